From an optimization exercise on the open Yosys and OpenROAD flow, aimed at small area, a short achievable clock period and few clock cycles; shortcuts taken in it are not production practice. Where RTL was checked, it was by simulation tests only, not by an equivalence proof against the original. Runs are listed by start time; runs that overlapped did not see each other's results, and the first one shown may already differ from the original design. Some runs may be left out. An edit can pass the tests and still lose a function that they never use. The RTL of runs 2, 6, 7, 16 and 20 was laid out without a check of its function. Power figures rest on the tool's default switching activity, not on a simulated workload.

**flow/config.mk**
```make
export PLATFORM = sky130hd
export DESIGN_NAME = pairwise_genotype_tract_lengths
export DESIGN_NICKNAME = pairwise_genotype_tract_lengths
export VERILOG_FILES = /design/flow/design.v
export SDC_FILE = /design/flow/constraint.sdc
export NUM_CORES = 4
export LEC_CHECK = 0
export CAP_MARGIN = 20
export CORE_MARGIN = 2
export CORE_UTILIZATION = 40
export SLEW_MARGIN = 20
```
**flow/constraint.sdc**
```tcl
create_clock -name core_clock -period 5.5 [get_ports {clk}]
set_input_delay 1.1000 -clock core_clock [delete_from_list [all_inputs] [get_ports {clk}]]
set_output_delay 1.1000 -clock core_clock [all_outputs]
set_load 0.01 [all_outputs]
```
**flow/design.v**
```verilog
package pgtl_pkg;
    localparam int SAMPLE_COUNT = 8;
    localparam int PAIR_SLOTS   = SAMPLE_COUNT * (SAMPLE_COUNT - 1) / 2;
    localparam int SLOT_W       = (PAIR_SLOTS > 1) ? $clog2(PAIR_SLOTS) : 1;
    localparam int POS_W        = 31;
    localparam int GENO_W       = 16;
    localparam int SAMPLE_W     = 3;
    localparam int CODE_W       = 2;
    localparam logic [CODE_W-1:0] GT_HOM_REF = 2'd0;
    localparam logic [CODE_W-1:0] GT_HOM_ALT = 2'd2;
    localparam logic [POS_W-1:0] LONG_TRACT_MIN_RESET = 31'd10000;
    typedef enum logic {
        ST_IDLE,
        ST_SCAN
    } state_t;
    typedef struct packed {
        logic [SAMPLE_W-1:0] first;
        logic [SAMPLE_W-1:0] second;
    } pair_t;
    typedef struct packed {
        logic              clear;
        logic              rd_en;
        logic [SLOT_W-1:0] rd_addr;
        logic              wr_en;
        logic [SLOT_W-1:0] wr_addr;
        logic [POS_W-1:0]  wr_data;
    } store_req_t;
    function automatic logic [SLOT_W-1:0] pair_slot(input int i, input int j);
        int s;
        s = ((i * (2 * SAMPLE_COUNT - i - 1)) >> 1) + (j - i - 1);
        pair_slot = s[SLOT_W-1:0];
    endfunction
    function automatic pair_t pair_of_slot(input logic [SLOT_W-1:0] slot);
        pair_t p;
        logic [31:0] iv;
        logic [31:0] jv;
        p = '0;
        for (int i = 0; i < SAMPLE_COUNT; i++)
        begin
            for (int j = i + 1; j < SAMPLE_COUNT; j++)
            begin
                if (pair_slot(i, j) == slot)
                begin
                    iv       = i;
                    jv       = j;
                    p.first  = iv[SAMPLE_W-1:0];
                    p.second = jv[SAMPLE_W-1:0];
                end
            end
        end
        pair_of_slot = p;
    endfunction
endpackage
module pgtl_pos_store
(
    input  logic                       clk,
    input  logic                       rst_n,
    input  pgtl_pkg::store_req_t       req,
    output logic [pgtl_pkg::POS_W-1:0] rd_data
);
    logic [pgtl_pkg::POS_W-1:0]    mem [pgtl_pkg::PAIR_SLOTS];
    logic [pgtl_pkg::PAIR_SLOTS-1:0] valid_reg;
    logic [pgtl_pkg::PAIR_SLOTS-1:0] valid_next;
    logic [pgtl_pkg::POS_W-1:0]    rd_data_reg;
    logic                          rd_valid_reg;
    always_comb
    begin
        valid_next = valid_reg;
        if (req.clear)
            valid_next = '0;
        else if (req.wr_en)
            valid_next[req.wr_addr] = 1'b1;
    end
    always_ff @(posedge clk or negedge rst_n)
    begin
        if (!rst_n)
        begin
            valid_reg    <= '0;
            rd_valid_reg <= 1'b0;
        end
        else
        begin
            valid_reg <= valid_next;
            if (req.rd_en)
                rd_valid_reg <= valid_reg[req.rd_addr];
        end
    end
    always_ff @(posedge clk)
    begin
        if (req.wr_en)
            mem[req.wr_addr] <= req.wr_data;
        if (req.rd_en)
            rd_data_reg <= mem[req.rd_addr];
    end
    assign rd_data = rd_valid_reg ? rd_data_reg : '0;
endmodule
module pairwise_genotype_tract_lengths
(
    input  logic                          clk,
    input  logic                          rst_n,
    input  logic                          cfg_valid,
    output logic                          cfg_ready,
    input  logic [pgtl_pkg::POS_W-1:0]    cfg_long_tract_min,
    input  logic                          site_valid,
    output logic                          site_ready,
    input  logic                          site_new_scaffold,
    input  logic                          site_is_indel,
    input  logic [pgtl_pkg::POS_W-1:0]    site_position,
    input  logic [pgtl_pkg::GENO_W-1:0]   site_genotypes,
    output logic                          result_valid,
    input  logic                          result_ready,
    output logic [pgtl_pkg::SAMPLE_W-1:0] result_first_sample,
    output logic [pgtl_pkg::SAMPLE_W-1:0] result_second_sample,
    output logic [pgtl_pkg::POS_W-1:0]    result_tract_length,
    output logic                          result_long_tract,
    output logic                          result_last_of_site
);
    logic [pgtl_pkg::POS_W-1:0] long_min_reg;
    pgtl_pkg::state_t               state_reg, state_next;
    logic [pgtl_pkg::PAIR_SLOTS-1:0] mask_reg, mask_next;
    logic [pgtl_pkg::POS_W-1:0]     pos_reg;
    logic                          b_valid_reg, b_valid_next;
    logic [pgtl_pkg::SLOT_W-1:0]   b_slot_reg;
    logic                          b_last_reg;
    logic                          out_valid_reg, out_valid_next;
    logic [pgtl_pkg::SAMPLE_W-1:0] out_first_reg;
    logic [pgtl_pkg::SAMPLE_W-1:0] out_second_reg;
    logic [pgtl_pkg::POS_W-1:0]    out_len_reg;
    logic                          out_long_reg;
    logic                          out_last_reg;
    logic                           site_fire;
    logic [pgtl_pkg::PAIR_SLOTS-1:0] site_mask;
    logic [pgtl_pkg::SLOT_W-1:0]    a_slot;
    logic [pgtl_pkg::PAIR_SLOTS-1:0] mask_rest;
    logic                           a_issue;
    logic                           out_free;
    logic                           b_fire;
    logic [pgtl_pkg::POS_W-1:0]     prev_pos;
    logic [pgtl_pkg::POS_W-1:0]     len;
    pgtl_pkg::pair_t                b_pair;
    pgtl_pkg::store_req_t           store_req;
    assign cfg_ready = 1'b1;
    always_ff @(posedge clk or negedge rst_n)
    begin
        if (!rst_n)
            long_min_reg <= pgtl_pkg::LONG_TRACT_MIN_RESET;
        else if (cfg_valid)
            long_min_reg <= cfg_long_tract_min;
    end
    always_comb
    begin
        logic [pgtl_pkg::CODE_W-1:0] ci;
        logic [pgtl_pkg::CODE_W-1:0] cj;
        site_mask = '0;
        for (int i = 0; i < pgtl_pkg::SAMPLE_COUNT; i++)
        begin
            for (int j = i + 1; j < pgtl_pkg::SAMPLE_COUNT; j++)
            begin
                ci = site_genotypes[pgtl_pkg::CODE_W*i +: pgtl_pkg::CODE_W];
                cj = site_genotypes[pgtl_pkg::CODE_W*j +: pgtl_pkg::CODE_W];
                site_mask[pgtl_pkg::pair_slot(i, j)] =
                    (ci == pgtl_pkg::GT_HOM_REF && cj == pgtl_pkg::GT_HOM_ALT) ||
                    (ci == pgtl_pkg::GT_HOM_ALT && cj == pgtl_pkg::GT_HOM_REF);
            end
        end
    end
    always_comb
    begin
        logic [31:0] kv;
        kv     = '0;
        a_slot = '0;
        for (int k = pgtl_pkg::PAIR_SLOTS - 1; k >= 0; k--)
        begin
            if (mask_reg[k])
            begin
                kv     = k;
                a_slot = kv[pgtl_pkg::SLOT_W-1:0];
            end
        end
    end
    assign mask_rest = mask_reg & (mask_reg - {{(pgtl_pkg::PAIR_SLOTS-1){1'b0}}, 1'b1});
    assign out_free  = !out_valid_reg || result_ready;
    assign b_fire    = b_valid_reg && out_free;
    assign a_issue   = (state_reg == pgtl_pkg::ST_SCAN) && (!b_valid_reg || b_fire);
    assign site_ready = (state_reg == pgtl_pkg::ST_IDLE) && !b_valid_reg;
    assign site_fire = site_valid && site_ready;
    always_comb
    begin
        state_next = state_reg;
        unique case (state_reg)
            pgtl_pkg::ST_IDLE:
            begin
                if (site_fire && !site_is_indel && (site_mask != '0))
                    state_next = pgtl_pkg::ST_SCAN;
            end
            pgtl_pkg::ST_SCAN:
            begin
                if (a_issue && (mask_rest == '0))
                    state_next = pgtl_pkg::ST_IDLE;
            end
            default:
                state_next = pgtl_pkg::ST_IDLE;
        endcase
    end
    always_comb
    begin
        mask_next      = mask_reg;
        b_valid_next   = b_valid_reg;
        out_valid_next = out_valid_reg;
        unique case (state_reg)
            pgtl_pkg::ST_IDLE:
            begin
                if (site_fire && !site_is_indel)
                    mask_next = site_mask;
            end
            pgtl_pkg::ST_SCAN:
            begin
                if (a_issue)
                    mask_next = mask_rest;
            end
            default:
                mask_next = '0;
        endcase
        if (a_issue)
            b_valid_next = 1'b1;
        else if (b_fire)
            b_valid_next = 1'b0;
        if (b_fire)
            out_valid_next = 1'b1;
        else if (result_ready)
            out_valid_next = 1'b0;
    end
    always_ff @(posedge clk or negedge rst_n)
    begin
        if (!rst_n)
        begin
            state_reg     <= pgtl_pkg::ST_IDLE;
            mask_reg      <= '0;
            b_valid_reg   <= 1'b0;
            out_valid_reg <= 1'b0;
        end
        else
        begin
            state_reg     <= state_next;
            mask_reg      <= mask_next;
            b_valid_reg   <= b_valid_next;
            out_valid_reg <= out_valid_next;
        end
    end
    always_ff @(posedge clk)
    begin
        if (site_fire)
            pos_reg <= site_position;
        if (a_issue)
        begin
            b_slot_reg <= a_slot;
            b_last_reg <= (mask_rest == '0);
        end
        if (b_fire)
        begin
            out_first_reg  <= b_pair.first;
            out_second_reg <= b_pair.second;
            out_len_reg    <= len;
            out_long_reg   <= (len >= long_min_reg);
            out_last_reg   <= b_last_reg;
        end
    end
    always_comb
    begin
        store_req.clear   = site_fire && site_new_scaffold;
        store_req.rd_en   = a_issue;
        store_req.rd_addr = a_slot;
        store_req.wr_en   = b_fire;
        store_req.wr_addr = b_slot_reg;
        store_req.wr_data = pos_reg;
    end
    pgtl_pos_store u_store
    (
        .clk     (clk),
        .rst_n   (rst_n),
        .req     (store_req),
        .rd_data (prev_pos)
    );
    assign len    = (pos_reg >= prev_pos) ? (pos_reg - prev_pos) : '0;
    assign b_pair = pgtl_pkg::pair_of_slot(b_slot_reg);
    assign result_valid         = out_valid_reg;
    assign result_first_sample  = out_first_reg;
    assign result_second_sample = out_second_reg;
    assign result_tract_length  = out_len_reg;
    assign result_long_tract    = out_long_reg;
    assign result_last_of_site  = out_last_reg;
endmodule
```
**flow/run.sh**
```bash
#!/bin/bash
# synth_recipe.tcl (not shown) runs the flow's synth.tcl, then flattens the netlist and writes it again
# the make line also repeats each setting of config.mk as NAME=value (left out here)
make -C /OpenROAD-flow-scripts/flow DESIGN_CONFIG=/design/flow/config.mk WORK_HOME=/design/flow/orfs CLKGATE_MAP_FILE= SYNTH_SCRIPT=/design/flow/synth_recipe.tcl finish
```
==> impl_metrics.toml, run 1 <==
[die]
die_area_um2 = 116000
fp-row-count = 123
die_x_um = 340
die_h_um = 340
core_area_um2 = 112000
initial_utilization_pct = 40.3
io_pins = 127

[critical_path]
crit_path_max_fanout = 18
reg2reg_to = "out_long_reg"
criticalPathCategory = "reg -> reg"
r2r-start = "u_store.rd_valid_reg"
worstSetupStartpointType = "register"
crit_arrival_ps = 5570
rrSetupSlack_ps = 440
setup.worst_path.end_class = "register"
cp.required_ps = 6020
r2r_cells = 18

[hold_path]
hold_start = "b_last_reg"
whs_path_depth = 0
hold_class = "reg -> reg"
min_to = "out_last_reg"

[cells_and_area]
design_area_um2 = 52200
diodes = 0
regMostFlops = "u_store.mem"
drive_above_1_share_pct = 9.08
area_delta_synth_final_pct = 15.3
fill_cells = 9899
multi_input_area_um2 = 12700
largest_reg_flops = 868
nets = 3740
seq_area_um2 = 31600

[cts]
cts_buffers = 108
clockBufferDepth = 3
worstSkewPairLatency_ps = 710
htreeDepth = 3
cts_hold_buffers = 0
clkTransAtPathRegs_ps = 60
postCtsSetupRepairBufs = 0
clock_sinks = 1066
cts_tree = "built"
cts-resized-gates = 0
cts_root_buf = "clkbuf_16"

[sta]
worst_pin_slew_ps = 1130
post-route-period-util_pct = 91.9
period_minus_slack_ps = 5060
finalHoldViolations = 0
rsz0062_at_grt = "false"
drv_slew = 0
slew_headroom_pct = 24.7
fin_worst_skew_ps = 36.0
clock.fmax_mhz = 198
tns_ps = 0
worst_slack_ps = 444
setup_viol = 0

[global_routing]
grt_max_degree = 144
antenna_found_initial = 2
grt_usage_pct = 21.7
grt_pass1_vias = 28400
gr-total-overflow = 0
grt_pass1_wl_mm = 189

[synthesis]
ys_ff_latch = 1066
avgSynthCellArea_um2 = 13.1
ys_types = 74
async_flop_share_pct = 8.54
synth_area_leader_cell = "edfxtp_1"
synth_edf_count = 975
synth_top_area_share_pct = 64.7
synth_ff_type = "edfxtp_1"
syn_nets = 3617
synth_seq_area_share_pct = 69.7
synth.area.top_cells = "edfxtp_1, dfrtp_1, nand2_1, a211oi_1, and3_1"
synthCells = 3463
synth_warnings = 2
syn_area_um2 = 45300

[routing]
route.detailed.drc = 0
via_per_inst = 5.72
dr_total_vias = 29600
drtPass1Iterations = 5
wl_per_cell_um = 24.8
final_antenna_net_count = 0
wl_mm = 128
drt_iter0_markers = 2845

[run]
maxCapViolCount = 0

[placement]
placed_area_um2 = 48700
dp_hpwl_mm = 78.1
numPortBuffers = 125
detailedPlace.worstSlack_ps = 244
gp_congestion = 0.862

[status]
status = "no timing/DRC/antenna violations"
## synth_stat cells, types with 16 or more instances
cell	n
nand2_1	525
nand3_1	74
a21o_1	22
mux2i_1	68
nand2b_1	19
xor2_1	16
a311oi_1	50
clkbuf_1	140
xnor2_1	38
nor4_1	77
buf_2	72
o22ai_1	56
nor2_1	147
o21ai_0	99
and3_1	196
dfrtp_1	86
a31oi_1	52
a211oi_1	217
edfxtp_1	975
ha_1	68
nor3_1	37
inv_1	61
a21oi_1	191
## cell families after synthesis
kind of cell / share of synthesized area, %
flops: 69.7
compound gates: 11.0
xor+xnor: 1.04
fa+ha+maj: 1.95
simple gates: 11.9
buf+inv: 2.81
mux: 1.55
other cells: 0.00828
## worst max path at each step
| stage | startpoint | endpoint | depth (start not counted) |
|---|---|---|---|
| 6_report | u_store.rd_valid_reg | out_long_reg | 18 |
| 5_1_grt | u_store.rd_valid_reg | out_long_reg | 21 |
| 3_3_place_gp | u_store.rd_valid_reg | out_long_reg | 21 |
| 2_1_floorplan | result_ready | u_store.mem[17][0] | 5 |
| 3_5_place_dp | u_store.rd_valid_reg | out_long_reg | 21 |
| 4_1_cts | u_store.rd_valid_reg | out_long_reg | 21 |
## layer usage
metal,up-vias,wire length [µm],GRT usage (%)
li1,13500,-,-
met1,14800,56700,31.4
met5,-,8,0
met2,1135,58900,33.9
met4,2,3930,6.75
met3,209,8660,3.13
## worst max-delay path: stages, from the launching register on
cell and delay [ps]:
dfrtp_2 570, and2_1 190, ha_1 160, inv_1 60
fa_1 430, nand3_1 130, a21oi_1 90, o311ai_0 540
a21oi_1 220, nand2_1 140, a21oi_1 90, a21oi_1 230
mux2_2 350, a2111oi_0 540, ha_1 250, nand4_1 140
nor4_1 390, o21ai_0 150, o31ai_1 200
## placed cells by master (no fill, tap or decap), drive strengths merged, types with 12 or more instances in the layout
cell,n
mux2i,68
nand2b,20
dfrtp,86
a31oi,53
a21o,22
edfxtp,975
and3,196
ha,68
inv,67
o22ai,56
nand4,12
nor3,37
buf,123
or3,15
xnor2,38
nor4,78
a311oi,50
o21ai,103
clkinv,46
nand3,75
nand2,525
nor2,147
xor2,16
a211oi,218
clkbuf,143
clkdlybuf4s50,123
a21oi,191
## through the flow
step                hold WS [ps]  cells  util (%)
floorplan                    400   3463         -
global placement             405   4975      43.3
detailed placement           405   4975      43.3
CTS                          418   5177      46.4
global route                 430   5178      46.4
finish                       419   5178      46.4
## final cells by class
type                            instances  area share, %
Sequential cell                      1066           60.5
Multi-Input combinational cell       2099           24.3
Clock buffer                          143           5.61
Timing Repair Buffer                  246           4.43
Tap cell                             1500           3.60
Clock inverter                         59           1.04
Inverter                               65          0.487
Testbench counts, summed over its fixed seeds: cycles 31,557.
Power of run 1 is not shown: the default activity estimate is doubtful for this run.
==> inputs of run 2 (changes only) <==
==> flow/design.v (replaced) <==
package pgtl_pkg;
    localparam int SAMPLE_COUNT = 8;
    localparam int PAIR_SLOTS   = SAMPLE_COUNT * (SAMPLE_COUNT - 1) / 2;
    localparam int POS_W        = 31;
    localparam int GENO_W       = 16;
    localparam int SAMPLE_W     = 3;
    localparam int CODE_W       = 2;
    localparam logic [POS_W-1:0] LONG_TRACT_MIN_RESET = 31'd10000;
    function automatic int pair_slot(input int i, input int j);
        pair_slot = ((i * (2 * SAMPLE_COUNT - i - 1)) >> 1) + (j - i - 1);
    endfunction
endpackage
module pgtl_pos_store
(
    input  logic                         clk,
    input  logic                         rst_n,
    input  logic                         clear,
    input  logic [pgtl_pkg::PAIR_SLOTS-1:0] sel,
    input  logic                         wr_en,
    input  logic [pgtl_pkg::POS_W-1:0]   wr_data,
    output logic [pgtl_pkg::POS_W-1:0]   rd_data
);
    logic [pgtl_pkg::POS_W-1:0]      mem [pgtl_pkg::PAIR_SLOTS];
    logic [pgtl_pkg::PAIR_SLOTS-1:0] valid_reg;
    always_ff @(posedge clk or negedge rst_n)
    begin
        if (!rst_n)
            valid_reg <= '0;
        else if (clear)
            valid_reg <= '0;
        else if (wr_en)
            valid_reg <= valid_reg | sel;
    end
    always_ff @(posedge clk)
    begin
        for (int k = 0; k < pgtl_pkg::PAIR_SLOTS; k++)
            if (wr_en && sel[k])
                mem[k] <= wr_data;
    end
    always_comb
    begin
        rd_data = '0;
        for (int k = 0; k < pgtl_pkg::PAIR_SLOTS; k++)
            rd_data = rd_data | (mem[k] & {pgtl_pkg::POS_W{sel[k] & valid_reg[k]}});
    end
endmodule
module pairwise_genotype_tract_lengths
(
    input  logic                          clk,
    input  logic                          rst_n,
    input  logic                          cfg_valid,
    output logic                          cfg_ready,
    input  logic [pgtl_pkg::POS_W-1:0]    cfg_long_tract_min,
    input  logic                          site_valid,
    output logic                          site_ready,
    input  logic                          site_new_scaffold,
    input  logic                          site_is_indel,
    input  logic [pgtl_pkg::POS_W-1:0]    site_position,
    input  logic [pgtl_pkg::GENO_W-1:0]   site_genotypes,
    output logic                          result_valid,
    input  logic                          result_ready,
    output logic [pgtl_pkg::SAMPLE_W-1:0] result_first_sample,
    output logic [pgtl_pkg::SAMPLE_W-1:0] result_second_sample,
    output logic [pgtl_pkg::POS_W-1:0]    result_tract_length,
    output logic                          result_long_tract,
    output logic                          result_last_of_site
);
    localparam int NP = pgtl_pkg::PAIR_SLOTS;
    localparam int PW = pgtl_pkg::POS_W;
    localparam int NS = pgtl_pkg::SAMPLE_COUNT;
    function automatic logic [NP-1:0] lowest(input logic [NP-1:0] m);
        logic seen;
        seen = 1'b0;
        for (int k = 0; k < NP; k++)
        begin
            lowest[k] = m[k] & !seen;
            seen      = seen | m[k];
        end
    endfunction
    logic [PW-1:0] long_min_reg;
    assign cfg_ready = 1'b1;
    always_ff @(posedge clk or negedge rst_n)
    begin
        if (!rst_n)
            long_min_reg <= pgtl_pkg::LONG_TRACT_MIN_RESET;
        else if (cfg_valid)
            long_min_reg <= cfg_long_tract_min;
    end
    logic                        s_valid;
    logic                        s_ns;
    logic                        s_indel;
    logic [PW-1:0]               s_pos;
    logic [pgtl_pkg::GENO_W-1:0] s_geno;
    logic [NP-1:0]               s_mask;
    logic                        s_zero;
    logic                        s_go;
    logic                        s_leave;
    logic                        pend_clear;
    assign site_ready = !s_valid;
    always_ff @(posedge clk)
    begin
        if (!s_valid)
        begin
            s_ns    <= site_new_scaffold;
            s_indel <= site_is_indel;
            s_pos   <= site_position;
            s_geno  <= site_genotypes;
        end
    end
    always_comb
    begin
        logic [NS-1:0] ref_s;
        logic [NS-1:0] alt_s;
        for (int i = 0; i < NS; i++)
        begin
            ref_s[i] = (s_geno[2*i +: 2] == 2'd0);
            alt_s[i] = (s_geno[2*i +: 2] == 2'd2);
        end
        s_mask = '0;
        for (int i = 0; i < NS; i++)
            for (int j = i + 1; j < NS; j++)
                s_mask[pgtl_pkg::pair_slot(i, j)] =
                    !s_indel && ((ref_s[i] && alt_s[j]) || (alt_s[i] && ref_s[j]));
    end
    assign s_zero = (s_mask == '0);
    logic          a_valid;
    logic [NP-1:0] a_oh;
    logic [NP-1:0] a_rest;
    logic          a_last;
    logic [PW-1:0] a_pos;
    logic          adv;
    logic          a_fire;
    logic          a_need;
    logic [NP-1:0] rest_low;
    logic [NP-1:0] rest_next;
    logic [NP-1:0] s_low;
    logic [NP-1:0] s_rest;
    logic          clear;
    logic [PW-1:0] rd_data;
    logic [pgtl_pkg::SAMPLE_W-1:0] a_first;
    logic [pgtl_pkg::SAMPLE_W-1:0] a_second;
    logic          out_valid;
    assign adv     = !out_valid || result_ready;
    assign a_fire  = a_valid && adv;
    assign a_need  = !a_valid || (a_fire && a_last);
    assign s_go    = s_valid && !s_zero && a_need;
    assign s_leave = s_valid && (s_zero || a_need);
    assign clear   = s_go && (s_ns || pend_clear);
    assign rest_low  = lowest(a_rest);
    assign rest_next = a_rest & ~rest_low;
    assign s_low     = lowest(s_mask);
    assign s_rest    = s_mask & ~s_low;
    always_ff @(posedge clk or negedge rst_n)
    begin
        if (!rst_n)
        begin
            s_valid    <= 1'b0;
            a_valid    <= 1'b0;
            pend_clear <= 1'b0;
        end
        else
        begin
            if (!s_valid)
                s_valid <= site_valid;
            else if (s_leave)
                s_valid <= 1'b0;
            if (s_go)
                pend_clear <= 1'b0;
            else if (s_valid && s_zero && s_ns)
                pend_clear <= 1'b1;
            if (s_go)
                a_valid <= 1'b1;
            else if (a_fire && a_last)
                a_valid <= 1'b0;
        end
    end
    always_ff @(posedge clk)
    begin
        if (a_fire && !a_last)
        begin
            a_oh   <= rest_low;
            a_rest <= rest_next;
            a_last <= (rest_next == '0);
        end
        else if (s_go)
        begin
            a_oh   <= s_low;
            a_rest <= s_rest;
            a_last <= (s_rest == '0);
            a_pos  <= s_pos;
        end
    end
    pgtl_pos_store u_store
    (
        .clk     (clk),
        .rst_n   (rst_n),
        .clear   (clear),
        .sel     (a_oh),
        .wr_en   (a_fire),
        .wr_data (a_pos),
        .rd_data (rd_data)
    );
    always_comb
    begin
        a_first  = '0;
        a_second = '0;
        for (int i = 0; i < NS; i++)
            for (int j = i + 1; j < NS; j++)
                if (a_oh[pgtl_pkg::pair_slot(i, j)])
                begin
                    a_first  = a_first  | i[pgtl_pkg::SAMPLE_W-1:0];
                    a_second = a_second | j[pgtl_pkg::SAMPLE_W-1:0];
                end
    end
    logic                          b_valid;
    logic [PW-1:0]                 b_prev;
    logic [PW-1:0]                 b_pos;
    logic [pgtl_pkg::SAMPLE_W-1:0] b_first;
    logic [pgtl_pkg::SAMPLE_W-1:0] b_second;
    logic                          b_last;
    logic [PW:0]                   b_diff;
    logic [PW-1:0]                 b_len;
    always_ff @(posedge clk or negedge rst_n)
    begin
        if (!rst_n)
        begin
            b_valid   <= 1'b0;
            out_valid <= 1'b0;
        end
        else if (adv)
        begin
            b_valid   <= a_valid;
            out_valid <= b_valid;
        end
    end
    always_ff @(posedge clk)
    begin
        if (adv)
        begin
            b_prev   <= rd_data;
            b_pos    <= a_pos;
            b_first  <= a_first;
            b_second <= a_second;
            b_last   <= a_last;
        end
    end
    assign b_diff = {1'b0, b_pos} - {1'b0, b_prev};
    assign b_len  = b_diff[PW] ? '0 : b_diff[PW-1:0];
    logic [pgtl_pkg::SAMPLE_W-1:0] out_first;
    logic [pgtl_pkg::SAMPLE_W-1:0] out_second;
    logic [PW-1:0]                 out_len;
    logic                          out_long;
    logic                          out_last;
    always_ff @(posedge clk)
    begin
        if (adv)
        begin
            out_first  <= b_first;
            out_second <= b_second;
            out_len    <= b_len;
            out_long   <= (b_len >= long_min_reg);
            out_last   <= b_last;
        end
    end
    assign result_valid         = out_valid;
    assign result_first_sample  = out_first;
    assign result_second_sample = out_second;
    assign result_tract_length  = out_len;
    assign result_long_tract    = out_long;
    assign result_last_of_site  = out_last;
endmodule
==> run 2 against run 1 <==
  * Count of clock-buffer cells in the layout rose by 13
  * Critical endpoint is now out_long
  * Utilization is 0.16 points higher
  * First-iteration DRC count increased by 30%
  * Fmax increased by 2.8%
  * Worst hold slack got worse by 1.1 ps
  * Largest cell class unchanged
  * Sequential cell count rose by 110
  * Worst setup slack better by 140 ps
  * Critical path type unchanged
  * Cell count shrank 11%
  * Clock skew is 6.0 ps lower
  * Design area grew 0.77%
==> impl_metrics.toml, run 2 <==
[status]
status = "no timing/DRC/antenna violations"

[synthesis]
syn_nets = 2990
avgSynthCellArea_um2 = 16.0
ys_types = 72
async_flop_share_pct = 5.44
synthCells = 2842
synth.area.top_cells = "edfxtp_1, dfrtp_1, a22oi_1, a221oi_1, a22o_1"
synth_edf_count = 1112
syn_area_um2 = 45600
synth_seq_area_share_pct = 76.8
synth_area_leader_cell = "edfxtp_1"
ys_ff_latch = 1176
synth_most_common_cell = "edfxtp_1"
synth_ff_type = "edfxtp_1"
synth_common_cells = "edfxtp_1, a22oi_1, nor2_1"
synth_warnings = 3
synth_top_area_share_pct = 73.3

[routing]
route.detailed.drc = 0
wl_mm = 137
drt_iter0_markers = 3686
via_per_inst = 6.04
dr_total_vias = 27800
wl_per_cell_um = 29.8
drtPass1Iterations = 6
final_antenna_net_count = 0

[die]
core_area_um2 = 113000
die_h_um = 342
io_pins = 127
die_x_um = 342
die_area_um2 = 117000
fp-row-count = 123
initial_utilization_pct = 40.4

[cells_and_area]
drive_above_1_share_pct = 10.7
nets = 3152
multi_input_area_um2 = 9780
layout_commonest_cell = "edfxtp_1"
seq_area_um2 = 35000
regMostFlops = "u_store.mem"
final_cell_mix = "edfxtp_1, a22oi_1, nor2_1"
largest_reg_flops = 868
area_delta_synth_final_pct = 15.3
fill_cells = 9537

[critical_path]
reg2reg_to = "out_long"
criticalPathCategory = "reg -> reg"
setup.worst_path.end_class = "register"
rrSetupSlack_ps = 580
cp.required_ps = 5910
crit_arrival_ps = 5330
crit_path_max_fanout = 21
r2r-start = "b_prev[1]"
r2r_cells = 19
worstSetupStartpointType = "register"

[sta]
post-route-period-util_pct = 89.4
rsz0062_at_grt = "false"
worst_pin_slew_ps = 1120
tns_ps = 0
finalHoldViolations = 0
setup_viol = 0
period_minus_slack_ps = 4920
fin_worst_skew_ps = 30.0
clock.fmax_mhz = 203
drv_slew = 0
slew_headroom_pct = 25.7

[cts]
htreeDepth = 3
clock_sinks = 1176
worstSkewPairLatency_ps = 720
cts_tree = "built"
cts_hold_buffers = 0
clockBufferDepth = 3
cts_root_buf = "clkbuf_16"
postCtsSetupRepairBufs = 0
cts_buffers = 118
clkTransAtPathRegs_ps = 60
cts-resized-gates = 0

[hold_path]
hold_start = "b_first[1]"
whs_path_depth = 0
hold_class = "reg -> reg"
min_to = "out_first[1]"

[placement]
gp_congestion = 0.821
numPortBuffers = 125
dp_hpwl_mm = 75.5

[run]
maxCapViolCount = 0

[power_and_ir_drop]
power_density_nw_per_um2 = 641
ir_worst_vdd_mv = 0.489
design_power_total_mw = 33.7
leakagePower_nw = 17.8

[global_routing]
grt_usage_pct = 23.1
grt_max_degree = 75
antenna_found_initial = 5
grt_pass1_vias = 27200
grt_pass1_wl_mm = 194
gr-total-overflow = 0
## run 2: per-layer routing
metal	share of wire [%]	routed length (µm)	global-route usage [%]	vias to the layer above
li1	-	-	-	11800
met1	39	53800	31.3	14200
met3	9.8	13400	3.93	284
met2	48	65400	38.0	1600
met4	3.3	4460	7.77	2
met5	0.0095	13	0	-
## run 2: power breakdown
group	switching, mW	total, mW	internal (mW)	leakage [nW]
Combinational	7.16	10.1	2.91	4.91
Sequential	1.83	15.9	14.0	11.1
Clock	3.42	7.76	4.34	1.82
Total	12.4	33.7	21.3	17.8
## run 2: cells by family after synthesis
kind of cell             count (synthesis)  share of synthesized area [%]
AND/OR/NAND/NOR                        641                           7.12
other                                    1                        0.00823
AO/OA/AOI/OAI                          674                           11.3
adder cells (fa/ha/maj)                 67                           1.83
buffers and inverters                  233                           2.00
XOR/XNOR                                49                          0.942
multiplexers                             1                         0.0247
flip-flops                            1176                           76.8
## run 2: per-stage QoR
step                      util [%]  std cells  area [µm²]  hold slack (ps)  setup slack (ps)
after CTS                     46.6       4597       52500              419               543
after floorplan                  -       2842       45600              400               682
after detailed placement      43.3       4381       48800              405               532
final                         46.6       4603       52600              418               581
after global routing          46.6       4600       52600              432               272
after global placement        43.3       4381       48800              404               520
## run 2: area by class of cell
| cell class | count | area share (%) |
|---|---|---|
| clock buffers | 156 | 6.08 |
| multi-input cells | 1433 | 18.6 |
| diodes | 3 | 0.0143 |
| clock inverters | 60 | 0.983 |
| repair buffers | 198 | 3.62 |
| well taps | 1500 | 3.57 |
| flip-flops and latches | 1176 | 66.6 |
| inverters | 77 | 0.550 |
## run 2: worst max-delay path by stage
stage / start / to / slack, ps / cells past startpoint
6_report: b_prev[1] / out_long / 580 / 19
5_1_grt: b_pos[1] / out_long / 270 / 17
4_1_cts: b_prev[1] / out_long / 540 / 19
3_5_place_dp: b_prev[1] / out_long / 530 / 19
3_3_place_gp: b_prev[1] / out_long / 520 / 19
2_1_floorplan: s_indel / a_last / 680 / 9
## run 2: critical path: stages, from the launching register on
cell and delay, ps:
edfxtp_1 360, inv_1 110, ha_1 230, nor2b_1 150, o31a_1 290, o31ai_1 440, o21ai_0 370, nand4b_1 250
a21o_1 150, a31o_2 430, nor2_1 140, ha_1 320, a21o_1 190, a21o_1 170, a21o_1 180, a21o_1 170
a21oi_1 130, nor2b_1 60, o21ai_0 270, o311ai_0 210
==> inputs of run 3 (changes only) <==
--- a/flow/design.v
+++ b/flow/design.v
@@ -9,6 +9,58 @@
     function automatic int pair_slot(input int i, input int j);
         pair_slot = ((i * (2 * SAMPLE_COUNT - i - 1)) >> 1) + (j - i - 1);
     endfunction
+    function automatic logic [POS_W:0] prefix_carries(input logic [POS_W-1:0] p,
+                                                      input logic [POS_W-1:0] g,
+                                                      input logic cin);
+        logic [POS_W:0] gg;
+        logic [POS_W:0] pp;
+        logic [POS_W:0] ng;
+        logic [POS_W:0] np;
+        gg = {g, cin};
+        pp = {p, 1'b0};
+        for (int l = 0; (1 << l) <= POS_W; l++)
+        begin
+            ng = gg;
+            np = pp;
+            for (int i = 0; i <= POS_W; i++)
+            begin
+                if (((i >> l) & 1) == 1)
+                begin
+                    ng[i] = gg[i] | (pp[i] & gg[((i >> l) << l) - 1]);
+                    np[i] = pp[i] & pp[((i >> l) << l) - 1];
+                end
+            end
+            gg = ng;
+            pp = np;
+        end
+        prefix_carries = gg;
+    endfunction
+    function automatic logic carry_out(input logic [POS_W:0] a,
+                                       input logic [POS_W:0] b,
+                                       input logic cin);
+        logic [POS_W+1:0] gg;
+        logic [POS_W+1:0] pp;
+        logic [POS_W+1:0] ng;
+        logic [POS_W+1:0] np;
+        gg = {a & b, cin};
+        pp = {a | b, 1'b0};
+        for (int l = 0; (1 << l) <= POS_W + 1; l++)
+        begin
+            ng = gg;
+            np = pp;
+            for (int i = 0; i <= POS_W + 1; i++)
+            begin
+                if (((i >> l) & 1) == 1)
+                begin
+                    ng[i] = gg[i] | (pp[i] & gg[((i >> l) << l) - 1]);
+                    np[i] = pp[i] & pp[((i >> l) << l) - 1];
+                end
+            end
+            gg = ng;
+            pp = np;
+        end
+        carry_out = gg[POS_W+1];
+    endfunction
 endpackage
 module pgtl_pos_store
 (
@@ -68,14 +120,19 @@
     localparam int NP = pgtl_pkg::PAIR_SLOTS;
     localparam int PW = pgtl_pkg::POS_W;
     localparam int NS = pgtl_pkg::SAMPLE_COUNT;
-    function automatic logic [NP-1:0] lowest(input logic [NP-1:0] m);
-        logic seen;
-        seen = 1'b0;
-        for (int k = 0; k < NP; k++)
-        begin
-            lowest[k] = m[k] & !seen;
-            seen      = seen | m[k];
+    function automatic logic [NP-1:0] below(input logic [NP-1:0] m);
+        logic [NP-1:0] o;
+        logic [NP-1:0] n;
+        o = m;
+        for (int l = 0; (1 << l) < NP; l++)
+        begin
+            n = o;
+            for (int i = 0; i < NP; i++)
+                if (((i >> l) & 1) == 1)
+                    n[i] = o[i] | o[((i >> l) << l) - 1];
+            o = n;
         end
+        below = {o[NP-2:0], 1'b0};
     endfunction
     logic [PW-1:0] long_min_reg;
     assign cfg_ready = 1'b1;
@@ -86,55 +143,58 @@
         else if (cfg_valid)
             long_min_reg <= cfg_long_tract_min;
     end
-    logic                        s_valid;
-    logic                        s_ns;
-    logic                        s_indel;
-    logic [PW-1:0]               s_pos;
-    logic [pgtl_pkg::GENO_W-1:0] s_geno;
-    logic [NP-1:0]               s_mask;
-    logic                        s_zero;
-    logic                        s_go;
-    logic                        s_leave;
-    logic                        pend_clear;
-    assign site_ready = !s_valid;
-    always_ff @(posedge clk)
-    begin
-        if (!s_valid)
-        begin
-            s_ns    <= site_new_scaffold;
-            s_indel <= site_is_indel;
-            s_pos   <= site_position;
-            s_geno  <= site_genotypes;
-        end
-    end
+    logic          s_empty;
+    logic          s_valid;
+    logic          s_ns;
+    logic          s_nz;
+    logic [PW-1:0] s_pos;
+    logic [NP-1:0] s_mask;
+    logic [NP-1:0] in_mask;
+    logic          in_nz;
+    logic          s_take;
+    logic          s_leave;
+    logic          pend_clear;
+    assign site_ready = s_empty;
+    assign s_valid    = !s_empty;
     always_comb
     begin
         logic [NS-1:0] ref_s;
         logic [NS-1:0] alt_s;
         for (int i = 0; i < NS; i++)
         begin
-            ref_s[i] = (s_geno[2*i +: 2] == 2'd0);
-            alt_s[i] = (s_geno[2*i +: 2] == 2'd2);
+            ref_s[i] = (site_genotypes[2*i +: 2] == 2'd0);
+            alt_s[i] = (site_genotypes[2*i +: 2] == 2'd2);
         end
-        s_mask = '0;
+        in_mask = '0;
         for (int i = 0; i < NS; i++)
             for (int j = i + 1; j < NS; j++)
-                s_mask[pgtl_pkg::pair_slot(i, j)] =
-                    !s_indel && ((ref_s[i] && alt_s[j]) || (alt_s[i] && ref_s[j]));
+                in_mask[pgtl_pkg::pair_slot(i, j)] =
+                    !site_is_indel && ((ref_s[i] && alt_s[j]) || (alt_s[i] && ref_s[j]));
+        in_nz = !site_is_indel && (ref_s != '0) && (alt_s != '0);
+    end
+    always_ff @(posedge clk)
+    begin
+        if (s_empty)
+        begin
+            s_ns   <= site_new_scaffold;
+            s_nz   <= in_nz;
+            s_pos  <= site_position;
+            s_mask <= in_mask;
+        end
     end
-    assign s_zero = (s_mask == '0);
     logic          a_valid;
     logic [NP-1:0] a_oh;
     logic [NP-1:0] a_rest;
-    logic          a_last;
     logic [PW-1:0] a_pos;
+    logic          a_more;
     logic          adv;
     logic          a_fire;
-    logic          a_need;
-    logic [NP-1:0] rest_low;
-    logic [NP-1:0] rest_next;
-    logic [NP-1:0] s_low;
-    logic [NP-1:0] s_rest;
+    logic          a_upd;
+    logic [NP-1:0] s_m;
+    logic [NP-1:0] bl_r;
+    logic [NP-1:0] bl_s;
+    logic [NP-1:0] lo_r;
+    logic [NP-1:0] lo_s;
     logic          clear;
     logic [PW-1:0] rd_data;
     logic [pgtl_pkg::SAMPLE_W-1:0] a_first;
@@ -142,52 +202,59 @@
     logic          out_valid;
     assign adv     = !out_valid || result_ready;
     assign a_fire  = a_valid && adv;
-    assign a_need  = !a_valid || (a_fire && a_last);
-    assign s_go    = s_valid && !s_zero && a_need;
-    assign s_leave = s_valid && (s_zero || a_need);
-    assign clear   = s_go && (s_ns || pend_clear);
-    assign rest_low  = lowest(a_rest);
-    assign rest_next = a_rest & ~rest_low;
-    assign s_low     = lowest(s_mask);
-    assign s_rest    = s_mask & ~s_low;
+    assign a_upd   = adv || !a_valid;
+    assign s_take  = a_upd && !a_more && s_valid && s_nz;
+    assign s_leave = s_valid && (!s_nz || (a_upd && !a_more));
+    assign clear   = s_take && (s_ns || pend_clear);
+    assign s_m  = s_mask & {NP{s_valid}};
+    assign bl_r = below(a_rest);
+    assign bl_s = below(s_m);
+    assign lo_r = a_rest & ~bl_r;
+    assign lo_s = s_m & ~bl_s;
     always_ff @(posedge clk or negedge rst_n)
     begin
         if (!rst_n)
         begin
-            s_valid    <= 1'b0;
+            s_empty    <= 1'b1;
             a_valid    <= 1'b0;
+            a_more     <= 1'b0;
             pend_clear <= 1'b0;
         end
         else
         begin
-            if (!s_valid)
-                s_valid <= site_valid;
+            if (s_empty)
+                s_empty <= !site_valid;
             else if (s_leave)
-                s_valid <= 1'b0;
-            if (s_go)
+                s_empty <= 1'b1;
+            if (s_take)
                 pend_clear <= 1'b0;
-            else if (s_valid && s_zero && s_ns)
+            else if (s_valid && !s_nz && s_ns)
                 pend_clear <= 1'b1;
-            if (s_go)
-                a_valid <= 1'b1;
-            else if (a_fire && a_last)
-                a_valid <= 1'b0;
+            if (a_upd)
+            begin
+                if (a_more)
+                    a_more <= ((a_rest & bl_r) != '0);
+                else
+                    a_more <= ((s_m & bl_s) != '0);
+                a_valid <= a_more || (s_valid && s_nz);
+            end
         end
     end
     always_ff @(posedge clk)
     begin
-        if (a_fire && !a_last)
+        if (a_upd)
         begin
-            a_oh   <= rest_low;
-            a_rest <= rest_next;
-            a_last <= (rest_next == '0);
-        end
-        else if (s_go)
-        begin
-            a_oh   <= s_low;
-            a_rest <= s_rest;
-            a_last <= (s_rest == '0);
-            a_pos  <= s_pos;
+            if (a_more)
+            begin
+                a_oh   <= lo_r;
+                a_rest <= a_rest & bl_r;
+            end
+            else
+            begin
+                a_oh   <= lo_s;
+                a_rest <= s_m & bl_s;
+                a_pos  <= s_pos;
+            end
         end
     end
     pgtl_pos_store u_store
@@ -213,13 +280,18 @@
                 end
     end
     logic                          b_valid;
-    logic [PW-1:0]                 b_prev;
-    logic [PW-1:0]                 b_pos;
+    logic [PW-1:0]                 b_p;
+    logic [PW-1:0]                 b_g;
     logic [pgtl_pkg::SAMPLE_W-1:0] b_first;
     logic [pgtl_pkg::SAMPLE_W-1:0] b_second;
     logic                          b_last;
-    logic [PW:0]                   b_diff;
+    logic [PW:0]                   b_c;
+    logic                          b_fwd;
     logic [PW-1:0]                 b_len;
+    logic [PW:0]                   m_s;
+    logic [PW:0]                   m_k;
+    logic                          m_geq;
+    logic                          min_zero;
     always_ff @(posedge clk or negedge rst_n)
     begin
         if (!rst_n)
@@ -237,15 +309,29 @@
     begin
         if (adv)
         begin
-            b_prev   <= rd_data;
-            b_pos    <= a_pos;
+            b_p      <= a_pos ^ ~rd_data;
+            b_g      <= a_pos & ~rd_data;
             b_first  <= a_first;
             b_second <= a_second;
-            b_last   <= a_last;
+            b_last   <= !a_more;
+        end
+    end
+    assign b_c   = pgtl_pkg::prefix_carries(b_p, b_g, 1'b1);
+    assign b_fwd = b_c[PW];
+    assign b_len = b_fwd ? (b_p ^ b_c[PW-1:0]) : '0;
+    always_comb
+    begin
+        m_s = '0;
+        m_k = '0;
+        m_k[0] = 1'b1;
+        for (int i = 0; i < PW; i++)
+        begin
+            m_s[i]   = b_p[i] ^ ~long_min_reg[i];
+            m_k[i+1] = b_g[i] | (b_p[i] & ~long_min_reg[i]);
         end
     end
-    assign b_diff = {1'b0, b_pos} - {1'b0, b_prev};
-    assign b_len  = b_diff[PW] ? '0 : b_diff[PW-1:0];
+    assign m_geq    = pgtl_pkg::carry_out(m_s, m_k, 1'b1);
+    assign min_zero = (long_min_reg == '0);
     logic [pgtl_pkg::SAMPLE_W-1:0] out_first;
     logic [pgtl_pkg::SAMPLE_W-1:0] out_second;
     logic [PW-1:0]                 out_len;
@@ -258,7 +344,7 @@
             out_first  <= b_first;
             out_second <= b_second;
             out_len    <= b_len;
-            out_long   <= (b_len >= long_min_reg);
+            out_long   <= b_fwd ? m_geq : min_zero;
             out_last   <= b_last;
         end
     end
--- a/flow/config.mk
+++ b/flow/config.mk
@@ -7,5 +7,8 @@
 export LEC_CHECK = 0
 export CAP_MARGIN = 20
 export CORE_MARGIN = 2
-export CORE_UTILIZATION = 40
+export CORE_UTILIZATION = 50
+export CTS_CLUSTER_DIAMETER = 80
+export CTS_CLUSTER_SIZE = 25
+export SETUP_SLACK_MARGIN = 3.0
 export SLEW_MARGIN = 20
==> run 3 against run 2 <==
  * Design area grew 2.0%
  * Worst setup slack gained 2100 ps
  * First-iteration DRC count grew 17%
  * Clock skew shrank 0.50 ps
  * Still clean on timing, DRC and antenna
  * Fmax grew 77%
  * Cell count shrank 5.5%
  * Sequential cell count grew 12
  * Count of clock-buffer cells in the layout shrank 71
==> impl_metrics.toml, run 3 <==
[status]
status = "no timing/DRC/antenna violations"

[sta]
drv_slew = 0
hold_slack_ps = 425
setup_viol = 0
fin_worst_skew_ps = 29.5
worst_pin_slew_ps = 1240
period_minus_slack_ps = 2780
post-route-period-util_pct = 50.5
finalHoldViolations = 0
tns_ps = 0
rsz0062_at_grt = "true"
clock.fmax_mhz = 360
slew_headroom_pct = 17.7
worst_slack_ps = 2720

[critical_path]
crit_path_max_fanout = 8
crit_path_start = "b_g[7]"
reg2reg_to = "out_len[21]"
setup.worst_path.end_class = "register"
rrSetupSlack_ps = 2720
endpoint = "out_len[21]"
worstSetupStartpointType = "register"
r2r_cells = 11
r2r-start = "b_g[7]"
cp.required_ps = 5920
criticalPathCategory = "reg -> reg"
crit_arrival_ps = 3190

[synthesis]
synth_edf_count = 1123
syn_nets = 2970
synth_seq_area_share_pct = 77.3
synth.area.top_cells = "edfxtp_1, a22oi_1, dfrtp_1, a221oi_1, a22o_1"
avgSynthCellArea_um2 = 16.2
synth_most_common_cell = "edfxtp_1"
synth_area_leader_cell = "edfxtp_1"
synth_common_cells = "edfxtp_1, a22oi_1, nor2_1"
async_flop_share_pct = 5.47
synth_warnings = 3
synth_top_area_share_pct = 73.7
ys_types = 73
synthCells = 2820
ys_ff_latch = 1188
syn_area_um2 = 45700
synth_ff_type = "edfxtp_1"

[cells_and_area]
seq_area_um2 = 35400
drive_above_1_share_pct = 18.5
regMostFlops = "u_store.mem"
layout_commonest_cell = "edfxtp_1"
area_delta_synth_final_pct = 17.3
fill_cells = 6768
largest_reg_flops = 868
final_cell_mix = "edfxtp_1, a22oi_1, buf_4"
nets = 3284
multi_input_area_um2 = 11400
instances_no_fill = 4350

[cts]
cts_root_buf = "clkbuf_16"
htreeDepth = 2
cts_tree = "built"
clockBufferDepth = 3
worstSkewPairLatency_ps = 680
clock_sinks = 1188
clkTransAtPathRegs_ps = 100
cts_buffers = 56

[global_routing]
grt_pass1_wl_mm = 204
grt_max_degree = 96
antenna_found_initial = 9
gr-total-overflow = 0
grt_usage_pct = 30.4
grt_pass1_vias = 27800

[hold_path]
hold_class = "reg -> reg"

[routing]
final_antenna_net_count = 0
dr_total_vias = 29200
route.detailed.drc = 0
wl_mm = 148
drtPass1Iterations = 6
drt_iter0_markers = 4299
wl_per_cell_um = 34.0
via_per_inst = 6.70

[placement]
gp_congestion = 0.927
detailedPlace.worstSlack_ps = 1590
numPortBuffers = 125
post-place-cells = 4060
dp_hpwl_mm = 81.1

[power_and_ir_drop]
ir_worst_vdd_mv = 0.487
power_density_nw_per_um2 = 515
design_power_total_mw = 27.6
leakagePower_nw = 18.0

[die]
initial_utilization_pct = 50.7
io_pins = 127
die_area_um2 = 93900
die_x_um = 306
die_h_um = 306
fp-row-count = 110
core_area_um2 = 90300

[run]
maxCapViolCount = 0
[run 3: changes by cell type in the layout (fill, tap and decap cells not counted), sizes merged, moves of 25 or more]
cell	delta
buf	+171
clkbuf	-69
a22oi	+62
nor3	+47
clkdlybuf4s50	-41
dlygate4sd2	+39
clkinv	-36
nor2	-33
a221oi	-32
a22o	-31
inv	-25
[run 3: layout make-up]
cell class | count | share of cell area, %
Sequential cell | 1188 | 65.9
Tap cell | 1176 | 2.74
Multi-Input combinational cell | 1459 | 21.2
Antenna cell | 1 | 0.00467
Timing Repair inverter | 1 | 0.0140
Clock inverter | 12 | 0.222
Timing Repair Buffer | 370 | 6.58
Inverter | 58 | 0.443
Clock buffer | 85 | 2.86
[run 3: cell families after synthesis]
group	after synthesis	share of synthesized area [%]
AO/OA/AOI/OAI	677	11.1
XOR/XNOR	45	0.862
adder cells (fa/ha/maj)	73	1.95
buffers and inverters	195	1.62
flip-flops	1188	77.3
multiplexers	2	0.0438
other	1	0.00820
AND/OR/NAND/NOR	639	7.13
[run 3: worst min path at each step]
stage	start	endpoint	slack [ps]	depth (start not counted)
global placement	s_pos[1]	a_pos[1]	400	0
global route	s_pos[24]	a_pos[24]	430	0
floorplan	s_pos[0]	a_pos[0]	400	0
finish	s_pos[26]	a_pos[26]	430	0
CTS	s_pos[2]	a_pos[2]	430	0
detailed placement	s_pos[2]	a_pos[2]	400	0
[run 3: worst max-delay path, cell delays in order (launching register included)]
cell and delay (ps):
edfxtp_1 450, a211o_1 340, a211oi_2 230, a21oi_4 150, a21boi_4 210, o31ai_4 70
buf_6 140, a211o_4 360, a31oi_4 200, buf_12 180, buf_12 150, nor2_4 30
[run 3: where the power goes]
| group | switching, mW | leakage, nW | internal [mW] |
|---|---|---|---|
| Sequential | 1.05 | 11.3 | 12.5 |
| Combinational | 6.23 | 5.91 | 3.05 |
| Clock | 2.81 | 0.796 | 1.98 |
[run 3: repair_timing]
| action | 4_1_cts | 5_1_grt |
|---|---|---|
| hold buffers | 0 | 0 |
| gates resized for setup | 281 | 106 |
| setup buffers | 110 | 56 |
| setup endpoints to repair | 1147 | 313 |
| pin swaps | 92 | 75 |
| cloned | 17 | 9 |
[run 3: metrics by stage]
stage	util, %	instance area (µm²)
2_1_floorplan	-	45900
3_3_place_gp	53.9	48700
3_5_place_dp	54.0	48800
5_1_grt	59.4	53600
6_report	59.4	53600
4_1_cts	58.2	52600
[run 3: routing by layer]
metal | vias to the layer above | share of wire [%] | global-route usage [%] | wire length, µm
met5 | - | 0.030 | 0 | 44
met4 | 6 | 5.1 | 11.5 | 7520
met3 | 373 | 11 | 3.96 | 16200
met2 | 2027 | 47 | 50.2 | 69600
met1 | 14700 | 37 | 41.7 | 54400
li1 | 12100 | - | - | -
Testbench counts for the RTL of run 3, summed over its fixed seeds: cycles 25,627.
==> inputs of run 4 (changes only) <==
--- a/flow/config.mk
+++ b/flow/config.mk
@@ -7,7 +7,7 @@
 export LEC_CHECK = 0
 export CAP_MARGIN = 20
 export CORE_MARGIN = 2
-export CORE_UTILIZATION = 50
+export CORE_UTILIZATION = 65
 export CTS_CLUSTER_DIAMETER = 80
 export CTS_CLUSTER_SIZE = 25
 export SETUP_SLACK_MARGIN = 3.0
==> run 4 against run 3 <==
  * Area after synthesis unchanged
  * Count of clock-buffer cells in the layout down 3
  * Fmax up 1.7%
  * Critical path type unchanged
  * Largest cell class unchanged
  * Worst hold slack better by 2.8 ps
==> impl_metrics.toml, run 4 <==
[status]
status = "no timing/DRC/antenna violations"

[placement]
gp_congestion = 0.898
detailedPlace.worstSlack_ps = 1570
numPortBuffers = 125
dp_hpwl_mm = 79.2
placed_area_um2 = 48400

[critical_path]
crit_path_start = "b_g[7]"
crit_path_max_fanout = 8
rrSetupSlack_ps = 2770
setup.worst_path.end_class = "register"
crit_top_cell = "a211o_1"
r2r-start = "b_g[7]"
worstSetupStartpointType = "register"
slowest_stage = "edfxtp_1"
cpPeakStageDelay_ps = 480
cpLargestDelayFamily = "compound AO/OA/AOI/OAI gates"
criticalPathCategory = "reg -> reg"
cp.buffers_inverters = 3
worst-path-stages = 11
cp_cell_sequence = "a211o_1 > a211oi_2 > a21oi_4 > a21boi_4 > o31ai_4 > a211o_1 > a31oi_4 > buf_6 > buf_12 > buf_16 > nor2b_1"
cp.required_ps = 5930
endpoint = "out_len[15]"
crit_arrival_ps = 3160
reg2reg_to = "out_len[15]"
r2r_cells = 11

[synthesis]
synth_common_cells = "edfxtp_1, a22oi_1, nor2_1"
async_flop_share_pct = 5.47
synth_area_leader_cell = "edfxtp_1"
synth.area.top_cells = "edfxtp_1, a22oi_1, dfrtp_1, a221oi_1, a22o_1"
avgSynthCellArea_um2 = 16.2
syn_nets = 2970
synth_warnings = 3
ys_ff_latch = 1188
synth_edf_count = 1123
synth_seq_area_share_pct = 77.3
synth_top_area_share_pct = 73.7
synth_most_common_cell = "edfxtp_1"
ys_types = 73
syn_area_um2 = 45700
synthCells = 2820
synth_ff_type = "edfxtp_1"

[die]
die_area_um2 = 72500
die_h_um = 269
io_pins = 127
core_area_um2 = 69800
die_x_um = 269
initial_utilization_pct = 65.5
fp-row-count = 97

[cts]
htreeDepth = 2
cts_root_buf = "clkbuf_16"
clock_sinks = 1188
clkTransAtPathRegs_ps = 90
cts_tree = "built"
worstSkewPairLatency_ps = 690
clockBufferDepth = 3
cts_hold_buffers = 0
cts_buffers = 55

[hold_path]
whs_path_depth = 0
hold_class = "reg -> reg"

[global_routing]
antenna_found_initial = 2
grt_pass1_vias = 28200
grt_pass1_wl_mm = 198
gr-total-overflow = 0
grt_usage_pct = 38.3
grt_max_degree = 91

[sta]
worst_slack_ps = 2770
finalHoldViolations = 0
drv_slew = 0
tns_ps = 0
worst_pin_slew_ps = 1110
slew_headroom_pct = 26.1
rsz0062_at_grt = "true"
hold_slack_ps = 428
period_minus_slack_ps = 2730
post-route-period-util_pct = 49.6
setup_viol = 0
clock.fmax_mhz = 366
fin_worst_skew_ps = 36.2

[run]
maxCapViolCount = 0

[power_and_ir_drop]
leakagePower_nw = 18.0
ir_worst_vdd_mv = 0.375
power_density_nw_per_um2 = 519

[cells_and_area]
final_cell_mix = "edfxtp_1, a22oi_1, buf_4"
drive_above_1_share_pct = 17.9
largest_reg_flops = 868
nets = 3277
regMostFlops = "u_store.mem"
fin_util_pct = 76.4
design_area_um2 = 53300
area_delta_synth_final_pct = 16.5
layout_commonest_cell = "edfxtp_1"

[routing]
drtPass1Iterations = 6
wl_per_cell_um = 34.8
dr_total_vias = 29900
via_per_inst = 7.29
drt_iter0_markers = 4846
route.detailed.drc = 0
final_antenna_net_count = 0
wl_mm = 143
run 4: stage by stage:
| stage | total power [mW] | cells |
|---|---|---|
| 6_report | 27.6 | 4101 |
| 2_1_floorplan | 17.4 | 2820 |
| 3_3_place_gp | 20.6 | 3814 |
| 3_5_place_dp | 20.8 | 3817 |
| 5_1_grt | 28.3 | 4099 |
| 4_1_cts | 26.5 | 4020 |
run 4: worst min path at each step:
stage | startpoint | endpoint | slack (ps)
floorplan | s_pos[0] | a_pos[0] | 400
global placement | s_pos[16] | a_pos[16] | 400
detailed placement | s_pos[11] | a_pos[11] | 400
CTS | s_pos[11] | a_pos[11] | 430
global route | s_pos[16] | a_pos[16] | 440
finish | s_pos[8] | a_pos[8] | 430
run 4: layout make-up:
| class | count | area [µm²] |
|---|---|---|
| flip-flops and latches | 1188 | 35400 |
| fillers | 4098 | 16500 |
| multi-input cells | 1457 | 11300 |
| repair buffers | 365 | 3530 |
| clock buffers | 82 | 1510 |
| well taps | 940 | 1180 |
| inverters | 58 | 249 |
| clock inverters | 7 | 101 |
| repair inverters | 2 | 18.8 |
| diodes | 2 | 5.00 |
run 4: worst register-to-register path: stages, from the launching register on:
cell and delay (ps):
edfxtp_1 480, a211o_1 340, a211oi_2 230, a21oi_4 120
a21boi_4 230, o31ai_4 90, a211o_1 370, a31oi_4 180
buf_6 140, buf_12 100, buf_16 150, nor2b_1 70
run 4: logic make-up after synthesis:
kind of cell | synth area share (%)
DFF | 77.3
xor gates and xnor gates | 0.862
buffers and inverters | 1.62
and+or+nand+nor | 7.13
other | 0.00820
adders and majority gates | 1.95
AOI/OAI and AO/OA | 11.1
muxes | 0.0438
run 4: layer usage:
| layer | track usage (%) | vias up | wire length, µm |
|---|---|---|---|
| met4 | 18.8 | 4 | 8690 |
| met2 | 58.9 | 2460 | 65100 |
| met5 | 0 | - | 27 |
| li1 | - | 12100 | - |
| met3 | 8.58 | 473 | 19300 |
| met1 | 52.7 | 14900 | 49700 |
run 4: timing repair:
action / in CTS / in global routing
pin swaps: 86 / 76
resized for setup: 278 / 103
setup buffers: 97 / 69
cloned: 17 / 9
endpoints found under the setup margin: 1175 / 556
run 4: where the power goes:
part	total [mW]	internal (mW)	switching (mW)
clock network	4.70	1.94	2.76
logic	9.31	3.12	6.19
registers	13.6	12.5	1.14
==> inputs of run 5 (changes only) <==
--- a/flow/config.mk
+++ b/flow/config.mk
@@ -7,8 +7,8 @@
 export LEC_CHECK = 0
 export CAP_MARGIN = 20
 export CORE_MARGIN = 2
-export CORE_UTILIZATION = 65
+export CORE_UTILIZATION = 50
 export CTS_CLUSTER_DIAMETER = 80
 export CTS_CLUSTER_SIZE = 25
-export SETUP_SLACK_MARGIN = 3.0
+export SETUP_SLACK_MARGIN = 2.6
 export SLEW_MARGIN = 20
==> run 5 against run 4 <==
  * Clock power rose by 3%
  * Power down 5.3%
  * Critical endpoint is now b_p[1]
  * Design area is 4.1% lower
  * Worst hold slack got worse by 4.1 ps
  * Utilization is 20 points lower
  * Combinational power decreased by 15%
  * Largest power group unchanged
  * Cell count increased by 2.0%
  * Count of clock-buffer cells in the layout is 8 lower
  * Critical path depth is 4 lower
==> impl_metrics.toml, run 5 <==
[routing]
drtPass1Iterations = 6
route.detailed.drc = 0
highest_layer = "met4"
wl_met3_mm = 14.5
wl_met1_mm = 53.0
final_antenna_net_count = 0
via_per_inst = 6.60
wl_met2_mm = 64.6
wl_mm = 136
drt_iter0_markers = 3820
dr_total_vias = 27600
wl_per_cell_um = 32.4

[synthesis]
synth_ff_type = "edfxtp_1"
synth_common_cells = "edfxtp_1, a22oi_1, nor2_1"
avgSynthCellArea_um2 = 16.2
synth_top_area_share_pct = 73.7
async_flop_share_pct = 5.47
syn_nets = 2970
synth_seq_area_share_pct = 77.3
synthCells = 2820
syn_area_um2 = 45700
synth_area_leader_cell = "edfxtp_1"
synth_most_common_cell = "edfxtp_1"
ys_ff_latch = 1188
ys_types = 73
synth_edf_count = 1123
synth_warnings = 3
synth.area.top_cells = "edfxtp_1, a22oi_1, dfrtp_1, a221oi_1, a22o_1"

[global_routing]
grt_pass1_wl_mm = 193
grt_usage_pct = 28.6
grt_max_degree = 91
gr-total-overflow = 0
antenna_found_initial = 1
grt_pass1_vias = 26900

[sta]
slew_headroom_pct = 24.5
setup_viol = 0
tns_ps = 0
rsz0062_at_grt = "true"
post-route-period-util_pct = 53.8
period_minus_slack_ps = 2960
fin_worst_skew_ps = 32.2
worst_pin_slew_ps = 1130
finalHoldViolations = 0
clock.fmax_mhz = 338
drv_slew = 0

[cts]
cts_root_buf = "clkbuf_16"
cts_buffers = 57
worstSkewPairLatency_ps = 680
cts_tree = "built"
clkTransAtPathRegs_ps = 100
clockBufferDepth = 3
clock_sinks = 1188
htreeDepth = 2
cts_hold_buffers = 0

[hold_path]
min_to = "out_first[2]"
whs_path_depth = 0
hold_class = "reg -> reg"
hold_start = "b_first[2]"

[cells_and_area]
final_cell_mix = "edfxtp_1, a22oi_1, nor2_1"
fin_util_pct = 56.6
drive_above_1_share_pct = 10.7
largest_reg_flops = 868
nets = 3126
area_delta_synth_final_pct = 11.8
regMostFlops = "u_store.mem"
fill_cells = 6941
layout_commonest_cell = "edfxtp_1"

[power_and_ir_drop]
p_comb_share_pct = 30.2
pwr-share-clk_pct = 18.5
p_sw_mw = 9.42
power_density_nw_per_um2 = 512
ir_worst_vdd_mv = 0.386
internal_power_mw = 16.8
leakagePower_nw = 16.8
netSwitchingFraction_pct = 36.0
p_seq_share_pct = 51.4

[die]
die_h_um = 306
initial_utilization_pct = 50.7
fp-row-count = 110
die_x_um = 306
core_area_um2 = 90300
io_pins = 127
die_area_um2 = 93900

[critical_path]
cpPeakStageDelay_ps = 490
crit_path_max_fanout = 17
setup.worst_path.end_class = "register"
r2r_cells = 7
reg2reg_to = "b_p[1]"
cpLargestDelayFamily = "simple AND/OR/NAND/NOR gates"
rrSetupSlack_ps = 2540
cp.required_ps = 5920
r2r-start = "a_oh[3]"
cp.buffers_inverters = 1
criticalPathCategory = "reg -> reg"
crit_arrival_ps = 3380
slowest_stage = "nand4_1"
worstSetupStartpointType = "register"
cp_cell_sequence = "and2_4 > buf_4 > a22o_1 > a221oi_1 > nand4_1 > nor3_2 > ha_1"

[placement]
numPortBuffers = 125
dp_hpwl_mm = 83.4
gp_congestion = 0.940

[status]
status = "no timing/DRC/antenna violations"

[run]
maxCapViolCount = 0
## run 5: kinds of logic (layout without fill, tap and decap cells)
kind of cell,Yosys count,count (layout),synth area share (%)
XOR/XNOR,45,45,0.862
AND/OR/NAND/NOR,639,639,7.13
buffers and inverters,195,382,1.62
other,1,2,0.00820
adder cells (fa/ha/maj),73,73,1.95
flip-flops,1188,1188,77.3
AO/OA/AOI/OAI,677,677,11.1
multiplexers,2,2,0.0438
## run 5: metrics by stage
| step | total power [mW] | hold WS (ps) | instance area (µm²) | instances | setup slack (ps) |
|---|---|---|---|---|---|
| floorplan | 17.3 | 400 | 45800 | 2820 | 2630 |
| global placement | 20.8 | 403 | 48700 | 4075 | 1690 |
| detailed placement | 21.0 | 405 | 48800 | 4078 | 1530 |
| CTS | 25.9 | 424 | 50900 | 4179 | 2530 |
| global route | 27.1 | 432 | 51100 | 4183 | 2490 |
| finish | 26.2 | 424 | 51100 | 4184 | 2540 |
## run 5: routing by layer
metal  track usage (%)  vias to the layer above
li1                  -                    11700
met1              39.5                    14000
met2              47.1                     1673
met3              5.59                      212
met4              7.15                        0
met5                 0                        -
## run 5: cell type report
type                    count  area [µm²]  area share, %
clock inverters            16         185          0.362
repair buffers            234        2160           4.23
well taps                1176        1470           2.88
clock buffers              74        1490           2.92
diodes                      1        2.50        0.00490
inverters                  58         220          0.431
multi-input cells        1437       10200           20.0
flip-flops and latches   1188       35400           69.2
## run 5: repair_timing
action | in CTS | in global routing
setup buffers | 11 | 4
resized for setup | 71 | 34
pin swaps | 11 | 15
setup endpoints to repair | 154 | 217
## run 5: worst max path at each step
stage | startpoint | endpoint | cells past startpoint
detailed placement | b_p[2] | out_len[26] | 9
global placement | b_p[2] | out_len[26] | 9
finish | a_oh[3] | b_p[1] | 7
floorplan | result_ready | a_pos[0] | 4
CTS | a_oh[11] | b_p[12] | 7
global route | result_ready | u_store.mem[25][18] | 5
## run 5: power by group through the flow
stage                     clock [mW]  sequential (mW)  combinational, mW
after floorplan                    0             13.6               3.74
after global placement             0             13.6               7.22
after detailed placement           0             13.6               7.36
after CTS                       4.86             13.4               7.67
after global routing            5.15             13.6               8.31
final                           4.83             13.5               7.90
==> inputs of run 6 (changes only) <==
--- a/flow/design.v
+++ b/flow/design.v
@@ -134,6 +134,40 @@
         end
         below = {o[NP-2:0], 1'b0};
     endfunction
+    function automatic logic two_or_more(input logic [NP-1:0] m);
+        logic [31:0] a;
+        logic [31:0] t;
+        logic [31:0] na;
+        logic [31:0] nt;
+        a = '0;
+        a[NP-1:0] = m;
+        t = '0;
+        for (int w = 32; w > 1; w = w / 2)
+        begin
+            na = '0;
+            nt = '0;
+            for (int i = 0; i < w / 2; i++)
+            begin
+                na[i] = a[2*i] | a[2*i+1];
+                nt[i] = t[2*i] | t[2*i+1] | (a[2*i] & a[2*i+1]);
+            end
+            a = na;
+            t = nt;
+        end
+        two_or_more = t[0];
+    endfunction
+    function automatic logic [1:0] count8(input logic [NS-1:0] m);
+        logic any;
+        logic two;
+        any = 1'b0;
+        two = 1'b0;
+        for (int i = 0; i < NS; i++)
+        begin
+            two = two | (any & m[i]);
+            any = any | m[i];
+        end
+        count8 = {two, any};
+    endfunction
     logic [PW-1:0] long_min_reg;
     assign cfg_ready = 1'b1;
     always_ff @(posedge clk or negedge rst_n)
@@ -151,6 +185,8 @@
     logic [NP-1:0] s_mask;
     logic [NP-1:0] in_mask;
     logic          in_nz;
+    logic          in_more;
+    logic          s_more;
     logic          s_take;
     logic          s_leave;
     logic          pend_clear;
@@ -160,6 +196,8 @@
     begin
         logic [NS-1:0] ref_s;
         logic [NS-1:0] alt_s;
+        logic [1:0]    ref_c;
+        logic [1:0]    alt_c;
         for (int i = 0; i < NS; i++)
         begin
             ref_s[i] = (site_genotypes[2*i +: 2] == 2'd0);
@@ -170,7 +208,10 @@
             for (int j = i + 1; j < NS; j++)
                 in_mask[pgtl_pkg::pair_slot(i, j)] =
                     !site_is_indel && ((ref_s[i] && alt_s[j]) || (alt_s[i] && ref_s[j]));
-        in_nz = !site_is_indel && (ref_s != '0) && (alt_s != '0);
+        ref_c   = count8(ref_s);
+        alt_c   = count8(alt_s);
+        in_nz   = !site_is_indel && ref_c[0] && alt_c[0];
+        in_more = !site_is_indel && ((ref_c[1] && alt_c[0]) || (ref_c[0] && alt_c[1]));
     end
     always_ff @(posedge clk)
     begin
@@ -178,6 +219,7 @@
         begin
             s_ns   <= site_new_scaffold;
             s_nz   <= in_nz;
+            s_more <= in_more;
             s_pos  <= site_position;
             s_mask <= in_mask;
         end
@@ -233,9 +275,9 @@
             if (a_upd)
             begin
                 if (a_more)
-                    a_more <= ((a_rest & bl_r) != '0);
+                    a_more <= two_or_more(a_rest);
                 else
-                    a_more <= ((s_m & bl_s) != '0);
+                    a_more <= s_valid && s_more;
                 a_valid <= a_more || (s_valid && s_nz);
             end
         end
--- a/flow/config.mk
+++ b/flow/config.mk
@@ -7,8 +7,8 @@
 export LEC_CHECK = 0
 export CAP_MARGIN = 20
 export CORE_MARGIN = 2
-export CORE_UTILIZATION = 50
+export CORE_UTILIZATION = 65
 export CTS_CLUSTER_DIAMETER = 80
 export CTS_CLUSTER_SIZE = 25
-export SETUP_SLACK_MARGIN = 2.6
+export SETUP_SLACK_MARGIN = 3.0
 export SLEW_MARGIN = 20
==> run 6 against run 5 <==
  * Still clean on timing, DRC and antenna
  * Die area is 23% lower
  * Combinational power is 3.0% lower
  * Register-to-register slack better by 70 ps
  * Global-route usage is 10 points higher
  * Synthesized cell count is 0.28% lower
  * Utilization is 20 points higher
  * Area after synthesis hardly changed
  * Routed wire length is 8.4% higher
  * Clock power is 3% lower
  * Fmax is 2.3% higher
  * Critical endpoint is now out_len[13]
  * Largest power group unchanged
==> impl_metrics.toml, run 6 <==
[status]
status = "no timing/DRC/antenna violations"

[cells_and_area]
final_cell_mix = "edfxtp_1, a22oi_1, buf_4"
area_delta_synth_final_pct = 16.9
multi_input_area_um2 = 11300
fill_cells = 4020
layout_commonest_cell = "edfxtp_1"
design_area_um2 = 53400
regMostFlops = "u_store.mem"
fin_util_pct = 76.5
drive_above_1_share_pct = 18.2
seq_area_um2 = 35400
instances_no_fill = 4094
nets = 3266
largest_reg_flops = 868

[placement]
detailedPlace.worstSlack_ps = 1540
placed_area_um2 = 48300
gp_congestion = 0.895
post-place-cells = 3811
numPortBuffers = 125
dp_hpwl_mm = 78.8

[critical_path]
criticalPathCategory = "reg -> reg"
cpPeakStageDelay_ps = 470
slowest_stage = "edfxtp_1"
cp.required_ps = 5930
worstSetupStartpointType = "register"
crit_top_cell = "buf_12"
cp.buffers_inverters = 3
setup.worst_path.end_class = "register"
crit_arrival_ps = 3320
cp_cell_sequence = "a211o_1 > or2_4 > o311ai_4 > a211oi_2 > or3_4 > a21oi_4 > buf_12 > buf_12 > buf_16 > nor2_1"
crit_path_max_fanout = 6
cpLargestDelayFamily = "compound AO/OA/AOI/OAI gates"

[synthesis]
synth_simple_gate_area_share_pct = 7.20
synth_ff_type = "edfxtp_1"
ys_ff_latch = 1189
synth_top_area_share_pct = 73.9
synthCells = 2812
synthXorXnorAreaFrac_pct = 0.786
synth_compound_gate_area_share_pct = 11.0
syn_nets = 2962
synthMuxAreaShare_pct = 0.0685
synth_edf_count = 1124
synth_comb_area_leader = "compound AO/OA/AOI/OAI gates"
synth.area.top_cells = "edfxtp_1, a22oi_1, dfrtp_1, a221oi_1, a22o_1"
synth_common_cells = "edfxtp_1, a22oi_1, nor2_1"
ys_types = 71
synth_seq_area_share_pct = 77.4
syn_area_um2 = 45700
synth_most_common_cell = "edfxtp_1"
async_flop_share_pct = 5.47
avgSynthCellArea_um2 = 16.2
synthAdderAreaFrac_pct = 1.89
synth_warnings = 3
synth_area_leader_cell = "edfxtp_1"

[hold_path]
hold_class = "reg -> reg"

[die]
io_pins = 127
die_h_um = 269
die_x_um = 269
die_area_um2 = 72400
core_area_um2 = 69800
initial_utilization_pct = 65.5
fp-row-count = 97

[sta]
tns_ps = 0
worst_slack_ps = 2610
slew_headroom_pct = 24.0
clock.fmax_mhz = 346
hold_slack_ps = 426
period_minus_slack_ps = 2890
post-route-period-util_pct = 52.5
fin_worst_skew_ps = 32.6
rsz0062_at_grt = "true"
finalHoldViolations = 0
setup_viol = 0
drv_slew = 0
worst_pin_slew_ps = 1140

[power_and_ir_drop]
p_seq_share_pct = 51.1
p_sw_mw = 8.77
design_power_total_mw = 25.3
internal_power_mw = 16.5
netSwitchingFraction_pct = 34.7
ir_worst_vdd_mv = 0.414
power_density_nw_per_um2 = 473
leakagePower_nw = 18.0
p_comb_share_pct = 30.3
pwr-share-clk_pct = 18.6

[routing]
dr_total_vias = 30000
final_antenna_net_count = 0
drt_iter0_markers = 5361
wl_per_cell_um = 35.9
route.detailed.drc = 0
wl_mm = 147
via_per_inst = 7.33
drtPass1Iterations = 10

[cts]
cts_root_buf = "clkbuf_16"
htreeDepth = 2
cts_buffers = 55
clockBufferDepth = 3
worstSkewPairLatency_ps = 690
cts_hold_buffers = 0
clkTransAtPathRegs_ps = 100
clock_sinks = 1189
cts_tree = "built"

[global_routing]
grt_max_degree = 96
grt_pass1_wl_mm = 200
gr-total-overflow = 0
antenna_found_initial = 5
grt_pass1_vias = 28100
grt_usage_pct = 39.0

[run]
maxCapViolCount = 0
[run 6: cell count changes after synthesis, sizes merged, moves of 5 or more]
| cell | change |
|---|---|
| nand2 | +10 |
| inv | -7 |
| nor3 | +9 |
| buf | -5 |
| o21a | +5 |
| nor4 | -5 |
| o32ai | +6 |
| o31ai | -10 |
| a22oi | +5 |
| a21oi | -8 |
| nand3 | -6 |
[run 6: power by group through the flow]
stage               clock network (mW)  logic [mW]  registers [mW]
finish                            4.70        7.66            12.9
CTS                               4.68        6.67            12.9
detailed placement                   0        5.57            13.1
global placement                     0        5.46            13.1
global route                      4.97        7.85            13.0
floorplan                            0        3.04            12.9
[run 6: kinds of logic after synthesis]
kind of cell,count (synthesis)
xor+xnor,41
simple gates,650
mux,3
flops,1189
buf+inv,187
other cells,1
compound gates,671
fa+ha+maj,70
[run 6: worst paths after layout]
kind	from	end	slack (ps)	cells past startpoint
worst max register to register	b_p[8]	out_len[13]	2610	10
worst min register to register	s_pos[22]	a_pos[22]	430	0
worst max-delay path	b_p[8]	out_len[13]	2610	10
min in group asynchronous	rst_n	out_valid	530	1
max in group asynchronous	rst_n	s_empty	3900	2
worst min-delay path	s_pos[22]	a_pos[22]	430	0
[run 6: worst register-to-register path: stages, from the launching register on]
cell,delay [ps]
edfxtp_1,470
a211o_1,310
or2_4,240
o311ai_4,390
a211oi_2,150
or3_4,420
a21oi_4,210
buf_12,150
buf_12,120
buf_16,130
nor2_1,50
[run 6: repair_timing]
| item | in CTS | in global routing |
|---|---|---|
| endpoints found under the setup margin | 1153 | 491 |
| setup buffers | 88 | 59 |
| gates resized for setup | 277 | 142 |
| cloned | 26 | 14 |
| pin swaps | 88 | 111 |
| hold endpoints to repair | 0 | 0 |
[run 6: routing by layer]
metal	GRT usage [%]	vias to the layer above	share of wire, %
met5	0	-	0.017
met4	18.4	4	6.3
met3	9.11	510	15
met2	60.5	2643	45
met1	53.2	14800	34
li1	-	12000	-
[run 6: area by class of cell]
class / count / share of cell area (%)
Inverter: 51 / 0.403
Sequential cell: 1189 / 66.3
Timing Repair inverter: 1 / 0.0141
Tap cell: 940 / 2.20
Clock buffer: 82 / 2.81
Clock inverter: 9 / 0.225
Antenna cell: 4 / 0.0187
Timing Repair Buffer: 356 / 6.95
Multi-Input combinational cell: 1462 / 21.1
==> inputs of run 7 (changes only) <==
--- a/flow/design.v
+++ b/flow/design.v
@@ -190,7 +190,9 @@
     logic          s_take;
     logic          s_leave;
     logic          pend_clear;
-    assign site_ready = s_empty;
+    logic          s_rdy;
+    logic          s_empty_next;
+    assign site_ready = s_rdy;
     assign s_valid    = !s_empty;
     always_comb
     begin
@@ -253,6 +255,14 @@
     assign bl_s = below(s_m);
     assign lo_r = a_rest & ~bl_r;
     assign lo_s = s_m & ~bl_s;
+    assign s_empty_next = s_empty ? !(site_valid && s_rdy) : s_leave;
+    always_ff @(posedge clk or negedge rst_n)
+    begin
+        if (!rst_n)
+            s_rdy <= 1'b0;
+        else
+            s_rdy <= s_empty_next;
+    end
     always_ff @(posedge clk or negedge rst_n)
     begin
         if (!rst_n)
@@ -264,10 +274,7 @@
         end
         else
         begin
-            if (s_empty)
-                s_empty <= !site_valid;
-            else if (s_leave)
-                s_empty <= 1'b1;
+            s_empty <= s_empty_next;
             if (s_take)
                 pend_clear <= 1'b0;
             else if (s_valid && !s_nz && s_ns)
@@ -322,6 +329,7 @@
                 end
     end
     logic                          b_valid;
+    logic                          b2_valid;
     logic [PW-1:0]                 b_p;
     logic [PW-1:0]                 b_g;
     logic [pgtl_pkg::SAMPLE_W-1:0] b_first;
@@ -329,7 +337,6 @@
     logic                          b_last;
     logic [PW:0]                   b_c;
     logic                          b_fwd;
-    logic [PW-1:0]                 b_len;
     logic [PW:0]                   m_s;
     logic [PW:0]                   m_k;
     logic                          m_geq;
@@ -339,12 +346,14 @@
         if (!rst_n)
         begin
             b_valid   <= 1'b0;
+            b2_valid  <= 1'b0;
             out_valid <= 1'b0;
         end
         else if (adv)
         begin
             b_valid   <= a_valid;
-            out_valid <= b_valid;
+            b2_valid  <= b_valid;
+            out_valid <= b2_valid;
         end
     end
     always_ff @(posedge clk)
@@ -360,7 +369,6 @@
     end
     assign b_c   = pgtl_pkg::prefix_carries(b_p, b_g, 1'b1);
     assign b_fwd = b_c[PW];
-    assign b_len = b_fwd ? (b_p ^ b_c[PW-1:0]) : '0;
     always_comb
     begin
         m_s = '0;
@@ -374,23 +382,49 @@
     end
     assign m_geq    = pgtl_pkg::carry_out(m_s, m_k, 1'b1);
     assign min_zero = (long_min_reg == '0);
+    logic [PW-1:0]                 b2_diff;
+    logic                          b2_fwd;
+    logic                          b2_geq;
+    logic [pgtl_pkg::SAMPLE_W-1:0] b2_first;
+    logic [pgtl_pkg::SAMPLE_W-1:0] b2_second;
+    logic                          b2_last;
+    always_ff @(posedge clk)
+    begin
+        if (adv)
+        begin
+            b2_diff   <= b_p ^ b_c[PW-1:0];
+            b2_fwd    <= b_fwd;
+            b2_geq    <= m_geq;
+            b2_first  <= b_first;
+            b2_second <= b_second;
+            b2_last   <= b_last;
+        end
+    end
     logic [pgtl_pkg::SAMPLE_W-1:0] out_first;
     logic [pgtl_pkg::SAMPLE_W-1:0] out_second;
     logic [PW-1:0]                 out_len;
     logic                          out_long;
     logic                          out_last;
+    logic                          out_valid_port;
     always_ff @(posedge clk)
     begin
         if (adv)
         begin
-            out_first  <= b_first;
-            out_second <= b_second;
-            out_len    <= b_len;
-            out_long   <= b_fwd ? m_geq : min_zero;
-            out_last   <= b_last;
+            out_first  <= b2_first;
+            out_second <= b2_second;
+            out_len    <= b2_fwd ? b2_diff : '0;
+            out_long   <= b2_fwd ? b2_geq : min_zero;
+            out_last   <= b2_last;
         end
     end
-    assign result_valid         = out_valid;
+    always_ff @(posedge clk or negedge rst_n)
+    begin
+        if (!rst_n)
+            out_valid_port <= 1'b0;
+        else
+            out_valid_port <= b2_valid || (out_valid_port && !result_ready);
+    end
+    assign result_valid         = out_valid_port;
     assign result_first_sample  = out_first;
     assign result_second_sample = out_second;
     assign result_tract_length  = out_len;
==> run 7 against run 6 <==
  * Still clean on timing, DRC and antenna
  * Count of clock-buffer cells in the layout up 14
  * Clock skew is 4.0 ps higher
  * Fmax increased by 0.82%
  * Design area increased by 1.4%
  * Area after synthesis is 2.8% higher
  * Cell count rose by 0.61%
  * Power grew 17%
  * Combinational power is 31% higher
  * Highest routed layer unchanged
==> impl_metrics.toml, run 7 <==
[status]
status = "no timing/DRC/antenna violations"

[critical_path]
cp.required_ps = 6010
setup.worst_path.end_class = "register"
r2r-start = "s_mask[1]"
crit_top_cell = "or3_4"
worstSetupStartpointType = "register"
cpPeakStageDelay_ps = 530
crit_arrival_ps = 3380
crit_path_start = "s_mask[1]"
r2r_cells = 7
crit_path_max_fanout = 3
cp_cell_sequence = "or3_4 > or4b_4 > nor4_4 > nand3b_4 > or4_4 > or3_4 > o31ai_4"
criticalPathCategory = "reg -> reg"
slowest_stage = "or4b_4"

[cells_and_area]
instances_no_fill = 4119
area_delta_synth_final_pct = 15.3
final_cell_mix = "edfxtp_1, a22oi_1, buf_4"
drive_above_1_share_pct = 15.9
nets = 3266
largest_reg_flops = 868
design_area_um2 = 54100
fill_cells = 4156
regMostFlops = "u_store.mem"
fin_util_pct = 75.7
layout_commonest_cell = "edfxtp_1"

[synthesis]
syn_area_um2 = 47000
avgSynthCellArea_um2 = 16.5
synth_common_cells = "edfxtp_1, a22oi_1, nand2_1"
synthCells = 2839
synth_most_common_cell = "edfxtp_1"
async_flop_share_pct = 5.52
synth_top_area_share_pct = 74.4
synth_area_leader_cell = "edfxtp_1"
ys_ff_latch = 1232
synth_warnings = 3
synth_ff_type = "edfxtp_1"
synth_edf_count = 1164
synth.area.top_cells = "edfxtp_1, a22oi_1, dfrtp_1, a221oi_1, a22o_1"
syn_nets = 2989
synth_seq_area_share_pct = 78.1
ys_types = 71

[sta]
worst_pin_slew_ps = 1140
drv_slew = 0
slew_headroom_pct = 24.2
tns_ps = 0
period_minus_slack_ps = 2870
fin_worst_skew_ps = 36.7
setup_viol = 0
clock.fmax_mhz = 349
post-route-period-util_pct = 52.1
hold_slack_ps = 329
worst_slack_ps = 2630
finalHoldViolations = 0
rsz0062_at_grt = "true"

[die]
initial_utilization_pct = 65.7
die_x_um = 273
die_area_um2 = 74400
die_h_um = 273
core_area_um2 = 71500
io_pins = 127
fp-row-count = 98

[global_routing]
gr-total-overflow = 0
grt_max_degree = 70
antenna_found_initial = 7
grt_usage_pct = 38.1
grt_pass1_wl_mm = 199
grt_pass1_vias = 27800

[power_and_ir_drop]
internal_power_mw = 18.7
ir_worst_vdd_mv = 0.496
leakagePower_nw = 18.2
p_sw_mw = 10.9
p_seq_share_pct = 49.7
design_power_total_mw = 29.7
power_density_nw_per_um2 = 548
netSwitchingFraction_pct = 36.8
pwr-share-clk_pct = 16.5
p_comb_share_pct = 33.8

[cts]
cts_buffers = 56
clock_sinks = 1232
cts_root_buf = "clkbuf_16"
htreeDepth = 2
cts_tree = "built"
worstSkewPairLatency_ps = 680
clkTransAtPathRegs_ps = 100
clockBufferDepth = 3

[routing]
drt_iter0_markers = 4958
via_per_inst = 7.32
route.detailed.drc = 0
wl_per_cell_um = 35.8
wl_mm = 147
final_antenna_net_count = 0
drtPass1Iterations = 8
dr_total_vias = 30200

[placement]
numPortBuffers = 125
detailedPlace.worstSlack_ps = 1500
post-place-cells = 3856
placed_area_um2 = 49700
dp_hpwl_mm = 76.4
gp_congestion = 0.900

[run]
maxCapViolCount = 0

[hold_path]
hold_class = "in -> async"
-- run 7: worst paths after layout --
kind	slack [ps]	end
max in group asynchronous	4480	s_empty
hold / removal	330	long_min_reg[14]
setup / recovery	2630	a_oh[27]
min in group core_clock	420	b2_second[2]
hold reg to reg	420	b2_second[2]
setup reg to reg	2630	a_oh[27]
-- run 7: cell type report --
class / instances / area [µm²] / share of cell area (%)
Sequential cell: 1232 / 36700 / 67.7
Multi-Input combinational cell: 1449 / 11000 / 20.2
Timing Repair Buffer: 328 / 3390 / 6.26
Clock buffer: 96 / 1600 / 2.96
Tap cell: 950 / 1190 / 2.20
Inverter: 47 / 196 / 0.363
Clock inverter: 10 / 103 / 0.189
Timing Repair inverter: 2 / 16.3 / 0.0300
Antenna cell: 5 / 12.5 / 0.0231
-- run 7: logic make-up (layout without fill, tap and decap cells) --
family / after synthesis / count (layout) / share of synthesized area (%)
AO/OA/AOI/OAI: 652 / 652 / 10.4
XOR/XNOR: 52 / 52 / 0.970
adder cells (fa/ha/maj): 74 / 74 / 1.92
buffers and inverters: 180 / 483 / 1.45
flip-flops: 1232 / 1232 / 78.1
multiplexers: 1 / 1 / 0.0240
other: 1 / 6 / 0.00799
AND/OR/NAND/NOR: 647 / 669 / 7.14
-- run 7: power groups by stage --
stage                     Combinational [mW]  Sequential (mW)  Clock (mW)
final                                   10.0             14.8        4.88
after global routing                    10.2             14.9        5.17
after CTS                               8.75             14.7        4.88
after detailed placement                7.69             14.9           0
after global placement                  7.47             14.9           0
after floorplan                         4.23             14.5           0
-- run 7: critical path: cells and delay by family, from the launching register on --
kind               cells  cell delay [ps]
AOI/OAI and AO/OA      1              180
and+or+nand+nor        6             2150
DFF                    1              390
-- run 7: timing repair --
item | CTS | global route
hold buffers | 0 | 0
cloned | 24 | 10
resized for setup | 237 | 128
setup buffers | 70 | 43
setup endpoints to repair | 1142 | 161
pin swaps | 71 | 65
-- run 7: routing by layer --
layer	GRT usage [%]	part of all wire [%]
met4	17.5	6.1
met1	53.3	34
met5	0	0.032
met2	57.6	45
met3	9.26	15
==> inputs of run 8 (changes only) <==
--- a/flow/design.v
+++ b/flow/design.v
@@ -89,12 +89,16 @@
             if (wr_en && sel[k])
                 mem[k] <= wr_data;
     end
+    logic [pgtl_pkg::POS_W-1:0] rd_mux;
+    logic                       rd_valid;
     always_comb
     begin
-        rd_data = '0;
+        rd_mux = '0;
         for (int k = 0; k < pgtl_pkg::PAIR_SLOTS; k++)
-            rd_data = rd_data | (mem[k] & {pgtl_pkg::POS_W{sel[k] & valid_reg[k]}});
+            rd_mux = rd_mux | (mem[k] & {pgtl_pkg::POS_W{sel[k]}});
     end
+    assign rd_valid = ((sel & valid_reg) != '0);
+    assign rd_data  = rd_mux & {pgtl_pkg::POS_W{rd_valid}};
 endmodule
 module pairwise_genotype_tract_lengths
 (
==> run 8 against run 7 <==
  * Global-route usage fell by 0.60 points
  * Clock power down 1%
  * Clock skew is 1.9 ps lower
  * Design area is 1.3% lower
  * Critical path type unchanged
  * Critical endpoint is now b_p[24]
  * Largest cell class unchanged
==> impl_metrics.toml, run 8 <==
[cells_and_area]
drive_above_1_share_pct = 13.3
final_cell_mix = "edfxtp_1, a22oi_1, buf_4"
fill_cells = 4331
regMostFlops = "u_store.mem"
layout_commonest_cell = "edfxtp_1"
instances_no_fill = 4095
fin_util_pct = 74.5
nets = 3266
area_delta_synth_final_pct = 13.0
largest_reg_flops = 868
design_area_um2 = 53400

[die]
die_x_um = 274
io_pins = 127
initial_utilization_pct = 65.9
fp-row-count = 98
die_area_um2 = 74900
die_h_um = 274
core_area_um2 = 71700

[power_and_ir_drop]
design_power_total_mw = 21.5
ir_worst_vdd_mv = 0.328
p_seq_share_pct = 57.1
p_sw_mw = 6.39
p_comb_share_pct = 20.5
pwr-share-clk_pct = 22.4
power_density_nw_per_um2 = 402
netSwitchingFraction_pct = 29.7
leakagePower_nw = 18.4
internal_power_mw = 15.1

[cts]
clkTransAtPathRegs_ps = 100
cts_hold_buffers = 0
clock_sinks = 1232
clockBufferDepth = 3
cts_tree = "built"
cts_buffers = 57
worstSkewPairLatency_ps = 680
htreeDepth = 2
cts_root_buf = "clkbuf_16"

[placement]
gp_congestion = 0.959
post-place-cells = 3874
numPortBuffers = 125
detailedPlace.worstSlack_ps = 1560
placed_area_um2 = 49900
dp_hpwl_mm = 76.9

[routing]
wl_mm = 143
dr_total_vias = 30000
final_antenna_net_count = 0
drt_iter0_markers = 5531
route.detailed.drc = 0
drtPass1Iterations = 8
wl_per_cell_um = 34.9
via_per_inst = 7.32

[critical_path]
r2r-start = "a_oh[27]"
worstSetupStartpointType = "register"
crit_path_max_fanout = 7
setup.worst_path.end_class = "register"
crit_path_start = "a_oh[27]"
crit_arrival_ps = 2980
criticalPathCategory = "reg -> reg"
cp.required_ps = 5910

[synthesis]
synth_ff_type = "edfxtp_1"
synth_warnings = 3
avgSynthCellArea_um2 = 16.4
async_flop_share_pct = 5.52
synth_area_leader_cell = "edfxtp_1"
synth_most_common_cell = "edfxtp_1"
synth_seq_area_share_pct = 77.5
ys_types = 71
synth_edf_count = 1164
synthCells = 2883
synth.area.top_cells = "edfxtp_1, dfrtp_1, a22oi_1, a221oi_1, a22o_1"
syn_area_um2 = 47300
syn_nets = 3033
synth_common_cells = "edfxtp_1, a22oi_1, nor2_1"
ys_ff_latch = 1232
synth_top_area_share_pct = 73.9

[global_routing]
antenna_found_initial = 3
gr-total-overflow = 0
use_met1_pct = 52.7
grt_max_degree = 69
grt_use_met3_pct = 10.5
grt_usage_pct = 37.5
grt_use_met2_pct = 56.8
grt_pass1_vias = 28200
grt.busiest_layer = "met2"
grt_pass1_wl_mm = 198

[run]
maxCapViolCount = 0

[sta]
hold_slack_ps = 407
worst_slack_ps = 2930
tns_ps = 0
fin_worst_skew_ps = 34.8
worst_pin_slew_ps = 1110
slew_headroom_pct = 26.0
finalHoldViolations = 0
clock.fmax_mhz = 389
setup_viol = 0
post-route-period-util_pct = 46.8
drv_slew = 0
period_minus_slack_ps = 2570
rsz0062_at_grt = "true"

[hold_path]
hold_start = "s_pos[6]"
hold_class = "reg -> reg"

[status]
status = "no timing/DRC/antenna violations"
[run 8: cell types whose count changed in the layout (fill, tap and decap cells not counted), sizes merged, moves of 6 or more]
cell,delta
a22o,+34
clkbuf,-30
nor3,-37
nand4,-30
o31ai,-6
o22ai,-9
nor2,+50
a221oi,+35
a22oi,-56
a41o,+29
or2,+7
and2,-28
nand2,+10
inv,+7
[run 8: layout make-up]
| type | instances | area, µm² | share of cell area, % |
|---|---|---|---|
| Antenna cell | 1 | 2.50 | 0.00468 |
| Clock buffer | 76 | 1500 | 2.80 |
| Clock inverter | 11 | 145 | 0.272 |
| Inverter | 52 | 215 | 0.403 |
| Multi-Input combinational cell | 1452 | 10600 | 19.8 |
| Sequential cell | 1232 | 36700 | 68.6 |
| Tap cell | 950 | 1190 | 2.22 |
| Timing Repair Buffer | 320 | 3160 | 5.91 |
| Timing Repair inverter | 1 | 7.51 | 0.0140 |
[run 8: critical path: stages, from the launching register on]
cell and delay (ps):
edfxtp_1 510, a22o_1 250, a221oi_2 250, nand3_2 150, nor3_4 240, buf_12 180
buf_16 160, a41o_1 220, ha_1 300
[run 8: final timing paths]
path	to	slack, ps	depth (start not counted)
min	a_pos[6]	410	0
max	b_p[24]	2930	8
max in group asynchronous	a_valid	4300	1
min in group asynchronous	long_min_reg[6]	550	1
max reg2reg	b_p[24]	2930	8
min reg2reg	a_pos[6]	410	0
[run 8: kinds of logic after synthesis]
logic type,count (synthesis),share of synthesized area [%]
adders and majority gates,77,1.97
xor gates and xnor gates,49,0.908
AOI/OAI and AO/OA,690,11.3
muxes,2,0.0423
buffers and inverters,216,1.74
other,1,0.00793
DFF,1232,77.5
and+or+nand+nor,616,6.45
[run 8: power groups by stage]
stage | clock network [mW] | logic [mW] | registers (mW)
3_3_place_gp | 0 | 3.59 | 12.5
6_report | 4.82 | 4.40 | 12.3
2_1_floorplan | 0 | 2.07 | 12.3
5_1_grt | 5.08 | 4.54 | 12.4
3_5_place_dp | 0 | 3.67 | 12.5
4_1_cts | 4.81 | 3.99 | 12.3
[run 8: what timing repair did]
item | 4_1_cts | 5_1_grt
setup buffers | 51 | 58
gates cloned | 15 | 8
endpoints found under the setup margin | 972 | 549
resized for setup | 133 | 81
pin swaps | 14 | 16
[run 8: layer usage]
layer | part of all wire, % | vias to the layer above
li1 | - | 12100
met1 | 35 | 14800
met2 | 45 | 2677
met3 | 16 | 365
met4 | 4.2 | 4
met5 | 0.019 | -
Testbench counts for the RTL of run 8, summed over its fixed seeds: cycles 25,635.
==> inputs of run 9 (changes only) <==
--- a/flow/config.mk
+++ b/flow/config.mk
@@ -10,5 +10,5 @@
 export CORE_UTILIZATION = 65
 export CTS_CLUSTER_DIAMETER = 80
 export CTS_CLUSTER_SIZE = 25
-export SETUP_SLACK_MARGIN = 3.0
+export SETUP_SLACK_MARGIN = 2.85
 export SLEW_MARGIN = 20
==> run 9 against run 8 <==
  * Count of clock-buffer cells in the layout grew 7
  * Highest routed layer unchanged
  * Worst setup slack worse by 52 ps
  * Sequential cell count stayed put
  * First-iteration DRC count fell by 7.6%
  * Register-to-register slack got worse by 50 ps
  * Clock power decreased by 1%
  * Via count fell by 3.1%
  * Routed wire length is 5.9% lower
  * Fmax is 2.0% lower
  * Die area is the same
  * Design area shrank 2.0%
  * Worst hold slack better by 18 ps
==> impl_metrics.toml, run 9 <==
[placement]
placed_area_um2 = 49800
detailedPlace.worstSlack_ps = 1630
gp_congestion = 0.911
dp_hpwl_mm = 76.4
numPortBuffers = 125
post-place-cells = 3862

[cts]
clkTransAtPathRegs_ps = 90
cts_root_buf = "clkbuf_16"
cts_buffers = 56
htreeDepth = 2
clockBufferDepth = 3
cts_hold_buffers = 0
worstSkewPairLatency_ps = 680
clock_sinks = 1232
cts_tree = "built"

[power_and_ir_drop]
leakagePower_nw = 17.9
p_seq_share_pct = 58.3
internal_power_mw = 14.9
design_power_total_mw = 21.1
pwr-share-clk_pct = 22.5
power_density_nw_per_um2 = 402
p_comb_share_pct = 19.1
netSwitchingFraction_pct = 29.3
ir_worst_vdd_mv = 0.344
p_sw_mw = 6.18

[cells_and_area]
diodes = 0
fin_util_pct = 73.0
layout_commonest_cell = "edfxtp_1"
regMostFlops = "u_store.mem"
instances_no_fill = 4023
final_cell_mix = "edfxtp_1, a22oi_1, nor2_1"
nets = 3188
area_delta_synth_final_pct = 10.7
design_area_um2 = 52400
largest_reg_flops = 868
drive_above_1_share_pct = 10.5

[routing]
wl_mm = 134
via_per_inst = 7.22
final_antenna_net_count = 0
dr_total_vias = 29100
drtPass1Iterations = 6
wl_per_cell_um = 33.4
drt_iter0_markers = 5110
route.detailed.drc = 0

[critical_path]
worstSetupStartpointType = "primary input"
criticalPathCategory = "in -> reg"
rrSetupSlack_ps = 2880
reg2reg_to = "b_p[29]"
cp.required_ps = 5850
crit_path_max_fanout = 35
r2r-start = "a_oh[6]"
r2r_cells = 7
crit_arrival_ps = 2980
setup.worst_path.end_class = "register"

[synthesis]
synth_seq_area_share_pct = 77.5
synthCells = 2883
synth.area.top_cells = "edfxtp_1, dfrtp_1, a22oi_1, a221oi_1, a22o_1"
synth_ff_type = "edfxtp_1"
synth_common_cells = "edfxtp_1, a22oi_1, nor2_1"
avgSynthCellArea_um2 = 16.4
ys_types = 71
syn_area_um2 = 47300
synth_most_common_cell = "edfxtp_1"
syn_nets = 3033
ys_ff_latch = 1232
synth_area_leader_cell = "edfxtp_1"
synth_top_area_share_pct = 73.9
synth_edf_count = 1164
async_flop_share_pct = 5.52
synth_warnings = 3

[run]
maxCapViolCount = 0

[sta]
slew_headroom_pct = 20.3
tns_ps = 0
period_minus_slack_ps = 2620
finalHoldViolations = 0
worst_pin_slew_ps = 1190
rsz0062_at_grt = "true"
drv_slew = 0
setup_viol = 0
worst_slack_ps = 2880
hold_slack_ps = 425
fin_worst_skew_ps = 27.2
clock.fmax_mhz = 381
post-route-period-util_pct = 47.7

[global_routing]
grt.busiest_layer = "met2"
grt_usage_pct = 35.6
antenna_found_initial = 3
gr-total-overflow = 0
grt_pass1_wl_mm = 189
grt_use_met2_pct = 54.6
use_met1_pct = 51.0
grt_pass1_vias = 27400
grt_use_met3_pct = 9.66
grt_max_degree = 145

[die]
die_x_um = 274
initial_utilization_pct = 65.9
io_pins = 127
fp-row-count = 98
core_area_um2 = 71700
die_area_um2 = 74900
die_h_um = 274

[hold_path]
whs_path_depth = 0
hold_class = "reg -> reg"
hold_start = "b2_first[1]"
min_to = "out_first[1]"

[status]
status = "no timing/DRC/antenna violations"
run 9: cell count changes in the layout (fill, tap and decap cells not counted), sizes merged, moves of 2 or more:
cell and delta:
buf -62, and3 -15, clkbuf +9, dlymetal6s2s +8, dlygate4sd2 -7, clkdlybuf4s50 +2
run 9: worst max-delay path by stage:
stage,startpoint,endpoint,slack (ps),cells after the start
after floorplan,site_genotypes[7],s_more,2720,7
after global placement,result_ready,a_pos[19],1740,5
after detailed placement,result_ready,a_pos[19],1630,5
after CTS,result_ready,u_store.mem[24][29],2720,5
after global routing,result_ready,a_more,2820,8
final,result_ready,u_store.mem[12][3],2880,5
run 9: power groups by stage:
stage	logic (mW)	registers (mW)	clock network, mW
after global routing	4.21	12.4	5.03
final	4.03	12.3	4.75
after global placement	3.49	12.5	0
after detailed placement	3.58	12.6	0
after floorplan	2.06	12.3	0
after CTS	3.75	12.3	4.74
run 9: final cells by class:
type	count	area, µm²
flip-flops and latches	1232	36700
fillers	4385	19400
multi-input cells	1435	10200
repair buffers	260	2470
clock buffers	83	1520
well taps	950	1190
inverters	52	204
clock inverters	10	76.3
repair inverters	1	7.51
run 9: cell families (layout without fill, tap and decap cells):
kind of cell	count (synthesis)	after routing	synth area share, %
flip-flops	1232	1232	77.5
AO/OA/AOI/OAI	690	690	11.3
AND/OR/NAND/NOR	616	616	6.45
buffers and inverters	216	406	1.74
adder cells (fa/ha/maj)	77	77	1.97
XOR/XNOR	49	49	0.908
multiplexers	2	2	0.0423
other	1	1	0.00793
run 9: critical path, stage by stage:
cell             delay, ps
clkdlybuf4s50_1        540
nor2b_4                100
inv_6                  260
and3_4                 560
buf_4                  380
run 9: metal layers:
| layer | vias to the layer above | part of all wire, % |
|---|---|---|
| met5 | - | 0.017 |
| met4 | 4 | 3.8 |
| met3 | 322 | 15 |
| met2 | 2339 | 45 |
| met1 | 14500 | 36 |
| li1 | 11900 | - |
run 9: repair_timing:
item,CTS,global route
resized for setup,75,70
setup endpoints to repair,582,253
hold endpoints to repair,0,0
gates cloned,2,3
pin swaps,6,7
setup buffers,38,25
==> inputs of run 10 (changes only) <==
--- a/flow/config.mk
+++ b/flow/config.mk
@@ -7,8 +7,8 @@
 export LEC_CHECK = 0
 export CAP_MARGIN = 20
 export CORE_MARGIN = 2
-export CORE_UTILIZATION = 65
+export CORE_UTILIZATION = 75
 export CTS_CLUSTER_DIAMETER = 80
 export CTS_CLUSTER_SIZE = 25
-export SETUP_SLACK_MARGIN = 2.85
+export SETUP_SLACK_MARGIN = 3.0
 export SLEW_MARGIN = 20
==> run 10 against run 9 <==
  * Cell count decreased by 0.80%
  * Sequential power about the same
  * Critical path depth increased by 2
  * Highest routed layer unchanged
  * Clock power decreased by 0.8%
  * Global-route usage increased by 7.9 points
  * Synthesized cell count unchanged
  * Worst hold slack improved by 2.3 ps
  * Non-clock buffer count increased by 64
  * Critical path type is now reg -> reg
==> impl_metrics.toml, run 10 <==
[status]
status = "no timing/DRC/antenna violations"

[routing]
wl_met3_mm = 25.3
dr_total_vias = 31200
wl_mm = 145
highest_layer = "met5"
wl_met2_mm = 63.5
drt_iter0_markers = 5852
final_antenna_net_count = 0
wl_met1_mm = 45.0
drtPass1Iterations = 7
wl_per_cell_um = 36.2
route.detailed.drc = 0
via_per_inst = 7.82

[cells_and_area]
regMostFlops = "u_store.mem"
instances_no_fill = 3991
nets = 3259
largest_reg_flops = 868
layout_commonest_cell = "edfxtp_1"
fin_util_pct = 85.1
area_delta_synth_final_pct = 12.9
drive_above_1_share_pct = 14.1
final_cell_mix = "edfxtp_1, a22oi_1, buf_4"

[synthesis]
avgSynthCellArea_um2 = 16.4
synth_area_leader_cell = "edfxtp_1"
synth_seq_area_share_pct = 77.5
synth_top_area_share_pct = 73.9
synth_warnings = 3
synth_edf_count = 1164
synth_most_common_cell = "edfxtp_1"
syn_nets = 3033
syn_area_um2 = 47300
synth_ff_type = "edfxtp_1"
ys_ff_latch = 1232
synth.area.top_cells = "edfxtp_1, dfrtp_1, a22oi_1, a221oi_1, a22o_1"
synthCells = 2883
synth_common_cells = "edfxtp_1, a22oi_1, nor2_1"
async_flop_share_pct = 5.52
ys_types = 71

[sta]
finalHoldViolations = 0
setup_viol = 0
slew_headroom_pct = 33.9
drv_slew = 0
tns_ps = 0
rsz0062_at_grt = "true"
fin_worst_skew_ps = 29.9
clock.fmax_mhz = 375
worst_slack_ps = 2830
period_minus_slack_ps = 2670
post-route-period-util_pct = 48.5
worst_pin_slew_ps = 991

[critical_path]
cp.required_ps = 5920
endpoint = "b_p[4]"
rrSetupSlack_ps = 2830
criticalPathCategory = "reg -> reg"
crit_path_max_fanout = 14
crit_path_start = "a_oh[1]"
reg2reg_to = "b_p[4]"
worstSetupStartpointType = "register"
r2r_cells = 7
setup.worst_path.end_class = "register"
crit_arrival_ps = 3090
r2r-start = "a_oh[1]"

[global_routing]
grt_max_degree = 146
grt_pass1_vias = 29200
grt_pass1_wl_mm = 197
gr-total-overflow = 0
antenna_found_initial = 3
grt_usage_pct = 43.5

[cts]
clockBufferDepth = 3
cts_root_buf = "clkbuf_16"
cts_buffers = 55
worstSkewPairLatency_ps = 680
cts_tree = "built"
clkTransAtPathRegs_ps = 100
htreeDepth = 2
clock_sinks = 1232
cts_hold_buffers = 0

[run]
maxCapViolCount = 0

[die]
die_h_um = 255
io_pins = 127
die_area_um2 = 65100
initial_utilization_pct = 75.4
die_x_um = 255
fp-row-count = 92
core_area_um2 = 62700

[placement]
gp_congestion = 0.947
detailedPlace.worstSlack_ps = 1660
post-place-cells = 3756
numPortBuffers = 125
dp_hpwl_mm = 74.9

[hold_path]
hold_class = "reg -> reg"

[power_and_ir_drop]
ir_worst_vdd_mv = 0.369
leakagePower_nw = 18.3
power_density_nw_per_um2 = 404
[run 10: area by class of cell]
class | count | area (µm²)
clock inverters | 6 | 47.5
multi-input cells | 1443 | 10700
inverters | 52 | 204
repair buffers | 324 | 3180
clock buffers | 85 | 1520
well taps | 846 | 1060
diodes | 2 | 5.00
repair inverters | 1 | 7.51
fillers | 2785 | 9370
flip-flops and latches | 1232 | 36700
[run 10: logic make-up (layout without fill, tap and decap cells)]
family | count (synthesis) | in the layout | synth area share, %
other cells | 1 | 3 | 0.00793
simple gates | 616 | 624 | 6.45
compound gates | 690 | 690 | 11.3
mux | 2 | 2 | 0.0423
xor+xnor | 49 | 49 | 0.908
buf+inv | 216 | 468 | 1.74
fa+ha+maj | 77 | 77 | 1.97
flops | 1232 | 1232 | 77.5
[run 10: how the worst min path moves through the flow]
stage | start | endpoint | slack (ps) | depth (start not counted)
floorplan | s_pos[0] | a_pos[0] | 400 | 0
global placement | s_pos[19] | a_pos[19] | 400 | 0
detailed placement | b_first[2] | b2_first[2] | 400 | 0
CTS | b_second[2] | b2_second[2] | 430 | 0
global route | s_pos[0] | a_pos[0] | 430 | 0
finish | b_second[2] | b2_second[2] | 430 | 0
[run 10: per-layer routing]
layer  track usage [%]  vias up
met2              65.2     3428
li1                  -    12100
met3              15.0      758
met5                 0        -
met4              26.4        4
met1              55.9    14900
[run 10: what timing repair did]
action	in CTS	in global routing
gates cloned	9	8
setup buffers	88	34
pin swaps	21	24
gates resized for setup	154	85
endpoints found under the setup margin	749	866
[run 10: power breakdown]
group / switching [mW] / total (mW) / internal (mW)
logic: 3.09 / 4.55 / 1.46
registers: 0.621 / 12.3 / 11.7
clock network: 2.78 / 4.71 / 1.93
total: 6.50 / 21.6 / 15.1
[run 10: per-stage QoR]
stage / hold slack (ps) / power (mW) / cell area, µm²
2_1_floorplan: 400 / 14.4 / 47500
3_3_place_gp: 400 / 15.9 / 49600
3_5_place_dp: 405 / 16.1 / 49600
4_1_cts: 427 / 20.9 / 52600
5_1_grt: 433 / 21.9 / 53400
6_report: 427 / 21.6 / 53400
[run 10: critical path, cell delays in order (launching register included)]
cell      delay [ps]
edfxtp_1         460
buf_12           170
buf_4            220
a22oi_1          320
nand4_1          300
nor2_1           440
a41o_1           270
ha_1             230
==> inputs of run 11 (changes only) <==
--- a/flow/design.v
+++ b/flow/design.v
@@ -254,7 +254,7 @@
     assign s_take  = a_upd && !a_more && s_valid && s_nz;
     assign s_leave = s_valid && (!s_nz || (a_upd && !a_more));
     assign clear   = s_take && (s_ns || pend_clear);
-    assign s_m  = s_mask & {NP{s_valid}};
+    assign s_m  = s_mask;
     assign bl_r = below(a_rest);
     assign bl_s = below(s_m);
     assign lo_r = a_rest & ~bl_r;
--- a/flow/config.mk
+++ b/flow/config.mk
@@ -7,7 +7,7 @@
 export LEC_CHECK = 0
 export CAP_MARGIN = 20
 export CORE_MARGIN = 2
-export CORE_UTILIZATION = 75
+export CORE_UTILIZATION = 65
 export CTS_CLUSTER_DIAMETER = 80
 export CTS_CLUSTER_SIZE = 25
 export SETUP_SLACK_MARGIN = 3.0
==> run 11 against run 10 <==
  * Synthesized cell count increased by 0.10%
  * Combinational power rose by 91%
  * Clock power is 4% higher
  * Clock skew rose by 20 ps
  * Cell count grew 2.2%
  * Non-clock buffer count decreased by 38
  * First-iteration DRC count is 12% lower
  * Utilization is 12 points lower
  * Critical path type unchanged
  * Largest power group unchanged
==> impl_metrics.toml, run 11 <==
[routing]
final_antenna_net_count = 0
dr_total_vias = 29800
wl_met2_mm = 63.4
wl_per_cell_um = 35.0
drtPass1Iterations = 6
highest_layer = "met5"
wl_mm = 143
route.detailed.drc = 0
via_per_inst = 7.30
wl_met1_mm = 50.6
wl_met3_mm = 21.7
drt_iter0_markers = 5163

[cts]
clock_sinks = 1232
cts_tree = "built"
clkTransAtPathRegs_ps = 100
worstSkewPairLatency_ps = 720
cts_hold_buffers = 0
htreeDepth = 2
cts_buffers = 57
clockBufferDepth = 3
cts_root_buf = "clkbuf_16"

[die]
initial_utilization_pct = 65.4
die_area_um2 = 75200
io_pins = 127
fp-row-count = 99
core_area_um2 = 72600
die_x_um = 274
die_h_um = 274

[synthesis]
synth.area.top_cells = "edfxtp_1, dfrtp_1, a22oi_1, a221oi_1, a22o_1"
synth_most_common_cell = "edfxtp_1"
synth_ff_type = "edfxtp_1"
avgSynthCellArea_um2 = 16.4
synth_area_leader_cell = "edfxtp_1"
synth_seq_area_share_pct = 77.3
synth_common_cells = "edfxtp_1, a22oi_1, nor2_1"
synthCells = 2886
synth_edf_count = 1164
async_flop_share_pct = 5.52
ys_types = 83
syn_nets = 3036
syn_area_um2 = 47400
synth_top_area_share_pct = 73.7
ys_ff_latch = 1232
synth_warnings = 3

[global_routing]
antenna_found_initial = 9
grt_max_degree = 95
grt_pass1_vias = 28100
grt_usage_pct = 37.7
grt_pass1_wl_mm = 199
gr-total-overflow = 0

[cells_and_area]
area_delta_synth_final_pct = 12.3
final_cell_mix = "edfxtp_1, a22oi_1, nor2_1"
regMostFlops = "u_store.mem"
nets = 3236
drive_above_1_share_pct = 12.9
largest_reg_flops = 868
layout_commonest_cell = "edfxtp_1"

[placement]
numPortBuffers = 125
detailedPlace.worstSlack_ps = 1630
gp_congestion = 0.924
dp_hpwl_mm = 76.3

[power_and_ir_drop]
internal_power_mw = 18.1
leakagePower_nw = 18.1
ir_worst_vdd_mv = 0.405
p_comb_share_pct = 30.8
netSwitchingFraction_pct = 35.9
power_density_nw_per_um2 = 531
p_sw_mw = 10.1
design_power_total_mw = 28.3
pwr-share-clk_pct = 17.3
p_seq_share_pct = 51.9

[sta]
slew_headroom_pct = 28.8
drv_slew = 0
finalHoldViolations = 0
setup_viol = 0
clock.fmax_mhz = 389
post-route-period-util_pct = 46.8
period_minus_slack_ps = 2570
worst_slack_ps = 2930
worst_pin_slew_ps = 1070
rsz0062_at_grt = "true"
fin_worst_skew_ps = 49.5
tns_ps = 0

[critical_path]
setup.worst_path.end_class = "register"
worstSetupStartpointType = "register"
cpPeakStageDelay_ps = 480
crit_path_max_fanout = 35
cp_cell_sequence = "buf_6 > a22o_1 > a221oi_1 > nand3_1 > nor2_1 > a41o_1 > ha_1"
r2r_cells = 7
cp.required_ps = 5940
worst-path-stages = 7
cp.buffers_inverters = 1
crit_arrival_ps = 3020
reg2reg_to = "b_p[29]"
rrSetupSlack_ps = 2930
r2r-start = "a_oh[11]"
slowest_stage = "edfxtp_1"
criticalPathCategory = "reg -> reg"
cpLargestDelayFamily = "compound AO/OA/AOI/OAI gates"

[hold_path]
min_to = "a_pos[1]"
hold_class = "reg -> reg"
whs_path_depth = 0
hold_start = "s_pos[1]"

[status]
status = "no timing/DRC/antenna violations"

[run]
maxCapViolCount = 0
[run 11: changes by cell type in the layout (fill, tap and decap cells not counted), moves of 7 or more]
cell      change
a221oi_2      -7
nor2_1        -7
o21ai_1       +9
nand2_1      -12
a22oi_1       +7
a41o_4        -7
xnor2_1      +11
buf_6        +10
buf_4        -43
and3_4       +10
xor2_1        -8
[run 11: how the worst max path moves through the flow]
stage / to / slack [ps] / from
2_1_floorplan: s_more / 2740 / site_genotypes[6]
3_3_place_gp: u_store.mem[17][2] / 1670 / result_ready
3_5_place_dp: u_store.mem[17][2] / 1630 / result_ready
4_1_cts: a_pos[4] / 2960 / result_ready
5_1_grt: b2_geq / 2860 / b_p[8]
6_report: b_p[29] / 2930 / a_oh[11]
[run 11: cell families (layout without fill, tap and decap cells)]
family / after synthesis / after routing / share of synthesized area [%]
DFF: 1232 / 1232 / 77.3
other: 1 / 3 / 0.00791
AOI/OAI and AO/OA: 696 / 696 / 11.4
buffers and inverters: 220 / 434 / 1.79
muxes: 1 / 1 / 0.0237
and+or+nand+nor: 613 / 632 / 6.69
xor gates and xnor gates: 50 / 50 / 0.923
adders and majority gates: 73 / 73 / 1.89
[run 11: stage by stage]
step	utilization, %	cell area, µm²	hold slack, ps	cells
after floorplan	-	47600	400	2886
after global placement	68.7	49900	400	3877
after detailed placement	68.7	49900	405	3877
after CTS	72.3	52500	418	4029
after global routing	73.4	53300	430	4078
final	73.4	53300	409	4080
[run 11: cell type report]
cell class / count / area [µm²]
Sequential cell: 1232 / 36700
Clock buffer: 82 / 1540
Inverter: 55 / 236
Fill cell: 4460 / 19300
Timing Repair Buffer: 286 / 2830
Antenna cell: 2 / 5.00
Clock inverter: 10 / 136
Multi-Input combinational cell: 1453 / 10600
Timing Repair inverter: 1 / 7.51
Tap cell: 959 / 1200
[run 11: power groups by stage]
stage          combinational, mW  clock (mW)  sequential, mW
6_report                    8.71        4.88            14.7
4_1_cts                     7.89        4.85            14.7
3_5_place_dp                7.25           0            14.9
5_1_grt                     8.98        5.17            14.8
3_3_place_gp                7.11           0            14.8
2_1_floorplan               4.06           0            14.5
[run 11: timing repair]
action | 4_1_cts | 5_1_grt
pin swaps | 17 | 25
endpoints found under the setup margin | 1114 | 448
cloned | 22 | 4
setup buffers | 38 | 39
gates resized for setup | 159 | 86
[run 11: per-layer routing]
metal  up-vias  global-route usage, %
met5         -                      0
met4         8                   15.0
met3       445                   11.9
met2      2537                   56.5
met1     14800                   52.3
li1      12000                      -
Testbench counts for the RTL of run 11, summed over its fixed seeds: cycles 25,635.
==> inputs of run 12 (changes only) <==
--- a/flow/config.mk
+++ b/flow/config.mk
@@ -8,7 +8,7 @@
 export CAP_MARGIN = 20
 export CORE_MARGIN = 2
 export CORE_UTILIZATION = 65
-export CTS_CLUSTER_DIAMETER = 80
-export CTS_CLUSTER_SIZE = 25
+export CTS_CLUSTER_DIAMETER = 100
+export CTS_CLUSTER_SIZE = 30
 export SETUP_SLACK_MARGIN = 3.0
 export SLEW_MARGIN = 20
==> run 12 against run 11 <==
  * Clock power decreased by 9.6%
  * Highest routed layer unchanged
  * Utilization fell by 0.41 points
  * Fmax rose by 0.36%
  * Still clean on timing, DRC and antenna
  * Sequential power is essentially flat
==> impl_metrics.toml, run 12 <==
[synthesis]
syn_nets = 3036
ys_types = 83
synth.area.top_cells = "edfxtp_1, dfrtp_1, a22oi_1, a221oi_1, a22o_1"
async_flop_share_pct = 5.52
synth_area_leader_cell = "edfxtp_1"
synth_warnings = 3
syn_area_um2 = 47400
synthCells = 2886
avgSynthCellArea_um2 = 16.4
synth_edf_count = 1164
ys_ff_latch = 1232
synth_seq_area_share_pct = 77.3
synth_ff_type = "edfxtp_1"
synth_top_area_share_pct = 73.7
synth_most_common_cell = "edfxtp_1"
synth_common_cells = "edfxtp_1, a22oi_1, nor2_1"

[critical_path]
cpPeakStageDelay_ps = 380
criticalPathCategory = "reg -> reg"
crit_path_max_fanout = 37
r2r_cells = 8
r2r-start = "a_oh[26]"
reg2reg_to = "b_p[23]"
worstSetupStartpointType = "register"
rrSetupSlack_ps = 2940
setup.worst_path.end_class = "register"
cp.required_ps = 5930
slowest_stage = "edfxtp_1"
cp_cell_sequence = "buf_4 > a22oi_1 > nand3_1 > nor3_4 > buf_8 > buf_12 > a41o_1 > ha_1"
crit_arrival_ps = 2990

[run]
maxCapViolCount = 0

[cts]
worstSkewPairLatency_ps = 670
cts_hold_buffers = 0
cts_tree = "built"
clockBufferDepth = 3
cts_buffers = 47
htreeDepth = 2
clkTransAtPathRegs_ps = 110
cts_root_buf = "clkbuf_16"
clock_sinks = 1232

[cells_and_area]
area_delta_synth_final_pct = 11.6
drive_above_1_share_pct = 12.8
final_cell_mix = "edfxtp_1, a22oi_1, nor2_1"
design_area_um2 = 53000
largest_reg_flops = 868
nets = 3232
fill_cells = 4552
regMostFlops = "u_store.mem"
layout_commonest_cell = "edfxtp_1"

[routing]
via_per_inst = 7.33
wl_met2_mm = 63.5
drt_iter0_markers = 4942
wl_mm = 143
highest_layer = "met5"
dr_total_vias = 29800
wl_met1_mm = 49.5
drtPass1Iterations = 6
wl_met3_mm = 22.8
wl_per_cell_um = 35.3
final_antenna_net_count = 0
route.detailed.drc = 0

[die]
die_h_um = 274
core_area_um2 = 72600
fp-row-count = 99
io_pins = 127
die_area_um2 = 75200
initial_utilization_pct = 65.4
die_x_um = 274

[hold_path]
min_to = "a_pos[25]"
hold_start = "s_pos[25]"
whs_path_depth = 0
hold_class = "reg -> reg"

[power_and_ir_drop]
design_power_total_mw = 27.8
power_density_nw_per_um2 = 526
ir_worst_vdd_mv = 0.395
leakagePower_nw = 18.0

[global_routing]
grt_usage_pct = 38.1
grt_pass1_wl_mm = 200
antenna_found_initial = 9
grt_max_degree = 99
gr-total-overflow = 0
grt_pass1_vias = 28200

[placement]
dp_hpwl_mm = 76.3
placed_area_um2 = 49900
numPortBuffers = 125
gp_congestion = 0.924

[sta]
drv_slew = 0
finalHoldViolations = 0
setup_viol = 0
fin_worst_skew_ps = 33.4
post-route-period-util_pct = 46.6
clock.fmax_mhz = 390
worst_pin_slew_ps = 1080
period_minus_slack_ps = 2560
tns_ps = 0
slew_headroom_pct = 28.3
rsz0062_at_grt = "true"

[status]
status = "no timing/DRC/antenna violations"
-- run 12: power by group --
group / total [mW] / internal, mW / leakage [nW] / switching, mW
Sequential: 14.7 / 13.4 / 11.7 / 1.25
Combinational: 8.76 / 2.72 / 5.59 / 6.04
Clock: 4.41 / 1.67 / 0.657 / 2.74
Total: 27.8 / 17.8 / 18.0 / 10.0
-- run 12: final cells by class --
type	instances	area (µm²)	share of cell area, %
inverters	55	236	0.447
multi-input cells	1457	10700	20.2
repair buffers	288	2800	5.28
well taps	959	1200	2.27
clock buffers	70	1280	2.42
diodes	1	2.50	0.00473
flip-flops and latches	1232	36700	69.2
repair inverters	1	7.51	0.0142
clock inverters	6	76.3	0.144
-- run 12: critical path, delay by kind of cell, from the launching register on --
family | cells | cell delay [ps]
buffers and inverters | 3 | 710
flip-flops | 1 | 380
AO/OA/AOI/OAI | 2 | 470
adder cells (fa/ha/maj) | 1 | 250
AND/OR/NAND/NOR | 2 | 470
-- run 12: through the flow --
stage / cells / utilization [%] / hold slack, ps / setup slack (ps)
2_1_floorplan: 2886 / - / 400 / 2740
3_3_place_gp: 3877 / 68.7 / 400 / 1670
3_5_place_dp: 3877 / 68.7 / 405 / 1630
4_1_cts: 4024 / 72.0 / 431 / 2920
5_1_grt: 4068 / 73.0 / 441 / 2910
6_report: 4069 / 73.0 / 431 / 2940
-- run 12: worst max path at each step --
stage / slack, ps / end / cells past startpoint / from
4_1_cts: 2920 / u_store.mem[25][1] / 5 / result_ready
3_3_place_gp: 1670 / u_store.mem[17][2] / 5 / result_ready
2_1_floorplan: 2740 / s_more / 7 / site_genotypes[6]
3_5_place_dp: 1630 / u_store.mem[17][2] / 5 / result_ready
6_report: 2940 / b_p[23] / 8 / a_oh[26]
5_1_grt: 2910 / b2_geq / 9 / long_min_reg[10]
-- run 12: kinds of logic (layout without fill, tap and decap cells) --
group,after synthesis,count (layout),synth area share [%]
compound gates,696,696,11.4
other cells,1,2,0.00791
xor+xnor,50,50,0.923
mux,1,1,0.0237
flops,1232,1232,77.3
buf+inv,220,420,1.79
fa+ha+maj,73,73,1.89
simple gates,613,636,6.69
-- run 12: per-layer routing --
layer	vias up	GRT usage, %
met2	2762	56.9
met5	-	0
li1	12000	-
met1	14500	52.0
met4	12	16.3
met3	478	12.6
-- run 12: timing repair --
| action | 4_1_cts | 5_1_grt |
|---|---|---|
| cloned | 26 | 4 |
| resized for setup | 168 | 79 |
| endpoints found under the setup margin | 1114 | 440 |
| pin swaps | 24 | 19 |
| setup buffers | 45 | 34 |
==> inputs of run 13 (changes only) <==
--- a/flow/config.mk
+++ b/flow/config.mk
@@ -8,7 +8,8 @@
 export CAP_MARGIN = 20
 export CORE_MARGIN = 2
 export CORE_UTILIZATION = 65
-export CTS_CLUSTER_DIAMETER = 100
-export CTS_CLUSTER_SIZE = 30
+export CTS_CLUSTER_DIAMETER = 80
+export CTS_CLUSTER_SIZE = 25
 export SETUP_SLACK_MARGIN = 3.0
 export SLEW_MARGIN = 20
+export TNS_END_PERCENT = 10
==> run 13 against run 12 <==
  * Critical endpoint is now b_p[7]
  * First-iteration DRC count is 1.2% higher
  * Highest routed layer unchanged
  * Still clean on timing, DRC and antenna
  * Largest power group unchanged
  * Clock skew is 2.1 ps higher
  * Synthesized cell count stayed put
==> impl_metrics.toml, run 13 <==
[status]
status = "no timing/DRC/antenna violations"

[sta]
clock.fmax_mhz = 370
post-route-period-util_pct = 49.1
setup_viol = 0
finalHoldViolations = 0
period_minus_slack_ps = 2700
worst_slack_ps = 2800
drv_slew = 0
tns_ps = 0
worst_pin_slew_ps = 1180
slew_headroom_pct = 21.3
rsz0062_at_grt = "true"
hold_slack_ps = 419
fin_worst_skew_ps = 35.5

[cells_and_area]
seq_area_um2 = 36700
regMostFlops = "u_store.mem"
area_delta_synth_final_pct = 11.2
largest_reg_flops = 868
layout_commonest_cell = "edfxtp_1"
nets = 3196
final_cell_mix = "edfxtp_1, a22oi_1, nor2_1"
multi_input_area_um2 = 10400
design_area_um2 = 52800
fill_cells = 4508
fin_util_pct = 72.7
instances_no_fill = 4040
drive_above_1_share_pct = 10.9

[critical_path]
cpPeakStageDelay_ps = 550
crit_arrival_ps = 3130
cp_cell_sequence = "buf_4 > a22oi_1 > nand3_1 > nor2_1 > a41o_1 > ha_1"
slowest_stage = "edfxtp_1"
cpLargestDelayFamily = "simple AND/OR/NAND/NOR gates"
cp.buffers_inverters = 1
reg2reg_to = "b_p[7]"
rrSetupSlack_ps = 2800
r2r-start = "a_oh[22]"
cp.required_ps = 5930
setup.worst_path.end_class = "register"
worstSetupStartpointType = "register"
crit_path_max_fanout = 35
criticalPathCategory = "reg -> reg"
r2r_cells = 6

[synthesis]
synthXorXnorAreaFrac_pct = 0.923
synth_ff_type = "edfxtp_1"
syn_area_um2 = 47400
synth_warnings = 3
ys_types = 83
ys_ff_latch = 1232
synthMuxAreaShare_pct = 0.0237
async_flop_share_pct = 5.52
synthCells = 2886
synthAdderAreaFrac_pct = 1.89
synth_common_cells = "edfxtp_1, a22oi_1, nor2_1"
synth_seq_area_share_pct = 77.3
synth_compound_gate_area_share_pct = 11.4
synth_top_area_share_pct = 73.7
avgSynthCellArea_um2 = 16.4
synth_comb_area_leader = "compound AO/OA/AOI/OAI gates"
synth_area_leader_cell = "edfxtp_1"
synth_simple_gate_area_share_pct = 6.69
synth.area.top_cells = "edfxtp_1, dfrtp_1, a22oi_1, a221oi_1, a22o_1"
synth_edf_count = 1164
synth_most_common_cell = "edfxtp_1"
syn_nets = 3036

[power_and_ir_drop]
leakagePower_nw = 17.9
design_power_total_mw = 27.8
ir_worst_vdd_mv = 0.391
power_density_nw_per_um2 = 527

[global_routing]
gr-total-overflow = 0
grt_usage_pct = 36.4
grt_pass1_vias = 27300
grt_pass1_wl_mm = 192
grt_max_degree = 88
antenna_found_initial = 5

[placement]
detailedPlace.worstSlack_ps = 1650
placed_area_um2 = 49900
numPortBuffers = 125
dp_hpwl_mm = 77.5
post-place-cells = 3883
gp_congestion = 0.951

[routing]
final_antenna_net_count = 0
drtPass1Iterations = 9
dr_total_vias = 29200
drt_iter0_markers = 5001
wl_mm = 138
via_per_inst = 7.24
route.detailed.drc = 0
wl_per_cell_um = 34.1

[hold_path]
whs_path_depth = 0
hold_start = "s_pos[20]"
min_to = "a_pos[20]"
hold_class = "reg -> reg"

[cts]
clockBufferDepth = 3
cts_tree = "built"
cts_buffers = 56
cts_root_buf = "clkbuf_16"
htreeDepth = 2
worstSkewPairLatency_ps = 700
clkTransAtPathRegs_ps = 100
clock_sinks = 1232

[die]
core_area_um2 = 72600
fp-row-count = 99
die_area_um2 = 75200
die_h_um = 274
die_x_um = 274
io_pins = 127
initial_utilization_pct = 65.4

[run]
maxCapViolCount = 0
## run 13: changes by cell type in the layout (fill, tap and decap cells not counted), sizes merged, moves of 2 or more
cell           before  now
clkbuf             75   82
inv                58   55
clkinv              2    7
clkdlybuf4s50      72  114
clkdlybuf4s15       2    0
dlymetal6s2s        0    9
dlygate4sd2        42    0
buf               164  132
and3               58   43
bufinv              0    2
## run 13: how the worst max path moves through the flow
stage                            startpoint                  end  slack, ps  cells past startpoint
final                              a_oh[22]               b_p[7]       2800                      6
after detailed placement       result_ready                s_rdy       1650                      7
after global routing                a_oh[5]              b_p[28]       2760                      7
after global placement         result_ready  u_store.mem[17][25]       1750                      5
after floorplan           site_genotypes[6]               s_more       2740                      7
after CTS                 site_genotypes[7]               s_more       2580                      7
## run 13: worst reg2reg max path, stage by stage, from the launching register on
cell,delay (ps)
edfxtp_1,550
buf_4,410
a22oi_1,360
nand3_1,320
nor2_1,370
a41o_1,230
ha_1,240
## run 13: logic make-up (layout without fill, tap and decap cells)
group,after synthesis,in the layout
other,1,2
flip-flops,1232,1232
adder cells (fa/ha/maj),73,73
buffers and inverters,220,407
AO/OA/AOI/OAI,696,696
XOR/XNOR,50,50
AND/OR/NAND/NOR,613,620
multiplexers,1,1
## run 13: timing repair
action                                  4_1_cts  5_1_grt
gates cloned                                  8        5
resized for setup                            46       62
setup buffers                                35       13
endpoints found under the setup margin     1063      990
hold buffers                                  0        0
pin swaps                                     5       15
## run 13: routing by layer
layer	GRT usage, %	wire, µm
met3	9.04	19100
met5	0	35
met1	51.4	49900
met4	12.5	5360
met2	56.2	63500
## run 13: power by group
group          switching [mW]  internal, mW  leakage (nW)  total, mW
Combinational            5.66          2.60          5.34       8.26
Sequential               1.25          13.4          11.7       14.7
Clock                    2.81          2.06         0.806       4.86
## run 13: layout make-up
class | instances | share of cell area, %
Multi-Input combinational cell | 1441 | 19.7
Clock buffer | 82 | 2.90
Antenna cell | 1 | 0.00474
Clock inverter | 10 | 0.287
Timing Repair inverter | 2 | 0.0308
Timing Repair Buffer | 258 | 4.94
Sequential cell | 1232 | 69.5
Tap cell | 959 | 2.27
Inverter | 55 | 0.422
==> inputs of run 14 (changes only) <==
--- a/flow/config.mk
+++ b/flow/config.mk
@@ -5,6 +5,7 @@
 export SDC_FILE = /design/flow/constraint.sdc
 export NUM_CORES = 4
 export LEC_CHECK = 0
+export ABC_AREA = 1
 export CAP_MARGIN = 20
 export CORE_MARGIN = 2
 export CORE_UTILIZATION = 65
@@ -12,4 +13,3 @@
 export CTS_CLUSTER_SIZE = 25
 export SETUP_SLACK_MARGIN = 3.0
 export SLEW_MARGIN = 20
-export TNS_END_PERCENT = 10
==> run 14 against run 13 <==
  * Sequential power shrank 3%
  * Worst hold slack gained 6.0 ps
  * Utilization grew 1.9 points
  * Combinational power grew 9.3%
  * Critical path depth grew 1
  * Via count grew 9.2%
==> impl_metrics.toml, run 14 <==
[status]
status = "no timing/DRC/antenna violations"

[synthesis]
synth_comb_area_leader = "simple AND/OR/NAND/NOR gates"
avgSynthCellArea_um2 = 13.1
synth.area.top_cells = "edfxtp_1, nand2_1, dfrtp_1, inv_1, a22o_1"
synth_top_area_share_pct = 71.8
synth_warnings = 3
synth_simple_gate_area_share_pct = 13.7
synth_most_common_cell = "edfxtp_1"
synth_area_leader_cell = "edfxtp_1"
syn_nets = 3876
syn_area_um2 = 48700
ys_types = 54
synthAdderAreaFrac_pct = 1.67
async_flop_share_pct = 5.52
synth_compound_gate_area_share_pct = 5.87
synthCells = 3726
synthXorXnorAreaFrac_pct = 0.198
synth_edf_count = 1164
synthMuxAreaShare_pct = 0
synth_ff_type = "edfxtp_1"
synth_seq_area_share_pct = 75.3
synth_common_cells = "edfxtp_1, nand2_1, inv_1"
ys_ff_latch = 1232

[placement]
gp_congestion = 0.941
numPortBuffers = 125
post-place-cells = 4773
placed_area_um2 = 51600
dp_hpwl_mm = 84.8

[cells_and_area]
final_cell_mix = "edfxtp_1, nand2_1, inv_1"
layout_commonest_cell = "edfxtp_1"
seq_area_um2 = 36700
instances_no_fill = 4976
area_delta_synth_final_pct = 13.8
fill_cells = 4747
regMostFlops = "u_store.mem"
multi_input_area_um2 = 11500
nets = 4106
drive_above_1_share_pct = 10.6
design_area_um2 = 55400
largest_reg_flops = 868

[critical_path]
worstSetupStartpointType = "register"
criticalPathCategory = "reg -> reg"
crit_arrival_ps = 3100
crit_path_start = "a_oh[3]"
cp.required_ps = 5920
r2r-start = "a_oh[3]"
setup.worst_path.end_class = "register"
crit_path_max_fanout = 10

[sta]
period_minus_slack_ps = 2670
rsz0062_at_grt = "true"
clock.fmax_mhz = 374
finalHoldViolations = 0
slew_headroom_pct = 32.4
tns_ps = 0
worst_pin_slew_ps = 1010
post-route-period-util_pct = 48.6
fin_worst_skew_ps = 49.5
drv_slew = 0
hold_slack_ps = 425
setup_viol = 0

[die]
die_h_um = 278
fp-row-count = 100
die_area_um2 = 77100
core_area_um2 = 74300
io_pins = 127
initial_utilization_pct = 65.5
die_x_um = 278

[cts]
worstSkewPairLatency_ps = 690
clock_sinks = 1232
clockBufferDepth = 3
cts_hold_buffers = 0
cts_buffers = 57
cts_tree = "built"
clkTransAtPathRegs_ps = 100
htreeDepth = 2
cts_root_buf = "clkbuf_16"

[routing]
drtPass1Iterations = 7
route.detailed.drc = 0
wl_mm = 139
final_antenna_net_count = 0
drt_iter0_markers = 4954
wl_per_cell_um = 27.9
via_per_inst = 6.42
dr_total_vias = 31900

[global_routing]
antenna_found_initial = 10
grt_usage_pct = 35.8
grt_max_degree = 84
grt_pass1_wl_mm = 200
grt_pass1_vias = 30600
grt.busiest_layer = "met2"
gr-total-overflow = 0
use_met1_pct = 49.4
grt_use_met2_pct = 56.4
grt_use_met3_pct = 9.30

[power_and_ir_drop]
design_power_total_mw = 28.2
power_density_nw_per_um2 = 509
leakagePower_nw = 20.4
ir_worst_vdd_mv = 0.580

[hold_path]
hold_class = "reg -> reg"
hold_start = "s_pos[25]"

[run]
maxCapViolCount = 0
[run 14: cell count changes after synthesis, sizes merged, moves of 49 or more]
cell    delta
nand2    +946
inv      +214
a22oi    -201
nand4     +69
a221oi    -66
a21oi     +64
nand3     +49
[run 14: worst paths after layout]
kind,to,slack (ps),cells after the start
max reg2reg,b_p[23],2830,7
max in group asynchronous,a_more,4460,1
min,a_pos[25],420,0
min reg2reg,a_pos[25],420,0
min in group asynchronous,long_min_reg[1],460,1
max,b_p[23],2830,7
[run 14: final cells by class]
type	instances	share of cell area, %
Sequential cell	1232	66.2
Multi-Input combinational cell	2084	20.8
Tap cell	969	2.19
Antenna cell	3	0.0135
Inverter	271	1.85
Timing Repair Buffer	310	5.86
Clock buffer	95	2.83
Clock inverter	12	0.273
[run 14: logic make-up after synthesis]
group,Yosys count
compound gates,423
xor+xnor,11
fa+ha+maj,65
buf+inv,417
flops,1232
other cells,1
simple gates,1577
[run 14: per-stage QoR]
stage | worst slack, ps | util (%)
global placement | 1610 | 69.4
global route | 2850 | 74.6
finish | 2830 | 74.6
detailed placement | 1590 | 69.5
floorplan | 1070 | -
CTS | 2890 | 73.4
[run 14: report_power, final]
part	total (mW)	switching, mW	internal (mW)
Sequential	14.3	0.987	13.3
Clock	4.89	2.84	2.05
Combinational	9.03	6.34	2.69
Total	28.2	10.2	18.1
[run 14: routing by layer]
layer	share of wire [%]	vias up
met2	46	2263
met4	3.9	8
met3	14	342
met1	36	15600
met5	0.079	-
li1	-	13800
[run 14: worst max-delay path, cell delays in order (launching register included)]
cell,delay [ps]
edfxtp_1,410
buf_6,160
buf_4,140
bufbuf_16,280
a221oi_2,680
nand4_1,370
nand2_4,180
ha_4,200
[run 14: timing repair]
action                     in CTS  in global routing
gates resized for setup       124                100
setup buffers                  63                 16
hold endpoints to repair        0                  0
setup endpoints to repair     953                379
pin swaps                      30                 38
cloned                         11                  2
==> inputs of run 15 (changes only) <==
--- a/flow/design.v
+++ b/flow/design.v
@@ -35,32 +35,6 @@
         end
         prefix_carries = gg;
     endfunction
-    function automatic logic carry_out(input logic [POS_W:0] a,
-                                       input logic [POS_W:0] b,
-                                       input logic cin);
-        logic [POS_W+1:0] gg;
-        logic [POS_W+1:0] pp;
-        logic [POS_W+1:0] ng;
-        logic [POS_W+1:0] np;
-        gg = {a & b, cin};
-        pp = {a | b, 1'b0};
-        for (int l = 0; (1 << l) <= POS_W + 1; l++)
-        begin
-            ng = gg;
-            np = pp;
-            for (int i = 0; i <= POS_W + 1; i++)
-            begin
-                if (((i >> l) & 1) == 1)
-                begin
-                    ng[i] = gg[i] | (pp[i] & gg[((i >> l) << l) - 1]);
-                    np[i] = pp[i] & pp[((i >> l) << l) - 1];
-                end
-            end
-            gg = ng;
-            pp = np;
-        end
-        carry_out = gg[POS_W+1];
-    endfunction
 endpackage
 module pgtl_pos_store
 (
@@ -341,9 +315,6 @@
     logic                          b_last;
     logic [PW:0]                   b_c;
     logic                          b_fwd;
-    logic [PW:0]                   m_s;
-    logic [PW:0]                   m_k;
-    logic                          m_geq;
     logic                          min_zero;
     always_ff @(posedge clk or negedge rst_n)
     begin
@@ -373,22 +344,9 @@
     end
     assign b_c   = pgtl_pkg::prefix_carries(b_p, b_g, 1'b1);
     assign b_fwd = b_c[PW];
-    always_comb
-    begin
-        m_s = '0;
-        m_k = '0;
-        m_k[0] = 1'b1;
-        for (int i = 0; i < PW; i++)
-        begin
-            m_s[i]   = b_p[i] ^ ~long_min_reg[i];
-            m_k[i+1] = b_g[i] | (b_p[i] & ~long_min_reg[i]);
-        end
-    end
-    assign m_geq    = pgtl_pkg::carry_out(m_s, m_k, 1'b1);
     assign min_zero = (long_min_reg == '0);
     logic [PW-1:0]                 b2_diff;
     logic                          b2_fwd;
-    logic                          b2_geq;
     logic [pgtl_pkg::SAMPLE_W-1:0] b2_first;
     logic [pgtl_pkg::SAMPLE_W-1:0] b2_second;
     logic                          b2_last;
@@ -398,7 +356,6 @@
         begin
             b2_diff   <= b_p ^ b_c[PW-1:0];
             b2_fwd    <= b_fwd;
-            b2_geq    <= m_geq;
             b2_first  <= b_first;
             b2_second <= b_second;
             b2_last   <= b_last;
@@ -410,6 +367,8 @@
     logic                          out_long;
     logic                          out_last;
     logic                          out_valid_port;
+    logic [PW:0]                   l_c;
+    assign l_c = pgtl_pkg::prefix_carries(b2_diff ^ ~long_min_reg, b2_diff & ~long_min_reg, 1'b1);
     always_ff @(posedge clk)
     begin
         if (adv)
@@ -417,7 +376,7 @@
             out_first  <= b2_first;
             out_second <= b2_second;
             out_len    <= b2_fwd ? b2_diff : '0;
-            out_long   <= b2_fwd ? b2_geq : min_zero;
+            out_long   <= b2_fwd ? l_c[PW] : min_zero;
             out_last   <= b2_last;
         end
     end
--- a/flow/config.mk
+++ b/flow/config.mk
@@ -5,7 +5,6 @@
 export SDC_FILE = /design/flow/constraint.sdc
 export NUM_CORES = 4
 export LEC_CHECK = 0
-export ABC_AREA = 1
 export CAP_MARGIN = 20
 export CORE_MARGIN = 2
 export CORE_UTILIZATION = 65
==> run 15 against run 14 <==
  * First-iteration DRC count increased by 4.3%
  * Worst hold slack got worse by 6.0 ps
  * Global-route usage increased by 2.6 points
  * Design area decreased by 4.6%
  * Register-to-register slack improved by 110 ps
  * Combinational power decreased by 8.1%
  * Clock skew decreased by 16 ps
  * Sequential power increased by 4%
  * Cell count decreased by 19%
  * Critical path depth increased by 2
==> impl_metrics.toml, run 15 <==
[critical_path]
cp.buffers_inverters = 4
crit_arrival_ps = 3020
slowest_stage = "buf_4"
cp.required_ps = 5960
worst-path-stages = 9
criticalPathCategory = "reg -> reg"
crit_path_max_fanout = 35
cpLargestDelayFamily = "buffers and inverters"
cp_cell_sequence = "buf_4 > a22oi_1 > nand4_1 > nor3_4 > buf_12 > buf_16 > buf_12 > a41o_4 > ha_4"
worstSetupStartpointType = "register"
r2r_cells = 9
crit_path_start = "a_oh[11]"
crit_top_cell = "buf_12"
reg2reg_to = "b_p[21]"
r2r-start = "a_oh[11]"
cpPeakStageDelay_ps = 560
setup.worst_path.end_class = "register"
rrSetupSlack_ps = 2930
endpoint = "b_p[21]"

[placement]
gp_congestion = 0.876
dp_hpwl_mm = 77.1
numPortBuffers = 125

[global_routing]
grt_use_met2_pct = 57.1
antenna_found_initial = 2
grt_use_met3_pct = 10.8
grt_usage_pct = 38.3
grt_max_degree = 111
grt_pass1_vias = 27800
use_met1_pct = 53.7
gr-total-overflow = 0
grt_pass1_wl_mm = 200
grt.busiest_layer = "met2"

[cells_and_area]
regMostFlops = "u_store.mem"
final_cell_mix = "edfxtp_1, a22oi_1, nor2_1"
layout_commonest_cell = "edfxtp_1"
largest_reg_flops = 868
nets = 3200
area_delta_synth_final_pct = 12.6
drive_above_1_share_pct = 12.5

[synthesis]
syn_nets = 2990
ys_ff_latch = 1231
synth_seq_area_share_pct = 78.0
syn_area_um2 = 47000
async_flop_share_pct = 5.52
synth_most_common_cell = "edfxtp_1"
avgSynthCellArea_um2 = 16.5
synth_warnings = 3
synth_common_cells = "edfxtp_1, a22oi_1, nor2_1"
synth_ff_type = "edfxtp_1"
synth_area_leader_cell = "edfxtp_1"
synth_edf_count = 1163
ys_types = 64
synth.area.top_cells = "edfxtp_1, dfrtp_1, a22oi_1, a221oi_1, a22o_1"
synthCells = 2840
synth_top_area_share_pct = 74.4

[sta]
drv_slew = 0
fin_worst_skew_ps = 33.3
tns_ps = 0
setup_viol = 0
slew_headroom_pct = 26.8
rsz0062_at_grt = "true"
period_minus_slack_ps = 2570
finalHoldViolations = 0
clock.fmax_mhz = 390
post-route-period-util_pct = 46.7
worst_pin_slew_ps = 1100

[cts]
htreeDepth = 2
cts_buffers = 56
cts_root_buf = "clkbuf_16"
clock_sinks = 1231
clockBufferDepth = 3
cts_tree = "built"
worstSkewPairLatency_ps = 700
clkTransAtPathRegs_ps = 100

[power_and_ir_drop]
p_comb_share_pct = 29.6
p_seq_share_pct = 53.4
ir_worst_vdd_mv = 0.343
pwr-share-clk_pct = 17.0
p_sw_mw = 9.94
leakagePower_nw = 18.1
internal_power_mw = 18.1
power_density_nw_per_um2 = 530
netSwitchingFraction_pct = 35.5
design_power_total_mw = 28.0

[run]
maxCapViolCount = 0

[routing]
dr_total_vias = 29600
drt_iter0_markers = 5169
wl_per_cell_um = 35.6
route.detailed.drc = 0
wl_mm = 143
drtPass1Iterations = 9
via_per_inst = 7.36
final_antenna_net_count = 0

[die]
initial_utilization_pct = 65.7
fp-row-count = 98
die_area_um2 = 74400
die_x_um = 273
die_h_um = 273
io_pins = 127
core_area_um2 = 71500

[status]
status = "no timing/DRC/antenna violations"

[hold_path]
hold_class = "reg -> reg"
==> run 15: changes by cell type in the layout (fill, tap and decap cells not counted), sizes merged, moves of 36 or more <==
cell and delta:
and3 +53, a221oi +65, a21oi -58, xnor2 +36, nand2 -946, inv -214
nor2 -39, nand3 -46, and2 +36, o21ai -49, a22oi +202, nand4 -64
==> run 15: worst reg2reg max path, cell delays in order, from the launching register on <==
cell	delay (ps)
edfxtp_1	340
buf_4	560
a22oi_1	230
nand4_1	180
nor3_4	70
buf_12	160
buf_16	170
buf_12	150
a41o_4	260
ha_4	230
==> run 15: metal layers <==
layer,vias up,part of all wire [%]
met1,14700,35
met5,-,0.0077
met4,2,4.9
met3,455,15
met2,2649,45
li1,11900,-
==> run 15: kinds of logic after synthesis <==
| family | count (synthesis) | share of synthesized area [%] |
|---|---|---|
| adder cells (fa/ha/maj) | 69 | 1.82 |
| XOR/XNOR | 49 | 0.914 |
| multiplexers | 2 | 0.0453 |
| AND/OR/NAND/NOR | 586 | 6.21 |
| flip-flops | 1231 | 78.0 |
| buffers and inverters | 224 | 1.81 |
| other | 1 | 0.00799 |
| AO/OA/AOI/OAI | 678 | 11.2 |
==> run 15: layout make-up <==
cell class	instances	area (µm²)
Antenna cell	2	5.00
Clock buffer	71	1490
Clock inverter	9	96.3
Fill cell	4279	18600
Inverter	56	240
Multi-Input combinational cell	1404	10200
Sequential cell	1231	36600
Tap cell	950	1190
Timing Repair Buffer	299	3000
Timing Repair inverter	2	18.8
==> run 15: per-stage QoR <==
stage / utilization [%] / hold slack, ps / setup WS, ps / instance area (µm²) / std cells
floorplan: - / 400 / 2720 / 47200 / 2840
global placement: 69.3 / 401 / 1610 / 49500 / 3827
detailed placement: 69.3 / 405 / 1560 / 49500 / 3827
CTS: 73.2 / 424 / 2900 / 52400 / 3992
global route: 74.0 / 433 / 2840 / 52900 / 4022
finish: 74.0 / 419 / 2930 / 52900 / 4024
==> run 15: timing repair <==
item / 4_1_cts / 5_1_grt
gates cloned: 26 / 4
resized for setup: 152 / 60
pin swaps: 14 / 13
hold buffers: 0 / 0
setup buffers: 59 / 24
setup endpoints to repair: 1130 / 401
==> run 15: worst min-delay path by stage <==
stage	depth (start not counted)	startpoint	endpoint	slack, ps
global placement	0	s_pos[12]	a_pos[12]	400
detailed placement	0	s_pos[16]	a_pos[16]	410
CTS	0	s_pos[16]	a_pos[16]	420
global route	0	s_pos[16]	a_pos[16]	430
finish	0	s_pos[16]	a_pos[16]	420
floorplan	0	s_pos[0]	a_pos[0]	400
==> run 15: power groups by stage <==
| stage | logic (mW) | registers, mW | clock network, mW |
|---|---|---|---|
| 2_1_floorplan | 3.94 | 14.5 | 0 |
| 3_3_place_gp | 6.77 | 15.1 | 0 |
| 3_5_place_dp | 6.93 | 15.2 | 0 |
| 4_1_cts | 7.79 | 14.9 | 4.73 |
| 5_1_grt | 8.59 | 15.1 | 5.03 |
| 6_report | 8.30 | 14.9 | 4.75 |
Testbench counts for the RTL of run 15, summed over its fixed seeds: cycles 25,635.
==> inputs of run 16 (changes only) <==
--- a/flow/design.v
+++ b/flow/design.v
@@ -35,6 +35,29 @@
         end
         prefix_carries = gg;
     endfunction
+    function automatic logic [POS_W:0] prefix_carries_ks(input logic [POS_W-1:0] p,
+                                                         input logic [POS_W-1:0] g,
+                                                         input logic cin);
+        logic [POS_W:0] gg;
+        logic [POS_W:0] pp;
+        logic [POS_W:0] ng;
+        logic [POS_W:0] np;
+        gg = {g, cin};
+        pp = {p, 1'b0};
+        for (int d = 1; d <= POS_W; d = d * 2)
+        begin
+            ng = gg;
+            np = pp;
+            for (int i = d; i <= POS_W; i++)
+            begin
+                ng[i] = gg[i] | (pp[i] & gg[i-d]);
+                np[i] = pp[i] & pp[i-d];
+            end
+            gg = ng;
+            pp = np;
+        end
+        prefix_carries_ks = gg;
+    endfunction
 endpackage
 module pgtl_pos_store
 (
@@ -308,6 +331,8 @@
     end
     logic                          b_valid;
     logic                          b2_valid;
+    logic [PW-1:0]                 b_pos;
+    logic [PW-1:0]                 b_prev;
     logic [PW-1:0]                 b_p;
     logic [PW-1:0]                 b_g;
     logic [pgtl_pkg::SAMPLE_W-1:0] b_first;
@@ -335,14 +360,16 @@
     begin
         if (adv)
         begin
-            b_p      <= a_pos ^ ~rd_data;
-            b_g      <= a_pos & ~rd_data;
+            b_pos    <= a_pos;
+            b_prev   <= rd_data;
             b_first  <= a_first;
             b_second <= a_second;
             b_last   <= !a_more;
         end
     end
-    assign b_c   = pgtl_pkg::prefix_carries(b_p, b_g, 1'b1);
+    assign b_p   = b_pos ^ ~b_prev;
+    assign b_g   = b_pos & ~b_prev;
+    assign b_c   = pgtl_pkg::prefix_carries_ks(b_p, b_g, 1'b1);
     assign b_fwd = b_c[PW];
     assign min_zero = (long_min_reg == '0);
     logic [PW-1:0]                 b2_diff;
==> run 16 against run 15 <==
  * Still clean on timing, DRC and antenna
  * Synthesized cell count increased by 2.9%
  * Largest cell class unchanged
  * Critical path type unchanged
  * Non-clock buffer count decreased by 5
  * Fmax decreased by 13%
==> impl_metrics.toml, run 16 <==
[routing]
final_antenna_net_count = 0
dr_total_vias = 29900
drtPass1Iterations = 6
route.detailed.drc = 0
via_per_inst = 7.25
drt_iter0_markers = 5542
wl_per_cell_um = 34.9
wl_mm = 144

[critical_path]
rrSetupSlack_ps = 2550
cp.required_ps = 5940
cpPeakStageDelay_ps = 400
reg2reg_to = "b2_diff[30]"
endpoint = "b2_diff[30]"
setup.worst_path.end_class = "register"
crit_path_start = "b_prev[15]"
slowest_stage = "edfxtp_1"
crit_top_cell = "a211o_1"
cp_cell_sequence = "inv_2 > ha_4 > a211o_1 > a31oi_2 > o21bai_1 > or3_4 > o21ai_4 > nand2_2 > or2_4 > a211o_1 > xor2_1"
crit_arrival_ps = 3400
criticalPathCategory = "reg -> reg"
r2r_cells = 11
crit_path_max_fanout = 6
worstSetupStartpointType = "register"
r2r-start = "b_prev[15]"

[global_routing]
gr-total-overflow = 0
grt_pass1_wl_mm = 200
grt_usage_pct = 38.3
antenna_found_initial = 9
grt_pass1_vias = 27900
grt_max_degree = 116

[synthesis]
synth_common_cells = "edfxtp_1, a22oi_1, nor2_1"
synth_comb_area_leader = "compound AO/OA/AOI/OAI gates"
synth_ff_type = "edfxtp_1"
async_flop_share_pct = 5.52
ys_types = 64
avgSynthCellArea_um2 = 16.1
synth_area_leader_cell = "edfxtp_1"
syn_area_um2 = 47100
synth_top_area_share_pct = 74.1
syn_nets = 3069
synth_compound_gate_area_share_pct = 10.5
synth_warnings = 3
synth.area.top_cells = "edfxtp_1, a22oi_1, dfrtp_1, a22o_1, a221oi_1"
synth_seq_area_share_pct = 77.7
synth_simple_gate_area_share_pct = 7.02
synth_edf_count = 1163
synthMuxAreaShare_pct = 0.0239
synthCells = 2922
ys_ff_latch = 1231
synthXorXnorAreaFrac_pct = 1.00
synth_most_common_cell = "edfxtp_1"
synthAdderAreaFrac_pct = 1.71

[hold_path]
hold_class = "reg -> reg"

[die]
fp-row-count = 98
initial_utilization_pct = 65.8
die_x_um = 273
core_area_um2 = 71600
die_area_um2 = 74700
die_h_um = 273
io_pins = 127

[sta]
post-route-period-util_pct = 53.7
slew_headroom_pct = 26.2
rsz0062_at_grt = "true"
worst_pin_slew_ps = 1110
fin_worst_skew_ps = 32.2
drv_slew = 0
setup_viol = 0
finalHoldViolations = 0
tns_ps = 0
clock.fmax_mhz = 338
period_minus_slack_ps = 2950
hold_slack_ps = 406

[cells_and_area]
layout_commonest_cell = "edfxtp_1"
regMostFlops = "u_store.mem"
final_cell_mix = "edfxtp_1, a22oi_1, nor2_1"
largest_reg_flops = 868
drive_above_1_share_pct = 14.3
fill_cells = 4310
nets = 3286
area_delta_synth_final_pct = 13.7

[placement]
gp_congestion = 0.908
numPortBuffers = 125
dp_hpwl_mm = 77.2

[power_and_ir_drop]
p_comb_share_pct = 29.9
p_seq_share_pct = 52.9
netSwitchingFraction_pct = 36.1
internal_power_mw = 18.0
design_power_total_mw = 28.2
leakagePower_nw = 18.1
pwr-share-clk_pct = 17.2
p_sw_mw = 10.2
power_density_nw_per_um2 = 526
ir_worst_vdd_mv = 0.450

[cts]
clkTransAtPathRegs_ps = 100
cts_root_buf = "clkbuf_16"
cts_tree = "built"
worstSkewPairLatency_ps = 700
cts_hold_buffers = 0
clock_sinks = 1231
clockBufferDepth = 3
cts_buffers = 56
htreeDepth = 2

[run]
maxCapViolCount = 0

[status]
status = "no timing/DRC/antenna violations"
[run 16: cell types whose count changed after synthesis, moves of 7 or more]
cell,delta
o21ai_0,+14
nand2_1,+9
a21oi_1,+7
a22o_1,-29
o22ai_1,+7
clkbuf_1,-10
inv_1,+21
nor3_1,+32
a41o_1,-31
nand4_1,+29
a22oi_1,+59
a221oi_1,-31
buf_1,+10
nand3_1,-7
[run 16: worst min-delay path by stage]
stage | startpoint | end | slack (ps) | depth (start not counted)
after floorplan | s_pos[0] | a_pos[0] | 400 | 0
after global placement | b2_second[0] | out_second[0] | 400 | 0
after detailed placement | s_pos[12] | a_pos[12] | 400 | 0
after CTS | s_pos[3] | a_pos[3] | 410 | 0
after global routing | s_pos[3] | a_pos[3] | 430 | 0
final | s_pos[3] | a_pos[3] | 410 | 0
[run 16: cell type report]
| type | instances | area (µm²) | share of cell area [%] |
|---|---|---|---|
| well taps | 950 | 1190 | 2.22 |
| multi-input cells | 1477 | 10900 | 20.3 |
| repair inverters | 2 | 18.8 | 0.0350 |
| inverters | 77 | 319 | 0.596 |
| clock inverters | 9 | 123 | 0.229 |
| repair buffers | 294 | 2890 | 5.39 |
| clock buffers | 86 | 1520 | 2.84 |
| diodes | 3 | 7.51 | 0.0140 |
| flip-flops and latches | 1231 | 36600 | 68.4 |
[run 16: cells by family after synthesis]
| logic type | after synthesis |
|---|---|
| flip-flops | 1231 |
| AO/OA/AOI/OAI | 672 |
| AND/OR/NAND/NOR | 655 |
| buffers and inverters | 243 |
| adder cells (fa/ha/maj) | 65 |
| XOR/XNOR | 54 |
| other | 1 |
| multiplexers | 1 |
[run 16: timing repair]
item | 4_1_cts | 5_1_grt
pin swaps | 37 | 43
setup buffers | 70 | 29
setup endpoints to repair | 1145 | 266
cloned | 28 | 4
resized for setup | 199 | 111
[run 16: worst max-delay path: cells and delay by family, from the launching register on]
| family | cells | cell delay (ps) |
|---|---|---|
| simple gates | 3 | 680 |
| buf+inv | 1 | 90 |
| fa+ha+maj | 1 | 230 |
| xor+xnor | 1 | 160 |
| flops | 1 | 400 |
| compound gates | 5 | 1150 |
[run 16: through the flow]
stage               util (%)  std cells  setup WS [ps]  cell area [µm²]
global route            74.8       4126           2470            53600
detailed placement      69.3       3890           1600            49600
CTS                     73.5       4083           2610            52700
global placement        69.1       3884           1650            49500
finish                  74.8       4129           2550            53600
floorplan                  -       2922           2810            47400
[run 16: power groups by stage]
stage | clock network, mW | logic [mW] | registers [mW]
after CTS | 4.82 | 7.61 | 15.0
after detailed placement | 0 | 6.74 | 15.3
after floorplan | 0 | 3.99 | 14.5
final | 4.84 | 8.43 | 14.9
after global routing | 5.12 | 8.64 | 15.1
after global placement | 0 | 6.51 | 15.2
[run 16: routing by layer]
layer / part of all wire [%] / track usage (%) / vias to the layer above
met5: 0.040 / 0 / -
met4: 4.9 / 14.4 / 8
met3: 16 / 11.0 / 423
met2: 45 / 58.7 / 2625
met1: 34 / 52.9 / 14800
li1: - / - / 12100
==> inputs of run 17 (changes only) <==
--- a/flow/design.v
+++ b/flow/design.v
@@ -35,29 +35,6 @@
         end
         prefix_carries = gg;
     endfunction
-    function automatic logic [POS_W:0] prefix_carries_ks(input logic [POS_W-1:0] p,
-                                                         input logic [POS_W-1:0] g,
-                                                         input logic cin);
-        logic [POS_W:0] gg;
-        logic [POS_W:0] pp;
-        logic [POS_W:0] ng;
-        logic [POS_W:0] np;
-        gg = {g, cin};
-        pp = {p, 1'b0};
-        for (int d = 1; d <= POS_W; d = d * 2)
-        begin
-            ng = gg;
-            np = pp;
-            for (int i = d; i <= POS_W; i++)
-            begin
-                ng[i] = gg[i] | (pp[i] & gg[i-d]);
-                np[i] = pp[i] & pp[i-d];
-            end
-            gg = ng;
-            pp = np;
-        end
-        prefix_carries_ks = gg;
-    endfunction
 endpackage
 module pgtl_pos_store
 (
@@ -331,8 +308,6 @@
     end
     logic                          b_valid;
     logic                          b2_valid;
-    logic [PW-1:0]                 b_pos;
-    logic [PW-1:0]                 b_prev;
     logic [PW-1:0]                 b_p;
     logic [PW-1:0]                 b_g;
     logic [pgtl_pkg::SAMPLE_W-1:0] b_first;
@@ -360,16 +335,14 @@
     begin
         if (adv)
         begin
-            b_pos    <= a_pos;
-            b_prev   <= rd_data;
+            b_p      <= a_pos ^ ~rd_data;
+            b_g      <= a_pos & ~rd_data;
             b_first  <= a_first;
             b_second <= a_second;
             b_last   <= !a_more;
         end
     end
-    assign b_p   = b_pos ^ ~b_prev;
-    assign b_g   = b_pos & ~b_prev;
-    assign b_c   = pgtl_pkg::prefix_carries_ks(b_p, b_g, 1'b1);
+    assign b_c   = pgtl_pkg::prefix_carries(b_p, b_g, 1'b1);
     assign b_fwd = b_c[PW];
     assign min_zero = (long_min_reg == '0);
     logic [PW-1:0]                 b2_diff;
--- a/flow/config.mk
+++ b/flow/config.mk
@@ -10,5 +10,5 @@
 export CORE_UTILIZATION = 65
 export CTS_CLUSTER_DIAMETER = 80
 export CTS_CLUSTER_SIZE = 25
-export SETUP_SLACK_MARGIN = 3.0
+export SETUP_SLACK_MARGIN = 3.3
 export SLEW_MARGIN = 20
==> run 17 against run 16 <==
  * Still clean
  * Sequential power about the same
  * Count of clock-buffer cells in the layout increased by 2
  * Via count decreased by 1.9%
  * Global-route usage decreased by 1.0 points
  * Sequential share of layout area increased by 0.30 points
  * Area after synthesis decreased by 0.36%
  * Largest power group unchanged
  * Highest routed layer unchanged
==> impl_metrics.toml, run 17 <==
[synthesis]
syn_area_um2 = 47000
synth_area_leader_cell = "edfxtp_1"
syn_nets = 2990
synth_most_common_cell = "edfxtp_1"
synth_seq_area_share_pct = 78.0
ys_ff_latch = 1231
synth_top_area_share_pct = 74.4
synth_common_cells = "edfxtp_1, a22oi_1, nor2_1"
synth.area.top_cells = "edfxtp_1, dfrtp_1, a22oi_1, a221oi_1, a22o_1"
synthCells = 2840
ys_types = 64
synth_warnings = 3
synth_edf_count = 1163
async_flop_share_pct = 5.52
synth_ff_type = "edfxtp_1"
avgSynthCellArea_um2 = 16.5

[routing]
wl_per_cell_um = 35.6
drtPass1Iterations = 6
via_per_inst = 7.29
route.detailed.drc = 0
final_antenna_net_count = 0
dr_total_vias = 29400
wl_mm = 143
drt_iter0_markers = 5084

[cells_and_area]
largest_reg_flops = 868
multi_input_area_um2 = 10600
layout_commonest_cell = "edfxtp_1"
regMostFlops = "u_store.mem"
nets = 3188
area_delta_synth_final_pct = 13.6
final_cell_mix = "edfxtp_1, a22oi_1, nor2_1"
design_area_um2 = 53300
drive_above_1_share_pct = 15.1
seq_area_um2 = 36600
instances_no_fill = 4028
fill_cells = 4253

[placement]
placed_area_um2 = 49400
numPortBuffers = 125
detailedPlace.worstSlack_ps = 1810
post-place-cells = 3800
gp_congestion = 0.830
dp_hpwl_mm = 70.5

[cts]
cts_root_buf = "clkbuf_16"
htreeDepth = 2
clkTransAtPathRegs_ps = 100
cts_buffers = 57
clock_sinks = 1231
cts_hold_buffers = 0
cts_tree = "built"
worstSkewPairLatency_ps = 710
clockBufferDepth = 3

[critical_path]
r2r-start = "a_oh[27]"
setup.worst_path.end_class = "register"
worstSetupStartpointType = "register"
reg2reg_to = "b_p[17]"
cp.required_ps = 5960
rrSetupSlack_ps = 2950
crit_path_max_fanout = 6
criticalPathCategory = "reg -> reg"
crit_path_start = "a_oh[27]"
r2r_cells = 10
crit_arrival_ps = 3010

[global_routing]
grt_max_degree = 115
antenna_found_initial = 7
grt_pass1_vias = 27400
grt_pass1_wl_mm = 194
grt_usage_pct = 37.2
gr-total-overflow = 0

[die]
fp-row-count = 98
io_pins = 127
core_area_um2 = 71500
die_area_um2 = 74400
initial_utilization_pct = 65.7
die_h_um = 273
die_x_um = 273

[sta]
worst_pin_slew_ps = 1040
fin_worst_skew_ps = 36.7
tns_ps = 0
worst_slack_ps = 2950
post-route-period-util_pct = 46.4
period_minus_slack_ps = 2550
rsz0062_at_grt = "true"
finalHoldViolations = 0
slew_headroom_pct = 30.4
clock.fmax_mhz = 392
setup_viol = 0
drv_slew = 0

[hold_path]
hold_class = "reg -> reg"
whs_path_depth = 0
min_to = "a_pos[26]"
hold_start = "s_pos[26]"

[run]
maxCapViolCount = 0

[power_and_ir_drop]
power_density_nw_per_um2 = 532
design_power_total_mw = 28.4
leakagePower_nw = 18.2
ir_worst_vdd_mv = 0.396

[status]
status = "no timing/DRC/antenna violations"
run 17: changes by cell type in the layout (fill, tap and decap cells not counted), sizes merged, moves of 31 or more:
cell         previous run  this run
buf                   170       206
dlygate4sd2            35         2
nor3                   75        43
a22oi                 261       202
a221oi                 96       127
a41o                    0        31
run 17: power by group:
group,internal (mW),switching [mW]
Sequential,13.5,1.52
Combinational,2.77,5.75
Clock,2.02,2.86
Total,18.2,10.1
run 17: worst max path at each step:
stage                             to  depth (start not counted)
final                        b_p[17]                         10
after global routing      a_rest[27]                          7
after CTS                 a_rest[27]                          7
after detailed placement      s_more                          7
after global placement        s_more                          7
after floorplan               s_more                          7
run 17: cell type report:
type	count	area share (%)
timing repair inverter	1	0.0164
tap	950	2.23
clock inverter	9	0.218
inverter	56	0.425
antenna	2	0.00938
timing repair buffer	285	5.59
sequential	1231	68.7
multi-input combinational	1406	19.9
clock buffer	88	2.95
run 17: kinds of logic (layout without fill, tap and decap cells):
logic type	Yosys count	count (layout)	synth area share [%]
flops	1231	1231	78.0
xor+xnor	49	49	0.914
fa+ha+maj	69	69	1.82
compound gates	678	678	11.2
buf+inv	224	439	1.81
mux	2	2	0.0453
simple gates	586	607	6.21
other cells	1	3	0.00799
run 17: per-stage QoR:
| step | utilization (%) | hold WS (ps) |
|---|---|---|
| finish | 74.6 | 418 |
| global route | 74.6 | 429 |
| CTS | 73.7 | 420 |
| detailed placement | 69.1 | 405 |
| global placement | 69.1 | 401 |
| floorplan | - | 400 |
run 17: critical path, stage by stage (launching register included):
cell      delay [ps]
edfxtp_1         440
buf_12           170
a22o_1           220
a221oi_2         250
nand3_1          170
nor3_4           260
buf_12           170
buf_12           110
buf_16           140
a41o_1           170
ha_4             230
run 17: timing repair:
action                     4_1_cts  5_1_grt
resized for setup              397       67
pin swaps                       36       31
cloned                          14       16
setup endpoints to repair     1203     1067
setup buffers                   70       27
run 17: routing by layer:
| metal | GRT usage [%] | up-vias | routed length [µm] | share of wire [%] |
|---|---|---|---|---|
| li1 | - | 11800 | - | - |
| met1 | 52.5 | 14600 | 49800 | 35 |
| met2 | 57.0 | 2455 | 63700 | 44 |
| met3 | 8.57 | 461 | 21800 | 15 |
| met4 | 15.5 | 4 | 7970 | 5.6 |
| met5 | 0 | - | 27 | 0.019 |
Testbench counts for the RTL of run 17, summed over its fixed seeds: cycles 25,635.
==> inputs of run 18 (changes only) <==
--- a/flow/config.mk
+++ b/flow/config.mk
@@ -7,7 +7,7 @@
 export LEC_CHECK = 0
 export CAP_MARGIN = 20
 export CORE_MARGIN = 2
-export CORE_UTILIZATION = 65
+export CORE_UTILIZATION = 60
 export CTS_CLUSTER_DIAMETER = 80
 export CTS_CLUSTER_SIZE = 25
 export SETUP_SLACK_MARGIN = 3.3
==> run 18 against run 17 <==
  * Critical path depth shrank 3
  * Area after synthesis is the same
  * Synthesized cell count is the same
  * Non-clock buffer count grew 22
  * Fmax shrank 1.1%
==> impl_metrics.toml, run 18 <==
[status]
status = "no timing/DRC/antenna violations"

[global_routing]
gr-total-overflow = 0
antenna_found_initial = 4
grt_pass1_vias = 27900
grt_pass1_wl_mm = 209
grt_max_degree = 132
grt_usage_pct = 37.3

[sta]
worst_pin_slew_ps = 1110
setup_viol = 0
hold_slack_ps = 426
fin_worst_skew_ps = 28.8
rsz0062_at_grt = "true"
tns_ps = 0
drv_slew = 0
finalHoldViolations = 0
slew_headroom_pct = 26.2
clock.fmax_mhz = 388
post-route-period-util_pct = 46.9
period_minus_slack_ps = 2580

[die]
fp-row-count = 102
die_area_um2 = 80500
io_pins = 127
die_h_um = 284
core_area_um2 = 77500
initial_utilization_pct = 60.6
die_x_um = 284

[critical_path]
setup.worst_path.end_class = "register"
crit_arrival_ps = 2990
crit_path_max_fanout = 4
worstSetupStartpointType = "register"
criticalPathCategory = "reg -> reg"
cp.required_ps = 5910

[power_and_ir_drop]
p_seq_share_pct = 51.8
internal_power_mw = 18.4
p_comb_share_pct = 31.1
power_density_nw_per_um2 = 536
pwr-share-clk_pct = 17.1
netSwitchingFraction_pct = 36.3
ir_worst_vdd_mv = 0.353
p_sw_mw = 10.5
leakagePower_nw = 18.4

[synthesis]
synth_top_area_share_pct = 74.4
synth_warnings = 3
syn_nets = 2990
synth_area_leader_cell = "edfxtp_1"
synth_ff_type = "edfxtp_1"
synth_edf_count = 1163
synth.area.top_cells = "edfxtp_1, dfrtp_1, a22oi_1, a221oi_1, a22o_1"
synth_most_common_cell = "edfxtp_1"
synth_common_cells = "edfxtp_1, a22oi_1, nor2_1"
synthCells = 2840
ys_ff_latch = 1231
syn_area_um2 = 47000
async_flop_share_pct = 5.52
ys_types = 64
synth_seq_area_share_pct = 78.0
avgSynthCellArea_um2 = 16.5

[cells_and_area]
regMostFlops = "u_store.mem"
area_delta_synth_final_pct = 14.6
nets = 3219
fill_cells = 5161
drive_above_1_share_pct = 16.3
largest_reg_flops = 868
final_cell_mix = "edfxtp_1, a22oi_1, nor2_1"
layout_commonest_cell = "edfxtp_1"

[cts]
cts_hold_buffers = 0
cts_root_buf = "clkbuf_16"
worstSkewPairLatency_ps = 700
htreeDepth = 2
clockBufferDepth = 3
clkTransAtPathRegs_ps = 90
clock_sinks = 1231
cts_buffers = 58
cts_tree = "built"

[routing]
drt_iter0_markers = 5383
drtPass1Iterations = 8
route.detailed.drc = 0
dr_total_vias = 29700
via_per_inst = 7.19
wl_per_cell_um = 36.8
final_antenna_net_count = 0
wl_mm = 152

[placement]
numPortBuffers = 125
gp_congestion = 0.873
dp_hpwl_mm = 72.5

[run]
maxCapViolCount = 0

[hold_path]
hold_class = "reg -> reg"
[run 18: metal layers]
layer  GRT usage (%)  share of wire [%]  vias up  wire, µm
li1                -                  -    11900         -
met3            9.90                 14      452     20900
met2            56.3                 45     2299     67900
met5               0              0.034        -        52
met4            16.6                5.7        6      8610
met1            51.8                 36    15000     54700
[run 18: what timing repair did]
item,CTS,global route
resized for setup,439,68
pin swaps,56,37
setup buffers,83,36
gates cloned,39,1
endpoints found under the setup margin,1223,261
[run 18: area by class of cell]
type	instances	area (µm²)	share of cell area, %
multi-input cells	1415	10800	20.0
clock inverters	12	150	0.279
well taps	1040	1300	2.42
inverters	56	221	0.412
diodes	1	2.50	0.00465
repair buffers	307	3190	5.94
clock buffers	73	1530	2.84
flip-flops and latches	1231	36600	68.1
[run 18: cell families after synthesis]
family	after synthesis	synth area share [%]
AND/OR/NAND/NOR	586	6.21
AO/OA/AOI/OAI	678	11.2
adder cells (fa/ha/maj)	69	1.82
other	1	0.00799
buffers and inverters	224	1.81
flip-flops	1231	78.0
multiplexers	2	0.0453
XOR/XNOR	49	0.914
[run 18: power groups by stage]
stage          clock (mW)  sequential (mW)  combinational [mW]
6_report             4.93             14.9                8.97
4_1_cts              4.92             14.9                8.37
3_5_place_dp            0             15.2                7.07
2_1_floorplan           0             14.5                3.99
5_1_grt              5.23             15.1                9.18
3_3_place_gp            0             15.1                6.91
[run 18: final timing paths]
kind	from	depth (start not counted)	slack [ps]	to
max	s_mask[5]	7	2920	a_rest[27]
min	s_pos[10]	0	430	a_pos[10]
max reg2reg	s_mask[5]	7	2920	a_rest[27]
min reg2reg	s_pos[10]	0	430	a_pos[10]
max in group asynchronous	rst_n	1	4230	a_more
min in group asynchronous	rst_n	1	570	u_store.valid_reg[16]
[run 18: metrics by stage]
stage | cells | setup slack (ps) | instance area (µm²) | total power, mW | utilization, %
after floorplan | 2840 | 2720 | 47300 | 18.5 | -
after global placement | 3888 | 1790 | 49500 | 22.0 | 63.9
after detailed placement | 3889 | 1820 | 49500 | 22.3 | 63.9
after CTS | 4096 | 2970 | 53200 | 28.2 | 68.7
after global routing | 4134 | 2830 | 53800 | 29.5 | 69.5
final | 4135 | 2920 | 53800 | 28.8 | 69.5
[run 18: critical path: stages, from the launching register on]
cell      delay (ps)
edfxtp_1         480
or3_4            420
nor4_4           320
nor3b_4          350
nand3b_4         120
or3_4            390
o21ai_2          140
o22ai_1           90
==> inputs of run 19 (changes only) <==
--- a/flow/config.mk
+++ b/flow/config.mk
@@ -7,7 +7,7 @@
 export LEC_CHECK = 0
 export CAP_MARGIN = 20
 export CORE_MARGIN = 2
-export CORE_UTILIZATION = 60
+export CORE_UTILIZATION = 70
 export CTS_CLUSTER_DIAMETER = 80
 export CTS_CLUSTER_SIZE = 25
 export SETUP_SLACK_MARGIN = 3.3
==> run 19 against run 18 <==
  * Sequential cell count unchanged
  * Utilization increased by 11 points
  * Critical path depth unchanged
  * Area after synthesis unchanged
  * Fmax decreased by 1.4%
  * Sequential share of layout area increased by 0.43 points
==> impl_metrics.toml, run 19 <==
[sta]
worst_pin_slew_ps = 1130
clock.fmax_mhz = 382
drv_slew = 0
finalHoldViolations = 0
setup_viol = 0
slew_headroom_pct = 24.6
post-route-period-util_pct = 47.6
period_minus_slack_ps = 2620
rsz0062_at_grt = "true"
fin_worst_skew_ps = 28.8
tns_ps = 0
worst_slack_ps = 2880

[cts]
clkTransAtPathRegs_ps = 110
cts_buffers = 56
cts_hold_buffers = 0
clock_sinks = 1231
cts_root_buf = "clkbuf_16"
htreeDepth = 2
clockBufferDepth = 3
worstSkewPairLatency_ps = 690
cts_tree = "built"

[placement]
detailedPlace.worstSlack_ps = 1830
numPortBuffers = 125
gp_congestion = 0.869
dp_hpwl_mm = 69.8

[critical_path]
cp.required_ps = 5900
setup.worst_path.end_class = "register"
rrSetupSlack_ps = 2880
worstSetupStartpointType = "register"
reg2reg_to = "a_rest[27]"
crit_arrival_ps = 3010
criticalPathCategory = "reg -> reg"
r2r_cells = 7
crit_path_max_fanout = 6
r2r-start = "s_mask[1]"

[power_and_ir_drop]
power_density_nw_per_um2 = 536
leakagePower_nw = 18.3
ir_worst_vdd_mv = 0.345

[routing]
via_per_inst = 7.67
route.detailed.drc = 0
final_antenna_net_count = 0
wl_per_cell_um = 36.8
wl_mm = 146
drt_iter0_markers = 6150
drtPass1Iterations = 7
dr_total_vias = 30400

[global_routing]
gr-total-overflow = 0
grt_pass1_wl_mm = 204
grt_pass1_vias = 28800
grt_use_met2_pct = 61.9
antenna_found_initial = 12
grt.busiest_layer = "met2"
use_met1_pct = 56.4
grt_max_degree = 126
grt_usage_pct = 41.8
grt_use_met3_pct = 14.7

[cells_and_area]
final_cell_mix = "edfxtp_1, a22oi_1, nor2_1"
regMostFlops = "u_store.mem"
fill_cells = 3337
drive_above_1_share_pct = 15.7
layout_commonest_cell = "edfxtp_1"
nets = 3207
area_delta_synth_final_pct = 13.9
seq_area_um2 = 36600
multi_input_area_um2 = 10800
largest_reg_flops = 868

[die]
io_pins = 127
die_h_um = 263
fp-row-count = 94
core_area_um2 = 66100
initial_utilization_pct = 71.0
die_area_um2 = 69200
die_x_um = 263

[synthesis]
ys_ff_latch = 1231
synth.area.top_cells = "edfxtp_1, dfrtp_1, a22oi_1, a221oi_1, a22o_1"
synth_seq_area_share_pct = 78.0
synthCells = 2840
ys_types = 64
synth_ff_type = "edfxtp_1"
async_flop_share_pct = 5.52
syn_nets = 2990
synth_edf_count = 1163
syn_area_um2 = 47000
synth_most_common_cell = "edfxtp_1"
synth_area_leader_cell = "edfxtp_1"
avgSynthCellArea_um2 = 16.5
synth_top_area_share_pct = 74.4
synth_common_cells = "edfxtp_1, a22oi_1, nor2_1"
synth_warnings = 3

[run]
maxCapViolCount = 0

[hold_path]
hold_start = "s_pos[3]"
whs_path_depth = 0
min_to = "a_pos[3]"
hold_class = "reg -> reg"

[status]
status = "no timing/DRC/antenna violations"
## run 19: cell counts after synthesis
Identical to the previous run, type by type.
## run 19: kinds of logic (layout without fill, tap and decap cells)
kind of cell,Yosys count,in the layout,synth area share [%]
compound gates,678,678,11.2
buf+inv,224,445,1.81
other cells,1,7,0.00799
simple gates,586,616,6.21
xor+xnor,49,49,0.914
fa+ha+maj,69,69,1.82
mux,2,2,0.0453
flops,1231,1231,78.0
## run 19: metrics by stage
step / std cells / cell area [µm²] / total power [mW] / hold slack, ps / utilization (%)
after CTS: 3926 / 52900 / 27.7 / 424 / 80.0
after detailed placement: 3713 / 49300 / 22.0 / 405 / 74.6
final: 3961 / 53500 / 28.7 / 425 / 80.9
after global routing: 3956 / 53500 / 29.2 / 431 / 80.9
after floorplan: 2840 / 47300 / 18.5 / 400 / -
after global placement: 3713 / 49300 / 21.7 / 401 / 74.6
## run 19: routing by layer
layer  up-vias  share of wire [%]  routed length [µm]
li1      11900                  -                   -
met1     14800                 33               47600
met2      3033                 44               63800
met3       704                 17               24900
met4        14                6.3                9190
met5         -               0.19                 271
## run 19: how the worst max path moves through the flow
stage | cells after the start | end | startpoint | slack (ps)
2_1_floorplan | 7 | s_more | site_genotypes[7] | 2720
3_3_place_gp | 7 | s_more | site_genotypes[11] | 1820
3_5_place_dp | 7 | s_more | site_genotypes[11] | 1830
4_1_cts | 7 | a_rest[27] | s_mask[5] | 2950
5_1_grt | 7 | a_rest[27] | s_mask[1] | 2820
6_report | 7 | a_rest[27] | s_mask[1] | 2880
## run 19: area by class of cell
class | instances | share of cell area [%]
repair buffers | 297 | 5.86
diodes | 6 | 0.0281
flip-flops and latches | 1231 | 68.5
clock buffers | 85 | 2.86
inverters | 56 | 0.414
multi-input cells | 1415 | 20.1
well taps | 864 | 2.02
clock inverters | 7 | 0.168
## run 19: what timing repair did
action	4_1_cts	5_1_grt
resized for setup	423	71
pin swaps	47	36
endpoints found under the setup margin	1217	449
setup buffers	83	29
gates cloned	38	0
hold endpoints to repair	0	0
## run 19: power breakdown
part,internal (mW),switching (mW),total [mW],leakage [nW]
clock,1.97,2.84,4.80,0.781
combinational,2.91,5.95,8.86,5.76
sequential,13.5,1.54,15.0,11.7
## run 19: worst max-delay path, stage by stage, from the launching register on
cell,delay [ps]
edfxtp_1,480
or3_4,440
nor4_4,350
nor3b_4,320
nand3b_4,130
or3_4,400
o21ai_2,120
o22ai_1,90
==> inputs of run 20 (changes only) <==
--- a/flow/design.v
+++ b/flow/design.v
@@ -44,7 +44,8 @@
     input  logic [pgtl_pkg::PAIR_SLOTS-1:0] sel,
     input  logic                         wr_en,
     input  logic [pgtl_pkg::POS_W-1:0]   wr_data,
-    output logic [pgtl_pkg::POS_W-1:0]   rd_data
+    output logic [pgtl_pkg::POS_W-1:0]   rd_data,
+    output logic                         rd_valid
 );
     logic [pgtl_pkg::POS_W-1:0]      mem [pgtl_pkg::PAIR_SLOTS];
     logic [pgtl_pkg::PAIR_SLOTS-1:0] valid_reg;
@@ -63,16 +64,13 @@
             if (wr_en && sel[k])
                 mem[k] <= wr_data;
     end
-    logic [pgtl_pkg::POS_W-1:0] rd_mux;
-    logic                       rd_valid;
     always_comb
     begin
-        rd_mux = '0;
+        rd_data = '0;
         for (int k = 0; k < pgtl_pkg::PAIR_SLOTS; k++)
-            rd_mux = rd_mux | (mem[k] & {pgtl_pkg::POS_W{sel[k]}});
+            rd_data = rd_data | (mem[k] & {pgtl_pkg::POS_W{sel[k]}});
     end
     assign rd_valid = ((sel & valid_reg) != '0);
-    assign rd_data  = rd_mux & {pgtl_pkg::POS_W{rd_valid}};
 endmodule
 module pairwise_genotype_tract_lengths
 (
@@ -219,6 +217,7 @@
     logic [NP-1:0] lo_s;
     logic          clear;
     logic [PW-1:0] rd_data;
+    logic          rd_valid;
     logic [pgtl_pkg::SAMPLE_W-1:0] a_first;
     logic [pgtl_pkg::SAMPLE_W-1:0] a_second;
     logic          out_valid;
@@ -292,7 +291,8 @@
         .sel     (a_oh),
         .wr_en   (a_fire),
         .wr_data (a_pos),
-        .rd_data (rd_data)
+        .rd_data (rd_data),
+        .rd_valid(rd_valid)
     );
     always_comb
     begin
@@ -335,8 +335,8 @@
     begin
         if (adv)
         begin
-            b_p      <= a_pos ^ ~rd_data;
-            b_g      <= a_pos & ~rd_data;
+            b_p      <= rd_valid ? (a_pos ^ ~rd_data) : ~a_pos;
+            b_g      <= rd_valid ? (a_pos & ~rd_data) : a_pos;
             b_first  <= a_first;
             b_second <= a_second;
             b_last   <= !a_more;
--- a/flow/config.mk
+++ b/flow/config.mk
@@ -7,7 +7,7 @@
 export LEC_CHECK = 0
 export CAP_MARGIN = 20
 export CORE_MARGIN = 2
-export CORE_UTILIZATION = 70
+export CORE_UTILIZATION = 65
 export CTS_CLUSTER_DIAMETER = 80
 export CTS_CLUSTER_SIZE = 25
 export SETUP_SLACK_MARGIN = 3.3
==> run 20 against run 19 <==
  * Sequential cell count did not move
  * Fmax fell by 18%
  * Largest power group unchanged
  * Critical path depth rose by 1
  * Count of clock-buffer cells in the layout rose by 3
  * Still clean
  * Sequential share of layout area fell by 7.4 points
  * Area after synthesis rose by 1.2%
  * Worst setup slack got worse by 560 ps
  * Register-to-register slack got worse by 560 ps
  * Routed wire length rose by 22%
  * Clock skew rose by 20 ps
  * Design area rose by 12%
==> impl_metrics.toml, run 20 <==
[status]
status = "no timing/DRC/antenna violations"

[cts]
cts_buffers = 57
htreeDepth = 2
cts_root_buf = "clkbuf_16"
clock_sinks = 1231
clkTransAtPathRegs_ps = 110
cts_tree = "built"
clockBufferDepth = 3
worstSkewPairLatency_ps = 720

[routing]
dr_total_vias = 34400
final_antenna_net_count = 0
route.detailed.drc = 0
via_per_inst = 7.73
drtPass1Iterations = 10
wl_per_cell_um = 40.0
drt_iter0_markers = 6855
wl_mm = 178

[sta]
hold_slack_ps = 426
rsz0062_at_grt = "true"
tns_ps = 0
finalHoldViolations = 0
period_minus_slack_ps = 3170
clock.fmax_mhz = 315
slew_headroom_pct = 24.8
drv_slew = 0
setup_viol = 0
post-route-period-util_pct = 57.7
worst_pin_slew_ps = 1130
fin_worst_skew_ps = 49.0

[synthesis]
synthCells = 2931
ys_ff_latch = 1231
syn_nets = 3081
synth_area_leader_cell = "edfxtp_1"
synth_most_common_cell = "edfxtp_1"
ys_types = 70
synth_ff_type = "edfxtp_1"
avgSynthCellArea_um2 = 16.2
synth_seq_area_share_pct = 77.1
synthAdderAreaFrac_pct = 1.80
synth_simple_gate_area_share_pct = 6.84
synthXorXnorAreaFrac_pct = 0.959
async_flop_share_pct = 5.52
syn_area_um2 = 47500
synth_warnings = 3
synth_common_cells = "edfxtp_1, a22oi_1, clkbuf_1, nand2_1, nor2_1"
synth_top_area_share_pct = 73.5
synthMuxAreaShare_pct = 0.780
synth_comb_area_leader = "compound AO/OA/AOI/OAI gates"
synth_edf_count = 1163
synth_compound_gate_area_share_pct = 10.7
synth.area.top_cells = "edfxtp_1, a22oi_1, dfrtp_1, a22o_1, a221oi_1"

[critical_path]
crit_arrival_ps = 3600
rrSetupSlack_ps = 2330
cp.required_ps = 5920
criticalPathCategory = "reg -> reg"
cp.buffers_inverters = 2
crit_path_max_fanout = 5
slowest_stage = "edfxtp_1"
r2r_cells = 8
reg2reg_to = "b_p[15]"
cpPeakStageDelay_ps = 680
setup.worst_path.end_class = "register"
r2r-start = "a_oh[24]"
cpLargestDelayFamily = "simple AND/OR/NAND/NOR gates"
cp_cell_sequence = "buf_6 > buf_4 > a221oi_2 > nand3_1 > nor3_4 > ha_1 > nand2_1 > o21ai_0"
worstSetupStartpointType = "register"

[hold_path]
whs_path_depth = 0
min_to = "b2_second[1]"
hold_start = "b_second[1]"
hold_class = "reg -> reg"

[die]
io_pins = 127
initial_utilization_pct = 65.3
die_h_um = 274
core_area_um2 = 72700
die_x_um = 274
die_area_um2 = 75300
fp-row-count = 99

[cells_and_area]
multi_input_area_um2 = 12700
layout_commonest_cell = "edfxtp_1"
nets = 3597
fin_util_pct = 82.5
fill_cells = 3451
final_cell_mix = "edfxtp_1, a22oi_1, buf_4"
largest_reg_flops = 868
instances_no_fill = 4454
seq_area_um2 = 36600
regMostFlops = "u_store.mem"
area_delta_synth_final_pct = 26.3
drive_above_1_share_pct = 29.1

[power_and_ir_drop]
power_density_nw_per_um2 = 487
leakagePower_nw = 21.0
ir_worst_vdd_mv = 0.462
design_power_total_mw = 29.2

[global_routing]
gr-total-overflow = 0
grt_max_degree = 89
antenna_found_initial = 14
grt_pass1_vias = 31700
grt_usage_pct = 45.6
grt_pass1_wl_mm = 235

[placement]
post-place-cells = 3934
numPortBuffers = 125
gp_congestion = 0.869
dp_hpwl_mm = 79.7

[run]
maxCapViolCount = 0
## run 20: cell types whose count changed in the layout (fill, tap and decap cells not counted), moves of 28 or more
cell,before,now
nor3_4,4,32
buf_4,107,228
a221oi_1,119,12
nor2_1,132,96
a22o_1,126,93
a22oi_1,202,234
a221oi_2,8,73
buf_6,22,56
nand4_1,51,82
buf_12,37,136
## run 20: final cells by class
class	instances	share of cell area (%)
timing repair inverter	2	0.0396
sequential	1231	61.1
inverter	57	0.390
clock inverter	8	0.186
antenna	11	0.0459
tap	959	2.00
timing repair buffer	597	12.4
multi-input combinational	1501	21.2
clock buffer	88	2.71
## run 20: worst max-delay path by stage
stage | from | to | cells past startpoint
floorplan | result_ready | s_rdy | 6
global placement | result_ready | u_store.mem[7][15] | 4
detailed placement | result_ready | s_rdy | 7
CTS | s_mask[10] | a_oh[27] | 7
global route | a_oh[24] | b_p[15] | 8
finish | a_oh[24] | b_p[15] | 8
## run 20: worst reg2reg max path, cell delays in order, from the launching register on
cell and delay, ps:
edfxtp_1 680, buf_6 280, buf_4 160, a221oi_2 460
nand3_1 210, nor3_4 570, ha_1 380, nand2_1 60
o21ai_0 110
## run 20: cell families after synthesis
family                   count (synthesis)
buffers and inverters                  229
AND/OR/NAND/NOR                        629
multiplexers                            33
XOR/XNOR                                52
AO/OA/AOI/OAI                          687
other                                    1
adder cells (fa/ha/maj)                 69
flip-flops                            1231
## run 20: metal layers
metal | GRT usage (%) | vias to the layer above | routed length (µm)
met1 | 56.4 | 16600 | 54500
li1 | - | 12900 | -
met5 | 1.73 | - | 268
met2 | 65.5 | 3844 | 75100
met4 | 31.5 | 16 | 17500
met3 | 18.9 | 1118 | 30800
## run 20: power by group
| group | switching (mW) | internal (mW) | total (mW) |
|---|---|---|---|
| combinational | 6.34 | 3.90 | 10.2 |
| sequential | 1.17 | 12.7 | 13.9 |
| clock | 2.99 | 2.09 | 5.08 |
| total | 10.5 | 18.7 | 29.2 |
## run 20: what timing repair did
action / 4_1_cts / 5_1_grt
cloned: 64 / 3
hold buffers: 0 / 0
setup endpoints to repair: 1187 / 423
gates resized for setup: 696 / 178
pin swaps: 217 / 115
setup buffers: 272 / 74
## run 20: stage by stage
stage          instance area, µm²  setup slack (ps)
2_1_floorplan               47800              2920
3_3_place_gp                50200              1770
3_5_place_dp                50300              1730
4_1_cts                     58600              2820
5_1_grt                     60000              2400
6_report                    60000              2330
==> inputs of run 21 (changes only) <==
--- a/flow/design.v
+++ b/flow/design.v
@@ -44,8 +44,7 @@
     input  logic [pgtl_pkg::PAIR_SLOTS-1:0] sel,
     input  logic                         wr_en,
     input  logic [pgtl_pkg::POS_W-1:0]   wr_data,
-    output logic [pgtl_pkg::POS_W-1:0]   rd_data,
-    output logic                         rd_valid
+    output logic [pgtl_pkg::POS_W-1:0]   rd_data
 );
     logic [pgtl_pkg::POS_W-1:0]      mem [pgtl_pkg::PAIR_SLOTS];
     logic [pgtl_pkg::PAIR_SLOTS-1:0] valid_reg;
@@ -64,13 +63,16 @@
             if (wr_en && sel[k])
                 mem[k] <= wr_data;
     end
+    logic [pgtl_pkg::POS_W-1:0] rd_mux;
+    logic                       rd_valid;
     always_comb
     begin
-        rd_data = '0;
+        rd_mux = '0;
         for (int k = 0; k < pgtl_pkg::PAIR_SLOTS; k++)
-            rd_data = rd_data | (mem[k] & {pgtl_pkg::POS_W{sel[k]}});
+            rd_mux = rd_mux | (mem[k] & {pgtl_pkg::POS_W{sel[k]}});
     end
     assign rd_valid = ((sel & valid_reg) != '0);
+    assign rd_data  = rd_mux & {pgtl_pkg::POS_W{rd_valid}};
 endmodule
 module pairwise_genotype_tract_lengths
 (
@@ -217,7 +219,6 @@
     logic [NP-1:0] lo_s;
     logic          clear;
     logic [PW-1:0] rd_data;
-    logic          rd_valid;
     logic [pgtl_pkg::SAMPLE_W-1:0] a_first;
     logic [pgtl_pkg::SAMPLE_W-1:0] a_second;
     logic          out_valid;
@@ -291,8 +292,7 @@
         .sel     (a_oh),
         .wr_en   (a_fire),
         .wr_data (a_pos),
-        .rd_data (rd_data),
-        .rd_valid(rd_valid)
+        .rd_data (rd_data)
     );
     always_comb
     begin
@@ -335,8 +335,8 @@
     begin
         if (adv)
         begin
-            b_p      <= rd_valid ? (a_pos ^ ~rd_data) : ~a_pos;
-            b_g      <= rd_valid ? (a_pos & ~rd_data) : a_pos;
+            b_p      <= a_pos ^ ~rd_data;
+            b_g      <= a_pos & ~rd_data;
             b_first  <= a_first;
             b_second <= a_second;
             b_last   <= !a_more;
--- a/flow/config.mk
+++ b/flow/config.mk
@@ -10,5 +10,5 @@
 export CORE_UTILIZATION = 65
 export CTS_CLUSTER_DIAMETER = 80
 export CTS_CLUSTER_SIZE = 25
-export SETUP_SLACK_MARGIN = 3.3
+export SETUP_SLACK_MARGIN = 3.6
 export SLEW_MARGIN = 20
==> run 21 against run 20 <==
  * Sequential cell count unchanged
  * Fmax increased by 25%
  * Via count shrank 9.0%
  * Sequential power rose by 6%
  * Critical path depth is the same
  * Sequential share of layout area increased by 3.4 points
  * Routed wire length decreased by 12%
  * Register-to-register slack improved by 640 ps
  * Non-clock buffer count down 131
  * Clock power fell by 4.3%
  * Synthesized cell count shrank 3.1%
==> impl_metrics.toml, run 21 <==
[routing]
wl_mm = 157
drtPass1Iterations = 6
via_per_inst = 7.43
route.detailed.drc = 0
dr_total_vias = 31300
wl_per_cell_um = 37.2
final_antenna_net_count = 0
drt_iter0_markers = 5442

[cells_and_area]
area_delta_synth_final_pct = 21.0
final_cell_mix = "edfxtp_1, a22oi_1, buf_4"
drive_above_1_share_pct = 23.3
design_area_um2 = 56800
regMostFlops = "u_store.mem"
nets = 3380
layout_commonest_cell = "edfxtp_1"
largest_reg_flops = 868

[synthesis]
synth_seq_area_share_pct = 78.0
synth_most_common_cell = "edfxtp_1"
synthCells = 2840
avgSynthCellArea_um2 = 16.5
syn_area_um2 = 47000
ys_ff_latch = 1231
ys_types = 64
synth_top_area_share_pct = 74.4
synth_area_leader_cell = "edfxtp_1"
synth.area.top_cells = "edfxtp_1, dfrtp_1, a22oi_1, a221oi_1, a22o_1"
async_flop_share_pct = 5.52
synth_warnings = 3
syn_nets = 2990
synth_ff_type = "edfxtp_1"
synth_common_cells = "edfxtp_1, a22oi_1, nor2_1"
synth_edf_count = 1163

[critical_path]
setup.worst_path.end_class = "register"
rrSetupSlack_ps = 2970
crit_path_max_fanout = 36
worstSetupStartpointType = "register"
cp_cell_sequence = "buf_8 > a22oi_1 > nand4_1 > nor3_4 > buf_12 > buf_16 > a41o_1 > ha_4"
cpPeakStageDelay_ps = 430
crit_arrival_ps = 2960
cp.required_ps = 5920
criticalPathCategory = "reg -> reg"
slowest_stage = "edfxtp_1"

[cts]
htreeDepth = 2
cts_tree = "built"
clock_sinks = 1231
clkTransAtPathRegs_ps = 100
clockBufferDepth = 3
worstSkewPairLatency_ps = 710
cts_root_buf = "clkbuf_16"
cts_buffers = 57

[sta]
worst_pin_slew_ps = 1080
fin_worst_skew_ps = 48.7
setup_viol = 0
slew_headroom_pct = 28.3
hold_slack_ps = 426
rsz0062_at_grt = "true"
worst_slack_ps = 2970
tns_ps = 0
post-route-period-util_pct = 46.1
clock.fmax_mhz = 395
drv_slew = 0
period_minus_slack_ps = 2530
finalHoldViolations = 0

[die]
die_x_um = 273
initial_utilization_pct = 65.7
die_area_um2 = 74400
core_area_um2 = 71500
io_pins = 127
die_h_um = 273
fp-row-count = 98

[hold_path]
hold_class = "reg -> reg"

[global_routing]
grt_pass1_vias = 29900
grt_usage_pct = 41.9
grt_max_degree = 88
gr-total-overflow = 0
grt_pass1_wl_mm = 216
antenna_found_initial = 5

[placement]
numPortBuffers = 125
detailedPlace.worstSlack_ps = 1680
gp_congestion = 0.869
placed_area_um2 = 49500
dp_hpwl_mm = 73.2

[power_and_ir_drop]
design_power_total_mw = 30.6
leakagePower_nw = 19.7
ir_worst_vdd_mv = 0.374
power_density_nw_per_um2 = 540

[status]
status = "no timing/DRC/antenna violations"

[run]
maxCapViolCount = 0
[run 21: per-layer routing]
| metal | wire length [µm] | vias to the layer above | GRT usage [%] |
|---|---|---|---|
| li1 | - | 12300 | - |
| met1 | 51200 | 15500 | 54.0 |
| met2 | 68900 | 2931 | 62.1 |
| met3 | 26100 | 664 | 15.9 |
| met4 | 10800 | 8 | 22.7 |
| met5 | 61 | - | 0 |
[run 21: cells by family (layout without fill, tap and decap cells)]
family / count (synthesis) / after routing / share of synthesized area, %
DFF: 1231 / 1231 / 78.0
and+or+nand+nor: 586 / 618 / 6.21
xor gates and xnor gates: 49 / 49 / 0.914
adders and majority gates: 69 / 69 / 1.82
AOI/OAI and AO/OA: 678 / 678 / 11.2
muxes: 2 / 2 / 0.0453
other: 1 / 2 / 0.00799
buffers and inverters: 224 / 617 / 1.81
[run 21: worst paths after layout]
check	endpoint	startpoint	depth (start not counted)
max	b_p[9]	a_oh[15]	8
max reg2reg	b_p[9]	a_oh[15]	8
min	b2_second[0]	b_second[0]	0
min in group asynchronous	s_rdy	rst_n	1
min reg2reg	b2_second[0]	b_second[0]	0
max in group asynchronous	a_more	rst_n	1
[run 21: worst max-delay path, delay by kind of cell (launching register included)]
family	cells	cell delay (ps)
fa+ha+maj	1	250
flops	1	430
simple gates	2	470
compound gates	2	470
buf+inv	3	620
[run 21: area by class of cell]
cell class	count	area, µm²
Antenna cell	1	2.50
Clock buffer	83	1520
Clock inverter	11	128
Fill cell	3747	14700
Inverter	56	244
Multi-Input combinational cell	1417	11400
Sequential cell	1231	36600
Tap cell	950	1190
Timing Repair Buffer	466	5650
Timing Repair inverter	1	7.51
[run 21: report_power, final]
part | total [mW] | switching (mW) | internal (mW) | leakage [nW]
Combinational | 11.0 | 6.97 | 4.05 | 7.16
Clock | 4.86 | 2.89 | 1.97 | 0.795
Sequential | 14.8 | 1.34 | 13.4 | 11.7
Total | 30.6 | 11.2 | 19.4 | 19.7
[run 21: what timing repair did]
action	in CTS	in global routing
gates resized for setup	565	121
hold buffers	0	0
setup buffers	210	46
pin swaps	119	84
setup endpoints to repair	1257	440
gates cloned	43	1
[run 21: through the flow]
step | std cells | util [%]
floorplan | 2840 | -
global placement | 3817 | 69.3
detailed placement | 3818 | 69.3
CTS | 4165 | 78.1
global route | 4215 | 79.5
finish | 4216 | 79.5
Testbench counts for the RTL of run 21, summed over its fixed seeds: cycles 25,635.

==> re-timing with driven ports <==
The flow's constraints put no driver on any port. The routed layouts listed below were extracted and timed again, unchanged, in two steps. Step 1, drivers: a clkbuf_16 drives clk and a buf_2 each remaining input, both assumed. Step 2, shift: input delay + t, output delay - t, t = (earliest + latest rising clock arrival at the registers) / 2. This alone moves slack from input paths to output paths. a / b / c = no drivers / after step 1 / after step 2; a / b = the first two.
run	shift t [ns]	setup WS [ns]	worst setup path after step 2	clock arrival spread, ns
run 1	0.758	0.444 / 0.444 / 0.444	register to register	0.036 / 0.037
run 2	0.781	0.581 / 0.581 / 0.581	register to register	0.030 / 0.030
run 3	0.739	2.723 / 2.723 / 2.194	input to register	0.032 / 0.032
run 4	0.742	2.770 / 2.770 / 2.298	input to register	0.037 / 0.037
run 5	0.740	2.543 / 2.543 / 1.854	input to register	0.048 / 0.048
run 6	0.746	2.611 / 2.611 / 2.224	input to register	0.042 / 0.041
run 7	0.728	2.634 / 2.634 / 2.227	input to register	0.047 / 0.047
run 8	0.734	2.927 / 2.927 / 2.230	input to register	0.043 / 0.043
run 9	0.736	2.876 / 2.814 / 2.185	input to register	0.030 / 0.030
run 10	0.734	2.834 / 2.834 / 2.209	input to register	0.036 / 0.037
run 11	0.764	2.927 / 2.927 / 2.269	input to register	0.052 / 0.053
run 12	0.725	2.936 / 2.936 / 2.307	input to register	0.040 / 0.040
run 13	0.746	2.797 / 2.754 / 2.193	input to register	0.040 / 0.039
run 14	0.740	2.826 / 2.826 / 2.296	input to register	0.052 / 0.053
run 15	0.748	2.933 / 2.933 / 2.282	input to register	0.034 / 0.035
run 16	0.749	2.545 / 2.545 / 2.306	input to register	0.036 / 0.036
run 17	0.754	2.949 / 2.949 / 2.608	input to register	0.051 / 0.050
run 18	0.752	2.921 / 2.921 / 2.555	input to register	0.041 / 0.041
run 19	0.751	2.885 / 2.885 / 2.577	input to register	0.033 / 0.032
run 20	0.766	2.325 / 2.325 / 2.325	register to register	0.059 / 0.060
run 21	0.750	2.966 / 2.966 / 2.660	input to register	0.055 / 0.055
After both steps every run listed still meets setup and hold. The setup slack of run 8, which loses most, moves by 0.000 ns with the drivers and by -0.697 ns with both steps.
